Context: an optimization exercise on an open-source flow, tuned for small area. The choices shown serve that exercise and are no tape-out recipe.
At most, simulation tests tie the RTL to the original design; equivalence was not proved.
Runs are listed by start time; runs that overlapped did not see each other's results, and the first one shown may already differ from the original design.
Not every run is shown, and edits may drop behaviour that the tests do not exercise.
Function not checked in runs 1 to 3, 10 and 11: the RTL went through the layout flow alone.
Power is estimated from default activity; no workload was simulated.

==> design.v <==
`default_nettype none
package soc_ifc_pkg;
    localparam int DATA_W     = 32;
    localparam int ADDR_W     = 6;
    localparam int FUSE_WORDS = 8;
    localparam int FUSE_SEL_W = $clog2(FUSE_WORDS);
    localparam logic [ADDR_W-1:0] ADDR_FUSE_BASE      = 6'h00;
    localparam logic [ADDR_W-1:0] ADDR_FUSE_WR_DONE   = 6'h08;
    localparam logic [ADDR_W-1:0] ADDR_WDT_T1_EN      = 6'h10;
    localparam logic [ADDR_W-1:0] ADDR_WDT_T1_RESTART = 6'h11;
    localparam logic [ADDR_W-1:0] ADDR_WDT_T1_PERIOD  = 6'h12;
    localparam logic [ADDR_W-1:0] ADDR_WDT_T2_EN      = 6'h13;
    localparam logic [ADDR_W-1:0] ADDR_WDT_T2_RESTART = 6'h14;
    localparam logic [ADDR_W-1:0] ADDR_WDT_T2_PERIOD  = 6'h15;
    localparam logic [ADDR_W-1:0] ADDR_WDT_STATUS     = 6'h16;
    localparam logic [ADDR_W-1:0] ADDR_ERROR_INTR_STS = 6'h17;
    localparam logic [ADDR_W-1:0] ADDR_HW_ERROR_FATAL = 6'h18;
    typedef enum logic [4:0] {
        REG_NONE = 5'd0,
        REG_FUSE,
        REG_FUSE_WR_DONE,
        REG_WDT_T1_EN,
        REG_WDT_T1_RESTART,
        REG_WDT_T1_PERIOD,
        REG_WDT_T2_EN,
        REG_WDT_T2_RESTART,
        REG_WDT_T2_PERIOD,
        REG_WDT_STATUS,
        REG_ERROR_INTR_STS,
        REG_HW_ERROR_FATAL
    } reg_idx_t;
    typedef struct packed {
        logic              req;
        logic              write;
        logic              soc_req;
        logic [ADDR_W-1:0] addr;
        logic [DATA_W-1:0] wdata;
    } soc_ifc_req_t;
    typedef struct packed {
        logic              valid;
        logic              err;
        logic [DATA_W-1:0] rdata;
    } soc_ifc_rsp_t;
    typedef struct packed {
        logic                  valid;
        reg_idx_t              idx;
        logic [FUSE_SEL_W-1:0] fuse_sel;
        logic                  write_en;
        logic                  err;
        logic [DATA_W-1:0]     wdata;
    } reg_op_t;
    typedef struct packed {
        logic              t1_en;
        logic              t2_en;
        logic              t1_restart;
        logic              t2_restart;
        logic [DATA_W-1:0] t1_period;
        logic [DATA_W-1:0] t2_period;
    } wdt_cfg_t;
    typedef struct packed {
        logic t2_timeout;
        logic t1_timeout;
    } wdt_status_t;
endpackage
`default_nettype wire
`timescale 1ns/1ps
`default_nettype none
module soc_ifc_top (
    input  wire                            clk,
    input  wire                            cptra_rst_b,
    input  wire soc_ifc_pkg::soc_ifc_req_t req_i,
    output soc_ifc_pkg::soc_ifc_rsp_t      rsp_o,
    output logic                           fuse_done_o,
    output logic                           error_intr_o,
    output logic                           cptra_error_fatal_o,
    output logic                           nmi_intr_o
);
    logic [4:0]  a1;         
    logic [31:0] wd1;        
    logic        v1, we1, re1;
    logic        done_q;
    logic        mapped, refuse;
    always_comb begin
        mapped = ~req_i.addr[5] & (~req_i.addr[3] | (req_i.addr[2:0] == 3'd0));
        refuse = ~mapped;
        if (req_i.addr[4:0] == 5'h08)
            refuse = refuse | (req_i.write & (~req_i.soc_req | done_q));
        else if (req_i.addr[4:3] == 2'b00)
            refuse = refuse | (req_i.write & done_q);
    end
    always_ff @(posedge clk or negedge cptra_rst_b) begin
        if (!cptra_rst_b) begin
            v1  <= 1'b0;
            we1 <= 1'b0;
            re1 <= 1'b0;
        end else begin
            v1  <= req_i.req;
            we1 <= req_i.req & req_i.write & ~refuse;
            re1 <= req_i.req & ~req_i.write & ~refuse;
        end
    end
    always_ff @(posedge clk) begin
        a1  <= req_i.addr[4:0];
        wd1 <= req_i.wdata;
    end
    function automatic logic wr(input logic [4:0] a);
        wr = we1 & (a1 == a);
    endfunction
    logic [7:0][31:0] fuse_q;
    logic [7:0]       fuse_vld;
    logic [31:0]      p1_q, p2_q;
    logic             p1_vld, p2_vld;
    logic             t1_en_q, t2_en_q;
    logic [1:0]       intr_q;
    logic             fatal_q;
    logic [1:0]       to_q, to_f;
    logic [31:0]      c1_q, c2_q;
    logic fuse_wr;
    assign fuse_wr = we1 & (a1[4:3] == 2'b00);
    logic [7:0]  fuse_ld;
    logic        p1_ld, p2_ld;
    always_comb begin
        for (int w = 0; w < 8; w++) fuse_ld[w] = fuse_wr & (a1[2:0] == w[2:0]);
        p1_ld = wr(5'h12);
        p2_ld = wr(5'h15);
    end
    always_ff @(posedge clk) begin
        for (int w = 0; w < 8; w++)
            fuse_q[w] <= ({32{fuse_ld[w]}} & wd1) | ({32{~fuse_ld[w]}} & fuse_q[w]);
        p1_q <= ({32{p1_ld}} & wd1) | ({32{~p1_ld}} & p1_q);
        p2_q <= ({32{p2_ld}} & wd1) | ({32{~p2_ld}} & p2_q);
    end
    always_ff @(posedge clk or negedge cptra_rst_b) begin
        if (!cptra_rst_b) begin
            fuse_vld <= '0;
            p1_vld   <= 1'b0;
            p2_vld   <= 1'b0;
            done_q   <= 1'b0;
            t1_en_q  <= 1'b0;
            t2_en_q  <= 1'b0;
        end else begin
            for (int w = 0; w < 8; w++)
                if (fuse_wr && a1[2:0] == w[2:0]) fuse_vld[w] <= 1'b1;
            if (wr(5'h12)) p1_vld <= 1'b1;
            if (wr(5'h15)) p2_vld <= 1'b1;
            if (wr(5'h08)) done_q  <= wd1[0];
            if (wr(5'h10)) t1_en_q <= wd1[0];
            if (wr(5'h13)) t2_en_q <= wd1[0];
        end
    end
    logic [1:0] svc;
    logic       rst1, rst2, fatal_clr;
    assign svc       = {2{wr(5'h17)}} & wd1[1:0];
    assign rst1      = wr(5'h11) & wd1[0];
    assign rst2      = wr(5'h14) & wd1[0];
    assign fatal_clr = wr(5'h18) & wd1[0];
    logic run1, run2, clr1, clr2, ge1, ge2;
    assign run1 = t1_en_q;
    assign clr1 = ~t1_en_q | rst1 | svc[0];
    assign run2 = t2_en_q | to_q[0];
    assign clr2 = ~run2 | rst2 | svc[1];
    assign ge1  = ~p1_vld | (c1_q >= p1_q);
    assign ge2  = ~p2_vld | (c2_q >= p2_q);
    logic inc1, inc2;
    assign inc1 = run1 & ~to_q[0] & ~ge1;
    assign inc2 = run2 & ~to_q[1] & ~ge2;
    always_ff @(posedge clk) begin
        if (clr1) c1_q <= '0;
        else      c1_q <= c1_q + {31'd0, inc1};
        if (clr2) c2_q <= '0;
        else      c2_q <= c2_q + {31'd0, inc2};
        to_f <= to_q;
    end
    logic fatal_cond;
    assign fatal_cond = to_q[1] & ~t2_en_q;
    always_ff @(posedge clk or negedge cptra_rst_b) begin
        if (!cptra_rst_b) begin
            to_q    <= '0;
            intr_q  <= '0;
            fatal_q <= 1'b0;
        end else begin
            to_q[0]   <= ~clr1 & (to_q[0] | (run1 & ge1));
            to_q[1]   <= ~clr2 & (to_q[1] | (run2 & ge2));
            intr_q[0] <= (intr_q[0] & ~svc[0]) | (to_q[0] & ~to_f[0]);
            intr_q[1] <= (intr_q[1] & ~svc[1]) | (to_q[1] & ~to_f[1] & t2_en_q);
            fatal_q   <= (fatal_q & ~fatal_clr) | fatal_cond;
        end
    end
    logic       v2, e2, re2;
    logic [4:0] a2;
    logic [1:0] dyn_q;
    always_ff @(posedge clk or negedge cptra_rst_b) begin
        if (!cptra_rst_b) begin
            v2    <= 1'b0;
            e2    <= 1'b0;
            re2   <= 1'b0;
            dyn_q <= '0;
        end else begin
            v2  <= v1;
            e2  <= v1 & ~we1 & ~re1;
            re2 <= re1;
            dyn_q <= {2{re1}} & ((a1 == 5'h16) ? to_q :
                                 (a1 == 5'h17) ? intr_q :
                                 (a1 == 5'h18) ? {1'b0, fatal_q} : 2'b00);
        end
    end
    always_ff @(posedge clk) a2 <= a1;
    logic [31:0] rdata;
    always_comb begin
        rdata = '0;
        for (int w = 0; w < 8; w++)
            if (re2 && fuse_vld[w] && a2 == w[4:0]) rdata = rdata | fuse_q[w];
        if (re2 && p1_vld && a2 == 5'h12) rdata = rdata | p1_q;
        if (re2 && p2_vld && a2 == 5'h15) rdata = rdata | p2_q;
        rdata[0] = rdata[0] | (re2 & ((a2 == 5'h08 & done_q) | (a2 == 5'h10 & t1_en_q)
                                     | (a2 == 5'h13 & t2_en_q)));
        rdata[1:0] = rdata[1:0] | dyn_q;
    end
    assign rsp_o.valid         = v2;
    assign rsp_o.err           = e2;
    assign rsp_o.rdata         = rdata;
    assign fuse_done_o         = done_q;
    assign error_intr_o        = |intr_q;
    assign cptra_error_fatal_o = fatal_cond;
    assign nmi_intr_o          = fatal_cond;
endmodule
`default_nettype wire
==> run.sh <==
#!/bin/bash
# synth_recipe.tcl (not shown) runs the flow's synth.tcl, then flattens the netlist and writes it again
# the make line also repeats each setting of config.mk as NAME=value (left out here)
make -C /OpenROAD-flow-scripts/flow DESIGN_CONFIG=/design/flow/config.mk WORK_HOME=/design/flow/orfs CLKGATE_MAP_FILE= SYNTH_SCRIPT=/design/flow/synth_recipe.tcl finish
==> config.mk <==
export PLATFORM = sky130hd
export DESIGN_NAME = soc_ifc_top
export DESIGN_NICKNAME = soc_ifc_top
export VERILOG_FILES = /design/flow/design.v
export SDC_FILE = /design/flow/constraint.sdc
export NUM_CORES = 4
export LEC_CHECK = 0
export CAP_MARGIN = 20
export CORE_MARGIN = 2
export CORE_UTILIZATION = 40
export SLEW_MARGIN = 20
==> constraint.sdc <==
create_clock -name core_clock -period 5.0 [get_ports {clk}]
set_input_delay 1.0000 -clock core_clock [delete_from_list [all_inputs] [get_ports {clk}]]
set_output_delay 1.0000 -clock core_clock [all_outputs]
set_load 0.01 [all_outputs]
==> metrics.md, run 1 <==
| Metric | Value |
|---|---|
| Result of the run | `timing/DRC/antenna clean` |
| Reg2reg setup slack | `0.72 ns` |
| Final layout net count | `1,523` |
| Growth of design area from synthesis to finish | `17.8%` |
| Cell count after placement | `1,956` |
| Crit share post-route | `0.950` |
| Maximum number of pins on one net before global-route repair | `36` |
| Total setup buffers inserted after CTS | `0` |
| Share of flip-flops with an asynchronous set or reset | `0.0573` |
| Fin Setup TNS | `0 ns` |
| Worst hold path endpoint | `v2` |
| Clock insertion delay at the later pin of the skew report | `0.57 ns` |
| Maximum fanout along the worst path | `15` |
| Crit Reg-Reg Endpoint | `c2_q[28]` |
| Endpoints failing setup | `0` |
| Detailed-route vias per instance | `5.53` |
| Critical Setup Path Class | `flop to primary output` |
| Kind of capture point of the worst setup path | `primary output` |
| Via count of the routed design | `11,300` |
| PostCTS Resize Cnt | `0` |
| Achievable frequency | `0.211 GHz` |
| Maximum VDD drop | `0.278 mV` |
| Syn Area/Cell | `13.8 µm²` |
| Area of placed instances | `19,700 µm²` |
| Seq cells post-synth | `454` |
| Flip-flop cell with the highest count after synthesis | `sky130_fd_sc_hd__edfxtp_1` |
| Root buffer cell | `sky130_fd_sc_hd__clkbuf_16` |
| Pre-CTS WS | `0.659 ns` |
| Post-synth net total | `1,412` |
| Yosys top cell area share | `0.535` |
| H-tree lvl count | `2` |
| Required time of the worst setup path | `4.00 ns` |
| Starting DRT DRC Count | `878` |
| HP Class | `flop to flop` |
| Worst slew pin tran | `1.04 ns` |
| Final Non-Filler Cells | `2,042` |
| Relative max-transition margin | `0.307` |
| Biggest area consumer among synthesized cells | `sky130_fd_sc_hd__edfxtp_1` |
| Multi-input logic area | `5140 µm²` |
| Total global routing track utilization | `0.197` |
| Crit path arrival time | `3.75 ns` |
| # IOs | `81` |
| Residual antenna-violating net count after detailed routing | `0` |
| Number of clock sinks seen by CTS | `454` |
| Remaining DRCs | `0` |
| Initial cell density of the core | `0.406` |
| Core region area | `44,200 µm²` |
| EDFF count, synth | `320` |
| Std cell rows | `77` |
| Leading cell types by count after synthesis | `320 x sky130_fd_sc_hd__edfxtp_1, 108 x sky130_fd_sc_hd__dfxtp_1, 97 x sky130_fd_sc_hd__nor2_1` |
| Wire length of the first global-routing pass | `69,000 µm` |
| Final Routed Wirelength | `45,800 µm` |
| Sequential element share of the synthesized area | `0.692` |
| Die footprint | `46,600 µm²` |
| Chip Height | `216 µm` |
| Number of stages on the worst hold path | `0` |
| Vias in the first global route | `11,100` |
| Number of fillers in the final layout | `3,831` |
| Cell variety after synth | `62` |
| Hold Buf Count CTS | `0` |
| Die X-Extent | `216 µm` |
| Leakage power figure | `0.00744 µW` |
| Detailed-placement wirelength estimate | `29,600 µm` |
| Worst reg-to-reg path cell count | `16` |
| Detailed-router iteration count before antenna repair | `7` |
| Clock tree from TritonCTS | `built` |
| Sequential Area | `12,400 µm²` |
| Largest clock skew in the final design | `0.0234 ns` |
| Power density cells | `363 nW/µm²` |
| Hold_sp | `v1` |
| Total standard cell area after synthesis | `18,000 µm²` |
| Top cells by area, synth | `sky130_fd_sc_hd__edfxtp_1 54%, sky130_fd_sc_hd__dfxtp_1 12%, sky130_fd_sc_hd__ha_1 4.7%` |
| Crit path setup slack, layout | `0.250 ns` |
| Finished layout cell area | `21,100 µm²` |
| Number of buffers on the longest clock path | `3` |
| Number of antenna violations at the first check in global routing | `0` |
| Remaining Overflow, GRT | `0` |
| Startpoint Class | `flop` |
| Clock buffer count from CTS | `46` |
| Placer's final routability congestion estimate | `0.825` |
| Clock slew at reported path FFs | `0.06 ns` |
| Gate count after technology mapping | `1,301` |
| IO Port Bufs | `80` |
| Count of yosys warnings during synthesis | `1` |
| Library cell with the highest instance count after synthesis | `sky130_fd_sc_hd__edfxtp_1` |
| Min Tclk post-route | `4.75 ns` |
| Max-slew violation total from the final report | `0` |
| Fraction of layout cells with a size suffix above 1 | `0.0980` |
| Unrepaired setup endpoints after global routing | `false` |
| Fin. Hold Viols | `0` |
| Maximum capacitance violations | `0` |
| Final routed wire length divided by cell count | `22.4 µm` |
report_power, final:
part / total (µW) / internal [µW] / switching (µW)
Sequential: 4140 / 4070 / 71.8
Clock: 3390 / 1980 / 1410
Combinational: 149 / 76.5 / 72.1
cell type report:
class	count	share of cell area
sequential	454	0.587
tap	592	0.0350
inverter	77	0.0137
multi-input combinational	719	0.243
timing repair buffer	114	0.0499
clock inverter	19	0.00893
antenna	1	0.000118
clock buffer	66	0.0618
cell usage in the layout, fill, tap and decap left out, types with 6 or more instances in the layout:
master and count:
sky130_fd_sc_hd__a21o_1 8, sky130_fd_sc_hd__a21oi_1 31, sky130_fd_sc_hd__a221oi_1 50, sky130_fd_sc_hd__a222oi_1 14, sky130_fd_sc_hd__a22o_1 54, sky130_fd_sc_hd__a22oi_1 27, sky130_fd_sc_hd__and3_1 10, sky130_fd_sc_hd__and4_1 7
sky130_fd_sc_hd__buf_4 34, sky130_fd_sc_hd__clkbuf_1 13, sky130_fd_sc_hd__clkbuf_16 47, sky130_fd_sc_hd__clkbuf_8 6, sky130_fd_sc_hd__clkdlybuf4s50_1 80, sky130_fd_sc_hd__clkinv_2 7, sky130_fd_sc_hd__dfrtp_1 26, sky130_fd_sc_hd__dfxtp_1 108
sky130_fd_sc_hd__edfxtp_1 320, sky130_fd_sc_hd__ha_1 68, sky130_fd_sc_hd__inv_1 77, sky130_fd_sc_hd__nand2_1 49, sky130_fd_sc_hd__nand2b_1 7, sky130_fd_sc_hd__nand3_1 65, sky130_fd_sc_hd__nand4_1 31, sky130_fd_sc_hd__nor2_1 88
sky130_fd_sc_hd__nor2_4 6, sky130_fd_sc_hd__nor2b_1 11, sky130_fd_sc_hd__nor3_1 14, sky130_fd_sc_hd__o211ai_1 13, sky130_fd_sc_hd__o21ai_0 24, sky130_fd_sc_hd__or2_2 13, sky130_fd_sc_hd__or3_1 11, sky130_fd_sc_hd__xnor2_1 15
sky130_fd_sc_hd__xor2_1 38
how the worst max path moves through the flow:
stage,from,end,slack (ns),cells past startpoint
after CTS,a2[0],rsp_o[1],0.28,7
after detailed placement,flop,c2_q[28],0.66,16
after global placement,flop,c2_q[28],0.70,16
after floorplan,a1[4],flop,1.42,3
after global routing,a2[0],rsp_o[1],0.11,7
final,a2[0],rsp_o[1],0.25,7
cell families after synthesis:
logic type	Yosys count	synth area share
adder cells (fa/ha/maj)	68	0.0474
flip-flops	454	0.692
AO/OA/AOI/OAI	246	0.106
AND/OR/NAND/NOR	348	0.0983
multiplexers	4	0.00244
XOR/XNOR	53	0.0259
buffers and inverters	128	0.0277
through the flow:
step           hold slack [ns]  power [µW]  utilization
2_1_floorplan            0.346        4250            -
3_3_place_gp             0.352        4360        0.444
3_5_place_dp             0.361        4370        0.444
4_1_cts                  0.374        7740        0.478
5_1_grt                  0.394        7900        0.478
6_report                 0.370        7670        0.478
critical path, cell delays in order (launching register included):
cell and delay (ns):
sky130_fd_sc_hd__dfxtp_1 0.64, sky130_fd_sc_hd__nor2b_1 0.19, sky130_fd_sc_hd__and2_1 0.43, sky130_fd_sc_hd__nor2b_2 0.27
sky130_fd_sc_hd__buf_4 0.21, sky130_fd_sc_hd__a2111oi_0 0.70, sky130_fd_sc_hd__nand2_1 0.22, sky130_fd_sc_hd__clkdlybuf4s50_1 0.52
routing by layer:
metal  share of wire  routed length [µm]  up-vias  GRT usage
li1                -                   -     5199          -
met1            0.43               19900     5625      0.265
met2            0.48               22100      405      0.329
met3           0.061                2780       71     0.0297
met4           0.023                1080        0     0.0577
met5               0                   0        -          0
==> inputs of run 2 (changes only) <==
--- a/config.mk
+++ b/config.mk
@@ -8,4 +8,6 @@
 export CAP_MARGIN = 20
 export CORE_MARGIN = 2
 export CORE_UTILIZATION = 40
+export CTS_BUF_LIST = sky130_fd_sc_hd__clkbuf_4
+export GPL_TIMING_DRIVEN = 0
 export SLEW_MARGIN = 20
==> run 2 against run 1 <==
Worst hold slack lost 0.19 ns. Via count grew 4.8%. Sequential share of layout area fell by 0.88 points. Global-route usage increased by 1.0 points. Cell count grew 8.2%. Design area grew 1.5%. Combinational power up 5%. Flip-flop and latch count stayed put. Clock power decreased by 5%. Total power down 2.1%. Non-clock buffer count grew 38. Largest power group unchanged. Highest routed layer unchanged.
==> metrics.md, run 2 <==
| Metric | Value |
|---|---|
| Placer's final routability congestion estimate | `0.863 (was 0.825)` |
| Flip-flop cell with the highest count after synthesis | `sky130_fd_sc_hd__edfxtp_1 (unchanged)` |
| Crit-path most repeated cell | `sky130_fd_sc_hd__nor2b_1` |
| Maximum VDD drop | `0.259 mV (was 0.278 mV)` |
| Kind of capture point of the worst setup path | `primary output (unchanged)` |
| Clock tree from TritonCTS | `built (unchanged)` |
| Maximum capacitance violations | `0 (unchanged)` |
| Leading cell types by count after synthesis | `320 x sky130_fd_sc_hd__edfxtp_1, 108 x sky130_fd_sc_hd__dfxtp_1, 97 x sky130_fd_sc_hd__nor2_1 (unchanged)` |
| Switch share | `0.218 (was 0.202)` |
| Pre-CTS WS | `0.358 ns (was 0.659 ns)` |
| Startpoint Class | `flop (unchanged)` |
| Largest clock skew in the final design | `0.0617 ns (was 0.0234 ns)` |
| Final routed wire length divided by cell count | `21.5 µm (was 22.4 µm)` |
| Number of clock sinks seen by CTS | `454 (unchanged)` |
| Share of flip-flops with an asynchronous set or reset | `0.0573 (unchanged)` |
| IO Port Bufs | `80 (unchanged)` |
| Maximum number of pins on one net before global-route repair | `27 (was 36)` |
| Result of the run | `timing/DRC/antenna clean (unchanged)` |
| Achievable frequency | `0.209 GHz (was 0.211 GHz)` |
| Count of yosys warnings during synthesis | `1 (unchanged)` |
| Worst reg-to-reg path cell count | `17 (was 16)` |
| Final Routed Wirelength | `47,500 µm (was 45,800 µm)` |
| Root buffer cell | `sky130_fd_sc_hd__clkbuf_4 (was sky130_fd_sc_hd__clkbuf_16)` |
| Detailed-router iteration count before antenna repair | `5 (was 7)` |
| Endpoints failing setup | `0 (unchanged)` |
| Top cells by area, synth | `sky130_fd_sc_hd__edfxtp_1 54%, sky130_fd_sc_hd__dfxtp_1 12%, sky130_fd_sc_hd__ha_1 4.7% (unchanged)` |
| Syn Area/Cell | `13.8 µm² (unchanged)` |
| Clock buffer count from CTS | `113 (was 46)` |
| Seq cells post-synth | `454 (unchanged)` |
| Hold Buf Count CTS | `0 (unchanged)` |
| Wire length of the first global-routing pass | `71,800 µm (was 69,000 µm)` |
| Detailed-placement wirelength estimate | `33,600 µm (was 29,600 µm)` |
| Internal power contribution | `5880 µW (was 6120 µW)` |
| Crit Reg-Reg Endpoint | `c2_q[28] (unchanged)` |
| Sequential element share of the synthesized area | `0.692 (unchanged)` |
| Required time of the worst setup path | `4.00 ns (about the same)` |
| Std cell rows | `77 (unchanged)` |
| Yosys top cell area share | `0.535 (unchanged)` |
| Residual antenna-violating net count after detailed routing | `0 (unchanged)` |
| Number of buffers on the longest clock path | `3 (unchanged)` |
| Share of total power in sequential cells | `0.549 (was 0.539)` |
| Via count of the routed design | `11,800 (was 11,300)` |
| Number of antenna violations at the first check in global routing | `3 (was 0)` |
| # IOs | `81 (unchanged)` |
| Total setup buffers inserted after CTS | `0 (unchanged)` |
| Remaining Overflow, GRT | `0 (unchanged)` |
| Clock slew at reported path FFs | `0.07 ns (was 0.06 ns)` |
| Total global routing track utilization | `0.207 (was 0.197)` |
| Relative max-transition margin | `0.453 (was 0.307)` |
| Growth of design area from synthesis to finish | `19.6% (was 17.8%)` |
| Chip Height | `216 µm (unchanged)` |
| Reg2reg setup slack | `0.62 ns (was 0.72 ns)` |
| Fraction of layout cells with a size suffix above 1 | `0.174 (was 0.0980)` |
| Clock power share | `0.430 (was 0.442)` |
| Clock insertion delay at the later pin of the skew report | `0.85 ns (was 0.57 ns)` |
| Remaining DRCs | `0 (unchanged)` |
| Final hold slack | `0.175 ns (was 0.370 ns)` |
| Comb pwr share | `0.021 (was 0.019)` |
| Delay of the slowest cell on the worst path | `0.62 ns (was 0.70 ns)` |
| Initial cell density of the core | `0.406 (unchanged)` |
| Cell Chain, Critical Path | `nor2b_1 > and2_1 > nor2b_1 > clkbuf_1 > a221oi_1 > o211ai_1 > clkdlybuf4s50_1 (was nor2b_1 > and2_1 > nor2b_2 > buf_4 > a2111oi_0 > nand2_1 > clkdlybuf4s50_1)` |
| Post-synth net total | `1,412 (unchanged)` |
| Maximum fanout along the worst path | `10 (was 15)` |
| Die footprint | `46,600 µm² (unchanged)` |
| Max-slew violation total from the final report | `0 (unchanged)` |
| Min Tclk post-route | `4.79 ns (was 4.75 ns)` |
| Detailed-route vias per instance | `5.36 (was 5.53)` |
| Sw power | `1640 µW (was 1550 µW)` |
| Unrepaired setup endpoints after global routing | `false (unchanged)` |
| Leakage power figure | `0.00775 µW (was 0.00744 µW)` |
| Final Power | `7520 µW (was 7670 µW)` |
| Crit path setup slack, layout | `0.208 ns (was 0.250 ns)` |
| Crit path arrival time | `3.79 ns (was 3.75 ns)` |
| H-tree lvl count | `3 (was 2)` |
| Critical-path top delay cell | `sky130_fd_sc_hd__clkbuf_1 (was sky130_fd_sc_hd__a2111oi_0)` |
| Vias in the first global route | `12,100 (was 11,100)` |
| Power density cells | `350 nW/µm² (was 363 nW/µm²)` |
| Cell variety after synth | `62 (unchanged)` |
| Final layout net count | `1,628 (was 1,523)` |
| Crit share post-route | `0.958 (was 0.950)` |
| Gate count after technology mapping | `1,301 (unchanged)` |
| Die X-Extent | `216 µm (unchanged)` |
| Critical Setup Path Class | `flop to primary output (unchanged)` |
| Most common cell after layout, fill and taps aside | `sky130_fd_sc_hd__edfxtp_1 (unchanged)` |
| Highest-count cells in the layout ignoring fill and taps | `320 x sky130_fd_sc_hd__edfxtp_1, 187 x sky130_fd_sc_hd__clkbuf_4, 108 x sky130_fd_sc_hd__dfxtp_1 (was 320 x sky130_fd_sc_hd__edfxtp_1, 108 x sky130_fd_sc_hd__dfxtp_1, 88 x sky130_fd_sc_hd__nor2_1)` |
| Starting DRT DRC Count | `867 (was 878)` |
| Library cell with the highest instance count after synthesis | `sky130_fd_sc_hd__edfxtp_1 (unchanged)` |
| Core region area | `44,200 µm² (unchanged)` |
| Worst slew pin tran | `0.821 ns (was 1.04 ns)` |
| Total standard cell area after synthesis | `18,000 µm² (unchanged)` |
| Biggest area consumer among synthesized cells | `sky130_fd_sc_hd__edfxtp_1 (unchanged)` |
| Fin. Hold Viols | `0 (unchanged)` |
| HP Class | `input pin to async pin (was flop to flop)` |
| EDFF count, synth | `320 (unchanged)` |
==> run 2: per-stage QoR <==
| step | TNS (ns) | instances | utilization | instance area (µm²) |
|---|---|---|---|---|
| floorplan | 0 | 1301 | - | 18000 |
| global placement | -86.45 | 1973 | 0.441 | 19500 |
| detailed placement | 0 | 1995 | 0.450 | 19900 |
| CTS | 0 | 2208 | 0.485 | 21500 |
| global route | 0 | 2209 | 0.486 | 21500 |
| finish | 0 | 2209 | 0.486 | 21500 |
==> run 2: cell families after synthesis <==
| group | after synthesis | synth area share |
|---|---|---|
| AOI/OAI and AO/OA | 246 | 0.106 |
| xor gates and xnor gates | 53 | 0.0259 |
| adders and majority gates | 68 | 0.0474 |
| buffers and inverters | 128 | 0.0277 |
| DFF | 454 | 0.692 |
| muxes | 4 | 0.00244 |
| and+or+nand+nor | 348 | 0.0983 |
==> run 2: per-layer routing <==
layer  global-route usage  part of all wire  vias up  routed length [µm]
met4               0.0963             0.033        0                1550
met2                0.347              0.49      400               23100
met3               0.0412             0.062       77                2930
li1                     -                 -     5506                   -
met5                    0                 0        -                   0
met1                0.257              0.42     5865               19900
==> run 2: how the worst max path moves through the flow <==
stage	endpoint	startpoint	slack (ns)	depth (start not counted)
5_1_grt	rsp_o[31]	a2[1]	0.009	7
4_1_cts	rsp_o[3]	re2	0.002	10
3_3_place_gp	fuse_vld[4]	a1[2]	-0.95	4
6_report	rsp_o[31]	a2[1]	0.21	7
2_1_floorplan	flop	a1[4]	1.42	3
3_5_place_dp	rsp_o[18]	a2[2]	0.36	8
==> run 2: power groups by stage <==
stage	combinational, µW	sequential, µW	clock [µW]
3_3_place_gp	154	4210	0
3_5_place_dp	159	4210	0
6_report	157	4130	3230
2_1_floorplan	73.2	4180	0
5_1_grt	170	4140	3510
4_1_cts	160	4130	3320
==> run 2: area by class of cell <==
class / instances / area (µm²)
Buffer: 50 / 229
Antenna cell: 1 / 2.50
Sequential cell: 454 / 12400
Clock inverter: 27 / 148
Inverter: 77 / 289
Multi-Input combinational cell: 719 / 5120
Tap cell: 592 / 741
Timing Repair Buffer: 102 / 1120
Clock buffer: 187 / 1400
Fill cell: 3915 / 22800
==> run 2: repair_timing <==
| action | 4_1_cts | 5_1_grt |
|---|---|---|
| resized for setup | 17 | 11 |
| gates cloned | 0 | 0 |
| hold endpoints to repair | 0 | 0 |
| endpoints found under the setup margin | 32 | 26 |
==> run 2: worst max-delay path: cells and delay by family (launching register included) <==
kind | cells | cell delay [ns]
flops | 1 | 0.47
buf+inv | 2 | 1.23
simple gates | 3 | 0.84
compound gates | 2 | 0.42
==> inputs of run 3 (changes only) <==
--- a/config.mk
+++ b/config.mk
@@ -7,7 +7,7 @@
 export LEC_CHECK = 0
 export CAP_MARGIN = 20
 export CORE_MARGIN = 2
-export CORE_UTILIZATION = 40
-export CTS_BUF_LIST = sky130_fd_sc_hd__clkbuf_4
-export GPL_TIMING_DRIVEN = 0
+export CORE_UTILIZATION = 65
+export CTS_BUF_LIST = sky130_fd_sc_hd__clkbuf_2 sky130_fd_sc_hd__clkbuf_4
+export PLACE_DENSITY = 0.75
 export SLEW_MARGIN = 20
==> run 3 against run 2 <==
Via count increased by 1.7%. Sequential share of layout area increased by 2.0 points. Register-to-register slack improved by 0.19 ns. Fmax increased by 0.18%. Sequential power about the same. Combinational power decreased by 4%. Clock power decreased by 7.1%. Critical path type unchanged. Largest cell class unchanged. Highest routed layer unchanged.
==> metrics.md, run 3 <==
| Metric | Value |
|---|---|
| Crit Reg-Reg Endpoint | `c2_q[28] (unchanged)` |
| Clock slew at reported path FFs | `0.06 ns (was 0.07 ns)` |
| Unrepaired setup endpoints after global routing | `false (unchanged)` |
| Endpoints failing setup | `0 (unchanged)` |
| Syn Area/Cell | `13.8 µm² (unchanged)` |
| Largest clock skew in the final design | `0.0784 ns (was 0.0617 ns)` |
| Total global routing track utilization | `0.321 (was 0.207)` |
| Cell Chain, Critical Path | `nor2_1 > and2_1 > nor2b_2 > buf_4 > a22o_1 > a221oi_1 > nand3_1 > clkdlybuf4s50_1 (was nor2b_1 > and2_1 > nor2b_1 > clkbuf_1 > a221oi_1 > o211ai_1 > clkdlybuf4s50_1)` |
| Gate count after technology mapping | `1,301 (unchanged)` |
| Share of total power in sequential cells | `0.567 (was 0.549)` |
| Share of synthesized cell area in and, or, nand and nor gates | `0.0983 (unchanged)` |
| Final design utilization | `0.768 (was 0.486)` |
| Leading cell types by count after synthesis | `320 x sky130_fd_sc_hd__edfxtp_1, 108 x sky130_fd_sc_hd__dfxtp_1, 97 x sky130_fd_sc_hd__nor2_1 (unchanged)` |
| Fin. Hold Viols | `0 (unchanged)` |
| Comb pwr share | `0.021 (about the same)` |
| Vias in the first global route | `11,800 (was 12,100)` |
| Critical Path Stages | `8 (was 7)` |
| Compound-gate portion of the synthesized area | `0.106 (unchanged)` |
| Starting DRT DRC Count | `1,383 (was 867)` |
| Share of flip-flops with an asynchronous set or reset | `0.0573 (unchanged)` |
| Worst reg-to-reg path cell count | `16 (was 17)` |
| Residual antenna-violating net count after detailed routing | `0 (unchanged)` |
| Growth of design area from synthesis to finish | `15.6% (was 19.6%)` |
| Wire length of the first global-routing pass | `67,700 µm (was 71,800 µm)` |
| Post-synth net total | `1,412 (unchanged)` |
| Max-slew violation total from the final report | `0 (unchanged)` |
| Delay of the slowest cell on the worst path | `0.61 ns (was 0.62 ns)` |
| Maximum VDD drop | `0.302 mV (was 0.259 mV)` |
| Fin Setup TNS | `0 ns (unchanged)` |
| Top cells by area, synth | `sky130_fd_sc_hd__edfxtp_1 54%, sky130_fd_sc_hd__dfxtp_1 12%, sky130_fd_sc_hd__ha_1 4.7% (unchanged)` |
| Crit path to | `rsp_o[21] (was rsp_o[31])` |
| Flip-flop cell with the highest count after synthesis | `sky130_fd_sc_hd__edfxtp_1 (unchanged)` |
| Yosys top cell area share | `0.535 (unchanged)` |
| Detailed-placement wirelength estimate | `28,900 µm (was 33,600 µm)` |
| Crit path arrival time | `3.78 ns (was 3.79 ns)` |
| Highest-count cells in the layout ignoring fill and taps | `320 x sky130_fd_sc_hd__edfxtp_1, 167 x sky130_fd_sc_hd__clkbuf_4, 108 x sky130_fd_sc_hd__dfxtp_1 (was 320 x sky130_fd_sc_hd__edfxtp_1, 187 x sky130_fd_sc_hd__clkbuf_4, 108 x sky130_fd_sc_hd__dfxtp_1)` |
| Relative max-transition margin | `0.337 (was 0.453)` |
| IO Port Bufs | `80 (unchanged)` |
| Launching element of the worst setup path | `a2[0] (was a2[1])` |
| Total standard cell area after synthesis | `18,000 µm² (unchanged)` |
| Kind of capture point of the worst setup path | `primary output (unchanged)` |
| Sequential element share of the synthesized area | `0.692 (unchanged)` |
| Number of buffers on the longest clock path | `3 (unchanged)` |
| Critical-path top delay cell | `sky130_fd_sc_hd__dfxtp_1 (was sky130_fd_sc_hd__clkbuf_1)` |
| Clock buffer count from CTS | `109 (was 113)` |
| Clock power share | `0.412 (was 0.430)` |
| Fraction of layout cells with a size suffix above 1 | `0.159 (was 0.174)` |
| Hold Buf Count CTS | `0 (unchanged)` |
| # IOs | `81 (unchanged)` |
| Initial cell density of the core | `0.664 (was 0.406)` |
| Min Tclk post-route | `4.78 ns (was 4.79 ns)` |
| Achievable frequency | `0.209 GHz (about the same)` |
| Chip Height | `170 µm (was 216 µm)` |
| Critical Setup Path Class | `flop to primary output (unchanged)` |
| Clock tree from TritonCTS | `built (unchanged)` |
| Count of yosys warnings during synthesis | `1 (unchanged)` |
| Maximum capacitance violations | `0 (unchanged)` |
| Power density cells | `351 nW/µm² (was 350 nW/µm²)` |
| Required time of the worst setup path | `4.00 ns (about the same)` |
| Family with the most delay on the worst path | `simple AND/OR/NAND/NOR gates (was buffers and inverters)` |
| Maximum fanout along the worst path | `16 (was 10)` |
| Final Routed Wirelength | `45,100 µm (was 47,500 µm)` |
| Placer's final routability congestion estimate | `0.923 (was 0.863)` |
| Std cell rows | `60 (was 77)` |
| Main combinational cell family by area after synthesis | `compound AO/OA/AOI/OAI gates (unchanged)` |
| Internal power contribution | `5680 µW (was 5880 µW)` |
| Leakage power figure | `0.00755 µW (was 0.00775 µW)` |
| Clock insertion delay at the later pin of the skew report | `0.79 ns (was 0.85 ns)` |
| PostCTS Resize Cnt | `0 (was 17)` |
| Final routed wire length divided by cell count | `23.6 µm (was 21.5 µm)` |
| Remaining DRCs | `0 (unchanged)` |
| Detailed-route vias per instance | `6.31 (was 5.36)` |
| H-tree lvl count | `3 (unchanged)` |
| Portion of netlist area occupied by mux cells | `0.00244 (unchanged)` |
| Detailed-router iteration count before antenna repair | `5 (unchanged)` |
| Xor and xnor fraction of the mapped netlist area | `0.0259 (unchanged)` |
| Crit share post-route | `0.957 (was 0.958)` |
| Core region area | `27,000 µm² (was 44,200 µm²)` |
| Library cell with the highest instance count after synthesis | `sky130_fd_sc_hd__edfxtp_1 (unchanged)` |
| Result of the run | `timing/DRC/antenna clean (unchanged)` |
| Most common cell after layout, fill and taps aside | `sky130_fd_sc_hd__edfxtp_1 (unchanged)` |
| Reg2reg setup slack | `0.81 ns (was 0.62 ns)` |
| Cell variety after synth | `62 (unchanged)` |
| Remaining Overflow, GRT | `0 (unchanged)` |
| Biggest area consumer among synthesized cells | `sky130_fd_sc_hd__edfxtp_1 (unchanged)` |
| Number of clock sinks seen by CTS | `454 (unchanged)` |
| HP Class | `flop to flop (was input pin to async pin)` |
| Adder and majority cell fraction of the synthesized area | `0.0474 (unchanged)` |
| Maximum number of pins on one net before global-route repair | `36 (was 27)` |
| EDFF count, synth | `320 (unchanged)` |
| Startpoint Class | `flop (unchanged)` |
| Sw power | `1610 µW (was 1640 µW)` |
| Seq cells post-synth | `454 (unchanged)` |
| Number of buffers and inverters on the critical path | `2 (unchanged)` |
| Via count of the routed design | `12,000 (was 11,800)` |
| Die X-Extent | `170 µm (was 216 µm)` |
| Die footprint | `29,000 µm² (was 46,600 µm²)` |
| Switch share | `0.221 (was 0.218)` |
| Worst slew pin tran | `0.995 ns (was 0.821 ns)` |
| Total setup buffers inserted after CTS | `0 (unchanged)` |
| Root buffer cell | `sky130_fd_sc_hd__clkbuf_4 (unchanged)` |
| Final layout net count | `1,584 (was 1,628)` |
| Number of antenna violations at the first check in global routing | `1 (was 3)` |
-- run 3: cell counts after synthesis --
No cell type changed its count.
-- run 3: per-layer routing --
layer,global-route usage,vias up,wire length (µm),share of wire
met5,0,-,0,0
met4,0.140,0,1650,0.037
met3,0.0960,114,5090,0.11
met2,0.484,696,20500,0.45
met1,0.437,5840,17900,0.40
li1,-,5397,-,-
-- run 3: final cells by class --
type / instances / area (µm²)
clock inverter: 38 / 178
timing repair buffer: 112 / 1040
clock buffer: 167 / 1250
fill: 1702 / 6270
sequential: 454 / 12400
tap: 341 / 427
multi-input combinational: 719 / 5140
antenna: 1 / 2.50
inverter: 77 / 289
-- run 3: cell families (layout without fill, tap and decap cells) --
| group | Yosys count | count (layout) |
|---|---|---|
| flops | 454 | 454 |
| simple gates | 348 | 348 |
| compound gates | 246 | 246 |
| buf+inv | 128 | 394 |
| fa+ha+maj | 68 | 68 |
| xor+xnor | 53 | 53 |
| mux | 4 | 4 |
| other cells | 0 | 1 |
-- run 3: through the flow --
step | worst slack [ns] | power [µW] | cell area (µm²) | hold WS (ns) | instances
2_1_floorplan | 1.42 | 4250 | 18000 | 0.346 | 1301
4_1_cts | 0.252 | 7330 | 20800 | 0.381 | 1908
3_5_place_dp | 0.779 | 4360 | 19300 | 0.367 | 1703
3_3_place_gp | 0.822 | 4360 | 19300 | 0.350 | 1703
6_report | 0.216 | 7290 | 20800 | 0.375 | 1909
5_1_grt | 0.0539 | 7540 | 20800 | 0.390 | 1909
-- run 3: worst reg2reg max path: stages (launching register included) --
cell and delay, ns:
sky130_fd_sc_hd__edfxtp_1 0.43, sky130_fd_sc_hd__inv_1 0.07, sky130_fd_sc_hd__ha_1 0.30, sky130_fd_sc_hd__a211oi_1 0.21, sky130_fd_sc_hd__nor2_1 0.08, sky130_fd_sc_hd__a2111oi_0 0.40
sky130_fd_sc_hd__o211ai_1 0.17, sky130_fd_sc_hd__a211oi_1 0.42, sky130_fd_sc_hd__o21a_1 0.20, sky130_fd_sc_hd__ha_1 0.19, sky130_fd_sc_hd__ha_1 0.22, sky130_fd_sc_hd__nand2_1 0.10
sky130_fd_sc_hd__or3_1 0.46, sky130_fd_sc_hd__nor4_1 0.45, sky130_fd_sc_hd__nand3_1 0.16, sky130_fd_sc_hd__xor2_1 0.15, sky130_fd_sc_hd__nor2_1 0.05
-- run 3: worst min path at each step --
stage | depth (start not counted) | from | end
finish | 0 | v1 | v2
global route | 0 | v1 | v2
CTS | 0 | v1 | v2
detailed placement | 0 | v1 | v2
floorplan | 0 | v1 | v2
global placement | 0 | v1 | v2
-- run 3: power groups by stage --
stage	clock network (µW)	logic (µW)	registers (µW)
CTS	3050	150	4130
floorplan	0	73.2	4180
global route	3240	161	4140
detailed placement	0	150	4210
global placement	0	147	4210
finish	3000	150	4140
==> inputs of run 4 (changes only) <==
--- a/design.v
+++ b/design.v
@@ -159,16 +159,28 @@
     assign clr1 = ~t1_en_q | rst1 | svc[0];
     assign run2 = t2_en_q | to_q[0];
     assign clr2 = ~run2 | rst2 | svc[1];
-    assign ge1  = ~p1_vld | (c1_q >= p1_q);
-    assign ge2  = ~p2_vld | (c2_q >= p2_q);
+    logic [32:0] ge1_c, ge2_c;
+    logic [32:0] all1_c, all2_c;
+    always_comb begin
+        ge1_c[0]  = 1'b1;
+        ge2_c[0]  = 1'b1;
+        all1_c[0] = 1'b1;
+        all2_c[0] = 1'b1;
+        for (int i = 0; i < 32; i++) begin
+            ge1_c[i+1]  = (c1_q[i] & ~p1_q[i]) | ((c1_q[i] | ~p1_q[i]) & ge1_c[i]);
+            ge2_c[i+1]  = (c2_q[i] & ~p2_q[i]) | ((c2_q[i] | ~p2_q[i]) & ge2_c[i]);
+            all1_c[i+1] = all1_c[i] & c1_q[i];
+            all2_c[i+1] = all2_c[i] & c2_q[i];
+        end
+    end
+    assign ge1 = ~p1_vld | ge1_c[32];
+    assign ge2 = ~p2_vld | ge2_c[32];
     logic inc1, inc2;
     assign inc1 = run1 & ~to_q[0] & ~ge1;
     assign inc2 = run2 & ~to_q[1] & ~ge2;
     always_ff @(posedge clk) begin
-        if (clr1) c1_q <= '0;
-        else      c1_q <= c1_q + {31'd0, inc1};
-        if (clr2) c2_q <= '0;
-        else      c2_q <= c2_q + {31'd0, inc2};
+        c1_q <= {32{~clr1}} & (c1_q ^ ({32{inc1}} & all1_c[31:0]));
+        c2_q <= {32{~clr2}} & (c2_q ^ ({32{inc2}} & all2_c[31:0]));
         to_f <= to_q;
     end
     logic fatal_cond;
--- a/config.mk
+++ b/config.mk
@@ -7,7 +7,5 @@
 export LEC_CHECK = 0
 export CAP_MARGIN = 20
 export CORE_MARGIN = 2
-export CORE_UTILIZATION = 65
-export CTS_BUF_LIST = sky130_fd_sc_hd__clkbuf_2 sky130_fd_sc_hd__clkbuf_4
-export PLACE_DENSITY = 0.75
+export CORE_UTILIZATION = 40
 export SLEW_MARGIN = 20
==> run 4 against run 3 <==
Synthesized cell count shrank 2.1%. Sequential power barely moved. Still clean on timing, DRC and antenna. Fmax rose by 3.2%. Critical path depth decreased by 1. Flip-flop and latch count is the same. Clock-buffer cell count shrank 113. Clock skew is 0.049 ns lower. Total power grew 9.8%. Worst hold slack worse by 0.017 ns. Sequential share of layout area is 0.16 points lower. Routed wire length rose by 2.6%. Core utilization down 29 points.
==> metrics.md, run 4 <==
| Metric | Value |
|---|---|
| Growth of design area from synthesis to finish | `18.5% (was 15.6%)` |
| Detailed-placement wirelength estimate | `28,700 µm (was 28,900 µm)` |
| Hold Buf Count CTS | `0 (unchanged)` |
| Detailed-router iteration count before antenna repair | `5 (unchanged)` |
| Clock tree from TritonCTS | `built (unchanged)` |
| Internal power contribution | `6400 µW (was 5680 µW)` |
| Vias in the first global route | `11,300 (was 11,800)` |
| Post-synth net total | `1,319 (was 1,412)` |
| Placer's final routability congestion estimate | `0.816 (was 0.923)` |
| # IOs | `81 (unchanged)` |
| Highest-count cells in the layout ignoring fill and taps | `320 x sky130_fd_sc_hd__edfxtp_1, 108 x sky130_fd_sc_hd__dfxtp_1, 80 x sky130_fd_sc_hd__clkdlybuf4s50_1 (was 320 x sky130_fd_sc_hd__edfxtp_1, 167 x sky130_fd_sc_hd__clkbuf_4, 108 x sky130_fd_sc_hd__dfxtp_1)` |
| Residual antenna-violating net count after detailed routing | `0 (unchanged)` |
| EDFF count, synth | `320 (unchanged)` |
| Fraction of layout cells with a size suffix above 1 | `0.106 (was 0.159)` |
| Wire length of the first global-routing pass | `70,100 µm (was 67,700 µm)` |
| Switch share | `0.200 (was 0.221)` |
| Maximum VDD drop | `0.324 mV (was 0.302 mV)` |
| Clock insertion delay at the later pin of the skew report | `0.57 ns (was 0.79 ns)` |
| Maximum number of pins on one net before global-route repair | `34 (was 36)` |
| PostCTS Resize Cnt | `0 (unchanged)` |
| Yosys top cell area share | `0.547 (was 0.535)` |
| HP Class | `flop to flop (unchanged)` |
| Final design utilization | `0.482 (was 0.768)` |
| Std cell rows | `76 (was 60)` |
| Antenna diode count | `0 (was 1)` |
| Number of fillers in the final layout | `3,752 (was 1,702)` |
| Relative max-transition margin | `0.285 (was 0.337)` |
| Die footprint | `45,600 µm² (was 29,000 µm²)` |
| Largest clock skew in the final design | `0.0292 ns (was 0.0784 ns)` |
| Maximum fanout along the worst path | `15 (was 16)` |
| Core region area | `43,200 µm² (was 27,000 µm²)` |
| Fin Setup TNS | `0 ns (unchanged)` |
| Share of flip-flops with an asynchronous set or reset | `0.0573 (unchanged)` |
| Seq cells post-synth | `454 (unchanged)` |
| Via count of the routed design | `11,500 (was 12,000)` |
| Leakage power figure | `0.00684 µW (was 0.00755 µW)` |
| Clock slew at reported path FFs | `0.06 ns (about the same)` |
| Chip Height | `214 µm (was 170 µm)` |
| Count of yosys warnings during synthesis | `1 (unchanged)` |
| Number of antenna violations at the first check in global routing | `0 (was 1)` |
| Remaining Overflow, GRT | `0 (unchanged)` |
| Critical Setup Path Class | `flop to primary output (unchanged)` |
| Total global routing track utilization | `0.205 (was 0.321)` |
| Total standard cell area after synthesis | `17,600 µm² (was 18,000 µm²)` |
| Top cells by area, synth | `sky130_fd_sc_hd__edfxtp_1 55%, sky130_fd_sc_hd__dfxtp_1 12%, sky130_fd_sc_hd__dfrtp_1 3.7% (was sky130_fd_sc_hd__edfxtp_1 54%, sky130_fd_sc_hd__dfxtp_1 12%, sky130_fd_sc_hd__ha_1 4.7%)` |
| Final Routed Wirelength | `46,300 µm (was 45,100 µm)` |
| Die X-Extent | `214 µm (was 170 µm)` |
| Library cell with the highest instance count after synthesis | `sky130_fd_sc_hd__edfxtp_1 (unchanged)` |
| Flip-flop cell with the highest count after synthesis | `sky130_fd_sc_hd__edfxtp_1 (unchanged)` |
| Comb pwr share | `0.017 (was 0.021)` |
| Crit path arrival time | `3.64 ns (was 3.78 ns)` |
| Final Power | `8000 µW (was 7290 µW)` |
| Cell variety after synth | `79 (was 62)` |
| Result of the run | `timing/DRC/antenna clean (unchanged)` |
| Kind of capture point of the worst setup path | `primary output (unchanged)` |
| Remaining DRCs | `0 (unchanged)` |
| Max-slew violation total from the final report | `0 (unchanged)` |
| Power density cells | `384 nW/µm² (was 351 nW/µm²)` |
| Achievable frequency | `0.216 GHz (was 0.209 GHz)` |
| Final routed wire length divided by cell count | `23.2 µm (was 23.6 µm)` |
| IO Port Bufs | `80 (unchanged)` |
| Final layout net count | `1,415 (was 1,584)` |
| Clock power share | `0.467 (was 0.412)` |
| Initial cell density of the core | `0.407 (was 0.664)` |
| Gate count after technology mapping | `1,274 (was 1,301)` |
| Crit share post-route | `0.927 (was 0.957)` |
| Endpoints failing setup | `0 (unchanged)` |
| Total setup buffers inserted after CTS | `0 (unchanged)` |
| Starting DRT DRC Count | `1,237 (was 1,383)` |
| Worst slew pin tran | `1.07 ns (was 0.995 ns)` |
| Maximum capacitance violations | `0 (unchanged)` |
| Fin. Hold Viols | `0 (unchanged)` |
| Syn Area/Cell | `13.8 µm² (about the same)` |
| Number of clock sinks seen by CTS | `454 (unchanged)` |
| Biggest area consumer among synthesized cells | `sky130_fd_sc_hd__edfxtp_1 (unchanged)` |
| Clock buffer count from CTS | `46 (was 109)` |
| Startpoint Class | `flop (unchanged)` |
| Detailed-route vias per instance | `5.75 (was 6.31)` |
| Root buffer cell | `sky130_fd_sc_hd__clkbuf_16 (was sky130_fd_sc_hd__clkbuf_4)` |
| Required time of the worst setup path | `4.00 ns (about the same)` |
| Number of buffers on the longest clock path | `3 (unchanged)` |
| Leading cell types by count after synthesis | `320 x sky130_fd_sc_hd__edfxtp_1, 108 x sky130_fd_sc_hd__dfxtp_1, 70 x sky130_fd_sc_hd__nand2_1 (was 320 x sky130_fd_sc_hd__edfxtp_1, 108 x sky130_fd_sc_hd__dfxtp_1, 97 x sky130_fd_sc_hd__nor2_1)` |
| H-tree lvl count | `2 (was 3)` |
| Min Tclk post-route | `4.64 ns (was 4.78 ns)` |
| Share of total power in sequential cells | `0.516 (was 0.567)` |
| Unrepaired setup endpoints after global routing | `false (unchanged)` |
| Most common cell after layout, fill and taps aside | `sky130_fd_sc_hd__edfxtp_1 (unchanged)` |
| Sw power | `1600 µW (was 1610 µW)` |
| Sequential element share of the synthesized area | `0.707 (was 0.692)` |
==> run 4: cell types whose count changed in the layout (fill, tap and decap cells not counted), sizes merged, moves of 15 or more <==
cell	change
clkbuf	-113
a221oi	-29
nand2b	+27
a21oi	+15
nand3	-21
clkinv	-20
and3	+22
nor2	-33
inv	-22
ha	-66
a22o	-37
nand2	+21
a222oi	+48
xor2	-37
==> run 4: area by class of cell <==
type                            instances  area (µm²)  share of cell area
Timing Repair Buffer                  111        1070              0.0512
Multi-Input combinational cell        701        4740               0.228
Sequential cell                       454       12400               0.597
Clock inverter                         32         463              0.0222
Tap cell                              585         732              0.0352
Inverter                               56         210              0.0101
Clock buffer                           54        1180              0.0568
==> run 4: metal layers <==
layer / global-route usage / vias to the layer above / wire, µm
li1: - / 5189 / -
met4: 0.0632 / 0 / 1160
met1: 0.285 / 5783 / 20300
met3: 0.0237 / 77 / 2670
met5: 0 / - / 0
met2: 0.340 / 412 / 22200
==> run 4: metrics by stage <==
| step | std cells | hold WS (ns) | instance area [µm²] | worst slack, ns |
|---|---|---|---|---|
| after global placement | 1906 | 0.353 | 19100 | 1.01 |
| final | 1993 | 0.358 | 20800 | 0.364 |
| after global routing | 1993 | 0.373 | 20800 | 0.240 |
| after floorplan | 1274 | 0.346 | 17600 | 0.654 |
| after CTS | 1992 | 0.359 | 20800 | 0.388 |
| after detailed placement | 1906 | 0.354 | 19100 | 0.999 |
==> run 4: path summary, 6_finish.rpt <==
check	start	endpoint	slack [ns]	depth (start not counted)
min in group asynchronous	cptra_rst_b	v2	0.85	2
worst min register to register	v1	v2	0.36	0
worst max register to register	flop	c1_q[0]	1.89	10
worst min-delay path	v1	v2	0.36	0
max in group asynchronous	cptra_rst_b	fuse_vld[1]	3.87	2
worst max-delay path	a2[2]	rsp_o[13]	0.36	7
==> run 4: cell families after synthesis <==
logic type | count (synthesis) | synth area share
fa+ha+maj | 14 | 0.00826
simple gates | 375 | 0.114
flops | 454 | 0.707
compound gates | 284 | 0.128
mux | 9 | 0.00541
buf+inv | 119 | 0.0278
xor+xnor | 19 | 0.00947
==> run 4: critical path, cell delays in order (launching register included) <==
cell                              delay (ns)
sky130_fd_sc_hd__dfxtp_1                0.36
sky130_fd_sc_hd__nor4b_1                0.49
sky130_fd_sc_hd__and3_1                 0.95
sky130_fd_sc_hd__buf_4                  0.37
sky130_fd_sc_hd__a22oi_1                0.09
sky130_fd_sc_hd__and3_1                 0.21
sky130_fd_sc_hd__nand2_1                0.07
sky130_fd_sc_hd__clkdlybuf4s50_1        0.55
==> run 4: power groups by stage <==
stage | clock network [µW] | registers, µW | logic [µW]
finish | 3740 | 4130 | 133
floorplan | 0 | 4180 | 63.1
CTS | 3790 | 4130 | 135
global route | 3920 | 4140 | 146
global placement | 0 | 4210 | 132
detailed placement | 0 | 4210 | 135
==> inputs of run 5 (changes only) <==
--- a/config.mk
+++ b/config.mk
@@ -7,5 +7,8 @@
 export LEC_CHECK = 0
 export CAP_MARGIN = 20
 export CORE_MARGIN = 2
-export CORE_UTILIZATION = 40
+export CORE_UTILIZATION = 65
+export CTS_CLUSTER_DIAMETER = 100
+export CTS_CLUSTER_SIZE = 25
+export PLACE_DENSITY = 0.75
 export SLEW_MARGIN = 20
==> run 5 against run 4 <==
Worst hold slack gained 0.023 ns. Sequential share of layout area grew 4.0 points. Sequential power barely moved. Synthesized cell count is the same. Setup slack gained 0.14 ns. Cell count down 15%. Critical path depth is the same. Total power shrank 22%. Clock power decreased by 47%. Clock skew is 0.0064 ns lower. Largest power group unchanged. Largest cell class unchanged. First-iteration DRC count is 45% higher.
==> metrics.md, run 5 <==
| Metric | Value |
|---|---|
| Achievable frequency | `0.222 GHz (was 0.216 GHz)` |
| Min Tclk post-route | `4.50 ns (was 4.64 ns)` |
| Unrepaired setup endpoints after global routing | `false (unchanged)` |
| Number of clock sinks seen by CTS | `454 (unchanged)` |
| Endpoints failing setup | `0 (unchanged)` |
| Highest-utilization routing layer at the global route stage | `met2 (unchanged)` |
| Required time of the worst setup path | `4.00 ns (about the same)` |
| Result of the run | `timing/DRC/antenna clean (unchanged)` |
| Sequential Area | `12,400 µm² (unchanged)` |
| Clock slew at reported path FFs | `0.10 ns (was 0.06 ns)` |
| Syn Area/Cell | `13.8 µm² (unchanged)` |
| Worst slew pin tran | `0.915 ns (was 1.07 ns)` |
| Crit path arrival time | `3.50 ns (was 3.64 ns)` |
| Die X-Extent | `168 µm (was 214 µm)` |
| Relative max-transition margin | `0.390 (was 0.285)` |
| Cell variety after synth | `79 (unchanged)` |
| Growth of design area from synthesis to finish | `11.0% (was 18.5%)` |
| Starting DRT DRC Count | `1,792 (was 1,237)` |
| Top cells by area, synth | `sky130_fd_sc_hd__edfxtp_1 55%, sky130_fd_sc_hd__dfxtp_1 12%, sky130_fd_sc_hd__dfrtp_1 3.7% (unchanged)` |
| Number of fillers in the final layout | `1,752 (was 3,752)` |
| Final layout net count | `1,391 (was 1,415)` |
| Share of flip-flops with an asynchronous set or reset | `0.0573 (unchanged)` |
| Wire length of the first global-routing pass | `64,900 µm (was 70,100 µm)` |
| Post-synth net total | `1,319 (unchanged)` |
| Total setup buffers inserted after CTS | `0 (unchanged)` |
| Crit-path most repeated cell | `sky130_fd_sc_hd__and3_1 (unchanged)` |
| Clock buffer count from CTS | `22 (was 46)` |
| # IOs | `81 (unchanged)` |
| Detailed-placement wirelength estimate | `26,400 µm (was 28,700 µm)` |
| Met1 demand-to-capacity share in global routing | `0.445 (was 0.285)` |
| Leading cell types by count after synthesis | `320 x sky130_fd_sc_hd__edfxtp_1, 108 x sky130_fd_sc_hd__dfxtp_1, 70 x sky130_fd_sc_hd__nand2_1 (unchanged)` |
| H-tree lvl count | `1 (was 2)` |
| Number of buffers and inverters on the critical path | `2 (unchanged)` |
| HP Class | `flop to flop (unchanged)` |
| Detailed-route vias per instance | `6.77 (was 5.75)` |
| Maximum fanout along the worst path | `21 (was 15)` |
| Residual antenna-violating net count after detailed routing | `0 (unchanged)` |
| Biggest area consumer among synthesized cells | `sky130_fd_sc_hd__edfxtp_1 (unchanged)` |
| Flip-flop cell with the highest count after synthesis | `sky130_fd_sc_hd__edfxtp_1 (unchanged)` |
| Kind of capture point of the worst setup path | `primary output (unchanged)` |
| GR met2 Demand/Resource | `0.478 (was 0.340)` |
| Cell Chain, Critical Path | `nor4bb_1 > and3_1 > buf_12 > a22oi_1 > and3_1 > nand2_1 > clkdlybuf4s50_1 (was nor4b_1 > and3_1 > buf_4 > a22oi_1 > and3_1 > nand2_1 > clkdlybuf4s50_1)` |
| Highest-count cells in the layout ignoring fill and taps | `320 x sky130_fd_sc_hd__edfxtp_1, 108 x sky130_fd_sc_hd__dfxtp_1, 80 x sky130_fd_sc_hd__clkdlybuf4s50_1 (unchanged)` |
| Seq cells post-synth | `454 (unchanged)` |
| Number of buffers on the longest clock path | `3 (unchanged)` |
| Sequential element share of the synthesized area | `0.707 (unchanged)` |
| Family with the most delay on the worst path | `simple AND/OR/NAND/NOR gates (unchanged)` |
| PostCTS Resize Cnt | `0 (unchanged)` |
| Final Routed Wirelength | `42,600 µm (was 46,300 µm)` |
| Largest clock skew in the final design | `0.0228 ns (was 0.0292 ns)` |
| Library cell with the highest instance count after synthesis | `sky130_fd_sc_hd__edfxtp_1 (unchanged)` |
| Maximum VDD drop | `0.377 mV (was 0.324 mV)` |
| Final routed wire length divided by cell count | `25.0 µm (was 23.2 µm)` |
| Remaining DRCs | `0 (unchanged)` |
| Leakage power figure | `0.00635 µW (was 0.00684 µW)` |
| Gate count after technology mapping | `1,274 (unchanged)` |
| Max-slew violation total from the final report | `0 (unchanged)` |
| Finished layout cell area | `19,500 µm² (was 20,800 µm²)` |
| Hold Buf Count CTS | `0 (unchanged)` |
| Area of placed instances | `18,800 µm² (was 19,100 µm²)` |
| Total standard cell area after synthesis | `17,600 µm² (unchanged)` |
| Clock insertion delay at the later pin of the skew report | `0.55 ns (was 0.57 ns)` |
| Crit share post-route | `0.899 (was 0.927)` |
| Placer's final routability congestion estimate | `0.894 (was 0.816)` |
| Detailed-router iteration count before antenna repair | `6 (was 5)` |
| Critical Setup Path Class | `flop to primary output (unchanged)` |
| Yosys top cell area share | `0.547 (unchanged)` |
| Total global routing track utilization | `0.302 (was 0.205)` |
| Most common cell after layout, fill and taps aside | `sky130_fd_sc_hd__edfxtp_1 (unchanged)` |
| Critical-path top delay cell | `sky130_fd_sc_hd__and3_1 (unchanged)` |
| Std cell rows | `60 (was 76)` |
| Multi-input logic area | `4740 µm² (unchanged)` |
| Vias in the first global route | `11,100 (was 11,300)` |
| IO Port Bufs | `80 (unchanged)` |
| Antenna diode count | `0 (unchanged)` |
| Number of antenna violations at the first check in global routing | `0 (unchanged)` |
| Via count of the routed design | `11,500 (about the same)` |
| Fin Setup TNS | `0 ns (unchanged)` |
| Fraction of layout cells with a size suffix above 1 | `0.0727 (was 0.106)` |
| Maximum capacitance violations | `0 (unchanged)` |
| Power density cells | `321 nW/µm² (was 384 nW/µm²)` |
| EDFF count, synth | `320 (unchanged)` |
| Chip Height | `168 µm (was 214 µm)` |
| Delay of the slowest cell on the worst path | `0.74 ns (was 0.95 ns)` |
| Clock tree from TritonCTS | `built (unchanged)` |
| Startpoint Class | `flop (unchanged)` |
| Fin. Hold Viols | `0 (unchanged)` |
| Global Route met3 Usage | `0.0428 (was 0.0237)` |
| Remaining Overflow, GRT | `0 (unchanged)` |
| Maximum number of pins on one net before global-route repair | `34 (unchanged)` |
| Count of yosys warnings during synthesis | `1 (unchanged)` |
| Initial cell density of the core | `0.657 (was 0.407)` |
| Die footprint | `28,400 µm² (was 45,600 µm²)` |
| Root buffer cell | `sky130_fd_sc_hd__clkbuf_16 (unchanged)` |
| Core region area | `26,700 µm² (was 43,200 µm²)` |
-- run 5: cell counts after synthesis --
No cell type changed its count.
-- run 5: path summary, 6_finish.rpt --
kind	depth (start not counted)	to	from	slack, ns
setup reg to reg	11	c2_q[1]	flop	2.13
min in group asynchronous	2	re1	cptra_rst_b	0.84
max in group asynchronous	2	p1_vld	cptra_rst_b	3.88
setup / recovery	7	rsp_o[15]	re2	0.50
hold reg to reg	0	v2	v1	0.38
hold / removal	0	v2	v1	0.38
-- run 5: layout make-up --
cell class                      count  share of cell area
Clock buffer                       37              0.0322
Sequential cell                   454               0.637
Inverter                           56              0.0108
Timing Repair Buffer              111              0.0537
Tap cell                          341              0.0219
Clock inverter                      2             0.00122
Multi-Input combinational cell    701               0.243
-- run 5: cell families after synthesis --
kind of cell    Yosys count  share of synthesized area
flops                   454                      0.707
fa+ha+maj                14                    0.00826
simple gates            375                      0.114
xor+xnor                 19                    0.00947
buf+inv                 119                     0.0278
mux                       9                    0.00541
compound gates          284                      0.128
-- run 5: through the flow --
stage	std cells	total power, µW	util	hold WS, ns	worst slack [ns]
floorplan	1274	4240	-	0.346	0.654
global placement	1663	4330	0.705	0.355	1.26
detailed placement	1663	4340	0.705	0.363	1.18
CTS	1702	6270	0.729	0.383	0.575
global route	1702	6430	0.729	0.391	0.344
finish	1702	6250	0.729	0.381	0.504
-- run 5: per-layer routing --
metal	wire, µm	vias up
met5	0	-
met4	926	0
met1	17600	5747
met3	4290	66
met2	19800	596
li1	-	5117
-- run 5: report_power, final --
group / switching (µW) / internal, µW
combinational: 65.1 / 68.2
clock: 1120 / 877
sequential: 64.4 / 4060
total: 1250 / 5000
==> inputs of run 6 (changes only) <==
==> flow/run.sh (new file) <==
#!/bin/bash
# Standard ORFS layout with these changes to how cells are chosen:
# - synthesis maps logic with an area-oriented ABC script (flow/abc_map.script)
#   in place of ORFS's speed script; everything else in synthesis is standard
# - ports get the smallest buffer
# - clock tree synthesis clusters more sinks per buffer and inserts no dummy loads
set -euo pipefail
work=$(pwd)
rm -rf "$work/scripts_area"
cp -r "$FLOW_HOME/scripts" "$work/scripts_area"
cp "$work/flow/abc_map.script" "$work/scripts_area/abc_speed.script"
export BUFFER_PORTS_ARGS="-buffer_cell sky130_fd_sc_hd__buf_1"
export CTS_ARGS="-sink_clustering_enable -repair_clock_nets -dont_use_dummy_load -sink_clustering_size 25 -sink_clustering_max_diameter 100"
SCRIPTS_DIR="$work/scripts_area" bash standard.sh synth > synth.log 2>&1
bash standard.sh > standard.log 2>&1
==> flow/abc_map.script (new file) <==
strash
&get -n
&st
&dch
&nf -a
&st
&syn2
&dch
&nf -a
&put
topo
stime -c
==> standard.sh (new file) <==
#!/bin/bash
# synth_recipe.tcl (not shown) runs the flow's synth.tcl, then flattens the netlist and writes it again
# the make line also repeats each setting of config.mk as NAME=value (left out here)
make -C /OpenROAD-flow-scripts/flow DESIGN_CONFIG=/design/flow/config.mk WORK_HOME=/design/flow/orfs CLKGATE_MAP_FILE= SYNTH_SCRIPT=/design/flow/synth_recipe.tcl "${@:-finish}"
--- a/config.mk
+++ b/config.mk
@@ -8,7 +8,5 @@
 export CAP_MARGIN = 20
 export CORE_MARGIN = 2
 export CORE_UTILIZATION = 65
-export CTS_CLUSTER_DIAMETER = 100
-export CTS_CLUSTER_SIZE = 25
 export PLACE_DENSITY = 0.75
 export SLEW_MARGIN = 20
removed: run.sh
==> run 6 against run 5 <==
Still clean on timing, DRC and antenna. Synthesized area is 5.9% lower. First-iteration DRC count is 19% lower. Register-to-register slack worse by 1.8 ns. Clock power is 8% lower. Fmax is 3.2% lower. Critical endpoint is now c2_q[30]. Largest power group unchanged.
==> metrics.md, run 6 <==
| Metric | Value |
|---|---|
| Clock insertion delay at the later pin of the skew report | `0.54 ns (was 0.55 ns)` |
| Worst hold path endpoint | `v2 (unchanged)` |
| HP Class | `flop to flop (unchanged)` |
| Highest-count cells in the layout ignoring fill and taps | `320 x sky130_fd_sc_hd__edfxtp_1, 107 x sky130_fd_sc_hd__dfxtp_1, 80 x sky130_fd_sc_hd__buf_1 (was 320 x sky130_fd_sc_hd__edfxtp_1, 108 x sky130_fd_sc_hd__dfxtp_1, 80 x sky130_fd_sc_hd__clkdlybuf4s50_1)` |
| Share of total power in sequential cells | `0.682 (was 0.660)` |
| Sw power | `1160 µW (was 1250 µW)` |
| Syn Area/Cell | `14.9 µm² (was 13.8 µm²)` |
| Vias in the first global route | `9,979 (was 11,100)` |
| Remaining DRCs | `0 (unchanged)` |
| Max-slew violation total from the final report | `0 (unchanged)` |
| Antenna diode count | `0 (unchanged)` |
| Global Route met3 Usage | `0.0348 (was 0.0428)` |
| # IOs | `81 (unchanged)` |
| Family with the most delay on the worst path | `compound AO/OA/AOI/OAI gates (was simple AND/OR/NAND/NOR gates)` |
| Yosys top cell area share | `0.582 (was 0.547)` |
| Cell count after placement | `1,555 (was 1,663)` |
| Maximum number of pins on one net before global-route repair | `34 (unchanged)` |
| Critical Setup Path Class | `flop to flop (was flop to primary output)` |
| Internal power contribution | `4870 µW (was 5000 µW)` |
| Required time of the worst setup path | `5.45 ns (was 4.00 ns)` |
| Total standard cell area after synthesis | `16,500 µm² (was 17,600 µm²)` |
| Final routed wire length divided by cell count | `24.6 µm (was 25.0 µm)` |
| Met1 demand-to-capacity share in global routing | `0.450 (was 0.445)` |
| Clock power share | `0.305 (was 0.319)` |
| Fin Setup TNS | `0 ns (unchanged)` |
| Area of placed instances | `17,600 µm² (was 18,800 µm²)` |
| EDFF count, synth | `320 (unchanged)` |
| Reg2reg setup slack | `0.36 ns (was 2.13 ns)` |
| Detailed-route vias per instance | `6.65 (was 6.77)` |
| Wire length of the first global-routing pass | `58,800 µm (was 64,900 µm)` |
| Final Power | `6030 µW (was 6250 µW)` |
| Via count of the routed design | `10,500 (was 11,500)` |
| Final Non-Filler Cells | `1,579 (was 1,702)` |
| Seq cells post-synth | `454 (unchanged)` |
| IO Port Bufs | `80 (unchanged)` |
| Library cell with the highest instance count after synthesis | `sky130_fd_sc_hd__edfxtp_1 (unchanged)` |
| Count of yosys warnings during synthesis | `1 (unchanged)` |
| Crit path setup slack, layout | `0.357 ns (was 0.504 ns)` |
| Flip-flop cell with the highest count after synthesis | `sky130_fd_sc_hd__edfxtp_1 (unchanged)` |
| Core region area | `25,000 µm² (was 26,700 µm²)` |
| Largest clock skew in the final design | `0.0501 ns (was 0.0228 ns)` |
| Power density cells | `331 nW/µm² (was 321 nW/µm²)` |
| Number of stages on the worst hold path | `0 (unchanged)` |
| Achievable frequency | `0.215 GHz (was 0.222 GHz)` |
| Startpoint Class | `flop (unchanged)` |
| Finished layout cell area | `18,200 µm² (was 19,500 µm²)` |
| Root buffer cell | `sky130_fd_sc_hd__clkbuf_16 (unchanged)` |
| Fin. Hold Viols | `0 (unchanged)` |
| Pre-CTS WS | `-0.00436 ns (was 1.18 ns)` |
| Comb pwr share | `0.013 (was 0.021)` |
| Die footprint | `26,700 µm² (was 28,400 µm²)` |
| Delay of the slowest cell on the worst path | `0.42 ns (was 0.74 ns)` |
| Final Routed Wirelength | `38,900 µm (was 42,600 µm)` |
| Maximum capacitance violations | `0 (unchanged)` |
| Initial cell density of the core | `0.660 (was 0.657)` |
| Number of clock sinks seen by CTS | `454 (unchanged)` |
| Result of the run | `timing/DRC/antenna clean (unchanged)` |
| Relative max-transition margin | `0.260 (was 0.390)` |
| Clock tree from TritonCTS | `built (unchanged)` |
| Number of buffers and inverters on the critical path | `0 (was 2)` |
| Hold Buf Count CTS | `0 (unchanged)` |
| Maximum fanout along the worst path | `4 (was 21)` |
| Chip Height | `163 µm (was 168 µm)` |
| Hold_sp | `v1 (unchanged)` |
| Clock slew at reported path FFs | `0.10 ns (about the same)` |
| GR met2 Demand/Resource | `0.461 (was 0.478)` |
| Endpoints failing setup | `0 (unchanged)` |
| Crit Reg-Reg Endpoint | `c2_q[30] (was c2_q[1])` |
| Gate count after technology mapping | `1,111 (was 1,274)` |
| Maximum VDD drop | `0.260 mV (was 0.377 mV)` |
| Biggest area consumer among synthesized cells | `sky130_fd_sc_hd__edfxtp_1 (unchanged)` |
| Std cell rows | `58 (was 60)` |
| Share of flip-flops with an asynchronous set or reset | `0.0573 (unchanged)` |
| H-tree lvl count | `1 (unchanged)` |
| Final layout net count | `1,296 (was 1,391)` |
| Clock buffer count from CTS | `22 (unchanged)` |
| Leading cell types by count after synthesis | `320 x sky130_fd_sc_hd__edfxtp_1, 108 x sky130_fd_sc_hd__dfxtp_1, 66 x sky130_fd_sc_hd__clkinv_1 (was 320 x sky130_fd_sc_hd__edfxtp_1, 108 x sky130_fd_sc_hd__dfxtp_1, 70 x sky130_fd_sc_hd__nand2_1)` |
| Leakage power figure | `0.00584 µW (was 0.00635 µW)` |
| Residual antenna-violating net count after detailed routing | `0 (unchanged)` |
| Min Tclk post-route | `4.64 ns (was 4.50 ns)` |
| Starting DRT DRC Count | `1,456 (was 1,792)` |
| Highest-utilization routing layer at the global route stage | `met2 (unchanged)` |
| Worst reg-to-reg path cell count | `26 (was 11)` |
| Crit path arrival time | `5.10 ns (was 3.50 ns)` |
| Most common cell after layout, fill and taps aside | `sky130_fd_sc_hd__edfxtp_1 (unchanged)` |
| Critical-path top delay cell | `sky130_fd_sc_hd__a222oi_1 (was sky130_fd_sc_hd__and3_1)` |
| Remaining Overflow, GRT | `0 (unchanged)` |
| Cell variety after synth | `52 (was 79)` |
| Worst slew pin tran | `1.11 ns (was 0.915 ns)` |
| Growth of design area from synthesis to finish | `10.4% (was 11.0%)` |
| Top cells by area, synth | `sky130_fd_sc_hd__edfxtp_1 58%, sky130_fd_sc_hd__dfxtp_1 13%, sky130_fd_sc_hd__dfrtp_1 3.9% (was sky130_fd_sc_hd__edfxtp_1 55%, sky130_fd_sc_hd__dfxtp_1 12%, sky130_fd_sc_hd__dfrtp_1 3.7%)` |
| Detailed-placement wirelength estimate | `24,300 µm (was 26,400 µm)` |
| Total global routing track utilization | `0.296 (was 0.302)` |
| Post-synth net total | `1,156 (was 1,319)` |
| Unrepaired setup endpoints after global routing | `false (unchanged)` |
| Number of antenna violations at the first check in global routing | `0 (unchanged)` |
| Die X-Extent | `163 µm (was 168 µm)` |
| Switch share | `0.192 (was 0.199)` |
| Detailed-router iteration count before antenna repair | `8 (was 6)` |
| Kind of capture point of the worst setup path | `flop (was primary output)` |
| Number of buffers on the longest clock path | `3 (unchanged)` |
| Fraction of layout cells with a size suffix above 1 | `0.0689 (was 0.0727)` |
| Sequential element share of the synthesized area | `0.752 (was 0.707)` |
| Crit share post-route | `0.929 (was 0.899)` |
| Crit-path most repeated cell | `sky130_fd_sc_hd__a21oi_1 (was sky130_fd_sc_hd__and3_1)` |
| Placer's final routability congestion estimate | `0.911 (was 0.894)` |
==> run 6: kinds of logic (layout without fill, tap and decap cells) <==
logic type / count (synthesis) / after routing / synth area share
xor gates and xnor gates: 20 / 20 / 0.0106
AOI/OAI and AO/OA: 262 / 262 / 0.124
buffers and inverters: 69 / 207 / 0.0164
DFF: 454 / 454 / 0.752
and+or+nand+nor: 301 / 301 / 0.0937
adders and majority gates: 2 / 2 / 0.00151
muxes: 3 / 3 / 0.00204
==> run 6: power groups by stage <==
stage	Sequential, µW	Combinational [µW]	Clock, µW
floorplan	4170	41.8	0
global placement	4190	76.6	0
detailed placement	4200	79.2	0
CTS	4110	80.0	1850
global route	4120	88.3	1970
finish	4110	79.7	1840
==> run 6: worst max-delay path by stage <==
stage | start | end | depth (start not counted)
detailed placement | flop | c1_q[30] | 26
CTS | c1_q[3] | c1_q[31] | 26
global route | flop | c1_q[31] | 26
finish | flop | c2_q[30] | 26
global placement | flop | c1_q[30] | 26
floorplan | a2[1] | rsp_o[12] | 5
==> run 6: per-layer routing <==
| metal | up-vias | routed length [µm] |
|---|---|---|
| li1 | 4691 | - |
| met5 | - | 0 |
| met4 | 0 | 996 |
| met2 | 613 | 17900 |
| met3 | 61 | 3980 |
| met1 | 5134 | 16000 |
==> run 6: per-stage QoR <==
step           hold WS [ns]  utilization
2_1_floorplan         0.346            -
4_1_cts               0.389        0.724
6_report              0.388        0.729
3_3_place_gp          0.371        0.701
5_1_grt               0.413        0.729
3_5_place_dp          0.362        0.702
==> run 6: worst register-to-register path: cells and delay by family (launching register included) <==
kind             cells  cell delay (ns)
flip-flops           1             0.38
AO/OA/AOI/OAI       22             3.26
AND/OR/NAND/NOR      4             0.93
==> run 6: repair_timing <==
item	CTS	global route
endpoints found under the setup margin	2	30
setup buffers	0	1
pin swaps	0	20
gates resized for setup	1	15
==> run 6: layout make-up <==
type                       count  area (µm²)
sequential                   454       12400
fill                        1621        6790
multi-input combinational    588        3980
timing repair buffer         119         633
clock buffer                  22         551
tap                          330         413
inverter                      66         248
==> inputs of run 7 (changes only) <==
==> flow/run.sh (replaced) <==
#!/bin/bash
# Standard ORFS layout with three changes to how cells are chosen:
# ports get the smallest buffer, and clock tree synthesis clusters more
# sinks per buffer and inserts no dummy loads.
set -euo pipefail
export BUFFER_PORTS_ARGS="-buffer_cell sky130_fd_sc_hd__buf_1"
export CTS_ARGS="-sink_clustering_enable -repair_clock_nets -dont_use_dummy_load -sink_clustering_size 25 -sink_clustering_max_diameter 100"
bash standard.sh > standard.log 2>&1
removed: flow/abc_map.script
==> run 7 against run 6 <==
Still clean. Sequential share of layout area down 2.3 points. Fmax grew 15%. Synthesized area up 6.3%. Cell count grew 6.4%. Clock skew rose by 0.0019 ns. Clock-buffer cell count is the same. Routed wire length rose by 9.4%. Global-route usage grew 0.52 points.
==> metrics.md, run 7 <==
| Metric | Value |
|---|---|
| Detailed-router iteration count before antenna repair | `8 (unchanged)` |
| HP Class | `flop to flop (unchanged)` |
| EDFF count, synth | `320 (unchanged)` |
| Total global routing track utilization | `0.302 (was 0.296)` |
| Final layout net count | `1,386 (was 1,296)` |
| Total setup buffers inserted after CTS | `0 (unchanged)` |
| IO Port Bufs | `80 (unchanged)` |
| Gate count after technology mapping | `1,274 (was 1,111)` |
| Fin. Hold Viols | `0 (unchanged)` |
| Startpoint Class | `flop (unchanged)` |
| Residual antenna-violating net count after detailed routing | `0 (unchanged)` |
| Xor and xnor fraction of the mapped netlist area | `0.00947 (was 0.0106)` |
| Die X-Extent | `168 µm (was 163 µm)` |
| Starting DRT DRC Count | `1,604 (was 1,456)` |
| Main combinational cell family by area after synthesis | `compound AO/OA/AOI/OAI gates (unchanged)` |
| # IOs | `81 (unchanged)` |
| Most common cell after layout, fill and taps aside | `sky130_fd_sc_hd__edfxtp_1 (unchanged)` |
| PostCTS Resize Cnt | `0 (was 1)` |
| Top cells by area, synth | `sky130_fd_sc_hd__edfxtp_1 55%, sky130_fd_sc_hd__dfxtp_1 12%, sky130_fd_sc_hd__dfrtp_1 3.7% (was sky130_fd_sc_hd__edfxtp_1 58%, sky130_fd_sc_hd__dfxtp_1 13%, sky130_fd_sc_hd__dfrtp_1 3.9%)` |
| Final Routed Wirelength | `42,600 µm (was 38,900 µm)` |
| Via count of the routed design | `11,400 (was 10,500)` |
| Largest clock skew in the final design | `0.0520 ns (was 0.0501 ns)` |
| Vias in the first global route | `10,900 (was 9,979)` |
| Crit path setup slack, layout | `0.971 ns (was 0.357 ns)` |
| Area of placed instances | `18,300 µm² (was 17,600 µm²)` |
| Adder and majority cell fraction of the synthesized area | `0.00826 (was 0.00151)` |
| Wire length of the first global-routing pass | `64,400 µm (was 58,800 µm)` |
| Clock insertion delay at the later pin of the skew report | `0.55 ns (was 0.54 ns)` |
| Detailed-placement wirelength estimate | `26,100 µm (was 24,300 µm)` |
| Maximum number of pins on one net before global-route repair | `34 (unchanged)` |
| Relative max-transition margin | `0.323 (was 0.260)` |
| Crit path arrival time | `3.03 ns (was 5.10 ns)` |
| Cell Chain, Critical Path | `nor4bb_1 > and3_1 > buf_12 > a22oi_1 > and3_1 > nand2_1 > buf_1` |
| Detailed-route vias per instance | `6.79 (was 6.65)` |
| Chip Height | `168 µm (was 163 µm)` |
| Family with the most delay on the worst path | `simple AND/OR/NAND/NOR gates (was compound AO/OA/AOI/OAI gates)` |
| Fraction of layout cells with a size suffix above 1 | `0.0695 (was 0.0689)` |
| Biggest area consumer among synthesized cells | `sky130_fd_sc_hd__edfxtp_1 (unchanged)` |
| Number of buffers on the longest clock path | `3 (unchanged)` |
| Final routed wire length divided by cell count | `25.3 µm (was 24.6 µm)` |
| Clock slew at reported path FFs | `0.10 ns (about the same)` |
| Core region area | `26,700 µm² (was 25,000 µm²)` |
| Achievable frequency | `0.248 GHz (was 0.215 GHz)` |
| Sequential element share of the synthesized area | `0.707 (was 0.752)` |
| Fin Setup TNS | `0 ns (unchanged)` |
| Post-synth net total | `1,319 (was 1,156)` |
| Count of yosys warnings during synthesis | `1 (unchanged)` |
| Syn Area/Cell | `13.8 µm² (was 14.9 µm²)` |
| Seq cells post-synth | `454 (unchanged)` |
| Result of the run | `timing/DRC/antenna clean (unchanged)` |
| Library cell with the highest instance count after synthesis | `sky130_fd_sc_hd__edfxtp_1 (unchanged)` |
| Maximum capacitance violations | `0 (unchanged)` |
| Number of clock sinks seen by CTS | `454 (unchanged)` |
| Delay of the slowest cell on the worst path | `0.75 ns (was 0.42 ns)` |
| Placer's final routability congestion estimate | `0.879 (was 0.911)` |
| H-tree lvl count | `1 (unchanged)` |
| Cell variety after synth | `79 (was 52)` |
| Clock buffer count from CTS | `22 (unchanged)` |
| Endpoints failing setup | `0 (unchanged)` |
| Flip-flop cell with the highest count after synthesis | `sky130_fd_sc_hd__edfxtp_1 (unchanged)` |
| Required time of the worst setup path | `4.00 ns (was 5.45 ns)` |
| Max-slew violation total from the final report | `0 (unchanged)` |
| Crit-path most repeated cell | `sky130_fd_sc_hd__and3_1 (was sky130_fd_sc_hd__a21oi_1)` |
| Total standard cell area after synthesis | `17,600 µm² (was 16,500 µm²)` |
| Number of buffers and inverters on the critical path | `2 (was 0)` |
| Maximum fanout along the worst path | `21 (was 4)` |
| Critical-path top delay cell | `sky130_fd_sc_hd__and3_1 (was sky130_fd_sc_hd__a222oi_1)` |
| Highest-count cells in the layout ignoring fill and taps | `320 x sky130_fd_sc_hd__edfxtp_1, 108 x sky130_fd_sc_hd__dfxtp_1, 80 x sky130_fd_sc_hd__buf_1 (was 320 x sky130_fd_sc_hd__edfxtp_1, 107 x sky130_fd_sc_hd__dfxtp_1, 80 x sky130_fd_sc_hd__buf_1)` |
| Critical Setup Path Class | `flop to primary output (was flop to flop)` |
| Kind of capture point of the worst setup path | `primary output (was flop)` |
| Finished layout cell area | `18,900 µm² (was 18,200 µm²)` |
| Final Power | `6080 µW (was 6030 µW)` |
| Unrepaired setup endpoints after global routing | `false (unchanged)` |
| Compound-gate portion of the synthesized area | `0.128 (was 0.124)` |
| Root buffer cell | `sky130_fd_sc_hd__clkbuf_16 (unchanged)` |
| Portion of netlist area occupied by mux cells | `0.00541 (was 0.00204)` |
| Number of antenna violations at the first check in global routing | `1 (was 0)` |
| Remaining Overflow, GRT | `0 (unchanged)` |
| Growth of design area from synthesis to finish | `7.42% (was 10.4%)` |
| Leakage power figure | `0.00609 µW (was 0.00584 µW)` |
| Yosys top cell area share | `0.547 (was 0.582)` |
| Remaining DRCs | `0 (unchanged)` |
| Final design utilization | `0.706 (was 0.729)` |
| Hold Buf Count CTS | `0 (unchanged)` |
| Pre-CTS WS | `1.61 ns (was -0.00436 ns)` |
| Initial cell density of the core | `0.657 (was 0.660)` |
| Maximum VDD drop | `0.336 mV (was 0.260 mV)` |
| Share of synthesized cell area in and, or, nand and nor gates | `0.114 (was 0.0937)` |
| Crit share post-route | `0.806 (was 0.929)` |
| Worst slew pin tran | `1.01 ns (was 1.11 ns)` |
| Leading cell types by count after synthesis | `320 x sky130_fd_sc_hd__edfxtp_1, 108 x sky130_fd_sc_hd__dfxtp_1, 70 x sky130_fd_sc_hd__nand2_1 (was 320 x sky130_fd_sc_hd__edfxtp_1, 108 x sky130_fd_sc_hd__dfxtp_1, 66 x sky130_fd_sc_hd__clkinv_1)` |
| Antenna diode count | `0 (unchanged)` |
| Min Tclk post-route | `4.03 ns (was 4.64 ns)` |
| Power density cells | `322 nW/µm² (was 331 nW/µm²)` |
| Share of flip-flops with an asynchronous set or reset | `0.0573 (unchanged)` |
| Die footprint | `28,400 µm² (was 26,700 µm²)` |
| Clock tree from TritonCTS | `built (unchanged)` |
| Std cell rows | `60 (was 58)` |
## run 7: changes by cell type after synthesis, sizes merged, moves of 14 or more
cell    change
inv        +56
clkbuf     +51
o22ai      -20
o21ai      +17
clkinv     -66
nand3      +17
a22oi      -14
nand2b     +18
## run 7: area by class of cell
class                           count  area [µm²]
Sequential cell                   454       12400
Multi-Input combinational cell    701        4740
Fill cell                        1807        7860
Clock buffer                       22         551
Tap cell                          341         427
Inverter                           56         210
Timing Repair Buffer              106         520
## run 7: worst reg2reg max path: stages, from the launching register on
cell and delay [ns]:
sky130_fd_sc_hd__edfxtp_1 0.51, sky130_fd_sc_hd__nor2b_1 0.19, sky130_fd_sc_hd__maj3_1 0.35, sky130_fd_sc_hd__o21ai_0 0.19
sky130_fd_sc_hd__a31oi_1 0.14, sky130_fd_sc_hd__nor2_1 0.80, sky130_fd_sc_hd__o21ai_1 0.30, sky130_fd_sc_hd__and3_1 0.26
sky130_fd_sc_hd__ha_1 0.25, sky130_fd_sc_hd__and2_1 0.13
## run 7: power by group
part	leakage (µW)	internal (µW)	switching [µW]	total (µW)
logic	0.00171	38.2	63.5	102
clock network	0.000271	788	1060	1850
registers	0.00411	4060	63.6	4120
total	0.00609	4890	1190	6080
## run 7: per-stage QoR
stage	hold slack (ns)	std cells
final	0.384	1680
after global routing	0.396	1680
after CTS	0.384	1680
after detailed placement	0.361	1658
after global placement	0.352	1658
after floorplan	0.346	1274
## run 7: path summary, 6_finish.rpt
| check | start | to | slack (ns) | cells after the start |
|---|---|---|---|---|
| setup / recovery | re2 | rsp_o[18] | 0.97 | 7 |
| hold / removal | v1 | v2 | 0.38 | 0 |
| setup reg to reg | flop | c1_q[0] | 1.82 | 9 |
| hold reg to reg | v1 | v2 | 0.38 | 0 |
| max in group asynchronous | cptra_rst_b | p2_vld | 4.27 | 2 |
| min in group asynchronous | cptra_rst_b | v1 | 0.45 | 2 |
## run 7: metal layers
layer	GRT usage	vias to the layer above	share of wire
met1	0.428	5668	0.40
met2	0.493	565	0.48
met4	0.0772	2	0.021
met3	0.0529	73	0.10
met5	0	-	0.00031
li1	-	5095	-
## run 7: logic make-up after synthesis
kind of cell | Yosys count
AND/OR/NAND/NOR | 375
flip-flops | 454
buffers and inverters | 119
adder cells (fa/ha/maj) | 14
AO/OA/AOI/OAI | 284
multiplexers | 9
XOR/XNOR | 19
==> inputs of run 8 (changes only) <==
==> flow/run.sh (replaced) <==
#!/bin/bash
# Standard ORFS layout with these changes to how cells are chosen:
# - synthesis maps logic with an area-oriented ABC script (flow/abc_map.script)
#   in place of ORFS's speed script; everything else in synthesis is standard
# - ports get the smallest buffer
# - clock tree synthesis clusters more sinks per buffer and inserts no dummy loads
set -euo pipefail
work=$(pwd)
rm -rf "$work/scripts_area"
cp -r "$FLOW_HOME/scripts" "$work/scripts_area"
cp "$work/flow/abc_map.script" "$work/scripts_area/abc_speed.script"
export BUFFER_PORTS_ARGS="-buffer_cell sky130_fd_sc_hd__buf_1"
export CTS_ARGS="-sink_clustering_enable -repair_clock_nets -dont_use_dummy_load -buf_list sky130_fd_sc_hd__clkbuf_8 -sink_clustering_size 16 -sink_clustering_max_diameter 80"
SCRIPTS_DIR="$work/scripts_area" bash standard.sh synth > synth.log 2>&1
bash standard.sh > standard.log 2>&1
==> flow/abc_map.script (new file) <==
strash
&get -n
&st
&dch
&nf -a
&st
&syn2
&dch
&nf -a
&put
topo
stime -c
==> run 8 against run 7 <==
Still clean on timing, DRC and antenna. Synthesized cell count decreased by 13%. Sequential power about the same. Flip-flop and latch count unchanged. Clock skew decreased by 0.0048 ns. Design area decreased by 3.9%. Register-to-register slack got worse by 1.5 ns. Worst hold slack improved by 0.0049 ns. Core utilization increased by 1.8 points. Via count decreased by 7.0%. Largest cell class unchanged. Largest power group unchanged.
==> metrics.md, run 8 <==
| Metric | Value |
|---|---|
| Result of the run | `timing/DRC/antenna clean (unchanged)` |
| Worst slew pin tran | `1.14 ns (was 1.01 ns)` |
| Highest-count cells in the layout ignoring fill and taps | `320 x sky130_fd_sc_hd__edfxtp_1, 107 x sky130_fd_sc_hd__dfxtp_1, 80 x sky130_fd_sc_hd__buf_1 (was 320 x sky130_fd_sc_hd__edfxtp_1, 108 x sky130_fd_sc_hd__dfxtp_1, 80 x sky130_fd_sc_hd__buf_1)` |
| Core region area | `25,000 µm² (was 26,700 µm²)` |
| Biggest area consumer among synthesized cells | `sky130_fd_sc_hd__edfxtp_1 (unchanged)` |
| Growth of design area from synthesis to finish | `9.74% (was 7.42%)` |
| Remaining Overflow, GRT | `0 (unchanged)` |
| Final routed wire length divided by cell count | `24.5 µm (was 25.3 µm)` |
| H-tree lvl count | `2 (was 1)` |
| Clock tree from TritonCTS | `built (unchanged)` |
| Comb pwr share | `0.014 (was 0.017)` |
| Switch share | `0.197 (was 0.196)` |
| Chip Height | `163 µm (was 168 µm)` |
| Yosys top cell area share | `0.582 (was 0.547)` |
| Crit path arrival time | `5.07 ns (was 3.03 ns)` |
| Fraction of layout cells with a size suffix above 1 | `0.0770 (was 0.0695)` |
| Post-synth net total | `1,156 (was 1,319)` |
| Final layout net count | `1,307 (was 1,386)` |
| Seq cells post-synth | `454 (unchanged)` |
| Critical-path top delay cell | `sky130_fd_sc_hd__a222oi_1 (was sky130_fd_sc_hd__and3_1)` |
| Clock power share | `0.283 (was 0.305)` |
| Multi-input logic area | `3980 µm² (was 4740 µm²)` |
| Final hold slack | `0.389 ns (was 0.384 ns)` |
| Std cell rows | `58 (was 60)` |
| Share of flip-flops with an asynchronous set or reset | `0.0573 (unchanged)` |
| Starting DRT DRC Count | `1,341 (was 1,604)` |
| Startpoint Class | `flop (unchanged)` |
| Sequential element share of the synthesized area | `0.752 (was 0.707)` |
| Max-slew violation total from the final report | `0 (unchanged)` |
| Number of clock sinks seen by CTS | `454 (unchanged)` |
| EDFF count, synth | `320 (unchanged)` |
| Power density cells | `323 nW/µm² (was 322 nW/µm²)` |
| Total global routing track utilization | `0.297 (was 0.302)` |
| Number of antenna violations at the first check in global routing | `0 (was 1)` |
| Critical Setup Path Class | `flop to flop (was flop to primary output)` |
| Die footprint | `26,700 µm² (was 28,400 µm²)` |
| Antenna diode count | `0 (unchanged)` |
| Achievable frequency | `0.216 GHz (was 0.248 GHz)` |
| Leading cell types by count after synthesis | `320 x sky130_fd_sc_hd__edfxtp_1, 108 x sky130_fd_sc_hd__dfxtp_1, 66 x sky130_fd_sc_hd__clkinv_1 (was 320 x sky130_fd_sc_hd__edfxtp_1, 108 x sky130_fd_sc_hd__dfxtp_1, 70 x sky130_fd_sc_hd__nand2_1)` |
| Clock insertion delay at the later pin of the skew report | `0.55 ns (about the same)` |
| Number of fillers in the final layout | `1,650 (was 1,807)` |
| Maximum VDD drop | `0.295 mV (was 0.336 mV)` |
| Library cell with the highest instance count after synthesis | `sky130_fd_sc_hd__edfxtp_1 (unchanged)` |
| Die X-Extent | `163 µm (was 168 µm)` |
| Endpoints failing setup | `0 (unchanged)` |
| Largest clock skew in the final design | `0.0472 ns (was 0.0520 ns)` |
| Detailed-router iteration count before antenna repair | `6 (was 8)` |
| Required time of the worst setup path | `5.44 ns (was 4.00 ns)` |
| Flip-flop cell with the highest count after synthesis | `sky130_fd_sc_hd__edfxtp_1 (unchanged)` |
| Kind of capture point of the worst setup path | `flop (was primary output)` |
| Syn Area/Cell | `14.9 µm² (was 13.8 µm²)` |
| Placer's final routability congestion estimate | `0.911 (was 0.879)` |
| Detailed-placement wirelength estimate | `24,300 µm (was 26,100 µm)` |
| Maximum fanout along the worst path | `4 (was 21)` |
| Cell variety after synth | `52 (was 79)` |
| Crit share post-route | `0.927 (was 0.806)` |
| Most common cell after layout, fill and taps aside | `sky130_fd_sc_hd__edfxtp_1 (unchanged)` |
| Number of buffers on the longest clock path | `3 (unchanged)` |
| Total standard cell area after synthesis | `16,500 µm² (was 17,600 µm²)` |
| Leakage power figure | `0.00580 µW (was 0.00609 µW)` |
| Fin. Hold Viols | `0 (unchanged)` |
| Clock buffer count from CTS | `34 (was 22)` |
| # IOs | `81 (unchanged)` |
| Gate count after technology mapping | `1,111 (was 1,274)` |
| Crit-path most repeated cell | `sky130_fd_sc_hd__a21oi_1 (was sky130_fd_sc_hd__and3_1)` |
| Sequential Area | `12,400 µm² (about the same)` |
| Number of buffers and inverters on the critical path | `0 (was 2)` |
| Wire length of the first global-routing pass | `58,700 µm (was 64,400 µm)` |
| Detailed-route vias per instance | `6.67 (was 6.79)` |
| Min Tclk post-route | `4.63 ns (was 4.03 ns)` |
| Relative max-transition margin | `0.239 (was 0.323)` |
| Remaining DRCs | `0 (unchanged)` |
| HP Class | `flop to flop (unchanged)` |
| Final Routed Wirelength | `38,900 µm (was 42,600 µm)` |
| Internal power contribution | `4700 µW (was 4890 µW)` |
| Share of total power in sequential cells | `0.703 (was 0.678)` |
| Top cells by area, synth | `sky130_fd_sc_hd__edfxtp_1 58%, sky130_fd_sc_hd__dfxtp_1 13%, sky130_fd_sc_hd__dfrtp_1 3.9% (was sky130_fd_sc_hd__edfxtp_1 55%, sky130_fd_sc_hd__dfxtp_1 12%, sky130_fd_sc_hd__dfrtp_1 3.7%)` |
| Maximum capacitance violations | `0 (unchanged)` |
| IO Port Bufs | `80 (unchanged)` |
| Count of yosys warnings during synthesis | `1 (unchanged)` |
| Family with the most delay on the worst path | `compound AO/OA/AOI/OAI gates (was simple AND/OR/NAND/NOR gates)` |
| Residual antenna-violating net count after detailed routing | `0 (unchanged)` |
| Delay of the slowest cell on the worst path | `0.42 ns (was 0.75 ns)` |
| Final Power | `5850 µW (was 6080 µW)` |
| Via count of the routed design | `10,600 (was 11,400)` |
| Maximum number of pins on one net before global-route repair | `34 (unchanged)` |
| Vias in the first global route | `10,100 (was 10,900)` |
| Root buffer cell | `sky130_fd_sc_hd__clkbuf_8 (was sky130_fd_sc_hd__clkbuf_16)` |
| Initial cell density of the core | `0.660 (was 0.657)` |
| Clock slew at reported path FFs | `0.10 ns (about the same)` |
| Sw power | `1150 µW (was 1190 µW)` |
| Hold Buf Count CTS | `0 (unchanged)` |
run 8: logic make-up after synthesis:
| group | Yosys count | synth area share |
|---|---|---|
| compound gates | 262 | 0.124 |
| xor+xnor | 20 | 0.0106 |
| buf+inv | 69 | 0.0164 |
| mux | 3 | 0.00204 |
| fa+ha+maj | 2 | 0.00151 |
| flops | 454 | 0.752 |
| simple gates | 301 | 0.0937 |
run 8: area by class of cell:
cell class | count | area share
Tap cell | 330 | 0.0228
Sequential cell | 454 | 0.685
Multi-Input combinational cell | 588 | 0.219
Clock buffer | 34 | 0.0258
Inverter | 66 | 0.0137
Timing Repair Buffer | 118 | 0.0334
run 8: worst register-to-register path: cells and delay by family (launching register included):
family	cells	cell delay [ns]
DFF	1	0.38
and+or+nand+nor	4	0.95
AOI/OAI and AO/OA	22	3.25
run 8: final timing paths:
kind / cells after the start / slack (ns) / to / start
min: 0 / 0.39 / v2 / v1
max reg2reg: 26 / 0.37 / c2_q[30] / flop
max in group asynchronous: 2 / 4.28 / v2 / cptra_rst_b
max: 26 / 0.37 / c2_q[30] / flop
min in group asynchronous: 2 / 0.45 / fatal_q / cptra_rst_b
min reg2reg: 0 / 0.39 / v2 / v1
run 8: power by group through the flow:
stage	combinational, µW	sequential (µW)	clock (µW)
after floorplan	41.8	4170	0
after global placement	76.6	4190	0
after detailed placement	79.2	4200	0
after CTS	79.8	4110	1690
after global routing	88.3	4120	1820
final	79.6	4110	1660
run 8: per-layer routing:
metal / global-route usage / vias up / wire length, µm
met1: 0.448 / 5188 / 15900
met3: 0.0477 / 76 / 4230
met2: 0.452 / 650 / 17800
met4: 0.0941 / 0 / 1020
met5: 0 / - / 0
li1: - / 4693 / -
run 8: timing repair:
action,CTS,global route
setup endpoints to repair,2,31
gates cloned,0,0
pin swaps,0,21
setup buffers,0,1
resized for setup,1,15
run 8: stage by stage:
stage / setup TNS, ns / instance area (µm²) / util / setup WS, ns / cells
after floorplan: 0 / 16500 / - / 0.178 / 1111
after global placement: 0 / 17600 / 0.701 / 0.0796 / 1554
after detailed placement: -0.00436 / 17600 / 0.702 / -0.00436 / 1555
after CTS: 0 / 18100 / 0.721 / 0.158 / 1589
after global routing: -0.0124 / 18100 / 0.724 / -0.00848 / 1590
final: 0 / 18100 / 0.724 / 0.367 / 1590
==> inputs of run 9 (changes only) <==
--- a/flow/run.sh
+++ b/flow/run.sh
@@ -10,6 +10,6 @@
 cp -r "$FLOW_HOME/scripts" "$work/scripts_area"
 cp "$work/flow/abc_map.script" "$work/scripts_area/abc_speed.script"
 export BUFFER_PORTS_ARGS="-buffer_cell sky130_fd_sc_hd__buf_1"
-export CTS_ARGS="-sink_clustering_enable -repair_clock_nets -dont_use_dummy_load -buf_list sky130_fd_sc_hd__clkbuf_8 -sink_clustering_size 16 -sink_clustering_max_diameter 80"
+export CTS_ARGS="-sink_clustering_enable -repair_clock_nets -dont_use_dummy_load -sink_clustering_size 25 -sink_clustering_max_diameter 100"
 SCRIPTS_DIR="$work/scripts_area" bash standard.sh synth > synth.log 2>&1
 bash standard.sh > standard.log 2>&1
--- a/config.mk
+++ b/config.mk
@@ -8,5 +8,6 @@
 export CAP_MARGIN = 20
 export CORE_MARGIN = 2
 export CORE_UTILIZATION = 65
+export GPL_TIMING_DRIVEN = 0
 export PLACE_DENSITY = 0.75
 export SLEW_MARGIN = 20
==> run 9 against run 8 <==
Critical path depth increased by 1. Cell count increased by 0.63%. Worst hold slack improved by 0.011 ns. Largest power group unchanged. Sequential share of layout area decreased by 3.0 points. Core utilization increased by 3.3 points. Critical path type unchanged. Synthesized area unchanged. Critical endpoint unchanged. Global-route usage increased by 0.81 points. Die area unchanged. Combinational power increased by 8.9%. Fmax decreased by 4.4%. Largest cell class unchanged.
==> metrics.md, run 9 <==
| Metric | Value |
|---|---|
| Number of fillers in the final layout | `1,500 (was 1,650)` |
| Final design utilization | `0.757 (was 0.724)` |
| Reg2reg setup slack | `0.15 ns (was 0.37 ns)` |
| Clock slew at reported path FFs | `0.10 ns (about the same)` |
| Std cell rows | `58 (unchanged)` |
| Number of clock sinks seen by CTS | `454 (unchanged)` |
| Syn Area/Cell | `14.9 µm² (unchanged)` |
| Die footprint | `26,700 µm² (unchanged)` |
| Maximum number of pins on one net before global-route repair | `34 (unchanged)` |
| Power density cells | `320 nW/µm² (was 323 nW/µm²)` |
| Total standard cell area after synthesis | `16,500 µm² (unchanged)` |
| Via count of the routed design | `10,800 (was 10,600)` |
| Required time of the worst setup path | `5.45 ns (was 5.44 ns)` |
| Clock buffer count from CTS | `22 (was 34)` |
| Number of antenna violations at the first check in global routing | `0 (unchanged)` |
| Final layout net count | `1,317 (was 1,307)` |
| Flip-flop cell with the highest count after synthesis | `sky130_fd_sc_hd__edfxtp_1 (unchanged)` |
| Starting DRT DRC Count | `1,323 (was 1,341)` |
| Root buffer cell | `sky130_fd_sc_hd__clkbuf_16 (was sky130_fd_sc_hd__clkbuf_8)` |
| Growth of design area from synthesis to finish | `14.8% (was 9.74%)` |
| Fraction of layout cells with a size suffix above 1 | `0.116 (was 0.0770)` |
| Unrepaired setup endpoints after global routing | `true` |
| Post-synth net total | `1,156 (unchanged)` |
| Top cells by area, synth | `sky130_fd_sc_hd__edfxtp_1 58%, sky130_fd_sc_hd__dfxtp_1 13%, sky130_fd_sc_hd__dfrtp_1 3.9% (unchanged)` |
| Multi-input logic area | `4170 µm² (was 3980 µm²)` |
| Hold Buf Count CTS | `0 (unchanged)` |
| Finished layout cell area | `19,000 µm² (was 18,100 µm²)` |
| Die X-Extent | `163 µm (unchanged)` |
| Area of placed instances | `18,000 µm² (was 17,600 µm²)` |
| Min Tclk post-route | `4.85 ns (was 4.63 ns)` |
| Final Routed Wirelength | `40,900 µm (was 38,900 µm)` |
| Core region area | `25,000 µm² (unchanged)` |
| Critical Setup Path Class | `flop to flop (unchanged)` |
| Hold_sp | `to_f[1] (was v1)` |
| Biggest area consumer among synthesized cells | `sky130_fd_sc_hd__edfxtp_1 (unchanged)` |
| Sequential element share of the synthesized area | `0.752 (unchanged)` |
| Antenna diode count | `0 (unchanged)` |
| Achievable frequency | `0.206 GHz (was 0.216 GHz)` |
| Highest-count cells in the layout ignoring fill and taps | `320 x sky130_fd_sc_hd__edfxtp_1, 106 x sky130_fd_sc_hd__dfxtp_1, 79 x sky130_fd_sc_hd__buf_1 (was 320 x sky130_fd_sc_hd__edfxtp_1, 107 x sky130_fd_sc_hd__dfxtp_1, 80 x sky130_fd_sc_hd__buf_1)` |
| Largest clock skew in the final design | `0.0589 ns (was 0.0472 ns)` |
| Worst reg-to-reg path cell count | `27 (was 26)` |
| Detailed-placement wirelength estimate | `26,900 µm (was 24,300 µm)` |
| Seq cells post-synth | `454 (unchanged)` |
| Leading cell types by count after synthesis | `320 x sky130_fd_sc_hd__edfxtp_1, 108 x sky130_fd_sc_hd__dfxtp_1, 66 x sky130_fd_sc_hd__clkinv_1 (unchanged)` |
| Clock tree from TritonCTS | `built (unchanged)` |
| Kind of capture point of the worst setup path | `flop (unchanged)` |
| Clock insertion delay at the later pin of the skew report | `0.55 ns (about the same)` |
| Chip Height | `163 µm (unchanged)` |
| Maximum VDD drop | `0.402 mV (was 0.295 mV)` |
| Number of buffers on the longest clock path | `3 (unchanged)` |
| Gate count after technology mapping | `1,111 (unchanged)` |
| Sequential Area | `12,400 µm² (about the same)` |
| Wire length of the first global-routing pass | `60,400 µm (was 58,700 µm)` |
| Relative max-transition margin | `0.343 (was 0.239)` |
| H-tree lvl count | `1 (was 2)` |
| Yosys top cell area share | `0.582 (unchanged)` |
| Family with the most delay on the worst path | `compound AO/OA/AOI/OAI gates (unchanged)` |
| # IOs | `81 (unchanged)` |
| Crit Reg-Reg Endpoint | `c2_q[30] (unchanged)` |
| EDFF count, synth | `320 (unchanged)` |
| Crit path arrival time | `5.30 ns (was 5.07 ns)` |
| Most common cell after layout, fill and taps aside | `sky130_fd_sc_hd__edfxtp_1 (unchanged)` |
| Crit share post-route | `0.969 (was 0.927)` |
| Final routed wire length divided by cell count | `25.6 µm (was 24.5 µm)` |
| Maximum capacitance violations | `0 (unchanged)` |
| Number of buffers and inverters on the critical path | `1 (was 0)` |
| Remaining DRCs | `0 (unchanged)` |
| Total global routing track utilization | `0.306 (was 0.297)` |
| Critical-path top delay cell | `sky130_fd_sc_hd__edfxtp_1 (was sky130_fd_sc_hd__a222oi_1)` |
| Residual antenna-violating net count after detailed routing | `0 (unchanged)` |
| Endpoints failing setup | `0 (unchanged)` |
| Count of yosys warnings during synthesis | `1 (unchanged)` |
| Result of the run | `timing/DRC/antenna clean (unchanged)` |
| Remaining Overflow, GRT | `0 (unchanged)` |
| Max-slew violation total from the final report | `0 (unchanged)` |
| IO Port Bufs | `80 (unchanged)` |
| Fin. Hold Viols | `0 (unchanged)` |
| Startpoint Class | `flop (unchanged)` |
| Leakage power figure | `0.00613 µW (was 0.00580 µW)` |
| Initial cell density of the core | `0.660 (unchanged)` |
| Delay of the slowest cell on the worst path | `0.43 ns (was 0.42 ns)` |
| Vias in the first global route | `10,400 (was 10,100)` |
| Detailed-route vias per instance | `6.72 (was 6.67)` |
| HP Class | `flop to flop (unchanged)` |
| Worst hold path endpoint | `intr_q[1] (was v2)` |
| Share of flip-flops with an asynchronous set or reset | `0.0573 (unchanged)` |
| Placer's final routability congestion estimate | `0.865 (was 0.911)` |
| Cell variety after synth | `52 (unchanged)` |
| Worst slew pin tran | `0.983 ns (was 1.14 ns)` |
| Maximum fanout along the worst path | `5 (was 4)` |
| Number of stages on the worst hold path | `1 (was 0)` |
| Library cell with the highest instance count after synthesis | `sky130_fd_sc_hd__edfxtp_1 (unchanged)` |
| Detailed-router iteration count before antenna repair | `6 (unchanged)` |
==> run 9: cell counts after synthesis <==
Identical to the previous run, type by type.
==> run 9: cell families after synthesis <==
group,after synthesis,synth area share
muxes,3,0.00204
and+or+nand+nor,301,0.0937
DFF,454,0.752
xor gates and xnor gates,20,0.0106
buffers and inverters,69,0.0164
adders and majority gates,2,0.00151
AOI/OAI and AO/OA,262,0.124
==> run 9: routing by layer <==
layer | GRT usage | vias up | wire [µm]
met5 | 0 | - | 0
met4 | 0.0957 | 0 | 1100
met3 | 0.0627 | 83 | 4700
met2 | 0.477 | 626 | 19100
met1 | 0.439 | 5302 | 16000
li1 | - | 4741 | -
==> run 9: worst max-delay path by stage <==
stage / startpoint / end / slack, ns / cells after the start
after CTS: flop / c2_q[11] / 0.003 / 26
after detailed placement: flop / c1_q[30] / -1.10 / 26
after global routing: flop / c2_q[30] / -0.20 / 27
after global placement: a2[1] / rsp_o[12] / -4.22 / 6
final: flop / c2_q[30] / 0.15 / 27
after floorplan: a2[1] / rsp_o[12] / 0.18 / 5
==> run 9: where the power goes <==
group / total [µW] / switching, µW / internal, µW / leakage (µW)
Combinational: 86.7 / 54.8 / 31.9 / 0.00175
Clock: 1860 / 1070 / 788 / 0.000271
Sequential: 4110 / 58.6 / 4060 / 0.00411
==> run 9: per-stage QoR <==
| stage | hold slack (ns) | setup slack (ns) | instances | setup TNS, ns | total power [µW] |
|---|---|---|---|---|---|
| CTS | 0.404 | 0.00281 | 1590 | 0 | 6070 |
| detailed placement | 0.368 | -1.10 | 1561 | -10.28 | 4280 |
| global placement | 0.353 | -4.22 | 1521 | -246.36 | 4270 |
| floorplan | 0.346 | 0.178 | 1111 | 0 | 4220 |
| finish | 0.399 | 0.155 | 1600 | 0 | 6060 |
| global route | 0.429 | -0.196 | 1600 | -1.87 | 6210 |
==> run 9: final cells by class <==
cell class | instances | area share
inverter | 66 | 0.0131
clock buffer | 22 | 0.0290
timing repair buffer | 137 | 0.0597
tap | 330 | 0.0218
buffer | 3 | 0.00119
sequential | 454 | 0.655
multi-input combinational | 588 | 0.220
==> run 9: repair_timing <==
item / 4_1_cts / 5_1_grt
gates resized for setup: 16 / 43
pin swaps: 13 / 39
endpoints found under the setup margin: 29 / 44
setup buffers: 7 / 10
==> inputs of run 10 (changes only) <==
--- a/design.v
+++ b/design.v
@@ -114,7 +114,7 @@
     logic [1:0]       intr_q;
     logic             fatal_q;
     logic [1:0]       to_q, to_f;
-    logic [31:0]      c1_q, c2_q;
+    logic [31:0]      cn1_q, cn2_q;
     logic fuse_wr;
     assign fuse_wr = we1 & (a1[4:3] == 2'b00);
     logic [7:0]  fuse_ld;
@@ -159,29 +159,40 @@
     assign clr1 = ~t1_en_q | rst1 | svc[0];
     assign run2 = t2_en_q | to_q[0];
     assign clr2 = ~run2 | rst2 | svc[1];
-    logic [32:0] ge1_c, ge2_c;
-    logic [32:0] all1_c, all2_c;
-    always_comb begin
-        ge1_c[0]  = 1'b1;
-        ge2_c[0]  = 1'b1;
-        all1_c[0] = 1'b1;
-        all2_c[0] = 1'b1;
+    logic [32:0] lt1_c, lt2_c;
+    always_comb begin
+        lt1_c[0] = 1'b0;
+        lt2_c[0] = 1'b0;
         for (int i = 0; i < 32; i++) begin
-            ge1_c[i+1]  = (c1_q[i] & ~p1_q[i]) | ((c1_q[i] | ~p1_q[i]) & ge1_c[i]);
-            ge2_c[i+1]  = (c2_q[i] & ~p2_q[i]) | ((c2_q[i] | ~p2_q[i]) & ge2_c[i]);
-            all1_c[i+1] = all1_c[i] & c1_q[i];
-            all2_c[i+1] = all2_c[i] & c2_q[i];
-        end
-    end
-    assign ge1 = ~p1_vld | ge1_c[32];
-    assign ge2 = ~p2_vld | ge2_c[32];
-    logic inc1, inc2;
-    assign inc1 = run1 & ~to_q[0] & ~ge1;
-    assign inc2 = run2 & ~to_q[1] & ~ge2;
+            lt1_c[i+1] = (cn1_q[i] & p1_q[i]) | ((cn1_q[i] | p1_q[i]) & lt1_c[i]);
+            lt2_c[i+1] = (cn2_q[i] & p2_q[i]) | ((cn2_q[i] | p2_q[i]) & lt2_c[i]);
+        end
+    end
+    assign ge1 = ~p1_vld | ~lt1_c[32];
+    assign ge2 = ~p2_vld | ~lt2_c[32];
+    logic cnt1, cnt2;
+    assign cnt1 = run1 & ~to_q[0];
+    assign cnt2 = run2 & ~to_q[1];
+    function automatic logic [31:0] dec_mask(input logic [31:0] cn, input logic lz);
+        logic z;
+        z = 1'b1;
+        for (int i = 0; i < 16; i++) begin
+            dec_mask[i] = z;
+            z = z & ~cn[i];
+        end
+        z = lz;
+        for (int i = 16; i < 32; i++) begin
+            dec_mask[i] = z;
+            z = z & ~cn[i];
+        end
+    endfunction
+    logic lz1_q, lz2_q;
     always_ff @(posedge clk) begin
-        c1_q <= {32{~clr1}} & (c1_q ^ ({32{inc1}} & all1_c[31:0]));
-        c2_q <= {32{~clr2}} & (c2_q ^ ({32{inc2}} & all2_c[31:0]));
-        to_f <= to_q;
+        cn1_q <= {32{clr1}} | (cn1_q ^ ({32{cnt1}} & dec_mask(cn1_q, lz1_q)));
+        cn2_q <= {32{clr2}} | (cn2_q ^ ({32{cnt2}} & dec_mask(cn2_q, lz2_q)));
+        lz1_q <= ~clr1 & (cnt1 ? (cn1_q[15:0] == 16'h0001) : lz1_q);
+        lz2_q <= ~clr2 & (cnt2 ? (cn2_q[15:0] == 16'h0001) : lz2_q);
+        to_f  <= to_q;
     end
     logic fatal_cond;
     assign fatal_cond = to_q[1] & ~t2_en_q;
==> flow/run.sh (replaced) <==
#!/bin/bash
# Standard ORFS layout with these changes to how cells are chosen:
# - synthesis maps logic with an area-oriented ABC script (flow/abc_map.script)
#   in place of ORFS's speed script; everything else in synthesis is standard,
#   so registers keep the standard synthesis's names and cell types
# - every port gets the smallest buffer (buf_1)
# - clock tree synthesis uses clkbuf_8 over clusters of up to 16 sinks and
#   inserts no dummy loads
# Each step's full output goes to its own log here (synth.log, standard.log)
# and ORFS's per-step logs stay under orfs/logs.
set -euo pipefail
work=$(pwd)
rm -rf "$work/scripts_area"
cp -r "$FLOW_HOME/scripts" "$work/scripts_area"
cp "$work/flow/abc_map.script" "$work/scripts_area/abc_speed.script"
export BUFFER_PORTS_ARGS="-buffer_cell sky130_fd_sc_hd__buf_1"
export CTS_ARGS="-sink_clustering_enable -repair_clock_nets -dont_use_dummy_load -buf_list sky130_fd_sc_hd__clkbuf_8 -sink_clustering_size 16 -sink_clustering_max_diameter 80"
SCRIPTS_DIR="$work/scripts_area" bash standard.sh synth > synth.log 2>&1
bash standard.sh > standard.log 2>&1
==> flow/abc_map.script (replaced) <==
strash
&get -n
&st
&dch
&nf -a
&st
&syn2
&dch
&nf -a
&st
&syn2
&dch
&nf -a -R 1000
&put
topo
stime -c
--- a/config.mk
+++ b/config.mk
@@ -8,6 +8,5 @@
 export CAP_MARGIN = 20
 export CORE_MARGIN = 2
 export CORE_UTILIZATION = 65
-export GPL_TIMING_DRIVEN = 0
 export PLACE_DENSITY = 0.75
 export SLEW_MARGIN = 20
==> run 10 against run 9 <==
Still clean. Fmax rose by 7.9%. Routed wire length fell by 7.8%. Global-route usage decreased by 1.2 points. Flip-flop and latch count rose by 2. Core utilization down 3.3 points. Cell count decreased by 7.2%. Critical path depth increased by 1. Highest routed layer unchanged. Non-clock buffer count fell by 30.
==> metrics.md, run 10 <==
| Metric | Value |
|---|---|
| Residual antenna-violating net count after detailed routing | `0 (unchanged)` |
| Die footprint | `26,100 µm² (was 26,700 µm²)` |
| Most common cell after layout, fill and taps aside | `sky130_fd_sc_hd__edfxtp_1 (unchanged)` |
| Maximum capacitance violations | `0 (unchanged)` |
| Final routed wire length divided by cell count | `25.4 µm (was 25.6 µm)` |
| Final layout net count | `1,208 (was 1,317)` |
| Clock tree from TritonCTS | `built (unchanged)` |
| Detailed-router iteration count before antenna repair | `5 (was 6)` |
| Fin. Hold Viols | `0 (unchanged)` |
| Crit path arrival time | `4.98 ns (was 5.30 ns)` |
| Leakage power figure | `0.00576 µW (was 0.00613 µW)` |
| Chip Height | `161 µm (was 163 µm)` |
| Hold_sp | `v1 (was to_f[1])` |
| Worst hold path endpoint | `v2 (was intr_q[1])` |
| Reg2reg setup slack | `0.51 ns (was 0.15 ns)` |
| Worst slew pin tran | `1.16 ns (was 0.983 ns)` |
| Worst reg-to-reg path cell count | `28 (was 27)` |
| Critical Setup Path Class | `flop to flop (unchanged)` |
| Yosys top cell area share | `0.596 (was 0.582)` |
| Final Non-Filler Cells | `1,485 (was 1,600)` |
| Growth of design area from synthesis to finish | `9.24% (was 14.8%)` |
| Number of clock sinks seen by CTS | `456 (was 454)` |
| Final Routed Wirelength | `37,700 µm (was 40,900 µm)` |
| Min Tclk post-route | `4.49 ns (was 4.85 ns)` |
| Wire length of the first global-routing pass | `57,400 µm (was 60,400 µm)` |
| Biggest area consumer among synthesized cells | `sky130_fd_sc_hd__edfxtp_1 (unchanged)` |
| Count of yosys warnings during synthesis | `1 (unchanged)` |
| Endpoints failing setup | `0 (unchanged)` |
| Syn Area/Cell | `15.8 µm² (was 14.9 µm²)` |
| Post-synth net total | `1,065 (was 1,156)` |
| Core region area | `24,300 µm² (was 25,000 µm²)` |
| Hold Buf Count CTS | `0 (unchanged)` |
| Clock buffer count from CTS | `34 (was 22)` |
| Share of total power in sequential cells | `0.701 (was 0.679)` |
| Number of fillers in the final layout | `1,611 (was 1,500)` |
| Initial cell density of the core | `0.663 (was 0.660)` |
| Share of flip-flops with an asynchronous set or reset | `0.0570 (was 0.0573)` |
| Fraction of layout cells with a size suffix above 1 | `0.0672 (was 0.116)` |
| Number of antenna violations at the first check in global routing | `0 (unchanged)` |
| Gate count after technology mapping | `1,020 (was 1,111)` |
| Library cell with the highest instance count after synthesis | `sky130_fd_sc_hd__edfxtp_1 (unchanged)` |
| Comb pwr share | `0.014 (about the same)` |
| Sequential element share of the synthesized area | `0.773 (was 0.752)` |
| Cell variety after synth | `47 (was 52)` |
| Clock insertion delay at the later pin of the skew report | `0.54 ns (was 0.55 ns)` |
| Detailed-placement wirelength estimate | `22,800 µm (was 26,900 µm)` |
| Detailed-route vias per instance | `6.73 (was 6.72)` |
| EDFF count, synth | `320 (unchanged)` |
| Required time of the worst setup path | `5.49 ns (was 5.45 ns)` |
| Internal power contribution | `4720 µW (was 4880 µW)` |
| Total global routing track utilization | `0.294 (was 0.306)` |
| Antenna diode count | `0 (unchanged)` |
| Sw power | `1170 µW (was 1190 µW)` |
| Placer's final routability congestion estimate | `0.871 (was 0.865)` |
| Total standard cell area after synthesis | `16,100 µm² (was 16,500 µm²)` |
| HP Class | `flop to flop (unchanged)` |
| Die X-Extent | `161 µm (was 163 µm)` |
| Power density cells | `334 nW/µm² (was 320 nW/µm²)` |
| Remaining DRCs | `0 (unchanged)` |
| Maximum VDD drop | `0.307 mV (was 0.402 mV)` |
| H-tree lvl count | `2 (was 1)` |
| Leading cell types by count after synthesis | `320 x sky130_fd_sc_hd__edfxtp_1, 110 x sky130_fd_sc_hd__dfxtp_1, 94 x sky130_fd_sc_hd__a222oi_1 (was 320 x sky130_fd_sc_hd__edfxtp_1, 108 x sky130_fd_sc_hd__dfxtp_1, 66 x sky130_fd_sc_hd__clkinv_1)` |
| Vias in the first global route | `9,746 (was 10,400)` |
| Via count of the routed design | `9,997 (was 10,800)` |
| Remaining Overflow, GRT | `0 (unchanged)` |
| Max-slew violation total from the final report | `0 (unchanged)` |
| Root buffer cell | `sky130_fd_sc_hd__clkbuf_8 (was sky130_fd_sc_hd__clkbuf_16)` |
| Number of stages on the worst hold path | `0 (was 1)` |
| Crit Reg-Reg Endpoint | `to_q[1] (was c2_q[30])` |
| Achievable frequency | `0.223 GHz (was 0.206 GHz)` |
| Relative max-transition margin | `0.228 (was 0.343)` |
| # IOs | `81 (unchanged)` |
| Maximum number of pins on one net before global-route repair | `35 (was 34)` |
| Switch share | `0.199 (was 0.196)` |
| Final design utilization | `0.724 (was 0.757)` |
| Std cell rows | `57 (was 58)` |
| Top cells by area, synth | `sky130_fd_sc_hd__edfxtp_1 60%, sky130_fd_sc_hd__dfxtp_1 14%, sky130_fd_sc_hd__a222oi_1 5.8% (was sky130_fd_sc_hd__edfxtp_1 58%, sky130_fd_sc_hd__dfxtp_1 13%, sky130_fd_sc_hd__dfrtp_1 3.9%)` |
| Maximum fanout along the worst path | `3 (was 5)` |
| Highest-count cells in the layout ignoring fill and taps | `320 x sky130_fd_sc_hd__edfxtp_1, 110 x sky130_fd_sc_hd__dfxtp_1, 94 x sky130_fd_sc_hd__a222oi_1 (was 320 x sky130_fd_sc_hd__edfxtp_1, 106 x sky130_fd_sc_hd__dfxtp_1, 79 x sky130_fd_sc_hd__buf_1)` |
| Clock power share | `0.285 (was 0.307)` |
| Clock slew at reported path FFs | `0.10 ns (about the same)` |
| Largest clock skew in the final design | `0.0391 ns (was 0.0589 ns)` |
| Final Power | `5890 µW (was 6060 µW)` |
| Critical-path top delay cell | `sky130_fd_sc_hd__edfxtp_1 (unchanged)` |
| IO Port Bufs | `80 (unchanged)` |
| Seq cells post-synth | `456 (was 454)` |
| Fin Setup TNS | `0 ns (unchanged)` |
| Starting DRT DRC Count | `1,497 (was 1,323)` |
| Result of the run | `timing/DRC/antenna clean (unchanged)` |
| Kind of capture point of the worst setup path | `flop (unchanged)` |
| Crit share post-route | `0.898 (was 0.969)` |
| Number of buffers on the longest clock path | `3 (unchanged)` |
| Startpoint Class | `flop (unchanged)` |
| Delay of the slowest cell on the worst path | `0.46 ns (was 0.43 ns)` |
| Cell count after placement | `1,450 (was 1,561)` |
| Final hold slack | `0.389 ns (was 0.399 ns)` |
| Flip-flop cell with the highest count after synthesis | `sky130_fd_sc_hd__edfxtp_1 (unchanged)` |
## run 10: worst max path at each step
stage           from   endpoint  slack (ns)  depth (start not counted)
2_1_floorplan  a2[1]  rsp_o[23]        0.54                          5
3_3_place_gp    flop    to_q[0]        0.45                         29
3_5_place_dp    flop    to_q[0]        0.49                         29
4_1_cts         flop    to_q[0]        0.44                         29
5_1_grt         flop    to_q[0]       -0.01                         29
6_report        flop    to_q[1]        0.51                         28
## run 10: critical path: cells and delay by family (launching register included)
family           cells  cell delay, ns
flip-flops           1            0.46
AO/OA/AOI/OAI       27            3.89
AND/OR/NAND/NOR      1            0.09
## run 10: area by class of cell
class                      instances  area [µm²]  share of cell area
inverter                           6        22.5             0.00128
clock buffer                      34         468              0.0266
multi-input combinational        555        3710               0.211
tap                              324         405              0.0230
timing repair buffer             110         538              0.0306
sequential                       456       12500               0.708
## run 10: what timing repair did
| action | CTS | global route |
|---|---|---|
| gates resized for setup | 0 | 2 |
| setup buffers | 0 | 1 |
| setup endpoints to repair | 0 | 1 |
## run 10: power groups by stage
stage | sequential (µW) | combinational [µW] | clock, µW
finish | 4130 | 80.9 | 1680
global route | 4140 | 88.9 | 1840
CTS | 4130 | 81.1 | 1700
detailed placement | 4210 | 81.2 | 0
global placement | 4210 | 78.3 | 0
floorplan | 4190 | 40.9 | 0
## run 10: metrics by stage
step | cell area (µm²) | setup WS, ns
after detailed placement | 17100 | 0.492
final | 17600 | 0.509
after CTS | 17600 | 0.441
after global routing | 17600 | -0.0100
after floorplan | 16100 | 0.536
after global placement | 17100 | 0.453
## run 10: logic make-up after synthesis
family,after synthesis,synth area share
flops,456,0.773
compound gates,281,0.134
simple gates,260,0.0815
buf+inv,9,0.00279
xor+xnor,8,0.00435
mux,3,0.00210
fa+ha+maj,3,0.00217
## run 10: metal layers
| layer | vias to the layer above | track usage | wire [µm] |
|---|---|---|---|
| li1 | 4502 | - | - |
| met1 | 4948 | 0.407 | 15100 |
| met2 | 477 | 0.492 | 18600 |
| met3 | 70 | 0.0439 | 3150 |
| met4 | 0 | 0.0897 | 868 |
| met5 | - | 0 | 0 |
==> inputs of run 11 (changes only) <==
--- a/flow/run.sh
+++ b/flow/run.sh
@@ -14,6 +14,6 @@
 cp -r "$FLOW_HOME/scripts" "$work/scripts_area"
 cp "$work/flow/abc_map.script" "$work/scripts_area/abc_speed.script"
 export BUFFER_PORTS_ARGS="-buffer_cell sky130_fd_sc_hd__buf_1"
-export CTS_ARGS="-sink_clustering_enable -repair_clock_nets -dont_use_dummy_load -buf_list sky130_fd_sc_hd__clkbuf_8 -sink_clustering_size 16 -sink_clustering_max_diameter 80"
+export CTS_ARGS="-sink_clustering_enable -repair_clock_nets -dont_use_dummy_load -buf_list sky130_fd_sc_hd__clkbuf_4 -sink_clustering_size 10 -sink_clustering_max_diameter 50"
 SCRIPTS_DIR="$work/scripts_area" bash standard.sh synth > synth.log 2>&1
 bash standard.sh > standard.log 2>&1
==> run 11 against run 10 <==
Still clean. Non-clock buffer count unchanged. Largest power group unchanged. Sequential share of layout area increased by 0.32 points. Largest cell class unchanged. Design area decreased by 0.45%.
==> metrics.md, run 11 <==
| Metric | Value |
|---|---|
| Fin. Hold Viols | `0 (unchanged)` |
| Endpoints failing setup | `0 (unchanged)` |
| Pre-CTS WS | `0.492 ns (unchanged)` |
| Std cell rows | `57 (unchanged)` |
| Cell variety after synth | `47 (unchanged)` |
| Crit path setup slack, layout | `0.509 ns (about the same)` |
| Seq cells post-synth | `456 (unchanged)` |
| Delay of the slowest cell on the worst path | `0.42 ns (was 0.46 ns)` |
| Startpoint Class | `flop (unchanged)` |
| Wire length of the first global-routing pass | `57,500 µm (was 57,400 µm)` |
| Maximum fanout along the worst path | `2 (was 3)` |
| Maximum number of pins on one net before global-route repair | `35 (unchanged)` |
| Largest clock skew in the final design | `0.0772 ns (was 0.0391 ns)` |
| Leading cell types by count after synthesis | `320 x sky130_fd_sc_hd__edfxtp_1, 110 x sky130_fd_sc_hd__dfxtp_1, 94 x sky130_fd_sc_hd__a222oi_1 (unchanged)` |
| Initial cell density of the core | `0.663 (unchanged)` |
| Post-synth net total | `1,065 (unchanged)` |
| Highest-count cells in the layout ignoring fill and taps | `320 x sky130_fd_sc_hd__edfxtp_1, 110 x sky130_fd_sc_hd__dfxtp_1, 94 x sky130_fd_sc_hd__a222oi_1 (unchanged)` |
| Via count of the routed design | `10,100 (was 9,997)` |
| Clock buffer count from CTS | `51 (was 34)` |
| Vias in the first global route | `9,974 (was 9,746)` |
| Count of yosys warnings during synthesis | `1 (unchanged)` |
| Maximum capacitance violations | `0 (unchanged)` |
| Fraction of layout cells with a size suffix above 1 | `0.0806 (was 0.0672)` |
| Root buffer cell | `sky130_fd_sc_hd__clkbuf_4 (was sky130_fd_sc_hd__clkbuf_8)` |
| IO Port Bufs | `80 (unchanged)` |
| Sequential element share of the synthesized area | `0.773 (unchanged)` |
| Final layout net count | `1,225 (was 1,208)` |
| Library cell with the highest instance count after synthesis | `sky130_fd_sc_hd__edfxtp_1 (unchanged)` |
| Kind of capture point of the worst setup path | `flop (unchanged)` |
| Flip-flop cell with the highest count after synthesis | `sky130_fd_sc_hd__edfxtp_1 (unchanged)` |
| Internal power contribution | `4570 µW (was 4720 µW)` |
| Share of flip-flops with an asynchronous set or reset | `0.0570 (unchanged)` |
| Required time of the worst setup path | `5.60 ns (was 5.49 ns)` |
| Final routed wire length divided by cell count | `25.2 µm (was 25.4 µm)` |
| Result of the run | `timing/DRC/antenna clean (unchanged)` |
| Min Tclk post-route | `4.49 ns (about the same)` |
| Number of buffers on the longest clock path | `3 (unchanged)` |
| Crit share post-route | `0.898 (about the same)` |
| Clock slew at reported path FFs | `0.11 ns (was 0.10 ns)` |
| Growth of design area from synthesis to finish | `8.74% (was 9.24%)` |
| Remaining DRCs | `0 (unchanged)` |
| Top cells by area, synth | `sky130_fd_sc_hd__edfxtp_1 60%, sky130_fd_sc_hd__dfxtp_1 14%, sky130_fd_sc_hd__a222oi_1 5.8% (unchanged)` |
| Area of placed instances | `17,100 µm² (unchanged)` |
| Final hold slack | `0.261 ns (was 0.389 ns)` |
| Gate count after technology mapping | `1,020 (unchanged)` |
| Achievable frequency | `0.223 GHz (about the same)` |
| Relative max-transition margin | `0.209 (was 0.228)` |
| Share of total power in sequential cells | `0.718 (was 0.701)` |
| Starting DRT DRC Count | `1,496 (was 1,497)` |
| Critical-path top delay cell | `sky130_fd_sc_hd__edfxtp_1 (unchanged)` |
| Most common cell after layout, fill and taps aside | `sky130_fd_sc_hd__edfxtp_1 (unchanged)` |
| Core region area | `24,300 µm² (unchanged)` |
| H-tree lvl count | `2 (unchanged)` |
| HP Class | `input pin to async pin (was flop to flop)` |
| Number of antenna violations at the first check in global routing | `1 (was 0)` |
| Clock tree from TritonCTS | `built (unchanged)` |
| Die footprint | `26,100 µm² (unchanged)` |
| Leakage power figure | `0.00575 µW (was 0.00576 µW)` |
| Crit-path most repeated cell | `sky130_fd_sc_hd__o21ai_0` |
| Fin Setup TNS | `0 ns (unchanged)` |
| EDFF count, synth | `320 (unchanged)` |
| Switch share | `0.205 (was 0.199)` |
| Hold Buf Count CTS | `0 (unchanged)` |
| Power density cells | `328 nW/µm² (was 334 nW/µm²)` |
| Biggest area consumer among synthesized cells | `sky130_fd_sc_hd__edfxtp_1 (unchanged)` |
| Remaining Overflow, GRT | `0 (unchanged)` |
| Total global routing track utilization | `0.295 (was 0.294)` |
| Final Routed Wirelength | `37,900 µm (was 37,700 µm)` |
| # IOs | `81 (unchanged)` |
| Cell count after placement | `1,450 (unchanged)` |
| Unrepaired setup endpoints after global routing | `false` |
| Final Non-Filler Cells | `1,504 (was 1,485)` |
| Comb pwr share | `0.014 (about the same)` |
| Residual antenna-violating net count after detailed routing | `0 (unchanged)` |
| Worst slew pin tran | `1.19 ns (was 1.16 ns)` |
| Clock insertion delay at the later pin of the skew report | `0.72 ns (was 0.54 ns)` |
| Chip Height | `161 µm (unchanged)` |
| Yosys top cell area share | `0.596 (unchanged)` |
| Clock power share | `0.268 (was 0.285)` |
| Detailed-router iteration count before antenna repair | `6 (was 5)` |
| Placer's final routability congestion estimate | `0.871 (unchanged)` |
| Finished layout cell area | `17,500 µm² (was 17,600 µm²)` |
| Max-slew violation total from the final report | `0 (unchanged)` |
| Maximum VDD drop | `0.225 mV (was 0.307 mV)` |
| Crit path arrival time | `5.09 ns (was 4.98 ns)` |
| Total standard cell area after synthesis | `16,100 µm² (unchanged)` |
| Detailed-placement wirelength estimate | `22,800 µm (unchanged)` |
| Detailed-route vias per instance | `6.69 (was 6.73)` |
| Number of clock sinks seen by CTS | `456 (unchanged)` |
| Sw power | `1180 µW (was 1170 µW)` |
| Syn Area/Cell | `15.8 µm² (unchanged)` |
| Die X-Extent | `161 µm (unchanged)` |
| Critical Setup Path Class | `flop to flop (unchanged)` |
run 11: routing by layer:
layer  track usage  routed length, µm
met2         0.494              18700
met1         0.401              15000
met3        0.0511               3350
met4        0.0938                850
met5             0                  0
run 11: power by group through the flow:
stage	clock network, µW	registers (µW)	logic, µW
CTS	1560	4130	81.2
detailed placement	0	4210	81.2
finish	1540	4130	81.0
floorplan	0	4190	40.9
global route	1710	4140	88.8
global placement	0	4210	78.3
run 11: per-stage QoR:
step	util	total power (µW)
2_1_floorplan	-	4230
3_3_place_gp	0.704	4290
3_5_place_dp	0.704	4290
4_1_cts	0.720	5770
5_1_grt	0.721	5930
6_report	0.721	5750
run 11: critical path: cells and delay by family (launching register included):
family,cells,cell delay (ns)
AOI/OAI and AO/OA,27,3.56
adders and majority gates,1,0.35
and+or+nand+nor,1,0.07
DFF,1,0.42
run 11: area by class of cell:
class                      count  area [µm²]
sequential                   456       12500
tap                          324         405
inverter                       6        22.5
fill                        1634        6790
clock buffer                  51         383
timing repair buffer         110         538
multi-input combinational    555        3710
antenna                        2        5.00
run 11: final timing paths:
| check | startpoint | slack (ns) | cells past startpoint | endpoint |
|---|---|---|---|---|
| min in group core_clock | req_i[21] | 0.36 | 1 | wd1[21] |
| max in group asynchronous | cptra_rst_b | 4.44 | 2 | re2 |
| worst min register to register | to_f[0] | 0.43 | 1 | intr_q[0] |
| worst max register to register | flop | 0.51 | 29 | to_q[0] |
| worst min-delay path | cptra_rst_b | 0.26 | 2 | fuse_vld[7] |
| worst max-delay path | flop | 0.51 | 29 | to_q[0] |
run 11: kinds of logic (layout without fill, tap and decap cells):
group,Yosys count,in the layout,synth area share
fa+ha+maj,3,3,0.00217
xor+xnor,8,8,0.00435
compound gates,281,281,0.134
simple gates,260,260,0.0815
mux,3,3,0.00210
buf+inv,9,167,0.00279
other cells,0,2,0
flops,456,456,0.773
run 11: timing repair:
item / CTS / global route
resized for setup: 0 / 2
endpoints found under the setup margin: 0 / 1
setup buffers: 0 / 1
==> inputs of run 12 (changes only) <==
--- a/design.v
+++ b/design.v
@@ -117,18 +117,11 @@
     logic [31:0]      cn1_q, cn2_q;
     logic fuse_wr;
     assign fuse_wr = we1 & (a1[4:3] == 2'b00);
-    logic [7:0]  fuse_ld;
-    logic        p1_ld, p2_ld;
-    always_comb begin
-        for (int w = 0; w < 8; w++) fuse_ld[w] = fuse_wr & (a1[2:0] == w[2:0]);
-        p1_ld = wr(5'h12);
-        p2_ld = wr(5'h15);
-    end
     always_ff @(posedge clk) begin
         for (int w = 0; w < 8; w++)
-            fuse_q[w] <= ({32{fuse_ld[w]}} & wd1) | ({32{~fuse_ld[w]}} & fuse_q[w]);
-        p1_q <= ({32{p1_ld}} & wd1) | ({32{~p1_ld}} & p1_q);
-        p2_q <= ({32{p2_ld}} & wd1) | ({32{~p2_ld}} & p2_q);
+            if (fuse_wr && a1[2:0] == w[2:0]) fuse_q[w] <= wd1;
+        if (wr(5'h12)) p1_q <= wd1;
+        if (wr(5'h15)) p2_q <= wd1;
     end
     always_ff @(posedge clk or negedge cptra_rst_b) begin
         if (!cptra_rst_b) begin
--- a/flow/run.sh
+++ b/flow/run.sh
@@ -14,6 +14,6 @@
 cp -r "$FLOW_HOME/scripts" "$work/scripts_area"
 cp "$work/flow/abc_map.script" "$work/scripts_area/abc_speed.script"
 export BUFFER_PORTS_ARGS="-buffer_cell sky130_fd_sc_hd__buf_1"
-export CTS_ARGS="-sink_clustering_enable -repair_clock_nets -dont_use_dummy_load -buf_list sky130_fd_sc_hd__clkbuf_4 -sink_clustering_size 10 -sink_clustering_max_diameter 50"
+export CTS_ARGS="-sink_clustering_enable -repair_clock_nets -dont_use_dummy_load -buf_list sky130_fd_sc_hd__clkbuf_8 -sink_clustering_size 16 -sink_clustering_max_diameter 80"
 SCRIPTS_DIR="$work/scripts_area" bash standard.sh synth > synth.log 2>&1
 bash standard.sh > standard.log 2>&1
==> run 12 against run 11 <==
Clock-buffer cell count decreased by 17. Critical endpoint is now cn2_q[31]. Largest cell class unchanged. Total power increased by 2.1%. Clock power increased by 8%.
==> metrics.md, run 12 <==
| Metric | Value |
|---|---|
| Die footprint | `26,100 µm² (about the same)` |
| Achievable frequency | `0.231 GHz (was 0.223 GHz)` |
| Xor and xnor fraction of the mapped netlist area | `0.00488 (was 0.00435)` |
| Clock buffer count from CTS | `34 (was 51)` |
| Critical-path top delay cell | `sky130_fd_sc_hd__dfrtp_1 (was sky130_fd_sc_hd__edfxtp_1)` |
| Final Power | `5870 µW (was 5750 µW)` |
| Most common cell after layout, fill and taps aside | `sky130_fd_sc_hd__edfxtp_1 (unchanged)` |
| Kind of capture point of the worst setup path | `flop (unchanged)` |
| Final design utilization | `0.722 (was 0.721)` |
| Delay of the slowest cell on the worst path | `0.43 ns (was 0.42 ns)` |
| Power density cells | `334 nW/µm² (was 328 nW/µm²)` |
| Comb pwr share | `0.013 (was 0.014)` |
| Result of the run | `timing/DRC/antenna clean (unchanged)` |
| Sequential Area | `12,500 µm² (unchanged)` |
| Endpoints failing setup | `0 (unchanged)` |
| Vias in the first global route | `9,628 (was 9,974)` |
| H-tree lvl count | `2 (unchanged)` |
| Sequential element share of the synthesized area | `0.772 (was 0.773)` |
| Wire length of the first global-routing pass | `55,400 µm (was 57,500 µm)` |
| Total standard cell area after synthesis | `16,100 µm² (about the same)` |
| Placer's final routability congestion estimate | `0.906 (was 0.871)` |
| Final layout net count | `1,211 (was 1,225)` |
| EDFF count, synth | `320 (unchanged)` |
| Std cell rows | `57 (unchanged)` |
| Detailed-router iteration count before antenna repair | `7 (was 6)` |
| Crit share post-route | `0.865 (was 0.898)` |
| Share of flip-flops with an asynchronous set or reset | `0.0570 (unchanged)` |
| Compound-gate portion of the synthesized area | `0.134 (about the same)` |
| Share of total power in sequential cells | `0.703 (was 0.718)` |
| Yosys top cell area share | `0.595 (was 0.596)` |
| Top cells by area, synth | `sky130_fd_sc_hd__edfxtp_1 60%, sky130_fd_sc_hd__dfxtp_1 14%, sky130_fd_sc_hd__dfrtp_1 4.0% (was sky130_fd_sc_hd__edfxtp_1 60%, sky130_fd_sc_hd__dfxtp_1 14%, sky130_fd_sc_hd__a222oi_1 5.8%)` |
| Crit-path most repeated cell | `sky130_fd_sc_hd__or3_1 (was sky130_fd_sc_hd__o21ai_0)` |
| Cell Chain, Critical Path | `nor2_1 > or2_0 > clkinv_1 > nand2_1 > or3_1 > or3_1 > or3_1 > or3_1 > or2_0 > or3_1 > or2_0 > or3_1 > o21ai_0 > o311ai_0` |
| Number of clock sinks seen by CTS | `456 (unchanged)` |
| Fin Setup TNS | `0 ns (unchanged)` |
| Cell variety after synth | `48 (was 47)` |
| Final hold slack | `0.377 ns (was 0.261 ns)` |
| Number of flip-flops in the largest register | `256` |
| Remaining DRCs | `0 (unchanged)` |
| Highest-count cells in the layout ignoring fill and taps | `320 x sky130_fd_sc_hd__edfxtp_1, 110 x sky130_fd_sc_hd__dfxtp_1, 80 x sky130_fd_sc_hd__buf_1 (was 320 x sky130_fd_sc_hd__edfxtp_1, 110 x sky130_fd_sc_hd__dfxtp_1, 94 x sky130_fd_sc_hd__a222oi_1)` |
| Chip Height | `162 µm (was 161 µm)` |
| Family with the most delay on the worst path | `simple AND/OR/NAND/NOR gates (was compound AO/OA/AOI/OAI gates)` |
| Number of buffers and inverters on the critical path | `1 (was 0)` |
| Multi-input logic area | `3710 µm² (about the same)` |
| Min Tclk post-route | `4.33 ns (was 4.49 ns)` |
| Hold Buf Count CTS | `0 (unchanged)` |
| Antenna diode count | `0 (was 2)` |
| Detailed-route vias per instance | `6.75 (was 6.69)` |
| Maximum VDD drop | `0.321 mV (was 0.225 mV)` |
| Main combinational cell family by area after synthesis | `compound AO/OA/AOI/OAI gates (unchanged)` |
| Leading cell types by count after synthesis | `320 x sky130_fd_sc_hd__edfxtp_1, 110 x sky130_fd_sc_hd__dfxtp_1, 75 x sky130_fd_sc_hd__nand2_1 (was 320 x sky130_fd_sc_hd__edfxtp_1, 110 x sky130_fd_sc_hd__dfxtp_1, 94 x sky130_fd_sc_hd__a222oi_1)` |
| Clock insertion delay at the later pin of the skew report | `0.56 ns (was 0.72 ns)` |
| Share of synthesized cell area in and, or, nand and nor gates | `0.0826 (was 0.0815)` |
| Clock slew at reported path FFs | `0.10 ns (was 0.11 ns)` |
| Via count of the routed design | `10,100 (about the same)` |
| Fin. Hold Viols | `0 (unchanged)` |
| Starting DRT DRC Count | `1,217 (was 1,496)` |
| Maximum capacitance violations | `0 (unchanged)` |
| Final routed wire length divided by cell count | `24.5 µm (was 25.2 µm)` |
| Core region area | `24,300 µm² (unchanged)` |
| Number of buffers on the longest clock path | `3 (unchanged)` |
| Required time of the worst setup path | `5.42 ns (was 5.60 ns)` |
| Biggest area consumer among synthesized cells | `sky130_fd_sc_hd__edfxtp_1 (unchanged)` |
| Startpoint Class | `flop (unchanged)` |
| Flip-flop cell with the highest count after synthesis | `sky130_fd_sc_hd__edfxtp_1 (unchanged)` |
| Seq cells post-synth | `456 (unchanged)` |
| Max-slew violation total from the final report | `0 (unchanged)` |
| Sw power | `1160 µW (was 1180 µW)` |
| Clock tree from TritonCTS | `built (unchanged)` |
| Clock power share | `0.284 (was 0.268)` |
| HP Class | `flop to flop (was input pin to async pin)` |
| Root buffer cell | `sky130_fd_sc_hd__clkbuf_8 (was sky130_fd_sc_hd__clkbuf_4)` |
| Critical Setup Path Class | `flop to flop (unchanged)` |
| PostCTS Resize Cnt | `0 (unchanged)` |
| Growth of design area from synthesis to finish | `8.74% (about the same)` |
| Detailed-placement wirelength estimate | `21,700 µm (was 22,800 µm)` |
| Gate count after technology mapping | `1,031 (was 1,020)` |
| Number of antenna violations at the first check in global routing | `0 (was 1)` |
| Final Routed Wirelength | `36,400 µm (was 37,900 µm)` |
| Residual antenna-violating net count after detailed routing | `0 (unchanged)` |
| Internal power contribution | `4720 µW (was 4570 µW)` |
| Portion of netlist area occupied by mux cells | `0.00209 (was 0.00210)` |
| Largest clock skew in the final design | `0.0376 ns (was 0.0772 ns)` |
| Fraction of layout cells with a size suffix above 1 | `0.0593 (was 0.0806)` |
| Switch share | `0.197 (was 0.205)` |
| Maximum fanout along the worst path | `5 (was 2)` |
| Maximum number of pins on one net before global-route repair | `35 (unchanged)` |
| Die X-Extent | `162 µm (was 161 µm)` |
| Most flops, register | `fuse_q` |
| Total setup buffers inserted after CTS | `0 (unchanged)` |
| Syn Area/Cell | `15.7 µm² (was 15.8 µm²)` |
| Initial cell density of the core | `0.664 (was 0.663)` |
| Post-synth net total | `1,076 (was 1,065)` |
| Remaining Overflow, GRT | `0 (unchanged)` |
| Total global routing track utilization | `0.282 (was 0.295)` |
| # IOs | `81 (unchanged)` |
| Adder and majority cell fraction of the synthesized area | `0.00155 (was 0.00217)` |
| Worst slew pin tran | `1.07 ns (was 1.19 ns)` |
| Library cell with the highest instance count after synthesis | `sky130_fd_sc_hd__edfxtp_1 (unchanged)` |
| IO Port Bufs | `80 (unchanged)` |
| Leakage power figure | `0.00567 µW (was 0.00575 µW)` |
| Crit path arrival time | `4.75 ns (was 5.09 ns)` |
| Relative max-transition margin | `0.287 (was 0.209)` |
| Unrepaired setup endpoints after global routing | `false (unchanged)` |
| Count of yosys warnings during synthesis | `1 (unchanged)` |
| Number of fillers in the final layout | `1,586 (was 1,634)` |
run 12: final cells by class:
| class | count | share of cell area |
|---|---|---|
| clock buffers | 34 | 0.0267 |
| inverters | 8 | 0.00171 |
| multi-input cells | 564 | 0.212 |
| flip-flops and latches | 456 | 0.710 |
| well taps | 324 | 0.0231 |
| repair buffers | 102 | 0.0272 |
run 12: per-layer routing:
layer | global-route usage | vias to the layer above | share of wire
met3 | 0.0421 | 59 | 0.079
met5 | 0 | - | 0
met4 | 0.0740 | 0 | 0.019
li1 | - | 4517 | -
met1 | 0.388 | 5028 | 0.40
met2 | 0.480 | 447 | 0.50
run 12: logic make-up (layout without fill, tap and decap cells):
group,Yosys count,after routing
flip-flops,456,456
AO/OA/AOI/OAI,290,290
AND/OR/NAND/NOR,260,260
buffers and inverters,11,144
XOR/XNOR,9,9
multiplexers,3,3
adder cells (fa/ha/maj),2,2
run 12: worst paths after layout:
kind | start | slack (ns) | to | depth (start not counted)
min in group asynchronous | cptra_rst_b | 0.42 | fuse_vld[3] | 2
worst min-delay path | v1 | 0.38 | v2 | 0
worst max register to register | t2_en_q | 0.67 | cn2_q[31] | 14
worst min register to register | v1 | 0.38 | v2 | 0
worst max-delay path | t2_en_q | 0.67 | cn2_q[31] | 14
max in group asynchronous | cptra_rst_b | 4.30 | fuse_vld[5] | 2
run 12: power groups by stage:
stage / clock network, µW / registers (µW) / logic [µW]
floorplan: 0 / 4190 / 41.3
global placement: 0 / 4210 / 76.6
detailed placement: 0 / 4210 / 78.6
CTS: 1680 / 4130 / 78.6
global route: 1820 / 4140 / 86.3
finish: 1670 / 4130 / 78.2
run 12: stage by stage:
step,instance area (µm²),setup WS (ns),std cells
finish,17600,0.674,1488
global route,17600,0.346,1488
CTS,17600,0.676,1488
detailed placement,17100,0.705,1454
global placement,17100,0.813,1454
floorplan,16100,0.996,1031
==> inputs of run 13 (changes only) <==
--- a/config.mk
+++ b/config.mk
@@ -7,6 +7,6 @@
 export LEC_CHECK = 0
 export CAP_MARGIN = 20
 export CORE_MARGIN = 2
-export CORE_UTILIZATION = 65
-export PLACE_DENSITY = 0.75
+export CORE_UTILIZATION = 75
+export PLACE_DENSITY = 0.85
 export SLEW_MARGIN = 20
==> run 13 against run 12 <==
Still clean on timing, DRC and antenna. Total power about the same. Flip-flop and latch count unchanged. Sequential share of layout area is 0.34 points higher. Clock power is essentially flat. Global-route usage grew 5.6 points. First-iteration DRC count up 22%. Largest cell class unchanged. Largest power group unchanged. Highest routed layer unchanged.
==> metrics.md, run 13 <==
| Metric | Value |
|---|---|
| Leading cell types by count after synthesis | `320 x sky130_fd_sc_hd__edfxtp_1, 110 x sky130_fd_sc_hd__dfxtp_1, 75 x sky130_fd_sc_hd__nand2_1 (unchanged)` |
| Number of clock sinks seen by CTS | `456 (unchanged)` |
| Number of buffers on the longest clock path | `3 (unchanged)` |
| Cell count after placement | `1,405 (was 1,454)` |
| Detailed-placement wirelength estimate | `22,400 µm (was 21,700 µm)` |
| Sequential element share of the synthesized area | `0.772 (unchanged)` |
| Critical-path top delay cell | `sky130_fd_sc_hd__and3_1 (was sky130_fd_sc_hd__dfrtp_1)` |
| Launching element of the worst setup path | `a2[2] (was t2_en_q)` |
| Result of the run | `timing/DRC/antenna clean (unchanged)` |
| Clock power share | `0.283 (was 0.284)` |
| Fin Setup TNS | `0 ns (unchanged)` |
| Final routed wire length divided by cell count | `25.9 µm (was 24.5 µm)` |
| Startpoint Class | `flop (unchanged)` |
| Number of flip-flops in the largest register | `256 (unchanged)` |
| Critical Setup Path Class | `flop to primary output (was flop to flop)` |
| Vias in the first global route | `10,200 (was 9,628)` |
| Hold Buf Count CTS | `0 (unchanged)` |
| Biggest area consumer among synthesized cells | `sky130_fd_sc_hd__edfxtp_1 (unchanged)` |
| Min Tclk post-route | `4.45 ns (was 4.33 ns)` |
| Std cell rows | `53 (was 57)` |
| Yosys top cell area share | `0.595 (unchanged)` |
| Crit path to | `rsp_o[25] (was cn2_q[31])` |
| Unrepaired setup endpoints after global routing | `false (unchanged)` |
| Hold_sp | `a1[3] (was v1)` |
| Number of antenna violations at the first check in global routing | `0 (unchanged)` |
| Seq cells post-synth | `456 (unchanged)` |
| Chip Height | `151 µm (was 162 µm)` |
| Cell variety after synth | `48 (unchanged)` |
| Maximum VDD drop | `0.292 mV (was 0.321 mV)` |
| Residual antenna-violating net count after detailed routing | `0 (unchanged)` |
| Crit path arrival time | `3.45 ns (was 4.75 ns)` |
| Crit path setup slack, layout | `0.552 ns (was 0.674 ns)` |
| HP Class | `flop to flop (unchanged)` |
| Count of yosys warnings during synthesis | `1 (unchanged)` |
| Syn Area/Cell | `15.7 µm² (unchanged)` |
| Internal power contribution | `4720 µW (about the same)` |
| Top cells by area, synth | `sky130_fd_sc_hd__edfxtp_1 60%, sky130_fd_sc_hd__dfxtp_1 14%, sky130_fd_sc_hd__dfrtp_1 4.0% (unchanged)` |
| Die X-Extent | `151 µm (was 162 µm)` |
| Total global routing track utilization | `0.338 (was 0.282)` |
| Clock slew at reported path FFs | `0.10 ns (about the same)` |
| Initial cell density of the core | `0.766 (was 0.664)` |
| Clock tree from TritonCTS | `built (unchanged)` |
| Worst slew pin tran | `1.11 ns (was 1.07 ns)` |
| Pre-CTS WS | `0.693 ns (was 0.705 ns)` |
| PostCTS Resize Cnt | `0 (unchanged)` |
| Largest clock skew in the final design | `0.0527 ns (was 0.0376 ns)` |
| Fraction of layout cells with a size suffix above 1 | `0.0593 (unchanged)` |
| Clock buffer count from CTS | `34 (unchanged)` |
| Reg-to-reg critical path startpoint | `to_q[0] (was t2_en_q)` |
| Cell Chain, Critical Path | `nor4bb_1 > and3_1 > buf_4 > a222oi_1 > and3_1 > nand2_1 > buf_1 (was nor2_1 > or2_0 > clkinv_1 > nand2_1 > or3_1 > or3_1 > or3_1 > or3_1 > or2_0 > or3_1 > or2_0 > or3_1 > o21ai_0 > o311ai_0)` |
| Final hold slack | `0.390 ns (was 0.377 ns)` |
| Crit Reg-Reg Endpoint | `cn1_q[31] (was cn2_q[31])` |
| Detailed-router iteration count before antenna repair | `9 (was 7)` |
| Fin. Hold Viols | `0 (unchanged)` |
| Reg2reg setup slack | `0.65 ns (was 0.67 ns)` |
| Final Routed Wirelength | `37,200 µm (was 36,400 µm)` |
| Highest-count cells in the layout ignoring fill and taps | `320 x sky130_fd_sc_hd__edfxtp_1, 110 x sky130_fd_sc_hd__dfxtp_1, 80 x sky130_fd_sc_hd__buf_1 (unchanged)` |
| Power density cells | `336 nW/µm² (was 334 nW/µm²)` |
| Antenna diode count | `0 (unchanged)` |
| H-tree lvl count | `2 (unchanged)` |
| Maximum capacitance violations | `0 (unchanged)` |
| Remaining Overflow, GRT | `0 (unchanged)` |
| Gate count after technology mapping | `1,031 (unchanged)` |
| Placer's final routability congestion estimate | `0.871 (was 0.906)` |
| Relative max-transition margin | `0.261 (was 0.287)` |
| Final layout net count | `1,211 (unchanged)` |
| Sw power | `1150 µW (was 1160 µW)` |
| Leakage power figure | `0.00567 µW (about the same)` |
| Achievable frequency | `0.225 GHz (was 0.231 GHz)` |
| Clock insertion delay at the later pin of the skew report | `0.55 ns (was 0.56 ns)` |
| Crit share post-route | `0.890 (was 0.865)` |
| Crit-path most repeated cell | `sky130_fd_sc_hd__and3_1 (was sky130_fd_sc_hd__or3_1)` |
| Max-slew violation total from the final report | `0 (unchanged)` |
| Share of total power in sequential cells | `0.704 (was 0.703)` |
| Worst reg-to-reg path cell count | `15 (was 14)` |
| Starting DRT DRC Count | `1,480 (was 1,217)` |
| Root buffer cell | `sky130_fd_sc_hd__clkbuf_8 (unchanged)` |
| Comb pwr share | `0.014 (was 0.013)` |
| Via count of the routed design | `10,400 (was 10,100)` |
| Required time of the worst setup path | `4.00 ns (was 5.42 ns)` |
| Remaining DRCs | `0 (unchanged)` |
| Total setup buffers inserted after CTS | `0 (unchanged)` |
| Switch share | `0.196 (was 0.197)` |
| Post-synth net total | `1,076 (unchanged)` |
| Maximum number of pins on one net before global-route repair | `35 (unchanged)` |
| Library cell with the highest instance count after synthesis | `sky130_fd_sc_hd__edfxtp_1 (unchanged)` |
| Core region area | `21,100 µm² (was 24,300 µm²)` |
| EDFF count, synth | `320 (unchanged)` |
| Final Power | `5870 µW (about the same)` |
| Delay of the slowest cell on the worst path | `0.91 ns (was 0.43 ns)` |
| Kind of capture point of the worst setup path | `primary output (was flop)` |
| Total standard cell area after synthesis | `16,100 µm² (unchanged)` |
| Wire length of the first global-routing pass | `56,500 µm (was 55,400 µm)` |
| Growth of design area from synthesis to finish | `8.23% (was 8.74%)` |
| Most common cell after layout, fill and taps aside | `sky130_fd_sc_hd__edfxtp_1 (unchanged)` |
| # IOs | `81 (unchanged)` |
| Final Non-Filler Cells | `1,439 (was 1,488)` |
| Share of flip-flops with an asynchronous set or reset | `0.0570 (unchanged)` |
| Die footprint | `22,700 µm² (was 26,100 µm²)` |
| Maximum fanout along the worst path | `15 (was 5)` |
| IO Port Bufs | `80 (unchanged)` |
| Most flops, register | `fuse_q (unchanged)` |
| Detailed-route vias per instance | `7.20 (was 6.75)` |
| Flip-flop cell with the highest count after synthesis | `sky130_fd_sc_hd__edfxtp_1 (unchanged)` |
| Endpoints failing setup | `0 (unchanged)` |
[run 13: critical path, delay by kind of cell (launching register included)]
family,cells,cell delay (ns)
simple gates,4,1.80
compound gates,1,0.12
buf+inv,2,0.54
flops,1,0.45
[run 13: kinds of logic after synthesis]
group	synth area share
adders and majority gates	0.00155
muxes	0.00209
buffers and inverters	0.00325
and+or+nand+nor	0.0826
DFF	0.772
AOI/OAI and AO/OA	0.134
xor gates and xnor gates	0.00488
[run 13: how the worst min path moves through the flow]
stage / end / slack, ns / cells past startpoint
after floorplan: v2 / 0.35 / 0
final: a2[3] / 0.39 / 0
after detailed placement: v2 / 0.37 / 0
after global routing: a2[3] / 0.40 / 0
after CTS: v2 / 0.39 / 0
after global placement: v2 / 0.35 / 0
[run 13: stage by stage]
| step | util | instance area [µm²] |
|---|---|---|
| after floorplan | - | 16100 |
| after global placement | 0.806 | 17000 |
| after detailed placement | 0.806 | 17000 |
| after CTS | 0.829 | 17500 |
| after global routing | 0.829 | 17500 |
| final | 0.829 | 17500 |
[run 13: metal layers]
layer | wire (µm) | up-vias | GRT usage
met1 | 13700 | 5101 | 0.459
met2 | 18600 | 674 | 0.563
li1 | - | 4502 | -
met3 | 4060 | 78 | 0.0655
met4 | 849 | 0 | 0.111
met5 | 0 | - | 0
[run 13: area by class of cell]
| type | count | area [µm²] |
|---|---|---|
| inverter | 8 | 30.0 |
| sequential | 456 | 12500 |
| tap | 275 | 344 |
| timing repair buffer | 102 | 465 |
| clock buffer | 34 | 468 |
| fill | 1076 | 3610 |
| multi-input combinational | 564 | 3710 |
[run 13: power by group through the flow]
stage                     clock (µW)  combinational [µW]  sequential [µW]
after floorplan                    0                41.3             4190
after global placement             0                75.9             4210
after detailed placement           0                79.2             4210
after CTS                       1660                80.0             4130
after global routing            1800                87.4             4140
final                           1660                80.6             4130
==> inputs of run 14 (changes only) <==
--- a/flow/run.sh
+++ b/flow/run.sh
@@ -14,6 +14,6 @@
 cp -r "$FLOW_HOME/scripts" "$work/scripts_area"
 cp "$work/flow/abc_map.script" "$work/scripts_area/abc_speed.script"
 export BUFFER_PORTS_ARGS="-buffer_cell sky130_fd_sc_hd__buf_1"
-export CTS_ARGS="-sink_clustering_enable -repair_clock_nets -dont_use_dummy_load -buf_list sky130_fd_sc_hd__clkbuf_8 -sink_clustering_size 16 -sink_clustering_max_diameter 80"
+export CTS_ARGS="-sink_clustering_enable -repair_clock_nets -dont_use_dummy_load -buf_list {sky130_fd_sc_hd__clkbuf_4 sky130_fd_sc_hd__clkbuf_8} -sink_clustering_size 12 -sink_clustering_max_diameter 60"
 SCRIPTS_DIR="$work/scripts_area" bash standard.sh synth > synth.log 2>&1
 bash standard.sh > standard.log 2>&1
--- a/config.mk
+++ b/config.mk
@@ -7,6 +7,6 @@
 export LEC_CHECK = 0
 export CAP_MARGIN = 20
 export CORE_MARGIN = 2
-export CORE_UTILIZATION = 75
-export PLACE_DENSITY = 0.85
+export CORE_UTILIZATION = 65
+export PLACE_DENSITY = 0.75
 export SLEW_MARGIN = 20
==> run 14 against run 13 <==
Flip-flop and latch count did not move. Clock-buffer cell count rose by 9. Routed wire length fell by 1.7%. Highest routed layer unchanged. Cell count rose by 4.0%. Critical path depth rose by 7. First-iteration DRC count fell by 25%. Sequential power barely moved. Via count fell by 2.6%. Core utilization fell by 10 points. Design area rose by 1.2%. Die area rose by 15%.
==> metrics.md, run 14 <==
| Metric | Value |
|---|---|
| Result of the run | `timing/DRC/antenna clean (unchanged)` |
| Final Routed Wirelength | `36,600 µm (was 37,200 µm)` |
| Power density cells | `344 nW/µm² (was 336 nW/µm²)` |
| Clock insertion delay at the later pin of the skew report | `0.58 ns (was 0.55 ns)` |
| Count of yosys warnings during synthesis | `1 (unchanged)` |
| Detailed-router iteration count before antenna repair | `9 (unchanged)` |
| Max-slew violation total from the final report | `0 (unchanged)` |
| Highest-count cells in the layout ignoring fill and taps | `320 x sky130_fd_sc_hd__edfxtp_1, 110 x sky130_fd_sc_hd__dfxtp_1, 80 x sky130_fd_sc_hd__buf_1 (unchanged)` |
| Crit path arrival time | `4.78 ns (was 3.45 ns)` |
| Biggest area consumer among synthesized cells | `sky130_fd_sc_hd__edfxtp_1 (unchanged)` |
| Maximum number of pins on one net before global-route repair | `35 (unchanged)` |
| Area of placed instances | `17,100 µm² (was 17,000 µm²)` |
| Gate count after technology mapping | `1,031 (unchanged)` |
| Crit path setup slack, layout | `0.642 ns (was 0.552 ns)` |
| Maximum VDD drop | `0.286 mV (was 0.292 mV)` |
| Detailed-route vias per instance | `6.74 (was 7.20)` |
| Yosys top cell area share | `0.595 (unchanged)` |
| Final routed wire length divided by cell count | `24.4 µm (was 25.9 µm)` |
| Min Tclk post-route | `4.36 ns (was 4.45 ns)` |
| Number of clock sinks seen by CTS | `456 (unchanged)` |
| Std cell rows | `57 (was 53)` |
| GR met2 Demand/Resource | `0.474 (was 0.563)` |
| Endpoints failing setup | `0 (unchanged)` |
| Most common cell after layout, fill and taps aside | `sky130_fd_sc_hd__edfxtp_1 (unchanged)` |
| # IOs | `81 (unchanged)` |
| Fraction of layout cells with a size suffix above 1 | `0.0665 (was 0.0593)` |
| IO Port Bufs | `80 (unchanged)` |
| Post-synth net total | `1,076 (unchanged)` |
| Starting DRT DRC Count | `1,108 (was 1,480)` |
| Flip-flop cell with the highest count after synthesis | `sky130_fd_sc_hd__edfxtp_1 (unchanged)` |
| Initial cell density of the core | `0.664 (was 0.766)` |
| Chip Height | `162 µm (was 151 µm)` |
| Clock buffer count from CTS | `43 (was 34)` |
| Seq cells post-synth | `456 (unchanged)` |
| Top cells by area, synth | `sky130_fd_sc_hd__edfxtp_1 60%, sky130_fd_sc_hd__dfxtp_1 14%, sky130_fd_sc_hd__dfrtp_1 4.0% (unchanged)` |
| Final Non-Filler Cells | `1,497 (was 1,439)` |
| Library cell with the highest instance count after synthesis | `sky130_fd_sc_hd__edfxtp_1 (unchanged)` |
| Relative max-transition margin | `0.275 (was 0.261)` |
| Placer's final routability congestion estimate | `0.906 (was 0.871)` |
| Largest clock skew in the final design | `0.0543 ns (was 0.0527 ns)` |
| Share of flip-flops with an asynchronous set or reset | `0.0570 (unchanged)` |
| Number of antenna violations at the first check in global routing | `0 (unchanged)` |
| H-tree lvl count | `2 (unchanged)` |
| Achievable frequency | `0.229 GHz (was 0.225 GHz)` |
| Startpoint Class | `flop (unchanged)` |
| Total standard cell area after synthesis | `16,100 µm² (unchanged)` |
| Family with the most delay on the worst path | `simple AND/OR/NAND/NOR gates (unchanged)` |
| Root buffer cell | `sky130_fd_sc_hd__clkbuf_8 (unchanged)` |
| Cell Chain, Critical Path | `nor2_1 > or2_0 > clkinv_1 > nand2_1 > or3_1 > or3_1 > or3_1 > or3_1 > or2_0 > or3_1 > or2_0 > or3_1 > o21ai_0 > o311ai_0 (was nor4bb_1 > and3_1 > buf_4 > a222oi_1 > and3_1 > nand2_1 > buf_1)` |
| Maximum fanout along the worst path | `5 (was 15)` |
| Vias in the first global route | `9,634 (was 10,200)` |
| Wire length of the first global-routing pass | `55,400 µm (was 56,500 µm)` |
| Fin. Hold Viols | `0 (unchanged)` |
| Finished layout cell area | `17,700 µm² (was 17,500 µm²)` |
| Remaining Overflow, GRT | `0 (unchanged)` |
| Die footprint | `26,100 µm² (was 22,700 µm²)` |
| Maximum capacitance violations | `0 (unchanged)` |
| Critical Setup Path Class | `flop to flop (was flop to primary output)` |
| HP Class | `flop to flop (unchanged)` |
| Number of buffers on the longest clock path | `3 (unchanged)` |
| Final hold slack | `0.377 ns (was 0.390 ns)` |
| Number of buffers and inverters on the critical path | `1 (was 2)` |
| Met1 demand-to-capacity share in global routing | `0.391 (was 0.459)` |
| Via count of the routed design | `10,100 (was 10,400)` |
| Clock slew at reported path FFs | `0.08 ns (was 0.10 ns)` |
| Final layout net count | `1,220 (was 1,211)` |
| Total setup buffers inserted after CTS | `0 (unchanged)` |
| Clock tree from TritonCTS | `built (unchanged)` |
| Cell variety after synth | `48 (unchanged)` |
| Global Route met3 Usage | `0.0439 (was 0.0655)` |
| Cell count after placement | `1,454 (was 1,405)` |
| Total global routing track utilization | `0.282 (was 0.338)` |
| Unrepaired setup endpoints after global routing | `false (unchanged)` |
| Sequential element share of the synthesized area | `0.772 (unchanged)` |
| Hold Buf Count CTS | `0 (unchanged)` |
| Fin Setup TNS | `0 ns (unchanged)` |
| Most flops, register | `fuse_q (unchanged)` |
| Highest-utilization routing layer at the global route stage | `met2 (unchanged)` |
| Leading cell types by count after synthesis | `320 x sky130_fd_sc_hd__edfxtp_1, 110 x sky130_fd_sc_hd__dfxtp_1, 75 x sky130_fd_sc_hd__nand2_1 (unchanged)` |
| Remaining DRCs | `0 (unchanged)` |
| Residual antenna-violating net count after detailed routing | `0 (unchanged)` |
| Kind of capture point of the worst setup path | `flop (was primary output)` |
| PostCTS Resize Cnt | `0 (unchanged)` |
| Detailed-placement wirelength estimate | `21,700 µm (was 22,400 µm)` |
| Critical-path top delay cell | `sky130_fd_sc_hd__dfrtp_1 (was sky130_fd_sc_hd__and3_1)` |
| Delay of the slowest cell on the worst path | `0.43 ns (was 0.91 ns)` |
| Growth of design area from synthesis to finish | `9.51% (was 8.23%)` |
| Antenna diode count | `0 (unchanged)` |
| Syn Area/Cell | `15.7 µm² (unchanged)` |
| Die X-Extent | `162 µm (was 151 µm)` |
| Pre-CTS WS | `0.705 ns (was 0.693 ns)` |
| Crit-path most repeated cell | `sky130_fd_sc_hd__or3_1 (was sky130_fd_sc_hd__and3_1)` |
| Required time of the worst setup path | `5.42 ns (was 4.00 ns)` |
| Leakage power figure | `0.00574 µW (was 0.00567 µW)` |
| EDFF count, synth | `320 (unchanged)` |
| Core region area | `24,300 µm² (was 21,100 µm²)` |
| Crit share post-route | `0.872 (was 0.890)` |
| Worst slew pin tran | `1.09 ns (was 1.11 ns)` |
| Number of flip-flops in the largest register | `256 (unchanged)` |
-- run 14: worst paths after layout --
check / cells past startpoint / slack [ns] / from / to
max: 14 / 0.64 / t2_en_q / cn2_q[31]
min: 0 / 0.38 / v1 / v2
max reg2reg: 14 / 0.64 / t2_en_q / cn2_q[31]
min reg2reg: 0 / 0.38 / v1 / v2
max in group asynchronous: 2 / 4.34 / cptra_rst_b / fuse_vld[7]
min in group asynchronous: 2 / 0.40 / cptra_rst_b / fuse_vld[4]
-- run 14: cell families (layout without fill, tap and decap cells) --
family | after synthesis | in the layout | synth area share
buffers and inverters | 11 | 153 | 0.00325
muxes | 3 | 3 | 0.00209
AOI/OAI and AO/OA | 290 | 290 | 0.134
xor gates and xnor gates | 9 | 9 | 0.00488
and+or+nand+nor | 260 | 260 | 0.0826
DFF | 456 | 456 | 0.772
adders and majority gates | 2 | 2 | 0.00155
-- run 14: power breakdown --
part           total, µW  leakage [µW]  switching (µW)  internal [µW]
clock network       1870      0.000309            1100            768
logic               78.5       0.00130            49.6           28.9
registers           4130       0.00413            55.0           4070
total               6070       0.00574            1200           4870
-- run 14: per-layer routing --
| layer | part of all wire | wire length [µm] |
|---|---|---|
| met2 | 0.49 | 18000 |
| met3 | 0.075 | 2740 |
| met5 | 0 | 0 |
| met1 | 0.41 | 15000 |
| met4 | 0.023 | 837 |
-- run 14: cell type report --
cell class | instances | area [µm²]
Multi-Input combinational cell | 564 | 3710
Sequential cell | 456 | 12500
Tap cell | 324 | 405
Clock buffer | 43 | 592
Timing Repair Buffer | 102 | 478
Fill cell | 1567 | 6640
Inverter | 8 | 30.0
-- run 14: metrics by stage --
| step | utilization | total power (µW) |
|---|---|---|
| 4_1_cts | 0.727 | 6100 |
| 5_1_grt | 0.727 | 6250 |
| 3_3_place_gp | 0.702 | 4280 |
| 2_1_floorplan | - | 4230 |
| 3_5_place_dp | 0.703 | 4290 |
| 6_report | 0.727 | 6070 |
==> inputs of run 15 (changes only) <==
--- a/flow/run.sh
+++ b/flow/run.sh
@@ -14,6 +14,6 @@
 cp -r "$FLOW_HOME/scripts" "$work/scripts_area"
 cp "$work/flow/abc_map.script" "$work/scripts_area/abc_speed.script"
 export BUFFER_PORTS_ARGS="-buffer_cell sky130_fd_sc_hd__buf_1"
-export CTS_ARGS="-sink_clustering_enable -repair_clock_nets -dont_use_dummy_load -buf_list {sky130_fd_sc_hd__clkbuf_4 sky130_fd_sc_hd__clkbuf_8} -sink_clustering_size 12 -sink_clustering_max_diameter 60"
+export CTS_ARGS="-sink_clustering_enable -repair_clock_nets -dont_use_dummy_load -buf_list sky130_fd_sc_hd__clkbuf_8 -sink_clustering_size 16 -sink_clustering_max_diameter 80"
 SCRIPTS_DIR="$work/scripts_area" bash standard.sh synth > synth.log 2>&1
 bash standard.sh > standard.log 2>&1
--- a/config.mk
+++ b/config.mk
@@ -5,8 +5,8 @@
 export SDC_FILE = /design/flow/constraint.sdc
 export NUM_CORES = 4
 export LEC_CHECK = 0
-export CAP_MARGIN = 20
+export CAP_MARGIN = 0
 export CORE_MARGIN = 2
 export CORE_UTILIZATION = 65
 export PLACE_DENSITY = 0.75
-export SLEW_MARGIN = 20
+export SLEW_MARGIN = 0
==> run 15 against run 14 <==
Design area shrank 0.76%. Total power shrank 3.2%. Via count shrank 0.54%. Largest power group unchanged. Highest routed layer unchanged. First-iteration DRC count grew 14%. Flip-flop and latch count is the same. Setup slack lost 0.011 ns. Still clean. Fmax shrank 0.24%. Global-route usage shrank 0.11 points. Cell count shrank 0.60%. Sequential share of layout area grew 0.54 points. Clock skew shrank 0.021 ns.
==> metrics.md, run 15 <==
| Metric | Value |
|---|---|
| Cell count after placement | `1,454 (unchanged)` |
| Final Routed Wirelength | `36,500 µm (was 36,600 µm)` |
| Xor and xnor fraction of the mapped netlist area | `0.00488 (unchanged)` |
| Clock tree from TritonCTS | `built (unchanged)` |
| Detailed-route vias per instance | `6.74 (about the same)` |
| Portion of netlist area occupied by mux cells | `0.00209 (unchanged)` |
| Number of buffers and inverters on the critical path | `1 (unchanged)` |
| Growth of design area from synthesis to finish | `8.68% (was 9.51%)` |
| Achievable frequency | `0.229 GHz (about the same)` |
| Number of clock sinks seen by CTS | `456 (unchanged)` |
| Unrepaired setup endpoints after global routing | `false (unchanged)` |
| Final layout net count | `1,211 (was 1,220)` |
| Most common cell after layout, fill and taps aside | `sky130_fd_sc_hd__edfxtp_1 (unchanged)` |
| Top cells by area, synth | `sky130_fd_sc_hd__edfxtp_1 60%, sky130_fd_sc_hd__dfxtp_1 14%, sky130_fd_sc_hd__dfrtp_1 4.0% (unchanged)` |
| Max-slew violation total from the final report | `0 (unchanged)` |
| Main combinational cell family by area after synthesis | `compound AO/OA/AOI/OAI gates (unchanged)` |
| Family with the most delay on the worst path | `simple AND/OR/NAND/NOR gates (unchanged)` |
| Number of buffers on the longest clock path | `3 (unchanged)` |
| Flip-flop cell with the highest count after synthesis | `sky130_fd_sc_hd__edfxtp_1 (unchanged)` |
| Largest clock skew in the final design | `0.0337 ns (was 0.0543 ns)` |
| Delay of the slowest cell on the worst path | `0.44 ns (was 0.43 ns)` |
| Maximum VDD drop | `0.317 mV (was 0.286 mV)` |
| Number of flip-flops in the largest register | `256 (unchanged)` |
| Cell Chain, Critical Path | `nor2_1 > or2_0 > clkinv_1 > nand2_1 > or3_1 > or3_1 > or3_1 > or3_1 > or2_0 > or3_1 > or2_0 > or3_1 > o21ai_0 > o311ai_0 (unchanged)` |
| Result of the run | `timing/DRC/antenna clean (unchanged)` |
| Adder and majority cell fraction of the synthesized area | `0.00155 (unchanged)` |
| Crit path setup slack, layout | `0.631 ns (was 0.642 ns)` |
| Yosys top cell area share | `0.595 (unchanged)` |
| Die X-Extent | `162 µm (unchanged)` |
| Detailed-router iteration count before antenna repair | `10 (was 9)` |
| Maximum fanout along the worst path | `5 (unchanged)` |
| Fin Setup TNS | `0 ns (unchanged)` |
| Kind of capture point of the worst setup path | `flop (unchanged)` |
| Final Non-Filler Cells | `1,488 (was 1,497)` |
| Hold Buf Count CTS | `0 (unchanged)` |
| Leakage power figure | `0.00567 µW (was 0.00574 µW)` |
| EDFF count, synth | `320 (unchanged)` |
| Root buffer cell | `sky130_fd_sc_hd__clkbuf_8 (unchanged)` |
| Remaining Overflow, GRT | `0 (unchanged)` |
| Residual antenna-violating net count after detailed routing | `0 (unchanged)` |
| Count of yosys warnings during synthesis | `1 (unchanged)` |
| Crit path arrival time | `4.79 ns (was 4.78 ns)` |
| Required time of the worst setup path | `5.42 ns (about the same)` |
| Most flops, register | `fuse_q (unchanged)` |
| Startpoint Class | `flop (unchanged)` |
| Antenna diode count | `0 (unchanged)` |
| Placer's final routability congestion estimate | `0.906 (unchanged)` |
| Sequential element share of the synthesized area | `0.772 (unchanged)` |
| Wire length of the first global-routing pass | `55,200 µm (was 55,400 µm)` |
| Share of flip-flops with an asynchronous set or reset | `0.0570 (unchanged)` |
| Remaining DRCs | `0 (unchanged)` |
| Maximum number of pins on one net before global-route repair | `35 (unchanged)` |
| Compound-gate portion of the synthesized area | `0.134 (unchanged)` |
| Library cell with the highest instance count after synthesis | `sky130_fd_sc_hd__edfxtp_1 (unchanged)` |
| Critical Setup Path Class | `flop to flop (unchanged)` |
| Crit-path most repeated cell | `sky130_fd_sc_hd__or3_1 (unchanged)` |
| Endpoints failing setup | `0 (unchanged)` |
| IO Port Bufs | `80 (unchanged)` |
| Share of synthesized cell area in and, or, nand and nor gates | `0.0826 (unchanged)` |
| H-tree lvl count | `2 (unchanged)` |
| Final routed wire length divided by cell count | `24.5 µm (was 24.4 µm)` |
| Total global routing track utilization | `0.281 (was 0.282)` |
| Clock buffer count from CTS | `34 (was 43)` |
| Total standard cell area after synthesis | `16,100 µm² (unchanged)` |
| Highest-count cells in the layout ignoring fill and taps | `320 x sky130_fd_sc_hd__edfxtp_1, 110 x sky130_fd_sc_hd__dfxtp_1, 80 x sky130_fd_sc_hd__buf_1 (unchanged)` |
| Min Tclk post-route | `4.37 ns (was 4.36 ns)` |
| Post-synth net total | `1,076 (unchanged)` |
| Pre-CTS WS | `0.714 ns (was 0.705 ns)` |
| Relative max-transition margin | `0.128 (was 0.275)` |
| Critical-path top delay cell | `sky130_fd_sc_hd__dfrtp_1 (unchanged)` |
| Power density cells | `335 nW/µm² (was 344 nW/µm²)` |
| Maximum capacitance violations | `0 (unchanged)` |
| Total setup buffers inserted after CTS | `0 (unchanged)` |
| Leading cell types by count after synthesis | `320 x sky130_fd_sc_hd__edfxtp_1, 110 x sky130_fd_sc_hd__dfxtp_1, 75 x sky130_fd_sc_hd__nand2_1 (unchanged)` |
| Fraction of layout cells with a size suffix above 1 | `0.0593 (was 0.0665)` |
| Crit share post-route | `0.874 (was 0.872)` |
| Number of antenna violations at the first check in global routing | `0 (unchanged)` |
| Gate count after technology mapping | `1,031 (unchanged)` |
| Syn Area/Cell | `15.7 µm² (unchanged)` |
| Initial cell density of the core | `0.664 (unchanged)` |
| Vias in the first global route | `9,631 (was 9,634)` |
| Core region area | `24,300 µm² (unchanged)` |
| Via count of the routed design | `10,000 (was 10,100)` |
| Detailed-placement wirelength estimate | `21,600 µm (was 21,700 µm)` |
| Starting DRT DRC Count | `1,267 (was 1,108)` |
| Clock slew at reported path FFs | `0.10 ns (was 0.08 ns)` |
| Die footprint | `26,100 µm² (unchanged)` |
| Biggest area consumer among synthesized cells | `sky130_fd_sc_hd__edfxtp_1 (unchanged)` |
| Worst slew pin tran | `1.31 ns (was 1.09 ns)` |
| Cell variety after synth | `48 (unchanged)` |
| Fin. Hold Viols | `0 (unchanged)` |
| Chip Height | `162 µm (unchanged)` |
| HP Class | `flop to flop (unchanged)` |
| PostCTS Resize Cnt | `0 (unchanged)` |
| Seq cells post-synth | `456 (unchanged)` |
| Std cell rows | `57 (unchanged)` |
| Number of fillers in the final layout | `1,584 (was 1,567)` |
| Clock insertion delay at the later pin of the skew report | `0.56 ns (was 0.58 ns)` |
| # IOs | `81 (unchanged)` |
==> run 15: cell types whose count changed in the layout (fill, tap and decap cells not counted) <==
| cell | before | now |
|---|---|---|
| sky130_fd_sc_hd__and2_4 | 1 | 0 |
| sky130_fd_sc_hd__clkbuf_8 | 43 | 34 |
| sky130_fd_sc_hd__and2_2 | 1 | 2 |
| sky130_fd_sc_hd__and3_2 | 1 | 2 |
| sky130_fd_sc_hd__and3_4 | 1 | 0 |
| sky130_fd_sc_hd__nor2_2 | 0 | 1 |
| sky130_fd_sc_hd__nor2_4 | 6 | 5 |
==> run 15: kinds of logic after synthesis <==
group | count (synthesis)
muxes | 3
DFF | 456
adders and majority gates | 2
AOI/OAI and AO/OA | 290
xor gates and xnor gates | 9
and+or+nand+nor | 260
buffers and inverters | 11
==> run 15: final timing paths <==
path                                   from  cells past startpoint           to  slack (ns)
min in group asynchronous       cptra_rst_b                      2  fuse_vld[2]        0.42
max in group asynchronous       cptra_rst_b                      2  fuse_vld[0]        4.30
worst max-delay path                t2_en_q                     14    cn2_q[31]        0.63
worst min register to register           v1                      0           v2        0.38
worst min-delay path                     v1                      0           v2        0.38
worst max register to register      t2_en_q                     14    cn2_q[31]        0.63
==> run 15: area by class of cell <==
cell class	count	area, µm²	area share
inverter	8	30.0	0.00171
timing repair buffer	102	478	0.0272
multi-input combinational	564	3700	0.211
sequential	456	12500	0.710
clock buffer	34	468	0.0267
tap	324	405	0.0231
==> run 15: where the power goes <==
group / switching (µW) / internal (µW) / total [µW]
Sequential: 54.9 / 4070 / 4130
Clock: 1060 / 615 / 1670
Combinational: 48.8 / 28.9 / 77.7
==> run 15: metrics by stage <==
stage	power (µW)	utilization	hold slack (ns)	area (µm²)
final	5880	0.722	0.380	17500
after CTS	5900	0.722	0.382	17500
after global placement	4280	0.702	0.353	17100
after detailed placement	4290	0.702	0.360	17100
after global routing	6040	0.722	0.388	17500
after floorplan	4230	-	0.346	16100
==> run 15: routing by layer <==
layer	track usage	wire length (µm)	vias to the layer above
li1	-	-	4505
met1	0.388	14700	5031
met2	0.478	18300	443
met3	0.0362	2740	55
met4	0.0829	747	0
met5	0	0	-
==> inputs of run 16 (changes only) <==
--- a/flow/run.sh
+++ b/flow/run.sh
@@ -14,6 +14,6 @@
 cp -r "$FLOW_HOME/scripts" "$work/scripts_area"
 cp "$work/flow/abc_map.script" "$work/scripts_area/abc_speed.script"
 export BUFFER_PORTS_ARGS="-buffer_cell sky130_fd_sc_hd__buf_1"
-export CTS_ARGS="-sink_clustering_enable -repair_clock_nets -dont_use_dummy_load -buf_list sky130_fd_sc_hd__clkbuf_8 -sink_clustering_size 16 -sink_clustering_max_diameter 80"
+export CTS_ARGS="-sink_clustering_enable -repair_clock_nets -dont_use_dummy_load -buf_list sky130_fd_sc_hd__clkbuf_8 -sink_clustering_size 20 -sink_clustering_max_diameter 90"
 SCRIPTS_DIR="$work/scripts_area" bash standard.sh synth > synth.log 2>&1
 bash standard.sh > standard.log 2>&1
--- a/config.mk
+++ b/config.mk
@@ -5,8 +5,8 @@
 export SDC_FILE = /design/flow/constraint.sdc
 export NUM_CORES = 4
 export LEC_CHECK = 0
-export CAP_MARGIN = 0
+export CAP_MARGIN = 20
 export CORE_MARGIN = 2
 export CORE_UTILIZATION = 65
 export PLACE_DENSITY = 0.75
-export SLEW_MARGIN = 0
+export SLEW_MARGIN = 20
==> run 16 against run 15 <==
Via count fell by 0.38%. Critical endpoint unchanged. Still clean on timing, DRC and antenna. Clock power down 11%. Largest power group unchanged. Setup slack better by 0.0098 ns. Sequential power about the same. Fmax increased by 0.22%.
==> metrics.md, run 16 <==
| Metric | Value |
|---|---|
| Result of the run | `timing/DRC/antenna clean (unchanged)` |
| Maximum number of pins on one net before global-route repair | `35 (unchanged)` |
| Core region area | `24,300 µm² (unchanged)` |
| Clock insertion delay at the later pin of the skew report | `0.60 ns (was 0.56 ns)` |
| Leakage power figure | `0.00561 µW (was 0.00567 µW)` |
| Final layout net count | `1,203 (was 1,211)` |
| Placer's final routability congestion estimate | `0.906 (unchanged)` |
| Clock buffer count from CTS | `26 (was 34)` |
| Remaining Overflow, GRT | `0 (unchanged)` |
| Crit path arrival time | `4.83 ns (was 4.79 ns)` |
| Library cell with the highest instance count after synthesis | `sky130_fd_sc_hd__edfxtp_1 (unchanged)` |
| DR WL met2 | `17,900 µm (was 18,300 µm)` |
| Clock slew at reported path FFs | `0.12 ns (was 0.10 ns)` |
| Via count of the routed design | `9,996 (was 10,000)` |
| Yosys top cell area share | `0.595 (unchanged)` |
| Critical Setup Path Class | `flop to flop (unchanged)` |
| Total global routing track utilization | `0.278 (was 0.281)` |
| Required time of the worst setup path | `5.47 ns (was 5.42 ns)` |
| Fraction of layout cells with a size suffix above 1 | `0.0528 (was 0.0593)` |
| Crit-path most repeated cell | `sky130_fd_sc_hd__or3_1 (unchanged)` |
| Antenna diode count | `0 (unchanged)` |
| Relative max-transition margin | `0.273 (was 0.128)` |
| Endpoints failing setup | `0 (unchanged)` |
| Critical-path top delay cell | `sky130_fd_sc_hd__dfrtp_1 (unchanged)` |
| Die footprint | `26,100 µm² (unchanged)` |
| Clock tree from TritonCTS | `built (unchanged)` |
| Reg2reg setup slack | `0.64 ns (was 0.63 ns)` |
| Kind of capture point of the worst setup path | `flop (unchanged)` |
| EDFF count, synth | `320 (unchanged)` |
| Family with the most delay on the worst path | `simple AND/OR/NAND/NOR gates (unchanged)` |
| Number of flip-flops in the largest register | `256 (unchanged)` |
| Achievable frequency | `0.229 GHz (about the same)` |
| Delay of the slowest cell on the worst path | `0.45 ns (was 0.44 ns)` |
| Leading cell types by count after synthesis | `320 x sky130_fd_sc_hd__edfxtp_1, 110 x sky130_fd_sc_hd__dfxtp_1, 75 x sky130_fd_sc_hd__nand2_1 (unchanged)` |
| Detailed-route vias per instance | `6.75 (was 6.74)` |
| Cell variety after synth | `48 (unchanged)` |
| Final Routed Wirelength | `36,200 µm (was 36,500 µm)` |
| PostCTS Resize Cnt | `0 (unchanged)` |
| Multi-input logic area | `3710 µm² (was 3700 µm²)` |
| Unrepaired setup endpoints after global routing | `false (unchanged)` |
| Startpoint Class | `flop (unchanged)` |
| Number of antenna violations at the first check in global routing | `0 (unchanged)` |
| Std cell rows | `57 (unchanged)` |
| Most common cell after layout, fill and taps aside | `sky130_fd_sc_hd__edfxtp_1 (unchanged)` |
| Flip-flop cell with the highest count after synthesis | `sky130_fd_sc_hd__edfxtp_1 (unchanged)` |
| Biggest area consumer among synthesized cells | `sky130_fd_sc_hd__edfxtp_1 (unchanged)` |
| Final hold slack | `0.378 ns (was 0.380 ns)` |
| Fin. Hold Viols | `0 (unchanged)` |
| Number of buffers on the longest clock path | `3 (unchanged)` |
| Number of fillers in the final layout | `1,595 (was 1,584)` |
| Cell Chain, Critical Path | `nor2_1 > or2_0 > clkinv_1 > nand2_1 > or3_1 > or3_1 > or3_1 > or3_1 > or2_0 > or3_1 > or2_0 > or3_1 > o21ai_0 > o311ai_0 (unchanged)` |
| Wire length of the first global-routing pass | `54,900 µm (was 55,200 µm)` |
| Die X-Extent | `162 µm (unchanged)` |
| Initial cell density of the core | `0.664 (unchanged)` |
| Worst reg-to-reg path cell count | `14 (unchanged)` |
| Chip Height | `162 µm (unchanged)` |
| Residual antenna-violating net count after detailed routing | `0 (unchanged)` |
| Total setup buffers inserted after CTS | `0 (unchanged)` |
| Max-slew violation total from the final report | `0 (unchanged)` |
| Wire length on met1 | `14,300 µm (was 14,700 µm)` |
| Maximum capacitance violations | `0 (unchanged)` |
| IO Port Bufs | `80 (unchanged)` |
| Number of buffers and inverters on the critical path | `1 (unchanged)` |
| Top cells by area, synth | `sky130_fd_sc_hd__edfxtp_1 60%, sky130_fd_sc_hd__dfxtp_1 14%, sky130_fd_sc_hd__dfrtp_1 4.0% (unchanged)` |
| Power density cells | `326 nW/µm² (was 335 nW/µm²)` |
| Number of clock sinks seen by CTS | `456 (unchanged)` |
| Root buffer cell | `sky130_fd_sc_hd__clkbuf_8 (unchanged)` |
| Remaining DRCs | `0 (unchanged)` |
| Detailed-router iteration count before antenna repair | `9 (was 10)` |
| Met3 routed wirelength | `3150 µm (was 2740 µm)` |
| Gate count after technology mapping | `1,031 (unchanged)` |
| Post-synth net total | `1,076 (unchanged)` |
| Share of flip-flops with an asynchronous set or reset | `0.0570 (unchanged)` |
| Crit share post-route | `0.872 (was 0.874)` |
| Final routed wire length divided by cell count | `24.5 µm (about the same)` |
| Count of yosys warnings during synthesis | `1 (unchanged)` |
| Vias in the first global route | `9,536 (was 9,631)` |
| Seq cells post-synth | `456 (unchanged)` |
| Maximum VDD drop | `0.387 mV (was 0.317 mV)` |
| Reg-to-reg critical path startpoint | `t2_en_q (unchanged)` |
| H-tree lvl count | `1 (was 2)` |
| Worst slew pin tran | `1.09 ns (was 1.31 ns)` |
| Starting DRT DRC Count | `1,087 (was 1,267)` |
| Detailed-placement wirelength estimate | `21,700 µm (was 21,600 µm)` |
| HP Class | `input pin to async pin (was flop to flop)` |
| Growth of design area from synthesis to finish | `8.06% (was 8.68%)` |
| Syn Area/Cell | `15.7 µm² (unchanged)` |
| Maximum fanout along the worst path | `5 (unchanged)` |
| Fin Setup TNS | `0 ns (unchanged)` |
| Crit Reg-Reg Endpoint | `cn2_q[31] (unchanged)` |
| Sequential element share of the synthesized area | `0.772 (unchanged)` |
| Total standard cell area after synthesis | `16,100 µm² (unchanged)` |
| Hold Buf Count CTS | `0 (unchanged)` |
| Min Tclk post-route | `4.36 ns (was 4.37 ns)` |
| Sequential Area | `12,500 µm² (unchanged)` |
| Highest-count cells in the layout ignoring fill and taps | `320 x sky130_fd_sc_hd__edfxtp_1, 110 x sky130_fd_sc_hd__dfxtp_1, 80 x sky130_fd_sc_hd__buf_1 (unchanged)` |
| Most flops, register | `fuse_q (unchanged)` |
| Largest clock skew in the final design | `0.0242 ns (was 0.0337 ns)` |
| # IOs | `81 (unchanged)` |
| Top routing layer in use | `met4 (unchanged)` |
## run 16: cell counts after synthesis
Identical to the previous run, type by type.
## run 16: layer usage
layer | GRT usage | vias up
li1 | - | 4494
met1 | 0.385 | 4955
met2 | 0.474 | 489
met3 | 0.0393 | 58
met4 | 0.0724 | 0
met5 | 0 | -
## run 16: area by class of cell
cell class              instances  area share
inverters                       8     0.00172
flip-flops and latches        456       0.714
well taps                     324      0.0232
multi-input cells             564       0.213
repair buffers                102      0.0274
clock buffers                  26      0.0205
## run 16: power by group
part / leakage (µW) / total (µW) / switching [µW] / internal [µW]
clock network: 0.000187 / 1480 / 1010 / 469
logic: 0.00130 / 78.6 / 49.6 / 28.9
registers: 0.00413 / 4130 / 54.9 / 4070
## run 16: worst max-delay path by stage
stage,start,end,slack (ns),cells past startpoint
2_1_floorplan,t2_en_q,cn2_q[31],1.0,14
3_3_place_gp,t2_en_q,cn2_q[31],0.81,14
3_5_place_dp,t2_en_q,cn2_q[31],0.70,14
4_1_cts,t2_en_q,cn2_q[31],0.67,14
5_1_grt,cn2_q[1],to_q[1],0.33,27
6_report,t2_en_q,cn2_q[31],0.64,14
## run 16: kinds of logic (layout without fill, tap and decap cells)
kind of cell	Yosys count	in the layout	share of synthesized area
xor+xnor	9	9	0.00488
buf+inv	11	136	0.00325
mux	3	3	0.00209
simple gates	260	260	0.0826
flops	456	456	0.772
fa+ha+maj	2	2	0.00155
compound gates	290	290	0.134
## run 16: through the flow
step	utilization	instance area, µm²	setup slack [ns]	power, µW	cells
after floorplan	-	16100	0.996	4230	1031
after global placement	0.702	17100	0.813	4280	1454
after detailed placement	0.703	17100	0.705	4290	1454
after CTS	0.717	17400	0.670	5710	1480
after global routing	0.717	17400	0.328	5850	1480
final	0.717	17400	0.641	5690	1480
==> inputs of run 17 (changes only) <==
--- a/flow/run.sh
+++ b/flow/run.sh
@@ -14,6 +14,6 @@
 cp -r "$FLOW_HOME/scripts" "$work/scripts_area"
 cp "$work/flow/abc_map.script" "$work/scripts_area/abc_speed.script"
 export BUFFER_PORTS_ARGS="-buffer_cell sky130_fd_sc_hd__buf_1"
-export CTS_ARGS="-sink_clustering_enable -repair_clock_nets -dont_use_dummy_load -buf_list sky130_fd_sc_hd__clkbuf_8 -sink_clustering_size 20 -sink_clustering_max_diameter 90"
+export CTS_ARGS="-sink_clustering_enable -repair_clock_nets -dont_use_dummy_load -buf_list sky130_fd_sc_hd__clkbuf_4 -sink_clustering_size 9 -sink_clustering_max_diameter 45"
 SCRIPTS_DIR="$work/scripts_area" bash standard.sh synth > synth.log 2>&1
 bash standard.sh > standard.log 2>&1
==> run 17 against run 16 <==
Flip-flop and latch count did not move. Sequential power barely moved. Sequential share of layout area fell by 0.30 points. Via count rose by 1.3%. Die area did not move. Critical path type is now flop to primary output. Critical endpoint is now rsp_o[13]. Largest cell class unchanged. Highest routed layer unchanged.
==> metrics.md, run 17 <==
| Metric | Value |
|---|---|
| Min Tclk post-route | `4.39 ns (was 4.36 ns)` |
| Required time of the worst setup path | `4.00 ns (was 5.47 ns)` |
| Final layout net count | `1,234 (was 1,203)` |
| Power density cells | `331 nW/µm² (was 326 nW/µm²)` |
| Critical Setup Path Class | `flop to primary output (was flop to flop)` |
| Seq cells post-synth | `456 (unchanged)` |
| Remaining Overflow, GRT | `0 (unchanged)` |
| Syn Area/Cell | `15.7 µm² (unchanged)` |
| Worst slew pin tran | `1.07 ns (was 1.09 ns)` |
| Total global routing track utilization | `0.283 (was 0.278)` |
| Std cell rows | `57 (unchanged)` |
| Sequential element share of the synthesized area | `0.772 (unchanged)` |
| Hold Buf Count CTS | `0 (unchanged)` |
| Die X-Extent | `162 µm (unchanged)` |
| Leading cell types by count after synthesis | `320 x sky130_fd_sc_hd__edfxtp_1, 110 x sky130_fd_sc_hd__dfxtp_1, 75 x sky130_fd_sc_hd__nand2_1 (unchanged)` |
| Chip Height | `162 µm (unchanged)` |
| Top cells by area, synth | `sky130_fd_sc_hd__edfxtp_1 60%, sky130_fd_sc_hd__dfxtp_1 14%, sky130_fd_sc_hd__dfrtp_1 4.0% (unchanged)` |
| Core region area | `24,300 µm² (unchanged)` |
| Unrepaired setup endpoints after global routing | `false (unchanged)` |
| Gate count after technology mapping | `1,031 (unchanged)` |
| Wire length of the first global-routing pass | `55,700 µm (was 54,900 µm)` |
| Relative max-transition margin | `0.286 (was 0.273)` |
| Cell variety after synth | `48 (unchanged)` |
| Final Routed Wirelength | `36,500 µm (was 36,200 µm)` |
| Clock slew at reported path FFs | `0.10 ns (was 0.12 ns)` |
| Final routed wire length divided by cell count | `24.1 µm (was 24.5 µm)` |
| Total standard cell area after synthesis | `16,100 µm² (unchanged)` |
| Endpoints failing setup | `0 (unchanged)` |
| Clock insertion delay at the later pin of the skew report | `0.72 ns (was 0.60 ns)` |
| Leakage power figure | `0.00569 µW (was 0.00561 µW)` |
| Total setup buffers inserted after CTS | `0 (unchanged)` |
| Vias in the first global route | `9,729 (was 9,536)` |
| Maximum fanout along the worst path | `14 (was 5)` |
| Remaining DRCs | `0 (unchanged)` |
| Share of flip-flops with an asynchronous set or reset | `0.0570 (unchanged)` |
| Cell count after placement | `1,454 (unchanged)` |
| Die footprint | `26,100 µm² (unchanged)` |
| Detailed-placement wirelength estimate | `21,700 µm (unchanged)` |
| Post-synth net total | `1,076 (unchanged)` |
| Number of antenna violations at the first check in global routing | `1 (was 0)` |
| Number of buffers on the longest clock path | `3 (unchanged)` |
| Via count of the routed design | `10,100 (was 9,996)` |
| Fin. Hold Viols | `0 (unchanged)` |
| Flip-flop cell with the highest count after synthesis | `sky130_fd_sc_hd__edfxtp_1 (unchanged)` |
| H-tree lvl count | `2 (was 1)` |
| Clock tree from TritonCTS | `built (unchanged)` |
| Fraction of layout cells with a size suffix above 1 | `0.0775 (was 0.0528)` |
| PostCTS Resize Cnt | `0 (unchanged)` |
| Number of flip-flops in the largest register | `256 (unchanged)` |
| Yosys top cell area share | `0.595 (unchanged)` |
| Crit share post-route | `0.878 (was 0.872)` |
| Number of fillers in the final layout | `1,598 (was 1,595)` |
| Fin Setup TNS | `0 ns (unchanged)` |
| Biggest area consumer among synthesized cells | `sky130_fd_sc_hd__edfxtp_1 (unchanged)` |
| Number of clock sinks seen by CTS | `456 (unchanged)` |
| Highest-count cells in the layout ignoring fill and taps | `320 x sky130_fd_sc_hd__edfxtp_1, 110 x sky130_fd_sc_hd__dfxtp_1, 80 x sky130_fd_sc_hd__buf_1 (unchanged)` |
| # IOs | `81 (unchanged)` |
| Max-slew violation total from the final report | `0 (unchanged)` |
| Sequential Area | `12,500 µm² (unchanged)` |
| Startpoint Class | `flop (unchanged)` |
| Crit path arrival time | `3.39 ns (was 4.83 ns)` |
| IO Port Bufs | `80 (unchanged)` |
| Detailed-route vias per instance | `6.69 (was 6.75)` |
| Result of the run | `timing/DRC/antenna clean (unchanged)` |
| Placer's final routability congestion estimate | `0.906 (unchanged)` |
| Most flops, register | `fuse_q (unchanged)` |
| Most common cell after layout, fill and taps aside | `sky130_fd_sc_hd__edfxtp_1 (unchanged)` |
| Final Non-Filler Cells | `1,512 (was 1,480)` |
| Achievable frequency | `0.228 GHz (was 0.229 GHz)` |
| Multi-input logic area | `3710 µm² (unchanged)` |
| Reg2reg setup slack | `0.70 ns (was 0.64 ns)` |
| Detailed-router iteration count before antenna repair | `6 (was 9)` |
| HP Class | `input pin to async pin (unchanged)` |
| Maximum VDD drop | `0.258 mV (was 0.387 mV)` |
| Maximum number of pins on one net before global-route repair | `35 (unchanged)` |
| Starting DRT DRC Count | `1,157 (was 1,087)` |
| Maximum capacitance violations | `0 (unchanged)` |
| Count of yosys warnings during synthesis | `1 (unchanged)` |
| Library cell with the highest instance count after synthesis | `sky130_fd_sc_hd__edfxtp_1 (unchanged)` |
| Worst reg-to-reg path cell count | `14 (unchanged)` |
| Kind of capture point of the worst setup path | `primary output (was flop)` |
| Largest clock skew in the final design | `0.0576 ns (was 0.0242 ns)` |
| Initial cell density of the core | `0.664 (unchanged)` |
| Growth of design area from synthesis to finish | `8.51% (was 8.06%)` |
| Clock buffer count from CTS | `57 (was 26)` |
| Residual antenna-violating net count after detailed routing | `0 (unchanged)` |
| EDFF count, synth | `320 (unchanged)` |
| Root buffer cell | `sky130_fd_sc_hd__clkbuf_4 (was sky130_fd_sc_hd__clkbuf_8)` |
==> run 17: cell count changes in the layout (fill, tap and decap cells not counted) <==
cell / previous run / this run
sky130_fd_sc_hd__clkbuf_4: 0 / 57
sky130_fd_sc_hd__diode_2: 0 / 1
sky130_fd_sc_hd__clkbuf_8: 26 / 0
==> run 17: worst max-delay path: stages (launching register included) <==
cell and delay (ns):
sky130_fd_sc_hd__dfxtp_1 0.43, sky130_fd_sc_hd__nor4bb_1 0.62, sky130_fd_sc_hd__and3_1 0.70, sky130_fd_sc_hd__buf_4 0.36, sky130_fd_sc_hd__a222oi_1 0.14, sky130_fd_sc_hd__and3_1 0.23, sky130_fd_sc_hd__nand2_1 0.06, sky130_fd_sc_hd__buf_1 0.15
==> run 17: metal layers <==
| metal | vias to the layer above | GRT usage | share of wire |
|---|---|---|---|
| met5 | - | 0 | 0 |
| met4 | 0 | 0.0837 | 0.023 |
| li1 | 4578 | - | - |
| met1 | 4978 | 0.389 | 0.40 |
| met2 | 498 | 0.474 | 0.49 |
| met3 | 67 | 0.0508 | 0.089 |
==> run 17: power breakdown <==
group | switching (µW) | internal [µW] | leakage (µW)
Combinational | 49.4 | 28.9 | 0.00130
Clock | 1070 | 522 | 0.000262
Sequential | 55.0 | 4070 | 0.00413
==> run 17: area by class of cell <==
cell class | instances | share of cell area
flip-flops and latches | 456 | 0.711
multi-input cells | 564 | 0.212
clock buffers | 57 | 0.0244
inverters | 8 | 0.00171
well taps | 324 | 0.0231
diodes | 1 | 0.000143
repair buffers | 102 | 0.0273
==> run 17: path summary, 6_finish.rpt <==
| kind | start | end |
|---|---|---|
| setup / recovery | a2[2] | rsp_o[13] |
| hold / removal | cptra_rst_b | dyn_q[0] |
| setup reg to reg | t2_en_q | cn2_q[31] |
| hold reg to reg | v1 | v2 |
| max in group asynchronous | cptra_rst_b | fuse_vld[0] |
| min in group core_clock | req_i[20] | wd1[20] |
==> run 17: cell families after synthesis <==
family / share of synthesized area
fa+ha+maj: 0.00155
compound gates: 0.134
mux: 0.00209
xor+xnor: 0.00488
simple gates: 0.0826
flops: 0.772
buf+inv: 0.00325
==> run 17: stage by stage <==
step | total power, µW | instance area, µm² | hold WS [ns] | util | setup WS (ns)
after CTS | 5830 | 17500 | 0.244 | 0.720 | 0.634
after global placement | 4280 | 17100 | 0.353 | 0.702 | 0.813
after detailed placement | 4290 | 17100 | 0.360 | 0.703 | 0.705
final | 5800 | 17500 | 0.289 | 0.720 | 0.611
after global routing | 6000 | 17500 | 0.266 | 0.720 | 0.324
after floorplan | 4230 | 16100 | 0.346 | - | 0.996
==> inputs of run 18 (changes only) <==
--- a/flow/run.sh
+++ b/flow/run.sh
@@ -14,6 +14,6 @@
 cp -r "$FLOW_HOME/scripts" "$work/scripts_area"
 cp "$work/flow/abc_map.script" "$work/scripts_area/abc_speed.script"
 export BUFFER_PORTS_ARGS="-buffer_cell sky130_fd_sc_hd__buf_1"
-export CTS_ARGS="-sink_clustering_enable -repair_clock_nets -dont_use_dummy_load -buf_list sky130_fd_sc_hd__clkbuf_4 -sink_clustering_size 9 -sink_clustering_max_diameter 45"
+export CTS_ARGS="-sink_clustering_enable -repair_clock_nets -dont_use_dummy_load -buf_list sky130_fd_sc_hd__clkbuf_8 -sink_clustering_size 16 -sink_clustering_max_diameter 80"
 SCRIPTS_DIR="$work/scripts_area" bash standard.sh synth > synth.log 2>&1
 bash standard.sh > standard.log 2>&1
==> flow/abc_map.script (replaced) <==
strash
&get -n
&st
&syn2
&dch -f
&nf -a -R 1000
&put
topo
stime -c
==> run 18 against run 17 <==
Fmax increased by 1.0%. Largest cell class unchanged. Core utilization is 0.38 points higher. Largest power group unchanged. Critical path type is now flop to flop. Via count is 1.5% lower.
==> metrics.md, run 18 <==
| Metric | Value |
|---|---|
| Result of the run | `timing/DRC/antenna clean (unchanged)` |
| Met1 demand-to-capacity share in global routing | `0.393 (was 0.389)` |
| Detailed-placement wirelength estimate | `22,300 µm (was 21,700 µm)` |
| Crit path arrival time | `4.78 ns (was 3.39 ns)` |
| Comb pwr share | `0.014 (about the same)` |
| Leading cell types by count after synthesis | `320 x sky130_fd_sc_hd__edfxtp_1, 110 x sky130_fd_sc_hd__dfxtp_1, 69 x sky130_fd_sc_hd__nand3_1 (was 320 x sky130_fd_sc_hd__edfxtp_1, 110 x sky130_fd_sc_hd__dfxtp_1, 75 x sky130_fd_sc_hd__nand2_1)` |
| Maximum VDD drop | `0.318 mV (was 0.258 mV)` |
| Biggest area consumer among synthesized cells | `sky130_fd_sc_hd__edfxtp_1 (unchanged)` |
| Remaining DRCs | `0 (unchanged)` |
| Number of buffers on the longest clock path | `3 (unchanged)` |
| Crit share post-route | `0.869 (was 0.878)` |
| Wire length of the first global-routing pass | `55,200 µm (was 55,700 µm)` |
| Library cell with the highest instance count after synthesis | `sky130_fd_sc_hd__edfxtp_1 (unchanged)` |
| H-tree lvl count | `2 (unchanged)` |
| EDFF count, synth | `320 (unchanged)` |
| Detailed-router iteration count before antenna repair | `9 (was 6)` |
| Via count of the routed design | `9,967 (was 10,100)` |
| Final Routed Wirelength | `35,700 µm (was 36,500 µm)` |
| Hold Buf Count CTS | `0 (unchanged)` |
| Fraction of layout cells with a size suffix above 1 | `0.0666 (was 0.0775)` |
| Worst slew pin tran | `1.07 ns (about the same)` |
| Chip Height | `161 µm (was 162 µm)` |
| Syn Area/Cell | `15.8 µm² (was 15.7 µm²)` |
| Gate count after technology mapping | `1,018 (was 1,031)` |
| Maximum capacitance violations | `0 (unchanged)` |
| Vias in the first global route | `9,808 (was 9,729)` |
| Most common cell after layout, fill and taps aside | `sky130_fd_sc_hd__edfxtp_1 (unchanged)` |
| Cell variety after synth | `43 (was 48)` |
| Largest clock skew in the final design | `0.0425 ns (was 0.0576 ns)` |
| Share of flip-flops with an asynchronous set or reset | `0.0570 (unchanged)` |
| Placer's final routability congestion estimate | `0.901 (was 0.906)` |
| Critical Setup Path Class | `flop to flop (was flop to primary output)` |
| IO Port Bufs | `80 (unchanged)` |
| HP Class | `flop to flop (was input pin to async pin)` |
| Reg2reg setup slack | `0.66 ns (was 0.70 ns)` |
| Total setup buffers inserted after CTS | `0 (unchanged)` |
| Worst hold path endpoint | `v2` |
| Seq cells post-synth | `456 (unchanged)` |
| Std cell rows | `57 (unchanged)` |
| Share of total power in sequential cells | `0.701 (was 0.712)` |
| Sw power | `1180 µW (about the same)` |
| Growth of design area from synthesis to finish | `9.45% (was 8.51%)` |
| Highest-count cells in the layout ignoring fill and taps | `320 x sky130_fd_sc_hd__edfxtp_1, 110 x sky130_fd_sc_hd__dfxtp_1, 80 x sky130_fd_sc_hd__buf_1 (unchanged)` |
| Internal power contribution | `4720 µW (was 4620 µW)` |
| Final layout net count | `1,204 (was 1,234)` |
| Antenna diode count | `0 (was 1)` |
| Total global routing track utilization | `0.279 (was 0.283)` |
| Most flops, register | `fuse_q (unchanged)` |
| Top cells by area, synth | `sky130_fd_sc_hd__edfxtp_1 60%, sky130_fd_sc_hd__dfxtp_1 14%, sky130_fd_sc_hd__dfrtp_1 4.0% (unchanged)` |
| Power density cells | `334 nW/µm² (was 331 nW/µm²)` |
| Root buffer cell | `sky130_fd_sc_hd__clkbuf_8 (was sky130_fd_sc_hd__clkbuf_4)` |
| Maximum fanout along the worst path | `7 (was 14)` |
| Switch share | `0.200 (was 0.203)` |
| Fin Setup TNS | `0 ns (unchanged)` |
| Clock power share | `0.285 (was 0.275)` |
| Clock slew at reported path FFs | `0.10 ns (about the same)` |
| Detailed-route vias per instance | `6.73 (was 6.69)` |
| Yosys top cell area share | `0.597 (was 0.595)` |
| Worst reg-to-reg path cell count | `15 (was 14)` |
| Pre-CTS WS | `0.698 ns (was 0.705 ns)` |
| Remaining Overflow, GRT | `0 (unchanged)` |
| Core region area | `24,300 µm² (unchanged)` |
| Number of antenna violations at the first check in global routing | `0 (was 1)` |
| Number of stages on the worst hold path | `0` |
| Clock buffer count from CTS | `34 (was 57)` |
| Kind of capture point of the worst setup path | `flop (was primary output)` |
| Post-synth net total | `1,063 (was 1,076)` |
| Flip-flop cell with the highest count after synthesis | `sky130_fd_sc_hd__edfxtp_1 (unchanged)` |
| Final routed wire length divided by cell count | `24.1 µm (about the same)` |
| Number of clock sinks seen by CTS | `456 (unchanged)` |
| Residual antenna-violating net count after detailed routing | `0 (unchanged)` |
| Achievable frequency | `0.230 GHz (was 0.228 GHz)` |
| Clock insertion delay at the later pin of the skew report | `0.55 ns (was 0.72 ns)` |
| Max-slew violation total from the final report | `0 (unchanged)` |
| Endpoints failing setup | `0 (unchanged)` |
| Required time of the worst setup path | `5.43 ns (was 4.00 ns)` |
| Reg-to-reg critical path startpoint | `t2_en_q (unchanged)` |
| Initial cell density of the core | `0.662 (was 0.664)` |
| Global Route met3 Usage | `0.0360 (was 0.0508)` |
| Die footprint | `26,000 µm² (was 26,100 µm²)` |
| Leakage power figure | `0.00571 µW (was 0.00569 µW)` |
| Highest-utilization routing layer at the global route stage | `met2 (unchanged)` |
| Number of flip-flops in the largest register | `256 (unchanged)` |
| Sequential element share of the synthesized area | `0.774 (was 0.772)` |
| Crit Reg-Reg Endpoint | `cn2_q[31] (unchanged)` |
| Maximum number of pins on one net before global-route repair | `35 (unchanged)` |
| Total standard cell area after synthesis | `16,100 µm² (about the same)` |
| Crit path setup slack, layout | `0.657 ns (was 0.611 ns)` |
| Starting DRT DRC Count | `1,306 (was 1,157)` |
| Unrepaired setup endpoints after global routing | `false (unchanged)` |
| Min Tclk post-route | `4.34 ns (was 4.39 ns)` |
| Clock tree from TritonCTS | `built (unchanged)` |
| # IOs | `81 (unchanged)` |
| Startpoint Class | `flop (unchanged)` |
| Hold_sp | `v1` |
| Fin. Hold Viols | `0 (unchanged)` |
| GR met2 Demand/Resource | `0.456 (was 0.474)` |
| Relative max-transition margin | `0.287 (was 0.286)` |
| PostCTS Resize Cnt | `0 (unchanged)` |
| Count of yosys warnings during synthesis | `1 (unchanged)` |
| Die X-Extent | `161 µm (was 162 µm)` |
==> run 18: changes by cell type after synthesis, sizes merged, moves of 5 or more <==
cell    delta
clkinv     +5
nor3       +5
and3      -23
a221oi    +18
nand2     -12
nand3     +19
o21ai      -5
or4        -5
a22oi     -26
a22o      +15
xor2       -5
==> run 18: critical path: stages (launching register included) <==
cell and delay (ns):
sky130_fd_sc_hd__dfrtp_1 0.46, sky130_fd_sc_hd__o21ai_0 0.22, sky130_fd_sc_hd__clkinv_1 0.13, sky130_fd_sc_hd__nand2_1 0.07, sky130_fd_sc_hd__or2_0 0.26, sky130_fd_sc_hd__or3_1 0.36
sky130_fd_sc_hd__or2_0 0.28, sky130_fd_sc_hd__or3_1 0.37, sky130_fd_sc_hd__or2_0 0.29, sky130_fd_sc_hd__or3_1 0.37, sky130_fd_sc_hd__or2_0 0.28, sky130_fd_sc_hd__or3_1 0.37
sky130_fd_sc_hd__or2_0 0.29, sky130_fd_sc_hd__nor3_1 0.27, sky130_fd_sc_hd__xnor2_1 0.16, sky130_fd_sc_hd__nand2_1 0.06
==> run 18: metrics by stage <==
| step | total power (µW) | util | instance area, µm² | hold slack, ns | std cells |
|---|---|---|---|---|---|
| CTS | 5910 | 0.722 | 17600 | 0.381 | 1479 |
| finish | 5890 | 0.724 | 17600 | 0.377 | 1481 |
| global placement | 4290 | 0.701 | 17000 | 0.355 | 1443 |
| global route | 6060 | 0.724 | 17600 | 0.388 | 1481 |
| detailed placement | 4290 | 0.703 | 17100 | 0.368 | 1445 |
| floorplan | 4230 | - | 16100 | 0.346 | 1018 |
==> run 18: cell families (layout without fill, tap and decap cells) <==
family                   Yosys count  in the layout  synth area share
AND/OR/NAND/NOR                  244            244            0.0764
adder cells (fa/ha/maj)            2              2           0.00155
XOR/XNOR                           8              8           0.00435
flip-flops                       456            456             0.774
AO/OA/AOI/OAI                    290            290             0.137
multiplexers                       2              2           0.00140
buffers and inverters             16            155           0.00443
==> run 18: routing by layer <==
layer	up-vias	routed length [µm]
met3	72	2680
met2	486	17400
li1	4511	-
met4	0	962
met1	4898	14600
met5	-	0
==> run 18: worst max-delay path by stage <==
stage | depth (start not counted) | startpoint | to
after floorplan | 4 | a2[1] | rsp_o[30]
after global placement | 16 | to_q[1] | cn2_q[31]
after detailed placement | 15 | t2_en_q | cn2_q[31]
after CTS | 15 | t2_en_q | cn2_q[31]
after global routing | 15 | t2_en_q | cn2_q[31]
final | 15 | t2_en_q | cn2_q[31]
==> run 18: final cells by class <==
cell class,instances,area (µm²)
Timing Repair Buffer,108,578
Multi-Input combinational cell,546,3650
Sequential cell,456,12500
Fill cell,1553,6710
Inverter,13,48.8
Tap cell,324,405
Clock buffer,34,468
==> run 18: power by group through the flow <==
stage	clock network, µW	registers, µW	logic, µW
4_1_cts	1700	4130	80.0
3_5_place_dp	0	4210	78.2
3_3_place_gp	0	4210	76.4
2_1_floorplan	0	4190	40.8
5_1_grt	1830	4140	89.3
6_report	1680	4130	80.2
==> inputs of run 19 (changes only) <==
==> flow/run.sh (replaced) <==
#!/bin/bash
# Standard ORFS layout with these changes to how cells are chosen:
# - synthesis maps logic with an area-oriented ABC script (flow/abc_map.script)
#   in place of ORFS's speed script; everything else in synthesis is standard,
#   so registers keep the standard synthesis's names and cell types
# - every port gets the smallest buffer (buf_1)
# - clock tree synthesis uses clkbuf_4 over clusters of up to 9 sinks and
#   inserts no dummy loads
# Each step's full output goes to its own log here (synth.log, standard.log)
# and ORFS's per-step logs stay under orfs/logs.
set -euo pipefail
work=$(pwd)
rm -rf "$work/scripts_area"
cp -r "$FLOW_HOME/scripts" "$work/scripts_area"
cp "$work/flow/abc_map.script" "$work/scripts_area/abc_speed.script"
export BUFFER_PORTS_ARGS="-buffer_cell sky130_fd_sc_hd__buf_1"
export CTS_ARGS="-sink_clustering_enable -repair_clock_nets -dont_use_dummy_load -buf_list sky130_fd_sc_hd__clkbuf_4 -sink_clustering_size 9 -sink_clustering_max_diameter 45"
SCRIPTS_DIR="$work/scripts_area" bash standard.sh synth > synth.log 2>&1
bash standard.sh > standard.log 2>&1
==> flow/abc_map.script (replaced) <==
strash
&get -n
&st
&dch
&nf -a
&st
&syn2
&dch
&nf -a
&st
&syn2
&dch
&nf -a -R 1000
&put
topo
stime -c
==> run 19 against run 18 <==
Core utilization shrank 0.38 points. Largest power group unchanged. Synthesized cell count increased by 1.3%. Die area grew 0.33%. First-iteration DRC count fell by 11%. Register-to-register slack better by 0.04 ns.
==> metrics.md, run 19 <==
| Metric | Value |
|---|---|
| Result of the run | `timing/DRC/antenna clean (unchanged)` |
| Residual antenna-violating net count after detailed routing | `0 (unchanged)` |
| Total setup buffers inserted after CTS | `0 (unchanged)` |
| Power density cells | `331 nW/µm² (was 334 nW/µm²)` |
| Detailed-router iteration count before antenna repair | `6 (was 9)` |
| EDFF count, synth | `320 (unchanged)` |
| Std cell rows | `57 (unchanged)` |
| Biggest area consumer among synthesized cells | `sky130_fd_sc_hd__edfxtp_1 (unchanged)` |
| Number of clock sinks seen by CTS | `456 (unchanged)` |
| Max-slew violation total from the final report | `0 (unchanged)` |
| Worst reg-to-reg path cell count | `14 (was 15)` |
| Chip Height | `162 µm (was 161 µm)` |
| Seq cells post-synth | `456 (unchanged)` |
| Clock insertion delay at the later pin of the skew report | `0.72 ns (was 0.55 ns)` |
| Vias in the first global route | `9,729 (was 9,808)` |
| Post-synth net total | `1,076 (was 1,063)` |
| Sequential element share of the synthesized area | `0.772 (was 0.774)` |
| Total global routing track utilization | `0.283 (was 0.279)` |
| Leading cell types by count after synthesis | `320 x sky130_fd_sc_hd__edfxtp_1, 110 x sky130_fd_sc_hd__dfxtp_1, 75 x sky130_fd_sc_hd__nand2_1 (was 320 x sky130_fd_sc_hd__edfxtp_1, 110 x sky130_fd_sc_hd__dfxtp_1, 69 x sky130_fd_sc_hd__nand3_1)` |
| Cell Chain, Critical Path | `nor4bb_1 > and3_1 > buf_4 > a222oi_1 > and3_1 > nand2_1 > buf_1 (was o21ai_0 > clkinv_1 > nand2_1 > or2_0 > or3_1 > or2_0 > or3_1 > or2_0 > or3_1 > or2_0 > or3_1 > or2_0 > nor3_1 > xnor2_1 > nand2_1)` |
| Crit Reg-Reg Endpoint | `cn2_q[31] (unchanged)` |
| H-tree lvl count | `2 (unchanged)` |
| Top cells by area, synth | `sky130_fd_sc_hd__edfxtp_1 60%, sky130_fd_sc_hd__dfxtp_1 14%, sky130_fd_sc_hd__dfrtp_1 4.0% (unchanged)` |
| Core region area | `24,300 µm² (unchanged)` |
| Wire length of the first global-routing pass | `55,700 µm (was 55,200 µm)` |
| Critical Setup Path Class | `flop to primary output (was flop to flop)` |
| Reg-to-reg critical path startpoint | `t2_en_q (unchanged)` |
| Reg2reg setup slack | `0.70 ns (was 0.66 ns)` |
| Sw power | `1180 µW (about the same)` |
| Unrepaired setup endpoints after global routing | `false (unchanged)` |
| Final Power | `5800 µW (was 5890 µW)` |
| Leakage power figure | `0.00569 µW (was 0.00571 µW)` |
| Count of yosys warnings during synthesis | `1 (unchanged)` |
| Number of antenna violations at the first check in global routing | `1 (was 0)` |
| Initial cell density of the core | `0.664 (was 0.662)` |
| Growth of design area from synthesis to finish | `8.51% (was 9.45%)` |
| Flip-flop cell with the highest count after synthesis | `sky130_fd_sc_hd__edfxtp_1 (unchanged)` |
| Clock slew at reported path FFs | `0.10 ns (about the same)` |
| # IOs | `81 (unchanged)` |
| Comb pwr share | `0.014 (about the same)` |
| Detailed-placement wirelength estimate | `21,700 µm (was 22,300 µm)` |
| Clock tree from TritonCTS | `built (unchanged)` |
| Min Tclk post-route | `4.39 ns (was 4.34 ns)` |
| Yosys top cell area share | `0.595 (was 0.597)` |
| Share of total power in sequential cells | `0.712 (was 0.701)` |
| Most common cell after layout, fill and taps aside | `sky130_fd_sc_hd__edfxtp_1 (unchanged)` |
| Crit-path most repeated cell | `sky130_fd_sc_hd__and3_1 (was sky130_fd_sc_hd__or2_0)` |
| PostCTS Resize Cnt | `0 (unchanged)` |
| Switch share | `0.203 (was 0.200)` |
| Final layout net count | `1,234 (was 1,204)` |
| Detailed-route vias per instance | `6.69 (was 6.73)` |
| Final Routed Wirelength | `36,500 µm (was 35,700 µm)` |
| Gate count after technology mapping | `1,031 (was 1,018)` |
| Die footprint | `26,100 µm² (was 26,000 µm²)` |
| Hold Buf Count CTS | `0 (unchanged)` |
| Fraction of layout cells with a size suffix above 1 | `0.0775 (was 0.0666)` |
| Via count of the routed design | `10,100 (was 9,967)` |
| Final routed wire length divided by cell count | `24.1 µm (about the same)` |
| Fin Setup TNS | `0 ns (unchanged)` |
| Largest clock skew in the final design | `0.0576 ns (was 0.0425 ns)` |
| Library cell with the highest instance count after synthesis | `sky130_fd_sc_hd__edfxtp_1 (unchanged)` |
| Most flops, register | `fuse_q (unchanged)` |
| Clock buffer count from CTS | `57 (was 34)` |
| Remaining DRCs | `0 (unchanged)` |
| Startpoint Class | `flop (unchanged)` |
| Total standard cell area after synthesis | `16,100 µm² (about the same)` |
| Placer's final routability congestion estimate | `0.906 (was 0.901)` |
| Starting DRT DRC Count | `1,157 (was 1,306)` |
| Number of buffers on the longest clock path | `3 (unchanged)` |
| Maximum fanout along the worst path | `14 (was 7)` |
| Worst slew pin tran | `1.07 ns (about the same)` |
| Crit path arrival time | `3.39 ns (was 4.78 ns)` |
| Kind of capture point of the worst setup path | `primary output (was flop)` |
| Share of flip-flops with an asynchronous set or reset | `0.0570 (unchanged)` |
| Critical-path top delay cell | `sky130_fd_sc_hd__and3_1 (was sky130_fd_sc_hd__dfrtp_1)` |
| Maximum number of pins on one net before global-route repair | `35 (unchanged)` |
| Relative max-transition margin | `0.286 (was 0.287)` |
| Achievable frequency | `0.228 GHz (was 0.230 GHz)` |
| Syn Area/Cell | `15.7 µm² (was 15.8 µm²)` |
| HP Class | `input pin to async pin (was flop to flop)` |
| Clock power share | `0.275 (was 0.285)` |
| Cell variety after synth | `48 (was 43)` |
| Maximum capacitance violations | `0 (unchanged)` |
| Highest-count cells in the layout ignoring fill and taps | `320 x sky130_fd_sc_hd__edfxtp_1, 110 x sky130_fd_sc_hd__dfxtp_1, 80 x sky130_fd_sc_hd__buf_1 (unchanged)` |
| Required time of the worst setup path | `4.00 ns (was 5.43 ns)` |
| Internal power contribution | `4620 µW (was 4720 µW)` |
| Delay of the slowest cell on the worst path | `0.70 ns (was 0.46 ns)` |
| Maximum VDD drop | `0.258 mV (was 0.318 mV)` |
| IO Port Bufs | `80 (unchanged)` |
| Number of flip-flops in the largest register | `256 (unchanged)` |
| Crit share post-route | `0.878 (was 0.869)` |
| Die X-Extent | `162 µm (was 161 µm)` |
| Fin. Hold Viols | `0 (unchanged)` |
| Remaining Overflow, GRT | `0 (unchanged)` |
| Root buffer cell | `sky130_fd_sc_hd__clkbuf_4 (was sky130_fd_sc_hd__clkbuf_8)` |
| Endpoints failing setup | `0 (unchanged)` |
| Number of fillers in the final layout | `1,598 (was 1,553)` |
run 19: how the worst max path moves through the flow:
stage	startpoint	endpoint	cells past startpoint
2_1_floorplan	t2_en_q	cn2_q[31]	14
3_3_place_gp	t2_en_q	cn2_q[31]	14
3_5_place_dp	t2_en_q	cn2_q[31]	14
4_1_cts	a2[2]	rsp_o[13]	7
5_1_grt	cn2_q[1]	to_q[1]	27
6_report	a2[2]	rsp_o[13]	7
run 19: per-stage QoR:
step | instance area [µm²] | instances | setup slack [ns] | hold slack (ns) | utilization
3_3_place_gp | 17100 | 1454 | 0.813 | 0.353 | 0.702
6_report | 17500 | 1512 | 0.611 | 0.289 | 0.720
2_1_floorplan | 16100 | 1031 | 0.996 | 0.346 | -
4_1_cts | 17500 | 1511 | 0.634 | 0.244 | 0.720
3_5_place_dp | 17100 | 1454 | 0.705 | 0.360 | 0.703
5_1_grt | 17500 | 1512 | 0.324 | 0.266 | 0.720
run 19: power by group through the flow:
stage / registers [µW] / clock network, µW / logic [µW]
floorplan: 4190 / 0 / 41.3
global placement: 4210 / 0 / 76.6
detailed placement: 4210 / 0 / 78.6
CTS: 4130 / 1620 / 78.5
global route: 4130 / 1780 / 86.2
finish: 4130 / 1590 / 78.4
run 19: critical path: cells and delay by family, from the launching register on:
kind,cells,cell delay (ns)
flip-flops,1,0.43
buffers and inverters,2,0.51
AO/OA/AOI/OAI,1,0.14
AND/OR/NAND/NOR,4,1.61
run 19: layout make-up:
cell class	count	area, µm²	share of cell area
sequential	456	12500	0.711
multi-input combinational	564	3710	0.212
timing repair buffer	102	478	0.0273
clock buffer	57	428	0.0244
tap	324	405	0.0231
inverter	8	30.0	0.00171
antenna	1	2.50	0.000143
run 19: logic make-up after synthesis:
family          after synthesis  share of synthesized area
xor+xnor                      9                    0.00488
mux                           3                    0.00209
simple gates                260                     0.0826
fa+ha+maj                     2                    0.00155
buf+inv                      11                    0.00325
compound gates              290                      0.134
flops                       456                      0.772
run 19: routing by layer:
layer / vias to the layer above / global-route usage / share of wire
met5: - / 0 / 0
met4: 0 / 0.0837 / 0.023
met3: 67 / 0.0508 / 0.089
met2: 498 / 0.474 / 0.49
met1: 4978 / 0.389 / 0.40
li1: 4578 / - / -

-- afterwards: timing with drivers on the ports --
How much do the figures lean on ideal ports? The routed layouts below were timed once more, with nothing changed but the port constraints. Step 1 sets driving cells, clkbuf_16 on the clock port and buf_2 on the other inputs (assumed; they add their load-dependent delay and slew). Step 2 moves the port delays by t, midway between the first and last clock arrival at a register: inputs arrive t later, outputs are due t later. That takes back most of the time a late clock gives input paths. Slacks: ideal / step 1 / step 2; pairs: ideal / step 1.
run | shift t [ns] | setup slack, ns | hold slack, ns | worst setup path at the end | pins driven straight from the clock port
run 1 | 0.611 | 0.250 / 0.195 / 0.721 | 0.370 / 0.370 / 0.370 | register to register | 1
run 2 | 0.873 | 0.208 / 0.160 / 0.622 | 0.175 / 0.149 / 0.370 | register to register | 1
run 3 | 0.801 | 0.216 / 0.167 / 0.806 | 0.375 / 0.375 / 0.375 | register to register | 1
run 4 | 0.614 | 0.364 / 0.308 / 0.922 | 0.358 / 0.358 / 0.358 | register to output | 1
run 5 | 0.588 | 0.504 / 0.453 / 1.041 | 0.381 / 0.381 / 0.381 | register to output | 1
run 6 | 0.562 | 0.357 / 0.357 / 0.357 | 0.388 / 0.388 / 0.388 | register to register | 1
run 7 | 0.573 | 0.971 / 0.924 / 1.496 | 0.384 / 0.384 / 0.384 | register to output | 1
run 8 | 0.575 | 0.367 / 0.367 / 0.367 | 0.389 / 0.389 / 0.389 | register to register | 1
run 9 | 0.574 | 0.155 / 0.155 / 0.155 | 0.399 / 0.399 / 0.399 | register to register | 1
run 10 | 0.575 | 0.509 / 0.509 / 0.509 | 0.389 / 0.389 / 0.389 | register to register | 1
run 11 | 0.730 | 0.509 / 0.509 / 0.509 | 0.261 / 0.238 / 0.431 | register to register | 1
run 12 | 0.584 | 0.674 / 0.674 / 0.674 | 0.377 / 0.377 / 0.377 | register to register | 1
run 13 | 0.575 | 0.552 / 0.506 / 0.646 | 0.390 / 0.390 / 0.390 | register to register | 1
run 14 | 0.592 | 0.642 / 0.633 / 0.642 | 0.377 / 0.377 / 0.377 | register to register | 1
run 15 | 0.586 | 0.631 / 0.631 / 0.631 | 0.380 / 0.380 / 0.380 | register to register | 1
run 16 | 0.627 | 0.641 / 0.641 / 0.641 | 0.378 / 0.358 / 0.380 | register to register | 1
run 17 | 0.744 | 0.611 / 0.567 / 0.704 | 0.289 / 0.265 / 0.378 | register to register | 1
run 18 | 0.576 | 0.657 / 0.657 / 0.657 | 0.377 / 0.377 / 0.377 | register to register | 1
run 19 | 0.744 | 0.611 / 0.567 / 0.704 | 0.289 / 0.265 / 0.378 | register to register | 1
After both steps setup and hold are still met in every run listed.
